What follows belongs to an exercise in optimizing a design on an open flow for small area, a short achievable clock period and few clock cycles; a production flow would make more cautious choices. RTL that was checked went through simulation tests only; none was proved equivalent to the original. The runs stand in the order in which they began. Some may have run side by side, so a run need not build on the results above it, and the first need not be the original design. The series may have gaps, and a smaller design here may also do less where the tests do not look. Only the layout flow was run in runs 5 to 9, 14 to 17 and 19; the RTL was not checked for function there.

<file path="run.sh">
#!/bin/bash
# synth_recipe.tcl (not shown) runs the flow's synth.tcl, then flattens the netlist and writes it again
# the make line also repeats each setting of config.mk as NAME=value (left out here)
make -C /OpenROAD-flow-scripts/flow DESIGN_CONFIG=/design/flow/config.mk WORK_HOME=/design/flow/orfs CLKGATE_MAP_FILE= SYNTH_SCRIPT=/design/flow/synth_recipe.tcl finish
</file>
<file path="config.mk">
export PLATFORM = sky130hd
export DESIGN_NAME = integer_matrix_multiply
export DESIGN_NICKNAME = integer_matrix_multiply
export VERILOG_FILES = /design/flow/design.v
export SDC_FILE = /design/flow/constraint.sdc
export NUM_CORES = 4
export LEC_CHECK = 0
export CAP_MARGIN = 20
export CORE_MARGIN = 2
export CORE_UTILIZATION = 40
export SLEW_MARGIN = 20
</file>
<file path="constraint.sdc">
create_clock -name core_clock -period 10.0 [get_ports {clk}]
set_input_delay 2.0000 -clock core_clock [delete_from_list [all_inputs] [get_ports {clk}]]
set_output_delay 2.0000 -clock core_clock [all_outputs]
set_load 0.01 [all_outputs]
</file>
<file path="design.v">
`default_nettype none
package imm_pkg;
  localparam logic [1:0] OP_WRITE_A = 2'd0;
  localparam logic [1:0] OP_WRITE_B = 2'd1;
  localparam logic [1:0] OP_COMPUTE = 2'd2;
  localparam logic [1:0] REG_A_ROWS = 2'd0;
  localparam logic [1:0] REG_A_COLS = 2'd1;
  localparam logic [1:0] REG_B_ROWS = 2'd2;
  localparam logic [1:0] REG_B_COLS = 2'd3;
  localparam int CFG_WIDTH  = 4;
  localparam int PROD_WIDTH = 35;
  typedef struct packed {
    logic mac;     
    logic first;   
    logic shift;   
  } cell_ctl_t;
  function automatic logic [4:0] clamp_dim(logic [CFG_WIDTH-1:0] v, logic [4:0] max_dim);
    if (v == '0) begin
      clamp_dim = 5'd1;
    end else if ({1'b0, v} > max_dim) begin
      clamp_dim = max_dim;
    end else begin
      clamp_dim = {1'b0, v};
    end
  endfunction
endpackage
`default_nettype wire
`default_nettype none
module imm_cell #(
  parameter int ELEM_WIDTH = 16,
  parameter int MAX_DIM    = 8,
  parameter int DIM_W      = 3
) (
  input  wire                                   clk,
  input  wire imm_pkg::cell_ctl_t               ctl,
  input  wire                                   b_we,
  input  wire        [DIM_W-1:0]                b_waddr,
  input  wire signed [ELEM_WIDTH-1:0]           b_wdata,
  input  wire        [DIM_W-1:0]                rd_addr,
  input  wire signed [ELEM_WIDTH-1:0]           a_value,
  input  wire signed [imm_pkg::PROD_WIDTH-1:0]  acc_in,
  output logic signed [imm_pkg::PROD_WIDTH-1:0] acc_out
);
  logic signed [ELEM_WIDTH-1:0]          b_mem [MAX_DIM];
  logic signed [ELEM_WIDTH-1:0]          b_q;
  logic signed [2*ELEM_WIDTH-1:0]        prod;
  logic signed [imm_pkg::PROD_WIDTH-1:0] prod_ext;
  logic signed [imm_pkg::PROD_WIDTH-1:0] acc;
  always_ff @(posedge clk) begin
    if (b_we) begin
      b_mem[b_waddr] <= b_wdata;
    end
    b_q <= b_mem[rd_addr];
  end
  always_ff @(posedge clk) begin
    prod <= a_value * b_q;
  end
  assign prod_ext = imm_pkg::PROD_WIDTH'(prod);
  always_ff @(posedge clk) begin
    if (ctl.shift) begin
      acc <= acc_in;
    end else if (ctl.mac) begin
      acc <= ctl.first ? prod_ext : acc + prod_ext;
    end
  end
  assign acc_out = acc;
endmodule
`default_nettype wire
`default_nettype none
module integer_matrix_multiply #(
  parameter int MAX_DIM    = 8,
  parameter int ELEM_WIDTH = 16
) (
  input  wire                                   clk,
  input  wire                                   rst,
  input  wire                                   in_valid,
  output logic                                  in_ready,
  input  wire        [1:0]                      operation,
  input  wire        [2:0]                      row_index,
  input  wire        [2:0]                      col_index,
  input  wire signed [15:0]                     element_value,
  output logic                                  out_valid,
  input  wire                                   out_ready,
  output logic       [2:0]                      out_row,
  output logic       [2:0]                      out_col,
  output logic signed [imm_pkg::PROD_WIDTH-1:0] product_value,
  output logic                                  last,
  output logic                                  dim_error,
  input  wire                                   cfg_we,
  input  wire        [1:0]                      cfg_index,
  input  wire        [imm_pkg::CFG_WIDTH-1:0]   cfg_data
);
  localparam int DIM_W = (MAX_DIM > 1) ? $clog2(MAX_DIM) : 1;
  localparam int DCW   = $clog2(MAX_DIM + 1);
  localparam int DEPTH = MAX_DIM * MAX_DIM;
  localparam int AW    = (DEPTH > 1) ? $clog2(DEPTH) : 1;
  localparam logic [2:0] ST_IDLE   = 3'd0;
  localparam logic [2:0] ST_ISSUE  = 3'd1;
  localparam logic [2:0] ST_DRAIN  = 3'd2;
  localparam logic [2:0] ST_UNLOAD = 3'd3;
  localparam logic [2:0] ST_ERR    = 3'd4;
  logic [imm_pkg::CFG_WIDTH-1:0] a_rows, a_cols, b_rows, b_cols;
  logic [DCW-1:0] ar, ac, br, bc;
  logic [2:0]     state, state_next;
  logic [DCW-1:0] r, r_next, k, k_next, c, c_next;
  logic                         in_fire, row_ok, col_ok, out_free, load_out;
  logic signed [ELEM_WIDTH-1:0] elem;
  logic [AW-1:0]                a_waddr, a_raddr;
  logic signed [ELEM_WIDTH-1:0] a_mem [DEPTH];
  logic signed [ELEM_WIDTH-1:0] a_q;
  logic                         issue, v1, f1, v2, f2;
  imm_pkg::cell_ctl_t           ctl;
  logic signed [imm_pkg::PROD_WIDTH-1:0] chain [MAX_DIM+1];
  always_ff @(posedge clk) begin
    if (rst) begin
      a_rows <= imm_pkg::CFG_WIDTH'(1);
      a_cols <= imm_pkg::CFG_WIDTH'(1);
      b_rows <= imm_pkg::CFG_WIDTH'(1);
      b_cols <= imm_pkg::CFG_WIDTH'(1);
    end else if (cfg_we) begin
      unique case (cfg_index)
        imm_pkg::REG_A_ROWS: a_rows <= cfg_data;
        imm_pkg::REG_A_COLS: a_cols <= cfg_data;
        imm_pkg::REG_B_ROWS: b_rows <= cfg_data;
        imm_pkg::REG_B_COLS: b_cols <= cfg_data;
        default: ;
      endcase
    end
  end
  assign ar = DCW'(imm_pkg::clamp_dim(a_rows, 5'(MAX_DIM)));
  assign ac = DCW'(imm_pkg::clamp_dim(a_cols, 5'(MAX_DIM)));
  assign br = DCW'(imm_pkg::clamp_dim(b_rows, 5'(MAX_DIM)));
  assign bc = DCW'(imm_pkg::clamp_dim(b_cols, 5'(MAX_DIM)));
  assign in_ready = (state == ST_IDLE);
  assign in_fire  = in_valid && in_ready;
  assign row_ok   = ({2'b0, row_index} < 5'(MAX_DIM));
  assign col_ok   = ({2'b0, col_index} < 5'(MAX_DIM));
  assign elem     = ELEM_WIDTH'(element_value);
  assign a_waddr  = AW'(8'(row_index) * 8'(MAX_DIM) + 8'(col_index));
  assign a_raddr  = AW'(8'(r) * 8'(MAX_DIM) + 8'(k));
  always_ff @(posedge clk) begin
    if (in_fire && operation == imm_pkg::OP_WRITE_A && row_ok && col_ok) begin
      a_mem[a_waddr] <= elem;
    end
    a_q <= a_mem[a_raddr];
  end
  assign out_free = !out_valid || out_ready;
  always_comb begin
    state_next = state;
    r_next     = r;
    k_next     = k;
    c_next     = c;
    issue      = 1'b0;
    load_out   = 1'b0;
    unique case (state)
      ST_IDLE: begin
        if (in_fire && operation == imm_pkg::OP_COMPUTE) begin
          r_next     = '0;
          k_next     = '0;
          state_next = (ac != br) ? ST_ERR : ST_ISSUE;
        end
      end
      ST_ISSUE: begin
        issue  = 1'b1;
        k_next = k + DCW'(1);
        if (k == ac - DCW'(1)) begin
          state_next = ST_DRAIN;
        end
      end
      ST_DRAIN: begin
        if (!v1 && !v2) begin
          c_next     = '0;
          state_next = ST_UNLOAD;
        end
      end
      ST_UNLOAD: begin
        if (out_free) begin
          load_out = 1'b1;
          c_next   = c + DCW'(1);
          if (c == bc - DCW'(1)) begin
            if (r == ar - DCW'(1)) begin
              state_next = ST_IDLE;
            end else begin
              r_next     = r + DCW'(1);
              k_next     = '0;
              state_next = ST_ISSUE;
            end
          end
        end
      end
      ST_ERR: begin
        if (out_free) begin
          load_out   = 1'b1;
          state_next = ST_IDLE;
        end
      end
      default: state_next = ST_IDLE;
    endcase
  end
  always_ff @(posedge clk) begin
    if (rst) begin
      state <= ST_IDLE;
      v1    <= 1'b0;
      v2    <= 1'b0;
    end else begin
      state <= state_next;
      v1    <= issue;
      v2    <= v1;
    end
    r  <= r_next;
    k  <= k_next;
    c  <= c_next;
    f1 <= (k == '0);
    f2 <= f1;
  end
  assign ctl.mac   = v2;
  assign ctl.first = f2;
  assign ctl.shift = (state == ST_UNLOAD) && load_out;
  assign chain[MAX_DIM] = '0;
  for (genvar j = 0; j < MAX_DIM; j++) begin : g_cell
    logic b_we;
    assign b_we = in_fire && operation == imm_pkg::OP_WRITE_B && row_ok && col_ok
                  && (5'(col_index) == 5'(j));
    imm_cell #(
      .ELEM_WIDTH(ELEM_WIDTH),
      .MAX_DIM   (MAX_DIM),
      .DIM_W     (DIM_W)
    ) u_cell (
      .clk    (clk),
      .ctl    (ctl),
      .b_we   (b_we),
      .b_waddr(DIM_W'(row_index)),
      .b_wdata(elem),
      .rd_addr(k[DIM_W-1:0]),
      .a_value(a_q),
      .acc_in (chain[j+1]),
      .acc_out(chain[j])
    );
  end
  always_ff @(posedge clk) begin
    if (rst) begin
      out_valid <= 1'b0;
    end else if (load_out) begin
      out_valid <= 1'b1;
    end else if (out_ready) begin
      out_valid <= 1'b0;
    end
    if (load_out) begin
      if (state == ST_ERR) begin
        out_row       <= 3'd0;
        out_col       <= 3'd0;
        product_value <= '0;
        last          <= 1'b1;
        dim_error     <= 1'b1;
      end else begin
        out_row       <= 3'(r);
        out_col       <= 3'(c);
        product_value <= chain[0];
        last          <= (r == ar - DCW'(1)) && (c == bc - DCW'(1));
        dim_error     <= 1'b0;
      end
    end
  end
endmodule
`default_nettype wire
</file>
==> results.txt, run 1 <==
Layout Nets=~19000; Hold WC Path Type=flip-flop to flip-flop; Worst-Margin Slew=1.20 ns; Core Footprint=481000 sq um; post-CTS sizing=0; top_reg_cell synth=edfxtp_1; Synth top area share=a little over a third; Slew Viols, Final=0; first-pass GRT wire length=762000 um; worst skew pair latency=0.96 ns; Placed Area=slightly above 200000 sq um; DR WL/cell=approximately 22 um; CP startpoint kind=flip-flop; share of cells above drive strength 1=approximately 10%; routability cong.=about 0.87; synth warn=4; synthesized cell area=between 150000 and 200000 sq um; Post-synth top cells=inv_1 (2381), edfxtp_1 (2348), fa_1 (2104); Layout Skew=~0.099 ns; CP max FO=45; sequential-to-total area share from yosys stat=between 40% and 50%; critical path type=flip-flop to flip-flop; Initial Util=40.1%; RSZ-0062 raised after global routing=no; Synth area leader=edfxtp_1; CTS buffer count=a little over 300; FFs w/ async S/R, synth=0%; most used cell, CP=fa_1; cell count after placement=about 22000; gr ovfl total=0; largest cells by area after synthesis=edfxtp_1 (37%), fa_1 (22%), mux4_2 (6.9%); top-count cell post-synth=inv_1; die area=between 400000 and 500000 sq um; Yosys reg bits=about 2800; met3 WL=30300 um; Max Cap Viol=0; Arr. time, crit path=8.36 ns; cts-stage hold buffer count=0; CTS tree=done; Util after Layout=44.0%; DRT iter0 DRCs=9480; clock transition at the registers of the reported paths=approximately 0.07 ns; status=complete, no violations; num rows=around 260; post-synth net total=between 15000 and 20000; overall routing resource usage=between 20% and 30%; post-route insts no fill=roughly 22000; Worst setup EP type=flip-flop; Clock Sinks=roughly 2800; Root Driver=clkbuf_16; Slew headroom=between 10% and 20%; Period minus WS final=roughly 7.5 ns; Die Y=around 700 um; Mapped Cells=15600; CP peak stage delay=between 0.8 and 0.9 ns; Antenna Nets Post-Route=0; crit path max-delay cell type=dfxtp_4; initial antenna violation count=40; Vias=117000; worst path bufs/invs=4; Syn-to-layout area delta=9.79%; DR WL met2=232000 um; Final TNS setup=0 ns; hpwl dp=~350000 um; Distinct cells, synth=~90; cell family with most CP delay=adder cells; TritonRoute pass-1 iters=6; count of buffers from port buffering=just under 80; drt total wl=around 500000 um; Final Hold Viols=0; WP data required=10.85 ns; M1 WL=between 200000 and 250000 um; vias in the first global route=123000; Top Layer Used=met5; Synth Area per Inst=12.4 sq um; DR vias/cell=between 5 and 6; Top Ports=80; period utilization=approximately 75%; number of synthesized flops with an enable pin=about 2300; fin area=~210000 sq um; worst path cell trace=buf_4 > nand2_1 > fa_1 > fa_1 > fa_1 > inv_1 > fa_1 > fa_1 > inv_1 > fa_1 > inv_1 > ha_1 > o21a_1 > o21a_1 > a2111oi_2 > o41ai_1 > a21o_1 > nor2b_1 > or4_1 > a31o_2 > a21oi_2 > xnor2_1; Max clock buf depth=4; Die X=roughly 700 um; Achievable Freq=between 100 and 150 MHz; largest net degree at the start of global routing=roughly 140; setup violators final=0; H-tree Lvls=5; postcts setup bufs=0; drc violations=0
worst paths after layout:
| path | from | to | slack [ns] | depth (start not counted) |
|---|---|---|---|---|
| worst min-delay path | f1 | f2 | 0.44 | 0 |
| worst min register to register | f1 | f2 | 0.44 | 0 |
| worst max-delay path | a_q[12] | g_cell[3].u_cell.prod[30] | 2.48 | 22 |
| worst max register to register | a_q[12] | g_cell[3].u_cell.prod[30] | 2.48 | 22 |
flip-flops by register name, summed over array words and instances, names as in the netlist, 4 cells and up:
name,count
product_value,35
a_cols,4
g_cell.u_cell.b_mem,1024
a_mem,1024
b_rows,4
g_cell.u_cell.b_q,128
k,4
a_q,16
a_rows,4
g_cell.u_cell.prod,256
c,4
g_cell.u_cell.acc,280
r,4
b_cols,4
layer usage:
metal / GRT usage, % / vias up
met5: 0 / -
met4: 6.48 / 28
met3: 2.86 / 734
met2: 33.2 / 3291
met1: 28.4 / 60400
li1: - / 52100
stage by stage:
stage	hold slack [ns]	setup WS [ns]
after global routing	0.428	1.96
after global placement	0.446	2.58
after floorplan	0.310	1.32
after detailed placement	0.449	2.52
final	0.440	2.48
after CTS	0.419	2.48
worst reg2reg max path, delay by kind of cell (launching register included):
kind / cells / cell delay, ns
flops: 1 / 0.88
xor+xnor: 1 / 0.12
compound gates: 7 / 1.69
fa+ha+maj: 7 / 3.35
simple gates: 3 / 0.68
buf+inv: 4 / 0.69
cell families after synthesis:
kind of cell	count (synthesis)	share of synthesized area, %
flops	2807	41.3
mux	770	7.89
simple gates	3638	9.12
buf+inv	3043	5.92
compound gates	1756	5.55
xor+xnor	523	2.37
fa+ha+maj	3041	27.9
layout make-up:
cell class	instances	area (sq um)
well taps	6425	8040
clock buffers	386	8180
multi-input cells	9728	102000
clock inverters	177	1890
fillers	44000	269000
repair buffers	345	3080
diodes	15	37.5
inverters	2381	8940
flip-flops and latches	2807	79800
cell usage in the layout (no fill, tap or decap), types with 16 or more instances in the layout:
cell,instances
nor2_1,777
or3_1,25
a21oi_1,703
fa_1,2104
nor2b_1,115
and3_1,44
o211ai_1,33
nand3_1,63
clkbuf_16,309
nand4_1,32
xnor2_1,358
nor3_1,61
clkinv_2,51
inv_1,2380
ha_1,936
mux2i_1,49
edfxtp_1,2348
mux4_2,589
o21bai_1,73
xor2_1,164
buf_4,257
a21o_1,200
and2_1,1014
clkdlybuf4s50_1,63
dfxtp_1,441
clkinv_1,44
bufinv_16,21
o21ai_0,359
buf_12,23
nand2b_1,130
clkbuf_1,61
mux2_2,132
dfxtp_4,17
o21a_1,81
o21ai_1,16
a31oi_1,58
a211oi_1,45
nand2_1,1264
clkbuf_8,16
Testbench counts, summed over its fixed seeds: cycles 26,473.
Power of run 1 is left out: the tool's default activity adds up to more than one toggle a clock period on the data nets, which glitch-free logic cannot reach.
==> run 2: too many edits to list; what changed since run 1 <==
design.v: 265 -> 3985 lines; modules unchanged: 0
  imm_dot: new, 3736 lines, shown in part
  integer_matrix_multiply: edited, 195 -> 228 lines
  removed: imm_cell
  code outside the modules changed too, not shown
==> module imm_dot as of run 2, first 34 of 3736 lines <==
module imm_dot (
  input  wire         clk,
  input  wire [127:0] a,
  input  wire [127:0] b,
  output wire [34:0]  sum
);
  wire one_0_0 = a[0] ^ 1'b0;
  wire two_0_0 = (a[1] & ~a[0] & ~1'b0) | (~a[1] & a[0] & 1'b0);
  wire neg_0_0 = a[1];
  wire [16:0] v_0_0;
  assign v_0_0[0] = (one_0_0 & b[0]) ^ neg_0_0;
  assign v_0_0[1] = ((one_0_0 & b[1]) | (two_0_0 & b[0])) ^ neg_0_0;
  assign v_0_0[2] = ((one_0_0 & b[2]) | (two_0_0 & b[1])) ^ neg_0_0;
  assign v_0_0[3] = ((one_0_0 & b[3]) | (two_0_0 & b[2])) ^ neg_0_0;
  assign v_0_0[4] = ((one_0_0 & b[4]) | (two_0_0 & b[3])) ^ neg_0_0;
  assign v_0_0[5] = ((one_0_0 & b[5]) | (two_0_0 & b[4])) ^ neg_0_0;
  assign v_0_0[6] = ((one_0_0 & b[6]) | (two_0_0 & b[5])) ^ neg_0_0;
  assign v_0_0[7] = ((one_0_0 & b[7]) | (two_0_0 & b[6])) ^ neg_0_0;
  assign v_0_0[8] = ((one_0_0 & b[8]) | (two_0_0 & b[7])) ^ neg_0_0;
  assign v_0_0[9] = ((one_0_0 & b[9]) | (two_0_0 & b[8])) ^ neg_0_0;
  assign v_0_0[10] = ((one_0_0 & b[10]) | (two_0_0 & b[9])) ^ neg_0_0;
  assign v_0_0[11] = ((one_0_0 & b[11]) | (two_0_0 & b[10])) ^ neg_0_0;
  assign v_0_0[12] = ((one_0_0 & b[12]) | (two_0_0 & b[11])) ^ neg_0_0;
  assign v_0_0[13] = ((one_0_0 & b[13]) | (two_0_0 & b[12])) ^ neg_0_0;
  assign v_0_0[14] = ((one_0_0 & b[14]) | (two_0_0 & b[13])) ^ neg_0_0;
  assign v_0_0[15] = ((one_0_0 & b[15]) | (two_0_0 & b[14])) ^ neg_0_0;
  assign v_0_0[16] = ((one_0_0 | two_0_0) & b[15]) ^ neg_0_0;
  wire one_0_1 = a[2] ^ a[1];
  wire two_0_1 = (a[3] & ~a[2] & ~a[1]) | (~a[3] & a[2] & a[1]);
  wire neg_0_1 = a[3];
  wire [16:0] v_0_1;
  assign v_0_1[0] = (one_0_1 & b[0]) ^ neg_0_1;
  assign v_0_1[1] = ((one_0_1 & b[1]) | (two_0_1 & b[0])) ^ neg_0_1;
  assign v_0_1[2] = ((one_0_1 & b[2]) | (two_0_1 & b[1])) ^ neg_0_1;
==> module integer_matrix_multiply as of run 2 <==
module integer_matrix_multiply (
  input  wire                                   clk,
  input  wire                                   rst,
  input  wire                                   in_valid,
  output logic                                  in_ready,
  input  wire        [1:0]                      operation,
  input  wire        [2:0]                      row_index,
  input  wire        [2:0]                      col_index,
  input  wire signed [15:0]                     element_value,
  output logic                                  out_valid,
  input  wire                                   out_ready,
  output logic       [2:0]                      out_row,
  output logic       [2:0]                      out_col,
  output logic signed [imm_pkg::PROD_WIDTH-1:0] product_value,
  output logic                                  last,
  output logic                                  dim_error,
  input  wire                                   cfg_we,
  input  wire        [1:0]                      cfg_index,
  input  wire        [3:0]                      cfg_data
);
  logic [3:0] a_rows, a_cols, b_rows, b_cols;
  logic [2:0] ar1, ac1, br1, bc1;
  logic       err;
  always_ff @(posedge clk) begin
    if (rst) begin
      a_rows <= 4'd1;
      a_cols <= 4'd1;
      b_rows <= 4'd1;
      b_cols <= 4'd1;
    end else if (cfg_we) begin
      case (cfg_index)
        2'd0: a_rows <= cfg_data;
        2'd1: a_cols <= cfg_data;
        2'd2: b_rows <= cfg_data;
        default: b_cols <= cfg_data;
      endcase
    end
  end
  assign ar1 = imm_pkg::dim_m1(a_rows);
  assign ac1 = imm_pkg::dim_m1(a_cols);
  assign br1 = imm_pkg::dim_m1(b_rows);
  assign bc1 = imm_pkg::dim_m1(b_cols);
  assign err = (ac1 != br1);
  logic        rdy;
  logic        ir_v, sk_v;
  logic [1:0]  ir_op, sk_op;
  logic [2:0]  ir_r, ir_c, sk_r, sk_c;
  logic [15:0] ir_d, sk_d;
  logic        in_fire, ir_go, ir_take;
  assign in_ready = rdy;
  assign in_fire  = in_valid && rdy;
  logic       active, rb_ok;
  logic [2:0] ii, jj;
  logic       iss, iss_last, rb_load;
  logic       haz_a;
  assign rb_load = active && !rb_ok;
  assign haz_a   = active && (ir_r <= ar1) && (ir_r > ii);
  always_comb begin
    case (ir_op)
      imm_pkg::OP_WRITE_A: ir_go = !haz_a;
      imm_pkg::OP_WRITE_B: ir_go = !active;
      imm_pkg::OP_COMPUTE: ir_go = !active;
      default:             ir_go = 1'b1;
    endcase
    ir_go = ir_go && ir_v;
  end
  assign ir_take = !ir_v || ir_go;
  function automatic logic [1:0] keep_op(logic [1:0] op, logic r);
    keep_op = (r && op == imm_pkg::OP_COMPUTE) ? 2'd3 : op;
  endfunction
  always_ff @(posedge clk) begin
    if (ir_take) begin
      ir_v <= sk_v || in_fire;
      sk_v <= 1'b0;
      rdy  <= 1'b1;
    end else if (in_fire) begin
      sk_v <= 1'b1;
      rdy  <= 1'b0;
    end
    if (ir_take) begin
      if (sk_v) begin
        ir_op <= keep_op(sk_op, rst);
        ir_r  <= sk_r;
        ir_c  <= sk_c;
        ir_d  <= sk_d;
      end else begin
        ir_op <= keep_op(operation, rst);
        ir_r  <= row_index;
        ir_c  <= col_index;
        ir_d  <= element_value;
      end
    end else begin
      ir_op <= keep_op(ir_op, rst);
      if (!sk_v) begin
        sk_op <= operation;
        sk_r  <= row_index;
        sk_c  <= col_index;
        sk_d  <= element_value;
      end else begin
        sk_op <= keep_op(sk_op, rst);
      end
    end
  end
  logic [1023:0] a_st, b_st;
  logic          we_a, we_b;
  assign we_a = ir_go && (ir_op == imm_pkg::OP_WRITE_A);
  assign we_b = ir_go && (ir_op == imm_pkg::OP_WRITE_B);
  always_ff @(posedge clk) begin
    for (int w = 0; w < 64; w++) begin
      if (we_a && {ir_r, ir_c} == 6'(w)) a_st[16*w +: 16] <= ir_d;
      if (we_b && {ir_r, ir_c} == 6'(w)) b_st[16*w +: 16] <= ir_d;
    end
  end
  logic [2:0] ar_i, bc_i;
  logic [3:0] occ;
  logic       hand;
  assign hand     = out_valid && out_ready;
  assign ar_i     = err ? 3'd0 : ar1;
  assign bc_i     = err ? 3'd0 : bc1;
  assign iss      = active && (occ != 4'd4 || hand);
  assign iss_last = (ii == ar_i) && (jj == bc_i);
  always_ff @(posedge clk) begin
    if (rst) begin
      active <= 1'b0;
    end else if (ir_go && ir_op == imm_pkg::OP_COMPUTE) begin
      active <= 1'b1;
    end else if (iss && iss_last) begin
      active <= 1'b0;
    end
    if (ir_go && ir_op == imm_pkg::OP_COMPUTE) begin
      ii    <= 3'd0;
      jj    <= 3'd0;
      rb_ok <= 1'b0;
    end else begin
      if (rb_load) rb_ok <= 1'b1;
      if (iss) begin
        if (jj == bc_i) begin
          jj    <= 3'd0;
          ii    <= ii + 3'd1;
          rb_ok <= 1'b0;
        end else begin
          jj <= jj + 3'd1;
        end
      end
    end
  end
  logic [127:0] rb, bcol;
  always_ff @(posedge clk) begin
    if (rb_load) begin
      for (int k = 0; k < 8; k++)
        rb[16*k +: 16] <= (3'(k) <= ac1) ? a_st[128*ii + 16*k +: 16] : 16'd0;
    end
    for (int k = 0; k < 8; k++)
      bcol[16*k +: 16] <= b_st[128*k + 16*jj +: 16];
  end
  logic        v1, v2, v3;
  logic [34:0] dot;
  imm_dot u_dot (
    .clk(clk),
    .a  (rb),
    .b  (bcol),
    .sum(dot)
  );
  always_ff @(posedge clk) begin
    if (rst) begin
      v1 <= 1'b0;
      v2 <= 1'b0;
      v3 <= 1'b0;
    end else begin
      v1 <= iss;
      v2 <= v1;
      v3 <= v2;
    end
  end
  logic [34:0] q0, q1, q2;
  logic [1:0]  qn;
  logic        out_free, take_q, take_d;
  logic [2:0]  orow, ocol;
  logic        olast;
  assign out_free = !out_valid || out_ready;
  assign take_q   = out_free && (qn != 2'd0);
  assign take_d   = out_free && (qn == 2'd0) && v3;
  assign olast    = err || (orow == ar1 && ocol == bc1);
  always_ff @(posedge clk) begin
    if (rst) begin
      occ       <= 4'd0;
      qn        <= 2'd0;
      out_valid <= 1'b0;
      orow      <= 3'd0;
      ocol      <= 3'd0;
    end else begin
      occ <= occ + 4'(iss) - 4'(hand);
      qn  <= qn + 2'(v3 && !take_d) - 2'(take_q);
      if (take_q || take_d) begin
        out_valid <= 1'b1;
        if (olast) begin
          orow <= 3'd0;
          ocol <= 3'd0;
        end else if (ocol == bc1) begin
          ocol <= 3'd0;
          orow <= orow + 3'd1;
        end else begin
          ocol <= ocol + 3'd1;
        end
      end else if (out_ready) begin
        out_valid <= 1'b0;
      end
    end
    if (take_q) begin
      q0 <= q1;
      q1 <= q2;
    end
    if (v3 && !take_d) begin
      case (qn - 2'(take_q))
        2'd0:    q0 <= dot;
        2'd1:    q1 <= dot;
        default: q2 <= dot;
      endcase
    end
    if (take_q || take_d) begin
      out_row       <= err ? 3'd0 : orow;
      out_col       <= err ? 3'd0 : ocol;
      product_value <= err ? 35'd0 : (take_q ? q0 : dot);
      last          <= olast;
      dim_error     <= err;
    end
  end
endmodule
==> run 2 against run 1 <==
Against the previous run: utilization hardly changed; sequential share of layout area grew 7.8 points; critical path depth is 10 lower; hold slack lost 0.12 ns; die area down 9.1%; area after synthesis fell by 9.1%; register-to-register slack improved by 2.5 ns; sequential cell count rose by 417; synthesized cell count down 3.1%; worst setup slack improved by 2.2 ns; highest routed layer unchanged.
==> results.txt, run 2 <==
status=complete, no violations; Antenna Nets Post-Route=0 (unchanged); drt total wl=585000 um (+17%); synth warn=2 (-2); DR vias/cell=5.93 (+13%); Synth area leader=edfxtp_1; Worst setup EP type=flip-flop; commonest cells after routing, fill and taps aside=edfxtp_1 (2303), a21oi_1 (1615), nand2_1 (1390); count of buffers from port buffering=79 (unchanged); WP data required=10.74 ns (-0.11 ns); vias in the first global route=112000 (-8.5%); Achievable Freq=188 MHz (+41%); Vias=122000 (+4.6%); period utilization=53.2% (-22 points); cts-stage hold buffer count=0 (unchanged); hpwl dp=416000 um (+18%); area occupied by multi-input gates=78700 sq um (-23%); overall routing resource usage=25.7% (+5.3 points); CTS buffer count=337 (+10%); Post-synth top cells=edfxtp_1 (2303), a21oi_1 (1616), nand2_1 (1397); routability cong.=1.01 (+16%); number of synthesized flops with an enable pin=2303 (-1.9%); Final Hold Viols=0 (unchanged); synthesized cell area=175000 sq um (-9.1%); initial antenna violation count=33 (-18%); num rows=243 (-4.7%); FF/Latch Area=87600 sq um (+9.8%); Clock Sinks=3224 (+15%); top_reg_cell synth=edfxtp_1; crit path max-delay cell type=clkinv_2; Core Footprint=438000 sq um (-9.1%); Max Cap Viol=0 (unchanged); critical path type=primary input to flip-flop; Mapped Cells=15100 (-3.1%); cell family with most CP delay=buffers and inverters; drc violations=0 (unchanged); Die Y=666 um (-4.7%); leading cell type in the layout, fill and taps excluded=edfxtp_1; Die X=666 um (-4.7%); Root Driver=clkbuf_16; post-CTS sizing=0 (unchanged); Top Ports=80 (unchanged); Arr. time, crit path=6.06 ns (-2.30 ns); Synth top area share=39.4% (+2.9 points); CP peak stage delay=0.87 ns (about the same); CP max FO=70 (+56%); RSZ-0062 raised after global routing=no; sequential-to-total area share from yosys stat=49.9% (+8.7 points); clock transition at the registers of the reported paths=0.06 ns (about the same); setup violators final=0 (unchanged); FFs w/ async S/R, synth=0% (unchanged); Synth Area per Inst=11.6 sq um (-6.2%); Worst-Margin Slew=1.14 ns (-0.0637 ns); first-pass GRT wire length=831000 um (+9.0%); worst path bufs/invs=4 (unchanged); postcts setup bufs=0 (unchanged); largest cells by area after synthesis=edfxtp_1 (39%), fa_1 (12%), dfxtp_1 (11%); H-tree Lvls=5 (unchanged); largest net degree at the start of global routing=129 (-9.2%); worst skew pair latency=1.00 ns (+0.04 ns); Yosys reg bits=3224 (+15%); Period minus WS final=5.32 ns (-2.20 ns); Syn-to-layout area delta=9.84% (about the same); Max clock buf depth=4 (unchanged); Layout Skew=0.132 ns (+0.0335 ns); share of cells above drive strength 1=11.6% (+1.8 points); CP startpoint kind=primary input; TritonRoute pass-1 iters=9 (+3); Final TNS setup=0 ns (unchanged); worst path cell trace=clkdlybuf4s50_1 > nand2b_1 > o21ai_4 > buf_4 > clkinv_2 > ha_1 > nor2_1 > o21ai_0 > a21boi_0 > and2_2 > buf_4 > o21ai_0; top-count cell post-synth=edfxtp_1; DR WL/cell=28.5 um (+27%); gr ovfl total=0 (unchanged); Slew Viols, Final=0 (unchanged); # fillers=39600 (-9.9%); Layout Nets=15700 (-16%); DRT iter0 DRCs=18400 (+94%); biggest regs=a_st (1024), b_st (1024); Initial Util=40.1% (about the same); CTS tree=done; Slew headroom=24.0% (+5.1 points); Distinct cells, synth=81 (-9.0%); Hold WC Path Type=flip-flop to flip-flop; die area=444000 sq um (-9.1%); post-synth net total=16300 (-13%)
run 2: final timing paths:
check	depth (start not counted)	slack (ns)	startpoint	to
setup / recovery	12	4.68	out_ready	q1[7]
hold / removal	0	0.32	u_dot.p4_0[14]	u_dot.p8_0[2]
setup reg to reg	10	5.03	ii[2]	b_st[429]
hold reg to reg	0	0.32	u_dot.p4_0[14]	u_dot.p8_0[2]
run 2: layout make-up:
cell class | count | area share, %
flip-flops and latches | 3224 | 45.5
multi-input cells | 9382 | 40.8
clock buffers | 455 | 4.89
well taps | 5757 | 3.74
repair buffers | 514 | 2.14
inverters | 1044 | 2.04
clock inverters | 160 | 0.852
diodes | 28 | 0.0364
run 2: metrics by stage:
step	util [%]	std cells	instance area, sq um	hold slack [ns]	worst slack, ns
6_report	44.1	20600	193000	0.324	4.68
5_1_grt	44.0	20500	193000	0.335	4.11
4_1_cts	44.0	20500	193000	0.324	4.46
3_5_place_dp	41.5	19900	182000	0.315	3.50
3_3_place_gp	41.5	19900	182000	0.312	3.45
2_1_floorplan	-	15100	175000	0.310	3.63
run 2: kinds of logic after synthesis:
kind of cell	after synthesis	synth area share (%)
buf+inv	2485	5.33
flops	3224	49.9
compound gates	3887	13.6
fa+ha+maj	1431	14.3
simple gates	3037	7.38
mux	768	8.15
xor+xnor	259	1.29
run 2: routing by layer:
layer  share of wire [%]  global-route usage [%]  routed length [um]  vias to the layer above
li1                    -                       -                   -                    53200
met1                  41                    36.3              237000                    61200
met2                  43                    38.0              254000                     6575
met3                  10                    5.08               60000                      970
met5               0.022                       0                 126                        -
met4                 5.8                    12.7               34200                       20
Testbench counts for the RTL of run 2, summed over its fixed seeds: cycles 11,975.
Power of run 2 is not shown: the default activity estimate is doubtful for this run.
==> run 3, diff against run 2 <==
--- a/config.mk
+++ b/config.mk
@@ -7,2 +7,3 @@
 export LEC_CHECK = 0
+export ABC_AREA = 1
 export CAP_MARGIN = 20
==> run 3 against run 2 <==
Against the previous run: still clean; count of clock-buffer cells in the layout up 28; fmax rose by 10%; via count down 13%; global-route usage rose by 1.2 points; sequential cell count unchanged; first-iteration DRC count fell by 20%; cell count is 7.2% lower; critical path type is now flip-flop to flip-flop.
==> results.txt, run 3 <==
CP peak stage delay=0.91 ns (+0.04 ns); drt total wl=546000 um (-6.7%); Die Y=630 um (-5.5%); Arr. time, crit path=5.67 ns (-0.39 ns); Layout Skew=0.0636 ns (-0.0686 ns); biggest regs=a_st (1024), b_st (1024); period utilization=48.2% (-5.0 points); crit path max-delay cell type=o21ai_1; cts-stage hold buffer count=0 (unchanged); cell count after placement=18400 (-7.5%); leading cell type in the layout, fill and taps excluded=edfxtp_1; share of cells above drive strength 1=6.56% (-5.0 points); setup violators final=0 (unchanged); number of synthesized flops with an enable pin=2303 (unchanged); DR WL/cell=28.6 um (+0.51%); first-pass GRT wire length=764000 um (-8.1%); drc violations=0 (unchanged); CTS buffer count=340 (+0.89%); postcts setup bufs=0 (unchanged); hold path cells=0 (unchanged); Mapped Cells=13700 (-9.3%); TritonRoute pass-1 iters=6 (-3); RSZ-0062 raised after global routing=no; sequential-to-total area share from yosys stat=55.9% (+6.0 points); num rows=229 (-5.8%); worst path cell trace=inv_2 > o21ai_1 > o22ai_1 > xor2_1 > fa_1 > inv_1 > fa_1 > inv_1 > fa_1 > inv_1 > fa_1; Achievable Freq=207 MHz (+10%); Root Driver=clkbuf_16; Synth area leader=edfxtp_1; Period minus WS final=4.82 ns (-0.498 ns); commonest cells after routing, fill and taps aside=edfxtp_1 (2303), nor2_1 (2074), inv_1 (1334); Setup WS post-layout=5.18 ns (+0.498 ns); Core Footprint=389000 sq um (-11%); FFs w/ async S/R, synth=0% (unchanged); DRT iter0 DRCs=14700 (-20%); top_reg_cell synth=edfxtp_1; # fillers=35900 (-9.5%); R2R cell count=11 (+1); most used cell, CP=fa_1; Yosys reg bits=3224 (unchanged); vias in the first global route=100000 (-11%); Final Hold Viols=0 (unchanged); Max Cap Viol=0 (unchanged); Clock Sinks=3224 (unchanged); largest net degree at the start of global routing=185 (+43%); Hold WC Path Type=flip-flop to flip-flop; DR vias/cell=5.58 (-5.8%); Slew headroom=20.7% (-3.3 points); Slew Viols, Final=0 (unchanged); largest cells by area after synthesis=edfxtp_1 (44%), fa_1 (13%), dfxtp_1 (12%); hpwl dp=387000 um (-6.9%); status=complete, no violations; post-CTS sizing=0 (unchanged); CTS tree=done; Vias=107000 (-13%); R2R setup slack=5.18 ns (+0.15 ns); CP max FO=15 (-79%); Final TNS setup=0 ns (unchanged); cell family with most CP delay=adder cells; synthesized cell area=157000 sq um (-11%); Antenna Nets Post-Route=0 (unchanged); post-route insts no fill=19100 (-7.2%); critical path type=flip-flop to flip-flop; clock transition at the registers of the reported paths=0.06 ns (about the same); critical path depth=11 (-1); Worst-Margin Slew=1.19 ns (+0.0497 ns); post-synth net total=14900 (-8.6%); WP data required=10.85 ns (+0.11 ns); Post-synth top cells=edfxtp_1 (2303), nor2_1 (2107), inv_1 (1338); initial antenna violation count=55 (+67%); Top Ports=80 (unchanged); gr ovfl total=0 (unchanged); die area=396000 sq um (-11%); Layout Nets=14800 (-6.0%); overall routing resource usage=26.9% (+1.2 points); synth warn=2 (unchanged); Max clock buf depth=4 (unchanged); worst skew pair latency=0.98 ns (-0.02 ns); worst path bufs/invs=4 (unchanged); Synth top area share=44.2% (+4.8 points); Synth Area per Inst=11.4 sq um (-1.6%); Initial Util=40.2% (+0.10 points); Distinct cells, synth=49 (-40%); Worst setup EP type=flip-flop; top-count cell post-synth=edfxtp_1; H-tree Lvls=5 (unchanged); count of buffers from port buffering=79 (unchanged); DP Worst Slack=4.56 ns (+1.06 ns); Die X=630 um (-5.5%); routability cong.=1.04 (+3.3%); CP startpoint kind=flip-flop; Syn-to-layout area delta=11.5%
==> run 3: cell count changes after synthesis, sizes merged, moves of 238 or more <==
cell    delta
a21oi   -1459
a221oi   -238
a22oi    -252
a31oi    +260
clkbuf   -507
inv      +355
maj3     -277
mux4     -512
nand2    -675
nor2    +1137
o21ai    +761
o22ai    +761
xor2     +892
==> run 3: worst paths after layout <==
check | startpoint | to
max | rb[21] | u_dot.p4_14[15]
min | u_dot.p4_0[15] | u_dot.p8_0[3]
max reg2reg | rb[21] | u_dot.p4_14[15]
min reg2reg | u_dot.p4_0[15] | u_dot.p8_0[3]
==> run 3: routing by layer <==
metal	global-route usage [%]	vias up	share of wire (%)
met1	37.2	53500	40
met3	5.72	943	10
met4	14.5	14	6.3
li1	-	46400	-
met5	0	-	0.016
met2	39.6	5724	43
==> run 3: cells by family after synthesis <==
| kind of cell | Yosys count | synth area share (%) |
|---|---|---|
| compound gates | 3107 | 11.3 |
| xor+xnor | 1047 | 5.86 |
| simple gates | 2919 | 7.13 |
| mux | 1 | 0.00639 |
| buf+inv | 2238 | 5.48 |
| fa+ha+maj | 1154 | 14.3 |
| flops | 3224 | 55.9 |
==> run 3: final cells by class <==
cell class                 count  area (sq um)  area share, %
antenna                       44           110         0.0631
clock buffer                 483          9670           5.54
clock inverter               140          1650          0.943
inverter                    1394          5290           3.03
multi-input combinational   8228         60600           34.7
sequential                  3224         87600           50.2
tap                         5197          6500           3.72
timing repair buffer         376          3160           1.81
==> run 3: metrics by stage <==
stage	hold slack, ns	instance area (sq um)	util (%)
2_1_floorplan	0.310	157000	-
3_3_place_gp	0.313	163000	41.9
3_5_place_dp	0.312	163000	41.9
4_1_cts	0.325	174000	44.8
5_1_grt	0.334	175000	44.8
6_report	0.325	175000	44.8
Power of run 3 is left out: the tool's default activity adds up to more than one toggle a clock period on the data nets, which glitch-free logic cannot reach.
==> run 4, diff against run 3 <==
==> flow/run.sh (new file) <==
#!/bin/bash
# The standard layout, with the timing repair steps asked to leave more setup slack.
set -euo pipefail
bash standard.sh SETUP_SLACK_MARGIN=6.5 finish > standard.log 2>&1
==> standard.sh (new file) <==
#!/bin/bash
# synth_recipe.tcl (not shown) runs the flow's synth.tcl, then flattens the netlist and writes it again
# the make line also repeats each setting of config.mk as NAME=value (left out here)
make -C /OpenROAD-flow-scripts/flow DESIGN_CONFIG=/design/flow/config.mk WORK_HOME=/design/flow/orfs CLKGATE_MAP_FILE= SYNTH_SCRIPT=/design/flow/synth_recipe.tcl "${@:-finish}"
removed: run.sh
==> run 4 against run 3 <==
Against the previous run: still clean on timing, DRC and antenna; cell area up 4.4%; area after synthesis unchanged; synthesized cell count unchanged; wire length up 3.3%; highest routed layer unchanged.
==> results.txt, run 4 <==
DR WL/cell=28.9 um (+1.1%); R2R cell count=12 (+1); Final TNS setup=0 ns (unchanged); Antenna Nets Post-Route=0 (unchanged); DRT iter0 DRCs=15000 (+2.2%); number of synthesized flops with an enable pin=2303 (unchanged); Arr. time, crit path=4.66 ns (-1.01 ns); synth warn=2 (unchanged); Die X=630 um (unchanged); CTS buffer count=346 (+1.8%); Yosys reg bits=3224 (unchanged); Layout Skew=0.0738 ns (+0.0102 ns); period utilization=37.0% (-11 points); cts-stage hold buffer count=0 (unchanged); WP data required=10.96 ns (+0.11 ns); Hold WC Path Type=flip-flop to flip-flop; Max Cap Viol=0 (unchanged); Layout Nets=15200 (+2.8%); top_reg_cell synth=edfxtp_1; FFs w/ async S/R, synth=0% (unchanged); commonest cells after routing, fill and taps aside=edfxtp_1 (2303), nor2_1 (1938), o21ai_0 (1256); R2R setup slack=6.30 ns (+1.12 ns); clock transition at the registers of the reported paths=0.07 ns (about the same); RSZ-0062 raised after global routing=yes; Root Driver=clkbuf_16; Worst setup EP type=flip-flop; RR Endpoint=u_dot.p4_15[15]; reg2reg start=rb[11]; DR WL met2=240000 um (+2.4%); Worst-Margin Slew=1.22 ns (+0.0311 ns); multiplexer share of the synthesized area=0.00639% (unchanged); Core Footprint=389000 sq um (unchanged); setup violators final=0 (unchanged); Max clock buf depth=4 (unchanged); Achievable Freq=270 MHz (+30%); biggest regs=a_st (1024), b_st (1024); first-pass GRT wire length=778000 um (+1.9%); Worst Setup SP=rb[11]; Synth Area per Inst=11.4 sq um (unchanged); largest cells by area after synthesis=edfxtp_1 (44%), fa_1 (13%), dfxtp_1 (12%); routability cong.=1.08 (+3.1%); Initial Util=40.2% (unchanged); hpwl dp=388000 um (+0.37%); Period minus WS final=3.70 ns (-1.12 ns); Vias=110000 (+3.0%); drt total wl=564000 um (+3.3%); top-count cell post-synth=edfxtp_1; simple-gate share of the synthesized area=7.13% (unchanged); Distinct cells, synth=49 (unchanged); critical path type=flip-flop to flip-flop; compound-gate portion of the synthesized area=11.3% (unchanged); Worst Hold Path EP=u_dot.p8_0[3]; synthesized cell area=157000 sq um (unchanged); count of buffers from port buffering=79 (unchanged); sequential-to-total area share from yosys stat=55.9% (unchanged); drc violations=0 (unchanged); H-tree Lvls=5 (unchanged); Slew Viols, Final=0 (unchanged); die area=396000 sq um (unchanged); Util after Layout=46.8% (+2.0 points); M1 WL=217000 um (-1.2%); vias in the first global route=102000 (+1.9%); Slew headroom=18.4% (-2.3 points); Syn-to-layout area delta=16.4%; status=complete, no violations; xor and xnor fraction of the mapped netlist area=5.86% (unchanged); num rows=229 (unchanged); Adder-Cell Fraction of Synth Area=14.3% (unchanged); Top Layer Used=met5; Top Ports=80 (unchanged); DR vias/cell=5.63 (+0.79%); Clock Sinks=3224 (unchanged); leading cell type in the layout, fill and taps excluded=edfxtp_1; largest family of logic cells by synthesized area=adder cells; post-synth net total=14900 (unchanged); Final Hold Viols=0 (unchanged); initial antenna violation count=38 (-31%); CP max FO=4 (-11); Mapped Cells=13700 (unchanged); Synth area leader=edfxtp_1; overall routing resource usage=27.5% (+0.57 points); CP startpoint kind=flip-flop; Hold Crit Start=u_dot.p4_0[15]; Post-synth top cells=edfxtp_1 (2303), nor2_1 (2107), inv_1 (1338); Synth top area share=44.2% (unchanged); Die Y=630 um (unchanged); largest net degree at the start of global routing=199 (+7.6%); gr ovfl total=0 (unchanged); share of cells above drive strength 1=13.3% (+6.7 points); met3 WL=64100 um (+13%); worst skew pair latency=1.03 ns (+0.05 ns); TritonRoute pass-1 iters=6 (unchanged); hold path cells=0 (unchanged); CTS tree=done
## run 4: worst max-delay path by stage
stage,end,slack (ns),depth (start not counted)
after floorplan,q2[0],6.24,10
after global placement,q0[21],4.80,12
after detailed placement,q0[22],4.75,12
after CTS,out_row[2],6.20,1
after global routing,out_row[2],6.26,1
final,u_dot.p4_15[15],6.30,12
## run 4: metrics by stage
step | worst slack [ns] | hold WS [ns] | std cells | area (sq um)
floorplan | 6.24 | 0.310 | 13700 | 157000
global placement | 4.80 | 0.312 | 18300 | 163000
detailed placement | 4.75 | 0.319 | 18300 | 163000
CTS | 6.20 | 0.333 | 19300 | 179000
global route | 6.26 | 0.335 | 19500 | 182000
finish | 6.30 | 0.331 | 19500 | 182000
## run 4: kinds of logic after synthesis
family / count (synthesis)
DFF: 3224
AOI/OAI and AO/OA: 3107
and+or+nand+nor: 2919
buffers and inverters: 2238
adders and majority gates: 1154
xor gates and xnor gates: 1047
muxes: 1
## run 4: timing repair
action	CTS	global route
resized for setup	616	298
setup buffers	331	162
pin swaps	81	129
cloned	11	12
endpoints found under the hold margin	0	0
setup endpoints to repair	2660	2076
## run 4: area by class of cell
class / instances / area [sq um]
Multi-Input combinational cell: 8234 / 63000
Sequential cell: 3224 / 87600
Timing Repair Buffer: 768 / 7570
Clock inverter: 183 / 2010
Fill cell: 35000 / 207000
Inverter: 1394 / 5730
Clock buffer: 462 / 9660
Tap cell: 5197 / 6500
Timing Repair inverter: 6 / 37.5
Antenna cell: 31 / 77.6
## run 4: metal layers
metal,up-vias,GRT usage (%)
li1,47300,-
met1,55000,36.6
met2,6260,40.2
met3,1190,7.02
met4,8,16.9
met5,-,0
## run 4: worst max-delay path, cell delays in order, from the launching register on
cell and delay [ns]:
edfxtp_1 0.54, buf_4 0.18, buf_6 0.11, clkinv_8 0.05
o21ai_4 0.17, buf_4 0.16, o22ai_2 0.06, xor2_1 0.21
fa_1 0.59, fa_2 0.47, fa_1 0.53, inv_2 0.08
fa_2 0.51
Power of run 4 is left out for the same reason.
==> run 5, diff against run 4 <==
--- a/design.v
+++ b/design.v
@@ -3860,9 +3860,15 @@
   logic [1023:0] a_st, b_st;
-  logic          we_a, we_b;
-  assign we_a = ir_go && (ir_op == imm_pkg::OP_WRITE_A);
-  assign we_b = ir_go && (ir_op == imm_pkg::OP_WRITE_B);
+  logic          wa, wb;
+  logic [5:0]    w_adr;
+  logic [15:0]   w_dat;
+  always_ff @(posedge clk) begin
+    wa    <= ir_go && (ir_op == imm_pkg::OP_WRITE_A);
+    wb    <= ir_go && (ir_op == imm_pkg::OP_WRITE_B);
+    w_adr <= {ir_r, ir_c};
+    w_dat <= ir_d;
+  end
   always_ff @(posedge clk) begin
     for (int w = 0; w < 64; w++) begin
-      if (we_a && {ir_r, ir_c} == 6'(w)) a_st[16*w +: 16] <= ir_d;
-      if (we_b && {ir_r, ir_c} == 6'(w)) b_st[16*w +: 16] <= ir_d;
+      if (wa && w_adr == 6'(w)) a_st[16*w +: 16] <= w_dat;
+      if (wb && w_adr == 6'(w)) b_st[16*w +: 16] <= w_dat;
     end
@@ -3930,5 +3936,5 @@
   end
-  logic [34:0] q0, q1, q2;
-  logic [1:0]  qn;
-  logic        out_free, take_q, take_d;
+  logic [34:0] q0, q1, q2, qh;
+  logic [1:0]  qn, wp, rp;
+  logic        out_free, take_q, take_d, push;
   logic [2:0]  orow, ocol;
@@ -3938,3 +3944,5 @@
   assign take_d   = out_free && (qn == 2'd0) && v3;
+  assign push     = v3 && !take_d;
   assign olast    = err || (orow == ar1 && ocol == bc1);
+  assign qh       = (rp == 2'd0) ? q0 : (rp == 2'd1) ? q1 : q2;
   always_ff @(posedge clk) begin
@@ -3943,2 +3951,4 @@
       qn        <= 2'd0;
+      wp        <= 2'd0;
+      rp        <= 2'd0;
       out_valid <= 1'b0;
@@ -3948,3 +3958,5 @@
       occ <= occ + 4'(iss) - 4'(hand);
-      qn  <= qn + 2'(v3 && !take_d) - 2'(take_q);
+      qn  <= qn + 2'(push) - 2'(take_q);
+      if (push) wp <= (wp == 2'd2) ? 2'd0 : wp + 2'd1;
+      if (take_q) rp <= (rp == 2'd2) ? 2'd0 : rp + 2'd1;
       if (take_q || take_d) begin
@@ -3964,12 +3976,6 @@
     end
-    if (take_q) begin
-      q0 <= q1;
-      q1 <= q2;
-    end
-    if (v3 && !take_d) begin
-      case (qn - 2'(take_q))
-        2'd0:    q0 <= dot;
-        2'd1:    q1 <= dot;
-        default: q2 <= dot;
-      endcase
+    if (v3) begin
+      if (wp == 2'd0) q0 <= dot;
+      if (wp == 2'd1) q1 <= dot;
+      if (wp == 2'd2) q2 <= dot;
     end
@@ -3978,3 +3984,3 @@
       out_col       <= err ? 3'd0 : ocol;
-      product_value <= err ? 35'd0 : (take_q ? q0 : dot);
+      product_value <= err ? 35'd0 : (take_q ? qh : dot);
       last          <= olast;
==> run.sh (new file) <==
#!/bin/bash
# synth_recipe.tcl (not shown) runs the flow's synth.tcl, then flattens the netlist and writes it again
# the make line also repeats each setting of config.mk as NAME=value (left out here)
make -C /OpenROAD-flow-scripts/flow DESIGN_CONFIG=/design/flow/config.mk WORK_HOME=/design/flow/orfs CLKGATE_MAP_FILE= SYNTH_SCRIPT=/design/flow/synth_recipe.tcl finish
removed: flow/run.sh
removed: standard.sh
==> run 5 against run 4 <==
Against the previous run: still clean on timing, DRC and antenna; count of clock-buffer cells in the layout grew 25; sequential cell count grew 28; utilization shrank 1.9 points; wire length shrank 1.9%; synthesized cell count shrank 1.7%; first-iteration DRC count shrank 4.5%; register-to-register slack lost 1.0 ns; critical endpoint is now u_dot.p4_17[16]; largest cell class unchanged.
==> results.txt, run 5 <==
status=complete, no violations; DR WL/cell=29.3 um (+1.4%); DR vias/cell=5.59 (-0.70%); DRT iter0 DRCs=14400 (-4.5%); simple-gate share of the synthesized area=6.79% (-0.34 points); number of synthesized flops with an enable pin=2373 (+3.0%); worst skew pair latency=1.00 ns (-0.03 ns); Root Driver=clkbuf_16; Post-synth top cells=edfxtp_1 (2373), nor2_1 (2062), inv_1 (1286); Core Footprint=390000 sq um (about the same); leading cell type in the layout, fill and taps excluded=edfxtp_1; Worst setup EP type=flip-flop; Die X=630 um (about the same); cts-stage hold buffer count=0 (unchanged); overall routing resource usage=27.1% (-0.32 points); hold path cells=0 (unchanged); FF/Latch Area=88900 sq um (+1.5%); largest cells by area after synthesis=edfxtp_1 (45%), fa_1 (13%), dfxtp_1 (11%); Worst-Margin Slew=1.14 ns (-0.0811 ns); count of buffers from port buffering=79 (unchanged); die area=397000 sq um (+0.18%); WP data required=10.83 ns (-0.13 ns); # fillers=35700 (+2.2%); drt total wl=553000 um (-1.9%); Die Y=630 um (about the same); period utilization=47.1% (+10 points); Antenna Nets Post-Route=0 (unchanged); Layout Nets=14500 (-4.1%); Arr. time, crit path=5.53 ns (+0.87 ns); Period minus WS final=4.71 ns (+1.01 ns); CP startpoint kind=flip-flop; Vias=105000 (-4.0%); largest family of logic cells by synthesized area=adder cells; post-CTS sizing=0 (-100%); commonest cells after routing, fill and taps aside=edfxtp_1 (2373), nor2_1 (2023), inv_1 (1282); multiplexer share of the synthesized area=0.00638% (-0.000011 points); Top Ports=80 (unchanged); first-pass GRT wire length=767000 um (-1.4%); post-route insts no fill=18900 (-3.3%); drc violations=0 (unchanged); vias in the first global route=98600 (-3.4%); Mapped Cells=13500 (-1.7%); H-tree Lvls=5 (unchanged); hpwl dp=394000 um (+1.4%); CTS tree=done; Syn-to-layout area delta=11.5%; Final Hold Viols=0 (unchanged); compound-gate portion of the synthesized area=11.1% (-0.18 points); Max clock buf depth=4 (unchanged); Initial Util=40.3% (+0.042 points); routability cong.=1.05 (-2.9%); share of cells above drive strength 1=6.90% (-6.4 points); Hold WC Path Type=flip-flop to flip-flop; top_reg_cell synth=edfxtp_1; synthesized cell area=157000 sq um (+0.18%); area occupied by multi-input gates=59900 sq um (-5.0%); RSZ-0062 raised after global routing=no; Slew Viols, Final=0 (unchanged); top-count cell post-synth=edfxtp_1; cell count after placement=18200 (-0.61%); gr ovfl total=0 (unchanged); Final TNS setup=0 ns (unchanged); Clock Sinks=3252 (+0.87%); sequential-to-total area share from yosys stat=56.6% (+0.70 points); Achievable Freq=212 MHz (-21%); biggest regs=a_st (1024), b_st (1024); CTS buffer count=349 (+0.87%); Synth area leader=edfxtp_1; Layout Skew=0.0815 ns (+0.00767 ns); initial antenna violation count=28 (-26%); post-synth net total=14600 (-1.6%); setup violators final=0 (unchanged); Synth top area share=45.4% (+1.3 points); critical path type=flip-flop to flip-flop; TritonRoute pass-1 iters=9 (+3); largest net degree at the start of global routing=164 (-18%); R2R cell count=10 (-2); Distinct cells, synth=48 (-2.0%); Slew headroom=24.0% (+5.5 points); CP max FO=15 (+11); Synth Area per Inst=11.7 sq um (+1.9%); clock transition at the registers of the reported paths=0.06 ns (about the same); FFs w/ async S/R, synth=0% (unchanged); postcts setup bufs=0 (-100%); Adder-Cell Fraction of Synth Area=14.3% (-0.025 points); num rows=229 (unchanged); Yosys reg bits=3252 (+0.87%); synth warn=2 (unchanged); Max Cap Viol=0 (unchanged); xor and xnor fraction of the mapped netlist area=5.87% (+0.013 points)
## run 5: cell types whose count changed in the layout (fill, tap and decap cells not counted), sizes merged, moves of 11 or more
cell | previous run | this run
buf | 727 | 295
nand2 | 725 | 620
clkinvlp | 88 | 10
edfxtp | 2303 | 2373
nor2 | 2112 | 2067
clkdlybuf4s50 | 34 | 78
dfxtp | 921 | 879
o21ai | 1353 | 1312
clkbuf | 468 | 487
diode | 31 | 13
bufinv | 28 | 17
## run 5: kinds of logic after synthesis
| family | Yosys count |
|---|---|
| buffers and inverters | 2168 |
| xor gates and xnor gates | 1052 |
| DFF | 3252 |
| and+or+nand+nor | 2771 |
| muxes | 1 |
| adders and majority gates | 1154 |
| AOI/OAI and AO/OA | 3058 |
## run 5: area by class of cell
| cell class | instances | area share [%] |
|---|---|---|
| well taps | 5197 | 3.72 |
| diodes | 13 | 0.0186 |
| flip-flops and latches | 3252 | 50.8 |
| multi-input cells | 8036 | 34.2 |
| clock inverters | 155 | 0.916 |
| clock buffers | 487 | 5.60 |
| inverters | 1339 | 2.90 |
| repair buffers | 373 | 1.77 |
## run 5: worst max-delay path, cell delays in order, from the launching register on
cell and delay, ns:
edfxtp_1 0.81, inv_2 0.27, o21ai_1 0.85, o22ai_1 0.17, xor2_1 0.21, fa_1 0.45, fa_1 0.55, inv_1 0.05
fa_1 0.59, inv_1 0.14, fa_1 0.48
## run 5: final timing paths
kind / from / to / slack, ns
max reg2reg: rb[5] / u_dot.p4_17[16] / 5.29
max: rb[5] / u_dot.p4_17[16] / 5.29
min: u_dot.p4_0[15] / u_dot.p8_0[3] / 0.33
min reg2reg: u_dot.p4_0[15] / u_dot.p8_0[3] / 0.33
## run 5: through the flow
| stage | instance area (sq um) | utilization [%] | hold WS [ns] | setup slack (ns) |
|---|---|---|---|---|
| after floorplan | 157000 | - | 0.310 | 3.62 |
| after global placement | 163000 | 41.9 | 0.315 | 5.35 |
| after detailed placement | 163000 | 41.9 | 0.312 | 5.33 |
| after CTS | 175000 | 44.9 | 0.325 | 5.31 |
| after global routing | 175000 | 44.9 | 0.329 | 5.03 |
| final | 175000 | 44.9 | 0.325 | 5.29 |
## run 5: routing by layer
layer / wire length, um / part of all wire, % / GRT usage (%)
met3: 55900 / 10 / 5.83
met1: 224000 / 41 / 37.5
met2: 245000 / 44 / 41.5
met4: 28200 / 5.1 / 11.5
met5: 41 / 0.0074 / 0
Power of run 5 is left out for the same reason.
==> run 6, diff against run 5 <==
--- a/design.v
+++ b/design.v
@@ -3550,204 +3550,206 @@
   wire c1057 = (c900 & c901) | (c900 & c902) | (c901 & c902);
-  logic [3:0] p8_0;
-  always_ff @(posedge clk) p8_0 <= {p4_0[15], p4_0[14], p4_0[13], s995};
-  logic [3:0] p8_1;
-  always_ff @(posedge clk) p8_1 <= {p4_1[7], s997, s996, c995};
-  logic [3:0] p8_2;
-  always_ff @(posedge clk) p8_2 <= {s999, s998, c997, c996};
-  logic [3:0] p8_3;
-  always_ff @(posedge clk) p8_3 <= {s1001, s1000, c999, c998};
-  logic [3:0] p8_4;
-  always_ff @(posedge clk) p8_4 <= {s1003, s1002, c1001, c1000};
-  logic [3:0] p8_5;
-  always_ff @(posedge clk) p8_5 <= {s1005, s1004, c1003, c1002};
-  logic [3:0] p8_6;
-  always_ff @(posedge clk) p8_6 <= {s1007, s1006, c1005, c1004};
-  logic [3:0] p8_7;
-  always_ff @(posedge clk) p8_7 <= {s1009, s1008, c1007, c1006};
-  logic [3:0] p8_8;
-  always_ff @(posedge clk) p8_8 <= {s1011, s1010, c1009, c1008};
-  logic [3:0] p8_9;
-  always_ff @(posedge clk) p8_9 <= {s1013, s1012, c1011, c1010};
-  logic [3:0] p8_10;
-  always_ff @(posedge clk) p8_10 <= {s1015, s1014, c1013, c1012};
-  logic [3:0] p8_11;
-  always_ff @(posedge clk) p8_11 <= {s1017, s1016, c1015, c1014};
-  logic [3:0] p8_12;
-  always_ff @(posedge clk) p8_12 <= {s1019, s1018, c1017, c1016};
-  logic [3:0] p8_13;
-  always_ff @(posedge clk) p8_13 <= {s1021, s1020, c1019, c1018};
-  logic [3:0] p8_14;
-  always_ff @(posedge clk) p8_14 <= {s1023, s1022, c1021, c1020};
-  logic [3:0] p8_15;
-  always_ff @(posedge clk) p8_15 <= {s1025, s1024, c1023, c1022};
-  logic [3:0] p8_16;
-  always_ff @(posedge clk) p8_16 <= {s1027, s1026, c1025, c1024};
-  logic [3:0] p8_17;
-  always_ff @(posedge clk) p8_17 <= {s1029, s1028, c1027, c1026};
-  logic [3:0] p8_18;
-  always_ff @(posedge clk) p8_18 <= {s1031, s1030, c1029, c1028};
-  logic [3:0] p8_19;
-  always_ff @(posedge clk) p8_19 <= {s1033, s1032, c1031, c1030};
-  logic [3:0] p8_20;
-  always_ff @(posedge clk) p8_20 <= {s1035, s1034, c1033, c1032};
-  logic [3:0] p8_21;
-  always_ff @(posedge clk) p8_21 <= {s1037, s1036, c1035, c1034};
-  logic [3:0] p8_22;
-  always_ff @(posedge clk) p8_22 <= {s1039, s1038, c1037, c1036};
-  logic [3:0] p8_23;
-  always_ff @(posedge clk) p8_23 <= {s1041, s1040, c1039, c1038};
-  logic [3:0] p8_24;
-  always_ff @(posedge clk) p8_24 <= {s1043, s1042, c1041, c1040};
-  logic [3:0] p8_25;
-  always_ff @(posedge clk) p8_25 <= {s1045, s1044, c1043, c1042};
-  logic [3:0] p8_26;
-  always_ff @(posedge clk) p8_26 <= {s1047, s1046, c1045, c1044};
-  logic [3:0] p8_27;
-  always_ff @(posedge clk) p8_27 <= {s1049, s1048, c1047, c1046};
-  logic [3:0] p8_28;
-  always_ff @(posedge clk) p8_28 <= {s1051, s1050, c1049, c1048};
-  logic [3:0] p8_29;
-  always_ff @(posedge clk) p8_29 <= {s1053, s1052, c1051, c1050};
-  logic [3:0] p8_30;
-  always_ff @(posedge clk) p8_30 <= {s1055, s1054, c1053, c1052};
-  logic [3:0] p8_31;
-  always_ff @(posedge clk) p8_31 <= {s1057, s1056, c1055, c1054};
-  logic [2:0] p8_32;
-  always_ff @(posedge clk) p8_32 <= {p4_32[0], c1057, c1056};
-  logic [0:0] p8_34;
-  always_ff @(posedge clk) p8_34 <= {p4_34[0]};
-  wire s1058 = p8_0[0] ^ p8_0[1];
-  wire c1058 = p8_0[0] & p8_0[1];
-  wire s1059 = p8_1[0] ^ p8_1[1] ^ p8_1[2];
-  wire c1059 = (p8_1[0] & p8_1[1]) | (p8_1[0] & p8_1[2]) | (p8_1[1] & p8_1[2]);
-  wire s1060 = p8_2[0] ^ p8_2[1] ^ p8_2[2];
-  wire c1060 = (p8_2[0] & p8_2[1]) | (p8_2[0] & p8_2[2]) | (p8_2[1] & p8_2[2]);
-  wire s1061 = p8_3[0] ^ p8_3[1] ^ p8_3[2];
-  wire c1061 = (p8_3[0] & p8_3[1]) | (p8_3[0] & p8_3[2]) | (p8_3[1] & p8_3[2]);
-  wire s1062 = p8_4[0] ^ p8_4[1] ^ p8_4[2];
-  wire c1062 = (p8_4[0] & p8_4[1]) | (p8_4[0] & p8_4[2]) | (p8_4[1] & p8_4[2]);
-  wire s1063 = p8_5[0] ^ p8_5[1] ^ p8_5[2];
-  wire c1063 = (p8_5[0] & p8_5[1]) | (p8_5[0] & p8_5[2]) | (p8_5[1] & p8_5[2]);
-  wire s1064 = p8_6[0] ^ p8_6[1] ^ p8_6[2];
-  wire c1064 = (p8_6[0] & p8_6[1]) | (p8_6[0] & p8_6[2]) | (p8_6[1] & p8_6[2]);
-  wire s1065 = p8_7[0] ^ p8_7[1] ^ p8_7[2];
-  wire c1065 = (p8_7[0] & p8_7[1]) | (p8_7[0] & p8_7[2]) | (p8_7[1] & p8_7[2]);
-  wire s1066 = p8_8[0] ^ p8_8[1] ^ p8_8[2];
-  wire c1066 = (p8_8[0] & p8_8[1]) | (p8_8[0] & p8_8[2]) | (p8_8[1] & p8_8[2]);
-  wire s1067 = p8_9[0] ^ p8_9[1] ^ p8_9[2];
-  wire c1067 = (p8_9[0] & p8_9[1]) | (p8_9[0] & p8_9[2]) | (p8_9[1] & p8_9[2]);
-  wire s1068 = p8_10[0] ^ p8_10[1] ^ p8_10[2];
-  wire c1068 = (p8_10[0] & p8_10[1]) | (p8_10[0] & p8_10[2]) | (p8_10[1] & p8_10[2]);
-  wire s1069 = p8_11[0] ^ p8_11[1] ^ p8_11[2];
-  wire c1069 = (p8_11[0] & p8_11[1]) | (p8_11[0] & p8_11[2]) | (p8_11[1] & p8_11[2]);
-  wire s1070 = p8_12[0] ^ p8_12[1] ^ p8_12[2];
-  wire c1070 = (p8_12[0] & p8_12[1]) | (p8_12[0] & p8_12[2]) | (p8_12[1] & p8_12[2]);
-  wire s1071 = p8_13[0] ^ p8_13[1] ^ p8_13[2];
-  wire c1071 = (p8_13[0] & p8_13[1]) | (p8_13[0] & p8_13[2]) | (p8_13[1] & p8_13[2]);
-  wire s1072 = p8_14[0] ^ p8_14[1] ^ p8_14[2];
-  wire c1072 = (p8_14[0] & p8_14[1]) | (p8_14[0] & p8_14[2]) | (p8_14[1] & p8_14[2]);
-  wire s1073 = p8_15[0] ^ p8_15[1] ^ p8_15[2];
-  wire c1073 = (p8_15[0] & p8_15[1]) | (p8_15[0] & p8_15[2]) | (p8_15[1] & p8_15[2]);
-  wire s1074 = p8_16[0] ^ p8_16[1] ^ p8_16[2];
-  wire c1074 = (p8_16[0] & p8_16[1]) | (p8_16[0] & p8_16[2]) | (p8_16[1] & p8_16[2]);
-  wire s1075 = p8_17[0] ^ p8_17[1] ^ p8_17[2];
-  wire c1075 = (p8_17[0] & p8_17[1]) | (p8_17[0] & p8_17[2]) | (p8_17[1] & p8_17[2]);
-  wire s1076 = p8_18[0] ^ p8_18[1] ^ p8_18[2];
-  wire c1076 = (p8_18[0] & p8_18[1]) | (p8_18[0] & p8_18[2]) | (p8_18[1] & p8_18[2]);
-  wire s1077 = p8_19[0] ^ p8_19[1] ^ p8_19[2];
-  wire c1077 = (p8_19[0] & p8_19[1]) | (p8_19[0] & p8_19[2]) | (p8_19[1] & p8_19[2]);
-  wire s1078 = p8_20[0] ^ p8_20[1] ^ p8_20[2];
-  wire c1078 = (p8_20[0] & p8_20[1]) | (p8_20[0] & p8_20[2]) | (p8_20[1] & p8_20[2]);
-  wire s1079 = p8_21[0] ^ p8_21[1] ^ p8_21[2];
-  wire c1079 = (p8_21[0] & p8_21[1]) | (p8_21[0] & p8_21[2]) | (p8_21[1] & p8_21[2]);
-  wire s1080 = p8_22[0] ^ p8_22[1] ^ p8_22[2];
-  wire c1080 = (p8_22[0] & p8_22[1]) | (p8_22[0] & p8_22[2]) | (p8_22[1] & p8_22[2]);
-  wire s1081 = p8_23[0] ^ p8_23[1] ^ p8_23[2];
-  wire c1081 = (p8_23[0] & p8_23[1]) | (p8_23[0] & p8_23[2]) | (p8_23[1] & p8_23[2]);
-  wire s1082 = p8_24[0] ^ p8_24[1] ^ p8_24[2];
-  wire c1082 = (p8_24[0] & p8_24[1]) | (p8_24[0] & p8_24[2]) | (p8_24[1] & p8_24[2]);
-  wire s1083 = p8_25[0] ^ p8_25[1] ^ p8_25[2];
-  wire c1083 = (p8_25[0] & p8_25[1]) | (p8_25[0] & p8_25[2]) | (p8_25[1] & p8_25[2]);
-  wire s1084 = p8_26[0] ^ p8_26[1] ^ p8_26[2];
-  wire c1084 = (p8_26[0] & p8_26[1]) | (p8_26[0] & p8_26[2]) | (p8_26[1] & p8_26[2]);
-  wire s1085 = p8_27[0] ^ p8_27[1] ^ p8_27[2];
-  wire c1085 = (p8_27[0] & p8_27[1]) | (p8_27[0] & p8_27[2]) | (p8_27[1] & p8_27[2]);
-  wire s1086 = p8_28[0] ^ p8_28[1] ^ p8_28[2];
-  wire c1086 = (p8_28[0] & p8_28[1]) | (p8_28[0] & p8_28[2]) | (p8_28[1] & p8_28[2]);
-  wire s1087 = p8_29[0] ^ p8_29[1] ^ p8_29[2];
-  wire c1087 = (p8_29[0] & p8_29[1]) | (p8_29[0] & p8_29[2]) | (p8_29[1] & p8_29[2]);
-  wire s1088 = p8_30[0] ^ p8_30[1] ^ p8_30[2];
-  wire c1088 = (p8_30[0] & p8_30[1]) | (p8_30[0] & p8_30[2]) | (p8_30[1] & p8_30[2]);
-  wire s1089 = p8_31[0] ^ p8_31[1] ^ p8_31[2];
-  wire c1089 = (p8_31[0] & p8_31[1]) | (p8_31[0] & p8_31[2]) | (p8_31[1] & p8_31[2]);
-  wire s1090 = p8_32[0] ^ p8_32[1];
-  wire c1090 = p8_32[0] & p8_32[1];
-  wire s1091 = s1058 ^ p8_0[2];
-  wire c1091 = s1058 & p8_0[2];
-  wire s1092 = c1058 ^ s1059 ^ p8_1[3];
-  wire c1092 = (c1058 & s1059) | (c1058 & p8_1[3]) | (s1059 & p8_1[3]);
-  wire s1093 = c1059 ^ s1060 ^ p8_2[3];
-  wire c1093 = (c1059 & s1060) | (c1059 & p8_2[3]) | (s1060 & p8_2[3]);
-  wire s1094 = c1060 ^ s1061 ^ p8_3[3];
-  wire c1094 = (c1060 & s1061) | (c1060 & p8_3[3]) | (s1061 & p8_3[3]);
-  wire s1095 = c1061 ^ s1062 ^ p8_4[3];
-  wire c1095 = (c1061 & s1062) | (c1061 & p8_4[3]) | (s1062 & p8_4[3]);
-  wire s1096 = c1062 ^ s1063 ^ p8_5[3];
-  wire c1096 = (c1062 & s1063) | (c1062 & p8_5[3]) | (s1063 & p8_5[3]);
-  wire s1097 = c1063 ^ s1064 ^ p8_6[3];
-  wire c1097 = (c1063 & s1064) | (c1063 & p8_6[3]) | (s1064 & p8_6[3]);
-  wire s1098 = c1064 ^ s1065 ^ p8_7[3];
-  wire c1098 = (c1064 & s1065) | (c1064 & p8_7[3]) | (s1065 & p8_7[3]);
-  wire s1099 = c1065 ^ s1066 ^ p8_8[3];
-  wire c1099 = (c1065 & s1066) | (c1065 & p8_8[3]) | (s1066 & p8_8[3]);
-  wire s1100 = c1066 ^ s1067 ^ p8_9[3];
-  wire c1100 = (c1066 & s1067) | (c1066 & p8_9[3]) | (s1067 & p8_9[3]);
-  wire s1101 = c1067 ^ s1068 ^ p8_10[3];
-  wire c1101 = (c1067 & s1068) | (c1067 & p8_10[3]) | (s1068 & p8_10[3]);
-  wire s1102 = c1068 ^ s1069 ^ p8_11[3];
-  wire c1102 = (c1068 & s1069) | (c1068 & p8_11[3]) | (s1069 & p8_11[3]);
-  wire s1103 = c1069 ^ s1070 ^ p8_12[3];
-  wire c1103 = (c1069 & s1070) | (c1069 & p8_12[3]) | (s1070 & p8_12[3]);
-  wire s1104 = c1070 ^ s1071 ^ p8_13[3];
-  wire c1104 = (c1070 & s1071) | (c1070 & p8_13[3]) | (s1071 & p8_13[3]);
-  wire s1105 = c1071 ^ s1072 ^ p8_14[3];
-  wire c1105 = (c1071 & s1072) | (c1071 & p8_14[3]) | (s1072 & p8_14[3]);
-  wire s1106 = c1072 ^ s1073 ^ p8_15[3];
-  wire c1106 = (c1072 & s1073) | (c1072 & p8_15[3]) | (s1073 & p8_15[3]);
-  wire s1107 = c1073 ^ s1074 ^ p8_16[3];
-  wire c1107 = (c1073 & s1074) | (c1073 & p8_16[3]) | (s1074 & p8_16[3]);
-  wire s1108 = c1074 ^ s1075 ^ p8_17[3];
-  wire c1108 = (c1074 & s1075) | (c1074 & p8_17[3]) | (s1075 & p8_17[3]);
-  wire s1109 = c1075 ^ s1076 ^ p8_18[3];
-  wire c1109 = (c1075 & s1076) | (c1075 & p8_18[3]) | (s1076 & p8_18[3]);
-  wire s1110 = c1076 ^ s1077 ^ p8_19[3];
-  wire c1110 = (c1076 & s1077) | (c1076 & p8_19[3]) | (s1077 & p8_19[3]);
-  wire s1111 = c1077 ^ s1078 ^ p8_20[3];
-  wire c1111 = (c1077 & s1078) | (c1077 & p8_20[3]) | (s1078 & p8_20[3]);
-  wire s1112 = c1078 ^ s1079 ^ p8_21[3];
-  wire c1112 = (c1078 & s1079) | (c1078 & p8_21[3]) | (s1079 & p8_21[3]);
-  wire s1113 = c1079 ^ s1080 ^ p8_22[3];
-  wire c1113 = (c1079 & s1080) | (c1079 & p8_22[3]) | (s1080 & p8_22[3]);
-  wire s1114 = c1080 ^ s1081 ^ p8_23[3];
-  wire c1114 = (c1080 & s1081) | (c1080 & p8_23[3]) | (s1081 & p8_23[3]);
-  wire s1115 = c1081 ^ s1082 ^ p8_24[3];
-  wire c1115 = (c1081 & s1082) | (c1081 & p8_24[3]) | (s1082 & p8_24[3]);
-  wire s1116 = c1082 ^ s1083 ^ p8_25[3];
-  wire c1116 = (c1082 & s1083) | (c1082 & p8_25[3]) | (s1083 & p8_25[3]);
-  wire s1117 = c1083 ^ s1084 ^ p8_26[3];
-  wire c1117 = (c1083 & s1084) | (c1083 & p8_26[3]) | (s1084 & p8_26[3]);
-  wire s1118 = c1084 ^ s1085 ^ p8_27[3];
-  wire c1118 = (c1084 & s1085) | (c1084 & p8_27[3]) | (s1085 & p8_27[3]);
-  wire s1119 = c1085 ^ s1086 ^ p8_28[3];
-  wire c1119 = (c1085 & s1086) | (c1085 & p8_28[3]) | (s1086 & p8_28[3]);
-  wire s1120 = c1086 ^ s1087 ^ p8_29[3];
-  wire c1120 = (c1086 & s1087) | (c1086 & p8_29[3]) | (s1087 & p8_29[3]);
-  wire s1121 = c1087 ^ s1088 ^ p8_30[3];
-  wire c1121 = (c1087 & s1088) | (c1087 & p8_30[3]) | (s1088 & p8_30[3]);
-  wire s1122 = c1088 ^ s1089 ^ p8_31[3];
-  wire c1122 = (c1088 & s1089) | (c1088 & p8_31[3]) | (s1089 & p8_31[3]);
-  wire s1123 = c1089 ^ s1090 ^ p8_32[2];
-  wire c1123 = (c1089 & s1090) | (c1089 & p8_32[2]) | (s1090 & p8_32[2]);
-  wire [34:0] r0 = {p8_34[0], c1123, c1122, c1121, c1120, c1119, c1118, c1117, c1116, c1115, c1114, c1113, c1112, c1111, c1110, c1109, c1108, c1107, c1106, c1105, c1104, c1103, c1102, c1101, c1100, c1099, c1098, c1097, c1096, c1095, c1094, c1093, c1092, c1091, s1091};
-  wire [34:0] r1 = {1'b0, c1090, s1123, s1122, s1121, s1120, s1119, s1118, s1117, s1116, s1115, s1114, s1113, s1112, s1111, s1110, s1109, s1108, s1107, s1106, s1105, s1104, s1103, s1102, s1101, s1100, s1099, s1098, s1097, s1096, s1095, s1094, s1093, s1092, p8_0[3]};
+  wire s1058 = s995 ^ p4_0[13];
+  wire c1058 = s995 & p4_0[13];
+  wire s1059 = c995 ^ s996 ^ s997;
+  wire c1059 = (c995 & s996) | (c995 & s997) | (s996 & s997);
+  wire s1060 = c996 ^ c997 ^ s998;
+  wire c1060 = (c996 & c997) | (c996 & s998) | (c997 & s998);
+  wire s1061 = c998 ^ c999 ^ s1000;
+  wire c1061 = (c998 & c999) | (c998 & s1000) | (c999 & s1000);
+  wire s1062 = c1000 ^ c1001 ^ s1002;
+  wire c1062 = (c1000 & c1001) | (c1000 & s1002) | (c1001 & s1002);
+  wire s1063 = c1002 ^ c1003 ^ s1004;
+  wire c1063 = (c1002 & c1003) | (c1002 & s1004) | (c1003 & s1004);
+  wire s1064 = c1004 ^ c1005 ^ s1006;
+  wire c1064 = (c1004 & c1005) | (c1004 & s1006) | (c1005 & s1006);
+  wire s1065 = c1006 ^ c1007 ^ s1008;
+  wire c1065 = (c1006 & c1007) | (c1006 & s1008) | (c1007 & s1008);
+  wire s1066 = c1008 ^ c1009 ^ s1010;
+  wire c1066 = (c1008 & c1009) | (c1008 & s1010) | (c1009 & s1010);
+  wire s1067 = c1010 ^ c1011 ^ s1012;
+  wire c1067 = (c1010 & c1011) | (c1010 & s1012) | (c1011 & s1012);
+  wire s1068 = c1012 ^ c1013 ^ s1014;
+  wire c1068 = (c1012 & c1013) | (c1012 & s1014) | (c1013 & s1014);
+  wire s1069 = c1014 ^ c1015 ^ s1016;
+  wire c1069 = (c1014 & c1015) | (c1014 & s1016) | (c1015 & s1016);
+  wire s1070 = c1016 ^ c1017 ^ s1018;
+  wire c1070 = (c1016 & c1017) | (c1016 & s1018) | (c1017 & s1018);
+  wire s1071 = c1018 ^ c1019 ^ s1020;
+  wire c1071 = (c1018 & c1019) | (c1018 & s1020) | (c1019 & s1020);
+  wire s1072 = c1020 ^ c1021 ^ s1022;
+  wire c1072 = (c1020 & c1021) | (c1020 & s1022) | (c1021 & s1022);
+  wire s1073 = c1022 ^ c1023 ^ s1024;
+  wire c1073 = (c1022 & c1023) | (c1022 & s1024) | (c1023 & s1024);
+  wire s1074 = c1024 ^ c1025 ^ s1026;
+  wire c1074 = (c1024 & c1025) | (c1024 & s1026) | (c1025 & s1026);
+  wire s1075 = c1026 ^ c1027 ^ s1028;
+  wire c1075 = (c1026 & c1027) | (c1026 & s1028) | (c1027 & s1028);
+  wire s1076 = c1028 ^ c1029 ^ s1030;
+  wire c1076 = (c1028 & c1029) | (c1028 & s1030) | (c1029 & s1030);
+  wire s1077 = c1030 ^ c1031 ^ s1032;
+  wire c1077 = (c1030 & c1031) | (c1030 & s1032) | (c1031 & s1032);
+  wire s1078 = c1032 ^ c1033 ^ s1034;
+  wire c1078 = (c1032 & c1033) | (c1032 & s1034) | (c1033 & s1034);
+  wire s1079 = c1034 ^ c1035 ^ s1036;
+  wire c1079 = (c1034 & c1035) | (c1034 & s1036) | (c1035 & s1036);
+  wire s1080 = c1036 ^ c1037 ^ s1038;
+  wire c1080 = (c1036 & c1037) | (c1036 & s1038) | (c1037 & s1038);
+  wire s1081 = c1038 ^ c1039 ^ s1040;
+  wire c1081 = (c1038 & c1039) | (c1038 & s1040) | (c1039 & s1040);
+  wire s1082 = c1040 ^ c1041 ^ s1042;
+  wire c1082 = (c1040 & c1041) | (c1040 & s1042) | (c1041 & s1042);
+  wire s1083 = c1042 ^ c1043 ^ s1044;
+  wire c1083 = (c1042 & c1043) | (c1042 & s1044) | (c1043 & s1044);
+  wire s1084 = c1044 ^ c1045 ^ s1046;
+  wire c1084 = (c1044 & c1045) | (c1044 & s1046) | (c1045 & s1046);
+  wire s1085 = c1046 ^ c1047 ^ s1048;
+  wire c1085 = (c1046 & c1047) | (c1046 & s1048) | (c1047 & s1048);
+  wire s1086 = c1048 ^ c1049 ^ s1050;
+  wire c1086 = (c1048 & c1049) | (c1048 & s1050) | (c1049 & s1050);
+  wire s1087 = c1050 ^ c1051 ^ s1052;
+  wire c1087 = (c1050 & c1051) | (c1050 & s1052) | (c1051 & s1052);
+  wire s1088 = c1052 ^ c1053 ^ s1054;
+  wire c1088 = (c1052 & c1053) | (c1052 & s1054) | (c1053 & s1054);
+  wire s1089 = c1054 ^ c1055 ^ s1056;
+  wire c1089 = (c1054 & c1055) | (c1054 & s1056) | (c1055 & s1056);
+  wire s1090 = c1056 ^ c1057;
+  wire c1090 = c1056 & c1057;
+  logic [2:0] p9_0;
+  always_ff @(posedge clk) p9_0 <= {p4_0[15], p4_0[14], s1058};
+  logic [2:0] p9_1;
+  always_ff @(posedge clk) p9_1 <= {p4_1[7], s1059, c1058};
+  logic [2:0] p9_2;
+  always_ff @(posedge clk) p9_2 <= {s999, s1060, c1059};
+  logic [2:0] p9_3;
+  always_ff @(posedge clk) p9_3 <= {s1001, s1061, c1060};
+  logic [2:0] p9_4;
+  always_ff @(posedge clk) p9_4 <= {s1003, s1062, c1061};
+  logic [2:0] p9_5;
+  always_ff @(posedge clk) p9_5 <= {s1005, s1063, c1062};
+  logic [2:0] p9_6;
+  always_ff @(posedge clk) p9_6 <= {s1007, s1064, c1063};
+  logic [2:0] p9_7;
+  always_ff @(posedge clk) p9_7 <= {s1009, s1065, c1064};
+  logic [2:0] p9_8;
+  always_ff @(posedge clk) p9_8 <= {s1011, s1066, c1065};
+  logic [2:0] p9_9;
+  always_ff @(posedge clk) p9_9 <= {s1013, s1067, c1066};
+  logic [2:0] p9_10;
+  always_ff @(posedge clk) p9_10 <= {s1015, s1068, c1067};
+  logic [2:0] p9_11;
+  always_ff @(posedge clk) p9_11 <= {s1017, s1069, c1068};
+  logic [2:0] p9_12;
+  always_ff @(posedge clk) p9_12 <= {s1019, s1070, c1069};
+  logic [2:0] p9_13;
+  always_ff @(posedge clk) p9_13 <= {s1021, s1071, c1070};
+  logic [2:0] p9_14;
+  always_ff @(posedge clk) p9_14 <= {s1023, s1072, c1071};
+  logic [2:0] p9_15;
+  always_ff @(posedge clk) p9_15 <= {s1025, s1073, c1072};
+  logic [2:0] p9_16;
+  always_ff @(posedge clk) p9_16 <= {s1027, s1074, c1073};
+  logic [2:0] p9_17;
+  always_ff @(posedge clk) p9_17 <= {s1029, s1075, c1074};
+  logic [2:0] p9_18;
+  always_ff @(posedge clk) p9_18 <= {s1031, s1076, c1075};
+  logic [2:0] p9_19;
+  always_ff @(posedge clk) p9_19 <= {s1033, s1077, c1076};
+  logic [2:0] p9_20;
+  always_ff @(posedge clk) p9_20 <= {s1035, s1078, c1077};
+  logic [2:0] p9_21;
+  always_ff @(posedge clk) p9_21 <= {s1037, s1079, c1078};
+  logic [2:0] p9_22;
+  always_ff @(posedge clk) p9_22 <= {s1039, s1080, c1079};
+  logic [2:0] p9_23;
+  always_ff @(posedge clk) p9_23 <= {s1041, s1081, c1080};
+  logic [2:0] p9_24;
+  always_ff @(posedge clk) p9_24 <= {s1043, s1082, c1081};
+  logic [2:0] p9_25;
+  always_ff @(posedge clk) p9_25 <= {s1045, s1083, c1082};
+  logic [2:0] p9_26;
+  always_ff @(posedge clk) p9_26 <= {s1047, s1084, c1083};
+  logic [2:0] p9_27;
+  always_ff @(posedge clk) p9_27 <= {s1049, s1085, c1084};
+  logic [2:0] p9_28;
+  always_ff @(posedge clk) p9_28 <= {s1051, s1086, c1085};
+  logic [2:0] p9_29;
+  always_ff @(posedge clk) p9_29 <= {s1053, s1087, c1086};
+  logic [2:0] p9_30;
+  always_ff @(posedge clk) p9_30 <= {s1055, s1088, c1087};
+  logic [2:0] p9_31;
+  always_ff @(posedge clk) p9_31 <= {s1057, s1089, c1088};
+  logic [2:0] p9_32;
+  always_ff @(posedge clk) p9_32 <= {p4_32[0], s1090, c1089};
+  logic [0:0] p9_33;
+  always_ff @(posedge clk) p9_33 <= {c1090};
+  logic [0:0] p9_34;
+  always_ff @(posedge clk) p9_34 <= {p4_34[0]};
+  wire s1091 = p9_0[0] ^ p9_0[1];
+  wire c1091 = p9_0[0] & p9_0[1];
+  wire s1092 = p9_1[0] ^ p9_1[1] ^ p9_1[2];
+  wire c1092 = (p9_1[0] & p9_1[1]) | (p9_1[0] & p9_1[2]) | (p9_1[1] & p9_1[2]);
+  wire s1093 = p9_2[0] ^ p9_2[1] ^ p9_2[2];
+  wire c1093 = (p9_2[0] & p9_2[1]) | (p9_2[0] & p9_2[2]) | (p9_2[1] & p9_2[2]);
+  wire s1094 = p9_3[0] ^ p9_3[1] ^ p9_3[2];
+  wire c1094 = (p9_3[0] & p9_3[1]) | (p9_3[0] & p9_3[2]) | (p9_3[1] & p9_3[2]);
+  wire s1095 = p9_4[0] ^ p9_4[1] ^ p9_4[2];
+  wire c1095 = (p9_4[0] & p9_4[1]) | (p9_4[0] & p9_4[2]) | (p9_4[1] & p9_4[2]);
+  wire s1096 = p9_5[0] ^ p9_5[1] ^ p9_5[2];
+  wire c1096 = (p9_5[0] & p9_5[1]) | (p9_5[0] & p9_5[2]) | (p9_5[1] & p9_5[2]);
+  wire s1097 = p9_6[0] ^ p9_6[1] ^ p9_6[2];
+  wire c1097 = (p9_6[0] & p9_6[1]) | (p9_6[0] & p9_6[2]) | (p9_6[1] & p9_6[2]);
+  wire s1098 = p9_7[0] ^ p9_7[1] ^ p9_7[2];
+  wire c1098 = (p9_7[0] & p9_7[1]) | (p9_7[0] & p9_7[2]) | (p9_7[1] & p9_7[2]);
+  wire s1099 = p9_8[0] ^ p9_8[1] ^ p9_8[2];
+  wire c1099 = (p9_8[0] & p9_8[1]) | (p9_8[0] & p9_8[2]) | (p9_8[1] & p9_8[2]);
+  wire s1100 = p9_9[0] ^ p9_9[1] ^ p9_9[2];
+  wire c1100 = (p9_9[0] & p9_9[1]) | (p9_9[0] & p9_9[2]) | (p9_9[1] & p9_9[2]);
+  wire s1101 = p9_10[0] ^ p9_10[1] ^ p9_10[2];
+  wire c1101 = (p9_10[0] & p9_10[1]) | (p9_10[0] & p9_10[2]) | (p9_10[1] & p9_10[2]);
+  wire s1102 = p9_11[0] ^ p9_11[1] ^ p9_11[2];
+  wire c1102 = (p9_11[0] & p9_11[1]) | (p9_11[0] & p9_11[2]) | (p9_11[1] & p9_11[2]);
+  wire s1103 = p9_12[0] ^ p9_12[1] ^ p9_12[2];
+  wire c1103 = (p9_12[0] & p9_12[1]) | (p9_12[0] & p9_12[2]) | (p9_12[1] & p9_12[2]);
+  wire s1104 = p9_13[0] ^ p9_13[1] ^ p9_13[2];
+  wire c1104 = (p9_13[0] & p9_13[1]) | (p9_13[0] & p9_13[2]) | (p9_13[1] & p9_13[2]);
+  wire s1105 = p9_14[0] ^ p9_14[1] ^ p9_14[2];
+  wire c1105 = (p9_14[0] & p9_14[1]) | (p9_14[0] & p9_14[2]) | (p9_14[1] & p9_14[2]);
+  wire s1106 = p9_15[0] ^ p9_15[1] ^ p9_15[2];
+  wire c1106 = (p9_15[0] & p9_15[1]) | (p9_15[0] & p9_15[2]) | (p9_15[1] & p9_15[2]);
+  wire s1107 = p9_16[0] ^ p9_16[1] ^ p9_16[2];
+  wire c1107 = (p9_16[0] & p9_16[1]) | (p9_16[0] & p9_16[2]) | (p9_16[1] & p9_16[2]);
+  wire s1108 = p9_17[0] ^ p9_17[1] ^ p9_17[2];
+  wire c1108 = (p9_17[0] & p9_17[1]) | (p9_17[0] & p9_17[2]) | (p9_17[1] & p9_17[2]);
+  wire s1109 = p9_18[0] ^ p9_18[1] ^ p9_18[2];
+  wire c1109 = (p9_18[0] & p9_18[1]) | (p9_18[0] & p9_18[2]) | (p9_18[1] & p9_18[2]);
+  wire s1110 = p9_19[0] ^ p9_19[1] ^ p9_19[2];
+  wire c1110 = (p9_19[0] & p9_19[1]) | (p9_19[0] & p9_19[2]) | (p9_19[1] & p9_19[2]);
+  wire s1111 = p9_20[0] ^ p9_20[1] ^ p9_20[2];
+  wire c1111 = (p9_20[0] & p9_20[1]) | (p9_20[0] & p9_20[2]) | (p9_20[1] & p9_20[2]);
+  wire s1112 = p9_21[0] ^ p9_21[1] ^ p9_21[2];
+  wire c1112 = (p9_21[0] & p9_21[1]) | (p9_21[0] & p9_21[2]) | (p9_21[1] & p9_21[2]);
+  wire s1113 = p9_22[0] ^ p9_22[1] ^ p9_22[2];
+  wire c1113 = (p9_22[0] & p9_22[1]) | (p9_22[0] & p9_22[2]) | (p9_22[1] & p9_22[2]);
+  wire s1114 = p9_23[0] ^ p9_23[1] ^ p9_23[2];
+  wire c1114 = (p9_23[0] & p9_23[1]) | (p9_23[0] & p9_23[2]) | (p9_23[1] & p9_23[2]);
+  wire s1115 = p9_24[0] ^ p9_24[1] ^ p9_24[2];
+  wire c1115 = (p9_24[0] & p9_24[1]) | (p9_24[0] & p9_24[2]) | (p9_24[1] & p9_24[2]);
+  wire s1116 = p9_25[0] ^ p9_25[1] ^ p9_25[2];
+  wire c1116 = (p9_25[0] & p9_25[1]) | (p9_25[0] & p9_25[2]) | (p9_25[1] & p9_25[2]);
+  wire s1117 = p9_26[0] ^ p9_26[1] ^ p9_26[2];
+  wire c1117 = (p9_26[0] & p9_26[1]) | (p9_26[0] & p9_26[2]) | (p9_26[1] & p9_26[2]);
+  wire s1118 = p9_27[0] ^ p9_27[1] ^ p9_27[2];
+  wire c1118 = (p9_27[0] & p9_27[1]) | (p9_27[0] & p9_27[2]) | (p9_27[1] & p9_27[2]);
+  wire s1119 = p9_28[0] ^ p9_28[1] ^ p9_28[2];
+  wire c1119 = (p9_28[0] & p9_28[1]) | (p9_28[0] & p9_28[2]) | (p9_28[1] & p9_28[2]);
+  wire s1120 = p9_29[0] ^ p9_29[1] ^ p9_29[2];
+  wire c1120 = (p9_29[0] & p9_29[1]) | (p9_29[0] & p9_29[2]) | (p9_29[1] & p9_29[2]);
+  wire s1121 = p9_30[0] ^ p9_30[1] ^ p9_30[2];
+  wire c1121 = (p9_30[0] & p9_30[1]) | (p9_30[0] & p9_30[2]) | (p9_30[1] & p9_30[2]);
+  wire s1122 = p9_31[0] ^ p9_31[1] ^ p9_31[2];
+  wire c1122 = (p9_31[0] & p9_31[1]) | (p9_31[0] & p9_31[2]) | (p9_31[1] & p9_31[2]);
+  wire s1123 = p9_32[0] ^ p9_32[1] ^ p9_32[2];
+  wire c1123 = (p9_32[0] & p9_32[1]) | (p9_32[0] & p9_32[2]) | (p9_32[1] & p9_32[2]);
+  wire [34:0] r0 = {p9_34[0], c1123, c1122, c1121, c1120, c1119, c1118, c1117, c1116, c1115, c1114, c1113, c1112, c1111, c1110, c1109, c1108, c1107, c1106, c1105, c1104, c1103, c1102, c1101, c1100, c1099, c1098, c1097, c1096, c1095, c1094, c1093, c1092, c1091, s1091};
+  wire [34:0] r1 = {1'b0, p9_33[0], s1123, s1122, s1121, s1120, s1119, s1118, s1117, s1116, s1115, s1114, s1113, s1112, s1111, s1110, s1109, s1108, s1107, s1106, s1105, s1104, s1103, s1102, s1101, s1100, s1099, s1098, s1097, s1096, s1095, s1094, s1093, s1092, p9_0[2]};
   assign sum = r0 + r1;
==> flow/run.sh (new file) <==
#!/bin/bash
# The standard layout, with the timing repair steps asked to leave more setup slack.
set -euo pipefail
bash standard.sh SETUP_SLACK_MARGIN=6.5 finish > standard.log 2>&1
==> standard.sh (new file) <==
#!/bin/bash
# synth_recipe.tcl (not shown) runs the flow's synth.tcl, then flattens the netlist and writes it again
# the make line also repeats each setting of config.mk as NAME=value (left out here)
make -C /OpenROAD-flow-scripts/flow DESIGN_CONFIG=/design/flow/config.mk WORK_HOME=/design/flow/orfs CLKGATE_MAP_FILE= SYNTH_SCRIPT=/design/flow/synth_recipe.tcl "${@:-finish}"
removed: run.sh
==> run 6 against run 5 <==
Against the previous run: hold slack barely moved; non-clock buffer count rose by 429; wire length rose by 2.2%; sequential cell count fell by 31; highest routed layer unchanged; cell area rose by 3.8%; still clean on timing, DRC and antenna; fmax rose by 24%; largest cell class unchanged.
==> results.txt, run 6 <==
num rows=230 (+0.44%); largest cells by area after synthesis=edfxtp_1 (45%), fa_1 (13%), dfxtp_1 (11%); worst skew pair latency=1.00 ns (about the same); biggest regs=a_st (1024), b_st (1024); CP peak stage delay=0.59 ns (-0.26 ns); Antenna Nets Post-Route=0 (unchanged); cell family with most CP delay=adder cells; drt total wl=565000 um (+2.2%); top-count cell post-synth=edfxtp_1; Period minus WS final=3.78 ns (-0.923 ns); Synth top area share=45.2% (-0.25 points); CTS tree=done; period utilization=37.8% (-9.2 points); top_reg_cell synth=edfxtp_1; Top Ports=80 (unchanged); number of synthesized flops with an enable pin=2373 (unchanged); Core Footprint=393000 sq um (+0.73%); overall routing resource usage=27.6% (+0.46 points); Setup WS post-layout=6.22 ns (+0.923 ns); Worst setup EP type=flip-flop; setup violators final=0 (unchanged); die area=399000 sq um (+0.55%); Hold WC Path Type=flip-flop to flip-flop; synth warn=2 (unchanged); status=complete, no violations; Post-synth top cells=edfxtp_1 (2373), nor2_1 (2076), inv_1 (1696); Initial Util=40.2% (-0.071 points); largest net degree at the start of global routing=205 (+25%); Vias=110000 (+4.1%); worst path bufs/invs=4 (+1); DRT iter0 DRCs=15400 (+7.0%); RSZ-0062 raised after global routing=yes; CP max FO=4 (-11); leading cell type in the layout, fill and taps excluded=edfxtp_1; hpwl dp=390000 um (-1.0%); TritonRoute pass-1 iters=6 (-3); Worst-Margin Slew=1.27 ns (+0.135 ns); Distinct cells, synth=49 (+2.1%); Synth area leader=edfxtp_1; Root Driver=clkbuf_16; crit path max-delay cell type=fa_2; Layout Nets=15400 (+5.7%); share of cells above drive strength 1=12.6% (+5.7 points); Max Cap Viol=0 (unchanged); DR vias/cell=5.56 (-0.55%); vias in the first global route=103000 (+4.7%); clock transition at the registers of the reported paths=0.06 ns (about the same); WP data required=10.91 ns (+0.08 ns); Slew Viols, Final=0 (unchanged); post-synth net total=15000 (+2.7%); DR WL/cell=28.6 um (-2.4%); sequential-to-total area share from yosys stat=55.9% (-0.71 points); Layout Skew=0.0891 ns (+0.00755 ns); Achievable Freq=264 MHz (+24%); commonest cells after routing, fill and taps aside=edfxtp_1 (2373), nor2_1 (2004), inv_1 (1538); FFs w/ async S/R, synth=0% (unchanged); DP Worst Slack=5.12 ns (-0.207 ns); count of buffers from port buffering=79 (unchanged); CTS buffer count=346 (-0.86%); initial antenna violation count=51 (+82%); critical path type=flip-flop to flip-flop; worst path cell trace=buf_6 > nor2_4 > nor2_2 > inv_2 > o22ai_2 > xor2_1 > fa_1 > fa_2 > inv_2 > fa_2 > inv_2 > fa_2; Syn-to-layout area delta=15.1%; Synth Area per Inst=11.4 sq um (-2.3%); first-pass GRT wire length=786000 um (+2.5%); H-tree Lvls=5 (unchanged); Final TNS setup=0 ns (unchanged); Die X=632 um (+0.28%); Max clock buf depth=4 (unchanged); Slew headroom=14.7% (-9.3 points); gr ovfl total=0 (unchanged); routability cong.=1.07 (+2.6%); Die Y=632 um (+0.28%); Clock Sinks=3221 (-0.95%); Arr. time, crit path=4.70 ns (-0.83 ns); Yosys reg bits=3221 (-0.95%); synthesized cell area=158000 sq um (+0.55%); Mapped Cells=13800 (+2.9%); CP startpoint kind=flip-flop; drc violations=0 (unchanged); Final Hold Viols=0 (unchanged)
run 6: changes by cell type after synthesis, moves of 6 or more:
| cell | before | now |
|---|---|---|
| o21ai_0 | 1246 | 1271 |
| dfxtp_1 | 879 | 848 |
| buf_1 | 89 | 98 |
| nor2_1 | 2062 | 2076 |
| inv_1 | 1286 | 1696 |
| o221ai_1 | 10 | 3 |
| clkbuf_1 | 611 | 590 |
| a211oi_1 | 53 | 47 |
| xor2_1 | 1028 | 1022 |
| buf_2 | 124 | 134 |
run 6: final timing paths:
check	startpoint	end	slack, ns	cells past startpoint
worst max-delay path	rb[2]	u_dot.p4_14[15]	6.22	12
worst min-delay path	u_dot.p4_0[14]	u_dot.p9_0[1]	0.33	0
worst max register to register	rb[2]	u_dot.p4_14[15]	6.22	12
worst min register to register	u_dot.p4_0[14]	u_dot.p9_0[1]	0.33	0
run 6: layout make-up:
type / instances / area (sq um)
inverter: 1753 / 7060
clock buffer: 482 / 9770
multi-input combinational: 8049 / 61000
timing repair buffer: 802 / 6720
clock inverter: 159 / 2090
tap: 5220 / 6530
antenna: 46 / 115
timing repair inverter: 6 / 32.5
fill: 35400 / 211000
sequential: 3221 / 88300
run 6: repair_timing:
item	CTS	global route
hold endpoints to repair	0	0
setup buffers	318	123
endpoints found under the setup margin	378	188
pin swaps	59	118
hold buffers	0	0
gates resized for setup	463	271
gates cloned	4	4
run 6: through the flow:
stage | cell area (sq um) | utilization, % | hold slack (ns) | std cells
6_report | 182000 | 46.3 | 0.325 | 19700
5_1_grt | 182000 | 46.3 | 0.331 | 19700
4_1_cts | 179000 | 45.7 | 0.325 | 19600
3_5_place_dp | 164000 | 41.9 | 0.314 | 18600
3_3_place_gp | 164000 | 41.9 | 0.313 | 18600
2_1_floorplan | 158000 | - | 0.310 | 13800
run 6: metal layers:
layer | track usage, % | up-vias | routed length [um]
met5 | 0 | - | 204
met3 | 7.34 | 1067 | 65600
met1 | 37.7 | 55100 | 223000
met2 | 39.8 | 6040 | 239000
li1 | - | 47500 | -
met4 | 15.5 | 32 | 37700
run 6: cells by family after synthesis:
group	Yosys count	synth area share [%]
compound gates	3074	11.1
xor+xnor	1044	5.80
fa+ha+maj	1154	14.2
buf+inv	2579	6.26
flops	3221	55.9
simple gates	2777	6.73
Power of run 6 is left out for the same reason.
## Run 7: large edit since run 6, in outline
design.v: 3993 -> 3981 lines; modules unchanged: 1
  imm_dot: edited, 3738 -> 3726 lines, shown in part
==> module imm_dot as of run 7, first 34 of 3726 lines <==
module imm_dot (
  input  wire         clk,
  input  wire [127:0] a,
  input  wire [127:0] b,
  output wire [34:0]  sum
);
  wire one_0_0 = a[0] ^ 1'b0;
  wire two_0_0 = (a[1] & ~a[0] & ~1'b0) | (~a[1] & a[0] & 1'b0);
  wire neg_0_0 = a[1];
  wire [16:0] v_0_0;
  assign v_0_0[0] = (one_0_0 & b[0]) ^ neg_0_0;
  assign v_0_0[1] = ((one_0_0 & b[1]) | (two_0_0 & b[0])) ^ neg_0_0;
  assign v_0_0[2] = ((one_0_0 & b[2]) | (two_0_0 & b[1])) ^ neg_0_0;
  assign v_0_0[3] = ((one_0_0 & b[3]) | (two_0_0 & b[2])) ^ neg_0_0;
  assign v_0_0[4] = ((one_0_0 & b[4]) | (two_0_0 & b[3])) ^ neg_0_0;
  assign v_0_0[5] = ((one_0_0 & b[5]) | (two_0_0 & b[4])) ^ neg_0_0;
  assign v_0_0[6] = ((one_0_0 & b[6]) | (two_0_0 & b[5])) ^ neg_0_0;
  assign v_0_0[7] = ((one_0_0 & b[7]) | (two_0_0 & b[6])) ^ neg_0_0;
  assign v_0_0[8] = ((one_0_0 & b[8]) | (two_0_0 & b[7])) ^ neg_0_0;
  assign v_0_0[9] = ((one_0_0 & b[9]) | (two_0_0 & b[8])) ^ neg_0_0;
  assign v_0_0[10] = ((one_0_0 & b[10]) | (two_0_0 & b[9])) ^ neg_0_0;
  assign v_0_0[11] = ((one_0_0 & b[11]) | (two_0_0 & b[10])) ^ neg_0_0;
  assign v_0_0[12] = ((one_0_0 & b[12]) | (two_0_0 & b[11])) ^ neg_0_0;
  assign v_0_0[13] = ((one_0_0 & b[13]) | (two_0_0 & b[12])) ^ neg_0_0;
  assign v_0_0[14] = ((one_0_0 & b[14]) | (two_0_0 & b[13])) ^ neg_0_0;
  assign v_0_0[15] = ((one_0_0 & b[15]) | (two_0_0 & b[14])) ^ neg_0_0;
  assign v_0_0[16] = ((one_0_0 | two_0_0) & b[15]) ^ neg_0_0;
  wire one_0_1 = a[2] ^ a[1];
  wire two_0_1 = (a[3] & ~a[2] & ~a[1]) | (~a[3] & a[2] & a[1]);
  wire neg_0_1 = a[3];
  wire [16:0] v_0_1;
  assign v_0_1[0] = (one_0_1 & b[0]) ^ neg_0_1;
  assign v_0_1[1] = ((one_0_1 & b[1]) | (two_0_1 & b[0])) ^ neg_0_1;
  assign v_0_1[2] = ((one_0_1 & b[2]) | (two_0_1 & b[1])) ^ neg_0_1;
==> run 7 against run 6 <==
Against the previous run: sequential share of layout area is 3.9 points lower; non-clock buffer count is 365 higher; sequential cell count is 299 lower; critical endpoint is now u_dot.p4_12[9]; global-route usage is 1.7 points higher; wire length is 1.7% higher; cell count is 2.8% lower; clock skew is 0.030 ns higher; worst setup slack worse by 0.31 ns; hold slack worse by 0.010 ns; count of clock-buffer cells in the layout is 43 lower; still clean; cell area is 1.3% higher.
==> results.txt, run 7 <==
status=complete, no violations; largest net degree at the start of global routing=172 (-16%); synthesized cell area=150000 sq um (-4.7%); DR WL/cell=30.0 um (+4.7%); Worst Hold Path EP=w_dat[13]; top_reg_cell synth=edfxtp_1; Distinct cells, synth=52 (+6.1%); Root Driver=clkbuf_16; Layout Nets=15100 (-2.0%); Synth top area share=47.4% (+2.2 points); Period minus WS final=4.09 ns (+0.306 ns); Arr. time, crit path=4.88 ns (+0.18 ns); clock transition at the registers of the reported paths=0.07 ns (about the same); leading cell type in the layout, fill and taps excluded=edfxtp_1; number of synthesized flops with an enable pin=2373 (unchanged); hpwl dp=401000 um (+2.9%); RSZ-0062 raised after global routing=yes; first-pass GRT wire length=794000 um (+0.95%); cts-stage hold buffer count=0 (unchanged); DR vias/cell=5.65 (+1.7%); share of cells above drive strength 1=24.3% (+12 points); CTS tree=done; worst skew pair latency=1.00 ns (about the same); Top Ports=80 (unchanged); CP peak stage delay=0.58 ns (about the same); biggest regs=a_st (1024), b_st (1024); Max Cap Viol=0 (unchanged); synth warn=2 (unchanged); H-tree Lvls=5 (unchanged); Die Y=617 um (-2.4%); # fillers=33100 (-6.4%); most used cell, CP=fa_2; Die X=617 um (-2.4%); routability cong.=1.08 (+0.65%); hold path cells=0 (unchanged); Achievable Freq=245 MHz (-7.5%); initial antenna violation count=32 (-37%); die area=381000 sq um (-4.7%); FF/Latch Area=82300 sq um (-6.8%); Slew headroom=23.9% (+9.2 points); Worst-Margin Slew=1.14 ns (-0.136 ns); Antenna Nets Post-Route=0 (unchanged); Clock Sinks=2922 (-9.3%); R2R cell count=13 (+1); Max clock buf depth=4 (unchanged); sequential-to-total area share from yosys stat=54.7% (-1.2 points); Final TNS setup=0 ns (unchanged); Post-synth top cells=edfxtp_1 (2373), nor2_1 (2099), inv_1 (1346); Initial Util=40.1% (-0.094 points); count of buffers from port buffering=79 (unchanged); CP startpoint kind=flip-flop; cell family with most CP delay=adder cells; WP data required=10.79 ns (-0.12 ns); setup violators final=0 (unchanged); drc violations=0 (unchanged); FFs w/ async S/R, synth=0% (unchanged); Mapped Cells=13200 (-4.4%); Hold Crit Start=ir_d[13]; RR Endpoint=u_dot.p4_12[9]; Vias=108000 (-1.2%); gr ovfl total=0 (unchanged); CTS buffer count=318 (-8.1%); Synth area leader=edfxtp_1; largest cells by area after synthesis=edfxtp_1 (47%), fa_1 (14%), dfxtp_1 (7.3%); CP max FO=8 (+4); overall routing resource usage=29.4% (+1.7 points); Worst setup EP type=flip-flop; Core Footprint=375000 sq um (-4.5%); top-count cell post-synth=edfxtp_1; reg2reg start=rb[67]; commonest cells after routing, fill and taps aside=edfxtp_1 (2373), nor2_1 (1955), o21ai_0 (1299); worst path bufs/invs=5 (+1); Synth Area per Inst=11.4 sq um (-0.26%); DRT iter0 DRCs=13300 (-14%); post-synth net total=14400 (-4.3%); area occupied by multi-input gates=67000 sq um (+9.9%); Syn-to-layout area delta=22.4%; period utilization=40.9% (+3.1 points); critical path type=flip-flop to flip-flop; TritonRoute pass-1 iters=8 (+2); crit path max-delay cell type=fa_2; vias in the first global route=104000 (+0.46%); worst path cell trace=nand2_2 > inv_2 > nor2_4 > clkinvlp_4 > buf_4 > buf_4 > o22ai_1 > xor2_1 > fa_2 > inv_2 > fa_2 > fa_2 > fa_2; Layout Skew=0.119 ns (+0.0302 ns); R2R setup slack=5.91 ns (-0.31 ns); Slew Viols, Final=0 (unchanged); num rows=225 (-2.2%); Yosys reg bits=2922 (-9.3%); Hold WC Path Type=flip-flop to flip-flop; drt total wl=575000 um (+1.7%); Final Hold Viols=0 (unchanged)
run 7: worst max path at each step:
stage | from | end | slack, ns | cells past startpoint
2_1_floorplan | rb[91] | u_dot.p4_17[12] | 6.44 | 11
3_3_place_gp | rb[75] | u_dot.p4_17[12] | 4.59 | 11
3_5_place_dp | rb[67] | u_dot.p4_17[12] | 4.66 | 10
4_1_cts | rb[37] | u_dot.p4_11[8] | 6.08 | 13
5_1_grt | rb[105] | u_dot.p4_17[12] | 5.91 | 14
6_report | rb[67] | u_dot.p4_12[9] | 5.91 | 13
run 7: cells by family (layout without fill, tap and decap cells):
kind of cell    count (synthesis)  count (layout)  synth area share [%]
fa+ha+maj                    1129            1129                  14.6
other cells                     0              17                     0
mux                             7               7                0.0508
buf+inv                      2220            3153                  5.70
xor+xnor                     1050            1050                  6.12
simple gates                 2835            2836                  7.23
flops                        2922            2922                  54.7
compound gates               3071            3072                  11.6
run 7: routing by layer:
layer | routed length [um] | global-route usage, % | share of wire, %
met5 | 61 | 0 | 0.011
met1 | 223000 | 38.3 | 39
met4 | 40200 | 16.7 | 7.0
met3 | 59500 | 7.32 | 10
met2 | 253000 | 44.7 | 44
run 7: final cells by class:
| type | instances | share of cell area (%) |
|---|---|---|
| Timing Repair Buffer | 1167 | 6.27 |
| Clock inverter | 147 | 0.911 |
| Sequential cell | 2922 | 44.8 |
| Tap cell | 4994 | 3.40 |
| Antenna cell | 17 | 0.0231 |
| Timing Repair inverter | 10 | 0.0388 |
| Inverter | 1390 | 3.45 |
| Clock buffer | 439 | 4.73 |
| Multi-Input combinational cell | 8094 | 36.4 |
run 7: per-stage QoR:
| stage | instances | util, % | setup slack (ns) | hold slack (ns) | cell area [sq um] |
|---|---|---|---|---|---|
| final | 19200 | 49.1 | 5.91 | 0.315 | 184000 |
| after global placement | 17800 | 41.8 | 4.59 | 0.310 | 157000 |
| after floorplan | 13200 | - | 6.44 | 0.310 | 151000 |
| after detailed placement | 17800 | 41.9 | 4.66 | 0.313 | 157000 |
| after CTS | 19000 | 47.6 | 6.08 | 0.320 | 179000 |
| after global routing | 19200 | 49.1 | 5.91 | 0.323 | 184000 |
run 7: timing repair:
action | CTS | global route
pin swaps | 445 | 541
endpoints found under the setup margin | 354 | 303
gates cloned | 15 | 6
resized for setup | 1642 | 909
setup buffers | 611 | 178
Power of run 7 is left out for the same reason.
==> run 8, diff against run 7 <==
--- a/design.v
+++ b/design.v
@@ -20,3 +20,3 @@
   input  wire         clk,
-  input  wire [127:0] a,
+  input  wire [191:0] a,
   input  wire [127:0] b,
@@ -24,5 +24,5 @@
 );
-  wire one_0_0 = a[0] ^ 1'b0;
-  wire two_0_0 = (a[1] & ~a[0] & ~1'b0) | (~a[1] & a[0] & 1'b0);
-  wire neg_0_0 = a[1];
+  wire one_0_0 = a[0];
+  wire two_0_0 = a[1];
+  wire neg_0_0 = a[2];
   wire [16:0] v_0_0;
@@ -45,5 +45,5 @@
   assign v_0_0[16] = ((one_0_0 | two_0_0) & b[15]) ^ neg_0_0;
-  wire one_0_1 = a[2] ^ a[1];
-  wire two_0_1 = (a[3] & ~a[2] & ~a[1]) | (~a[3] & a[2] & a[1]);
-  wire neg_0_1 = a[3];
+  wire one_0_1 = a[3];
+  wire two_0_1 = a[4];
+  wire neg_0_1 = a[5];
   wire [16:0] v_0_1;
@@ -66,5 +66,5 @@
   assign v_0_1[16] = ((one_0_1 | two_0_1) & b[15]) ^ neg_0_1;
-  wire one_0_2 = a[4] ^ a[3];
-  wire two_0_2 = (a[5] & ~a[4] & ~a[3]) | (~a[5] & a[4] & a[3]);
-  wire neg_0_2 = a[5];
+  wire one_0_2 = a[6];
+  wire two_0_2 = a[7];
+  wire neg_0_2 = a[8];
   wire [16:0] v_0_2;
@@ -87,5 +87,5 @@
   assign v_0_2[16] = ((one_0_2 | two_0_2) & b[15]) ^ neg_0_2;
-  wire one_0_3 = a[6] ^ a[5];
-  wire two_0_3 = (a[7] & ~a[6] & ~a[5]) | (~a[7] & a[6] & a[5]);
-  wire neg_0_3 = a[7];
+  wire one_0_3 = a[9];
+  wire two_0_3 = a[10];
+  wire neg_0_3 = a[11];
   wire [16:0] v_0_3;
@@ -108,5 +108,5 @@
   assign v_0_3[16] = ((one_0_3 | two_0_3) & b[15]) ^ neg_0_3;
-  wire one_0_4 = a[8] ^ a[7];
-  wire two_0_4 = (a[9] & ~a[8] & ~a[7]) | (~a[9] & a[8] & a[7]);
-  wire neg_0_4 = a[9];
+  wire one_0_4 = a[12];
+  wire two_0_4 = a[13];
+  wire neg_0_4 = a[14];
   wire [16:0] v_0_4;
@@ -129,5 +129,5 @@
   assign v_0_4[16] = ((one_0_4 | two_0_4) & b[15]) ^ neg_0_4;
-  wire one_0_5 = a[10] ^ a[9];
-  wire two_0_5 = (a[11] & ~a[10] & ~a[9]) | (~a[11] & a[10] & a[9]);
-  wire neg_0_5 = a[11];
+  wire one_0_5 = a[15];
+  wire two_0_5 = a[16];
+  wire neg_0_5 = a[17];
   wire [16:0] v_0_5;
@@ -150,5 +150,5 @@
   assign v_0_5[16] = ((one_0_5 | two_0_5) & b[15]) ^ neg_0_5;
-  wire one_0_6 = a[12] ^ a[11];
-  wire two_0_6 = (a[13] & ~a[12] & ~a[11]) | (~a[13] & a[12] & a[11]);
-  wire neg_0_6 = a[13];
+  wire one_0_6 = a[18];
+  wire two_0_6 = a[19];
+  wire neg_0_6 = a[20];
   wire [16:0] v_0_6;
@@ -171,5 +171,5 @@
   assign v_0_6[16] = ((one_0_6 | two_0_6) & b[15]) ^ neg_0_6;
-  wire one_0_7 = a[14] ^ a[13];
-  wire two_0_7 = (a[15] & ~a[14] & ~a[13]) | (~a[15] & a[14] & a[13]);
-  wire neg_0_7 = a[15];
+  wire one_0_7 = a[21];
+  wire two_0_7 = a[22];
+  wire neg_0_7 = a[23];
   wire [16:0] v_0_7;
@@ -192,5 +192,5 @@
   assign v_0_7[16] = ((one_0_7 | two_0_7) & b[15]) ^ neg_0_7;
-  wire one_1_0 = a[16] ^ 1'b0;
-  wire two_1_0 = (a[17] & ~a[16] & ~1'b0) | (~a[17] & a[16] & 1'b0);
-  wire neg_1_0 = a[17];
+  wire one_1_0 = a[24];
+  wire two_1_0 = a[25];
+  wire neg_1_0 = a[26];
   wire [16:0] v_1_0;
@@ -213,5 +213,5 @@
   assign v_1_0[16] = ((one_1_0 | two_1_0) & b[31]) ^ neg_1_0;
-  wire one_1_1 = a[18] ^ a[17];
-  wire two_1_1 = (a[19] & ~a[18] & ~a[17]) | (~a[19] & a[18] & a[17]);
-  wire neg_1_1 = a[19];
+  wire one_1_1 = a[27];
+  wire two_1_1 = a[28];
+  wire neg_1_1 = a[29];
   wire [16:0] v_1_1;
@@ -234,5 +234,5 @@
   assign v_1_1[16] = ((one_1_1 | two_1_1) & b[31]) ^ neg_1_1;
-  wire one_1_2 = a[20] ^ a[19];
-  wire two_1_2 = (a[21] & ~a[20] & ~a[19]) | (~a[21] & a[20] & a[19]);
-  wire neg_1_2 = a[21];
+  wire one_1_2 = a[30];
+  wire two_1_2 = a[31];
+  wire neg_1_2 = a[32];
   wire [16:0] v_1_2;
@@ -255,5 +255,5 @@
   assign v_1_2[16] = ((one_1_2 | two_1_2) & b[31]) ^ neg_1_2;
-  wire one_1_3 = a[22] ^ a[21];
-  wire two_1_3 = (a[23] & ~a[22] & ~a[21]) | (~a[23] & a[22] & a[21]);
-  wire neg_1_3 = a[23];
+  wire one_1_3 = a[33];
+  wire two_1_3 = a[34];
+  wire neg_1_3 = a[35];
   wire [16:0] v_1_3;
@@ -276,5 +276,5 @@
   assign v_1_3[16] = ((one_1_3 | two_1_3) & b[31]) ^ neg_1_3;
-  wire one_1_4 = a[24] ^ a[23];
-  wire two_1_4 = (a[25] & ~a[24] & ~a[23]) | (~a[25] & a[24] & a[23]);
-  wire neg_1_4 = a[25];
+  wire one_1_4 = a[36];
+  wire two_1_4 = a[37];
+  wire neg_1_4 = a[38];
   wire [16:0] v_1_4;
@@ -297,5 +297,5 @@
   assign v_1_4[16] = ((one_1_4 | two_1_4) & b[31]) ^ neg_1_4;
-  wire one_1_5 = a[26] ^ a[25];
-  wire two_1_5 = (a[27] & ~a[26] & ~a[25]) | (~a[27] & a[26] & a[25]);
-  wire neg_1_5 = a[27];
+  wire one_1_5 = a[39];
+  wire two_1_5 = a[40];
+  wire neg_1_5 = a[41];
   wire [16:0] v_1_5;
@@ -318,5 +318,5 @@
   assign v_1_5[16] = ((one_1_5 | two_1_5) & b[31]) ^ neg_1_5;
-  wire one_1_6 = a[28] ^ a[27];
-  wire two_1_6 = (a[29] & ~a[28] & ~a[27]) | (~a[29] & a[28] & a[27]);
-  wire neg_1_6 = a[29];
+  wire one_1_6 = a[42];
+  wire two_1_6 = a[43];
+  wire neg_1_6 = a[44];
   wire [16:0] v_1_6;
@@ -339,5 +339,5 @@
   assign v_1_6[16] = ((one_1_6 | two_1_6) & b[31]) ^ neg_1_6;
-  wire one_1_7 = a[30] ^ a[29];
-  wire two_1_7 = (a[31] & ~a[30] & ~a[29]) | (~a[31] & a[30] & a[29]);
-  wire neg_1_7 = a[31];
+  wire one_1_7 = a[45];
+  wire two_1_7 = a[46];
+  wire neg_1_7 = a[47];
   wire [16:0] v_1_7;
@@ -360,5 +360,5 @@
   assign v_1_7[16] = ((one_1_7 | two_1_7) & b[31]) ^ neg_1_7;
-  wire one_2_0 = a[32] ^ 1'b0;
-  wire two_2_0 = (a[33] & ~a[32] & ~1'b0) | (~a[33] & a[32] & 1'b0);
-  wire neg_2_0 = a[33];
+  wire one_2_0 = a[48];
+  wire two_2_0 = a[49];
+  wire neg_2_0 = a[50];
   wire [16:0] v_2_0;
@@ -381,5 +381,5 @@
   assign v_2_0[16] = ((one_2_0 | two_2_0) & b[47]) ^ neg_2_0;
-  wire one_2_1 = a[34] ^ a[33];
-  wire two_2_1 = (a[35] & ~a[34] & ~a[33]) | (~a[35] & a[34] & a[33]);
-  wire neg_2_1 = a[35];
+  wire one_2_1 = a[51];
+  wire two_2_1 = a[52];
+  wire neg_2_1 = a[53];
   wire [16:0] v_2_1;
@@ -402,5 +402,5 @@
   assign v_2_1[16] = ((one_2_1 | two_2_1) & b[47]) ^ neg_2_1;
-  wire one_2_2 = a[36] ^ a[35];
-  wire two_2_2 = (a[37] & ~a[36] & ~a[35]) | (~a[37] & a[36] & a[35]);
-  wire neg_2_2 = a[37];
+  wire one_2_2 = a[54];
+  wire two_2_2 = a[55];
+  wire neg_2_2 = a[56];
   wire [16:0] v_2_2;
@@ -423,5 +423,5 @@
   assign v_2_2[16] = ((one_2_2 | two_2_2) & b[47]) ^ neg_2_2;
-  wire one_2_3 = a[38] ^ a[37];
-  wire two_2_3 = (a[39] & ~a[38] & ~a[37]) | (~a[39] & a[38] & a[37]);
-  wire neg_2_3 = a[39];
+  wire one_2_3 = a[57];
+  wire two_2_3 = a[58];
+  wire neg_2_3 = a[59];
   wire [16:0] v_2_3;
@@ -444,5 +444,5 @@
   assign v_2_3[16] = ((one_2_3 | two_2_3) & b[47]) ^ neg_2_3;
-  wire one_2_4 = a[40] ^ a[39];
-  wire two_2_4 = (a[41] & ~a[40] & ~a[39]) | (~a[41] & a[40] & a[39]);
-  wire neg_2_4 = a[41];
+  wire one_2_4 = a[60];
+  wire two_2_4 = a[61];
+  wire neg_2_4 = a[62];
   wire [16:0] v_2_4;
@@ -465,5 +465,5 @@
   assign v_2_4[16] = ((one_2_4 | two_2_4) & b[47]) ^ neg_2_4;
-  wire one_2_5 = a[42] ^ a[41];
-  wire two_2_5 = (a[43] & ~a[42] & ~a[41]) | (~a[43] & a[42] & a[41]);
-  wire neg_2_5 = a[43];
+  wire one_2_5 = a[63];
+  wire two_2_5 = a[64];
+  wire neg_2_5 = a[65];
   wire [16:0] v_2_5;
@@ -486,5 +486,5 @@
   assign v_2_5[16] = ((one_2_5 | two_2_5) & b[47]) ^ neg_2_5;
-  wire one_2_6 = a[44] ^ a[43];
-  wire two_2_6 = (a[45] & ~a[44] & ~a[43]) | (~a[45] & a[44] & a[43]);
-  wire neg_2_6 = a[45];
+  wire one_2_6 = a[66];
+  wire two_2_6 = a[67];
+  wire neg_2_6 = a[68];
   wire [16:0] v_2_6;
@@ -507,5 +507,5 @@
   assign v_2_6[16] = ((one_2_6 | two_2_6) & b[47]) ^ neg_2_6;
-  wire one_2_7 = a[46] ^ a[45];
-  wire two_2_7 = (a[47] & ~a[46] & ~a[45]) | (~a[47] & a[46] & a[45]);
-  wire neg_2_7 = a[47];
+  wire one_2_7 = a[69];
+  wire two_2_7 = a[70];
+  wire neg_2_7 = a[71];
   wire [16:0] v_2_7;
@@ -528,5 +528,5 @@
   assign v_2_7[16] = ((one_2_7 | two_2_7) & b[47]) ^ neg_2_7;
-  wire one_3_0 = a[48] ^ 1'b0;
-  wire two_3_0 = (a[49] & ~a[48] & ~1'b0) | (~a[49] & a[48] & 1'b0);
-  wire neg_3_0 = a[49];
+  wire one_3_0 = a[72];
+  wire two_3_0 = a[73];
+  wire neg_3_0 = a[74];
   wire [16:0] v_3_0;
@@ -549,5 +549,5 @@
   assign v_3_0[16] = ((one_3_0 | two_3_0) & b[63]) ^ neg_3_0;
-  wire one_3_1 = a[50] ^ a[49];
-  wire two_3_1 = (a[51] & ~a[50] & ~a[49]) | (~a[51] & a[50] & a[49]);
-  wire neg_3_1 = a[51];
+  wire one_3_1 = a[75];
+  wire two_3_1 = a[76];
+  wire neg_3_1 = a[77];
   wire [16:0] v_3_1;
@@ -570,5 +570,5 @@
   assign v_3_1[16] = ((one_3_1 | two_3_1) & b[63]) ^ neg_3_1;
-  wire one_3_2 = a[52] ^ a[51];
-  wire two_3_2 = (a[53] & ~a[52] & ~a[51]) | (~a[53] & a[52] & a[51]);
-  wire neg_3_2 = a[53];
+  wire one_3_2 = a[78];
+  wire two_3_2 = a[79];
+  wire neg_3_2 = a[80];
   wire [16:0] v_3_2;
@@ -591,5 +591,5 @@
   assign v_3_2[16] = ((one_3_2 | two_3_2) & b[63]) ^ neg_3_2;
-  wire one_3_3 = a[54] ^ a[53];
-  wire two_3_3 = (a[55] & ~a[54] & ~a[53]) | (~a[55] & a[54] & a[53]);
-  wire neg_3_3 = a[55];
+  wire one_3_3 = a[81];
+  wire two_3_3 = a[82];
+  wire neg_3_3 = a[83];
   wire [16:0] v_3_3;
@@ -612,5 +612,5 @@
   assign v_3_3[16] = ((one_3_3 | two_3_3) & b[63]) ^ neg_3_3;
-  wire one_3_4 = a[56] ^ a[55];
-  wire two_3_4 = (a[57] & ~a[56] & ~a[55]) | (~a[57] & a[56] & a[55]);
-  wire neg_3_4 = a[57];
+  wire one_3_4 = a[84];
+  wire two_3_4 = a[85];
+  wire neg_3_4 = a[86];
   wire [16:0] v_3_4;
@@ -633,5 +633,5 @@
   assign v_3_4[16] = ((one_3_4 | two_3_4) & b[63]) ^ neg_3_4;
-  wire one_3_5 = a[58] ^ a[57];
-  wire two_3_5 = (a[59] & ~a[58] & ~a[57]) | (~a[59] & a[58] & a[57]);
-  wire neg_3_5 = a[59];
+  wire one_3_5 = a[87];
+  wire two_3_5 = a[88];
+  wire neg_3_5 = a[89];
   wire [16:0] v_3_5;
@@ -654,5 +654,5 @@
   assign v_3_5[16] = ((one_3_5 | two_3_5) & b[63]) ^ neg_3_5;
-  wire one_3_6 = a[60] ^ a[59];
-  wire two_3_6 = (a[61] & ~a[60] & ~a[59]) | (~a[61] & a[60] & a[59]);
-  wire neg_3_6 = a[61];
+  wire one_3_6 = a[90];
+  wire two_3_6 = a[91];
+  wire neg_3_6 = a[92];
   wire [16:0] v_3_6;
@@ -675,5 +675,5 @@
   assign v_3_6[16] = ((one_3_6 | two_3_6) & b[63]) ^ neg_3_6;
-  wire one_3_7 = a[62] ^ a[61];
-  wire two_3_7 = (a[63] & ~a[62] & ~a[61]) | (~a[63] & a[62] & a[61]);
-  wire neg_3_7 = a[63];
+  wire one_3_7 = a[93];
+  wire two_3_7 = a[94];
+  wire neg_3_7 = a[95];
   wire [16:0] v_3_7;
@@ -696,5 +696,5 @@
   assign v_3_7[16] = ((one_3_7 | two_3_7) & b[63]) ^ neg_3_7;
-  wire one_4_0 = a[64] ^ 1'b0;
-  wire two_4_0 = (a[65] & ~a[64] & ~1'b0) | (~a[65] & a[64] & 1'b0);
-  wire neg_4_0 = a[65];
+  wire one_4_0 = a[96];
+  wire two_4_0 = a[97];
+  wire neg_4_0 = a[98];
   wire [16:0] v_4_0;
@@ -717,5 +717,5 @@
   assign v_4_0[16] = ((one_4_0 | two_4_0) & b[79]) ^ neg_4_0;
-  wire one_4_1 = a[66] ^ a[65];
-  wire two_4_1 = (a[67] & ~a[66] & ~a[65]) | (~a[67] & a[66] & a[65]);
-  wire neg_4_1 = a[67];
+  wire one_4_1 = a[99];
+  wire two_4_1 = a[100];
+  wire neg_4_1 = a[101];
   wire [16:0] v_4_1;
@@ -738,5 +738,5 @@
   assign v_4_1[16] = ((one_4_1 | two_4_1) & b[79]) ^ neg_4_1;
-  wire one_4_2 = a[68] ^ a[67];
-  wire two_4_2 = (a[69] & ~a[68] & ~a[67]) | (~a[69] & a[68] & a[67]);
-  wire neg_4_2 = a[69];
+  wire one_4_2 = a[102];
+  wire two_4_2 = a[103];
+  wire neg_4_2 = a[104];
   wire [16:0] v_4_2;
@@ -759,5 +759,5 @@
   assign v_4_2[16] = ((one_4_2 | two_4_2) & b[79]) ^ neg_4_2;
-  wire one_4_3 = a[70] ^ a[69];
-  wire two_4_3 = (a[71] & ~a[70] & ~a[69]) | (~a[71] & a[70] & a[69]);
-  wire neg_4_3 = a[71];
+  wire one_4_3 = a[105];
+  wire two_4_3 = a[106];
+  wire neg_4_3 = a[107];
   wire [16:0] v_4_3;
@@ -780,5 +780,5 @@
   assign v_4_3[16] = ((one_4_3 | two_4_3) & b[79]) ^ neg_4_3;
-  wire one_4_4 = a[72] ^ a[71];
-  wire two_4_4 = (a[73] & ~a[72] & ~a[71]) | (~a[73] & a[72] & a[71]);
-  wire neg_4_4 = a[73];
+  wire one_4_4 = a[108];
+  wire two_4_4 = a[109];
+  wire neg_4_4 = a[110];
   wire [16:0] v_4_4;
@@ -801,5 +801,5 @@
   assign v_4_4[16] = ((one_4_4 | two_4_4) & b[79]) ^ neg_4_4;
-  wire one_4_5 = a[74] ^ a[73];
-  wire two_4_5 = (a[75] & ~a[74] & ~a[73]) | (~a[75] & a[74] & a[73]);
-  wire neg_4_5 = a[75];
+  wire one_4_5 = a[111];
+  wire two_4_5 = a[112];
+  wire neg_4_5 = a[113];
   wire [16:0] v_4_5;
@@ -822,5 +822,5 @@
   assign v_4_5[16] = ((one_4_5 | two_4_5) & b[79]) ^ neg_4_5;
-  wire one_4_6 = a[76] ^ a[75];
-  wire two_4_6 = (a[77] & ~a[76] & ~a[75]) | (~a[77] & a[76] & a[75]);
-  wire neg_4_6 = a[77];
+  wire one_4_6 = a[114];
+  wire two_4_6 = a[115];
+  wire neg_4_6 = a[116];
   wire [16:0] v_4_6;
@@ -843,5 +843,5 @@
   assign v_4_6[16] = ((one_4_6 | two_4_6) & b[79]) ^ neg_4_6;
-  wire one_4_7 = a[78] ^ a[77];
-  wire two_4_7 = (a[79] & ~a[78] & ~a[77]) | (~a[79] & a[78] & a[77]);
-  wire neg_4_7 = a[79];
+  wire one_4_7 = a[117];
+  wire two_4_7 = a[118];
+  wire neg_4_7 = a[119];
   wire [16:0] v_4_7;
@@ -864,5 +864,5 @@
   assign v_4_7[16] = ((one_4_7 | two_4_7) & b[79]) ^ neg_4_7;
-  wire one_5_0 = a[80] ^ 1'b0;
-  wire two_5_0 = (a[81] & ~a[80] & ~1'b0) | (~a[81] & a[80] & 1'b0);
-  wire neg_5_0 = a[81];
+  wire one_5_0 = a[120];
+  wire two_5_0 = a[121];
+  wire neg_5_0 = a[122];
   wire [16:0] v_5_0;
@@ -885,5 +885,5 @@
   assign v_5_0[16] = ((one_5_0 | two_5_0) & b[95]) ^ neg_5_0;
-  wire one_5_1 = a[82] ^ a[81];
-  wire two_5_1 = (a[83] & ~a[82] & ~a[81]) | (~a[83] & a[82] & a[81]);
-  wire neg_5_1 = a[83];
+  wire one_5_1 = a[123];
+  wire two_5_1 = a[124];
+  wire neg_5_1 = a[125];
   wire [16:0] v_5_1;
@@ -906,5 +906,5 @@
   assign v_5_1[16] = ((one_5_1 | two_5_1) & b[95]) ^ neg_5_1;
-  wire one_5_2 = a[84] ^ a[83];
-  wire two_5_2 = (a[85] & ~a[84] & ~a[83]) | (~a[85] & a[84] & a[83]);
-  wire neg_5_2 = a[85];
+  wire one_5_2 = a[126];
+  wire two_5_2 = a[127];
+  wire neg_5_2 = a[128];
   wire [16:0] v_5_2;
@@ -927,5 +927,5 @@
   assign v_5_2[16] = ((one_5_2 | two_5_2) & b[95]) ^ neg_5_2;
-  wire one_5_3 = a[86] ^ a[85];
-  wire two_5_3 = (a[87] & ~a[86] & ~a[85]) | (~a[87] & a[86] & a[85]);
-  wire neg_5_3 = a[87];
+  wire one_5_3 = a[129];
+  wire two_5_3 = a[130];
+  wire neg_5_3 = a[131];
   wire [16:0] v_5_3;
@@ -948,5 +948,5 @@
   assign v_5_3[16] = ((one_5_3 | two_5_3) & b[95]) ^ neg_5_3;
-  wire one_5_4 = a[88] ^ a[87];
-  wire two_5_4 = (a[89] & ~a[88] & ~a[87]) | (~a[89] & a[88] & a[87]);
-  wire neg_5_4 = a[89];
+  wire one_5_4 = a[132];
+  wire two_5_4 = a[133];
+  wire neg_5_4 = a[134];
   wire [16:0] v_5_4;
@@ -969,5 +969,5 @@
   assign v_5_4[16] = ((one_5_4 | two_5_4) & b[95]) ^ neg_5_4;
-  wire one_5_5 = a[90] ^ a[89];
-  wire two_5_5 = (a[91] & ~a[90] & ~a[89]) | (~a[91] & a[90] & a[89]);
-  wire neg_5_5 = a[91];
+  wire one_5_5 = a[135];
+  wire two_5_5 = a[136];
+  wire neg_5_5 = a[137];
   wire [16:0] v_5_5;
@@ -990,5 +990,5 @@
   assign v_5_5[16] = ((one_5_5 | two_5_5) & b[95]) ^ neg_5_5;
-  wire one_5_6 = a[92] ^ a[91];
-  wire two_5_6 = (a[93] & ~a[92] & ~a[91]) | (~a[93] & a[92] & a[91]);
-  wire neg_5_6 = a[93];
+  wire one_5_6 = a[138];
+  wire two_5_6 = a[139];
+  wire neg_5_6 = a[140];
   wire [16:0] v_5_6;
@@ -1011,5 +1011,5 @@
   assign v_5_6[16] = ((one_5_6 | two_5_6) & b[95]) ^ neg_5_6;
-  wire one_5_7 = a[94] ^ a[93];
-  wire two_5_7 = (a[95] & ~a[94] & ~a[93]) | (~a[95] & a[94] & a[93]);
-  wire neg_5_7 = a[95];
+  wire one_5_7 = a[141];
+  wire two_5_7 = a[142];
+  wire neg_5_7 = a[143];
   wire [16:0] v_5_7;
@@ -1032,5 +1032,5 @@
   assign v_5_7[16] = ((one_5_7 | two_5_7) & b[95]) ^ neg_5_7;
-  wire one_6_0 = a[96] ^ 1'b0;
-  wire two_6_0 = (a[97] & ~a[96] & ~1'b0) | (~a[97] & a[96] & 1'b0);
-  wire neg_6_0 = a[97];
+  wire one_6_0 = a[144];
+  wire two_6_0 = a[145];
+  wire neg_6_0 = a[146];
   wire [16:0] v_6_0;
@@ -1053,5 +1053,5 @@
   assign v_6_0[16] = ((one_6_0 | two_6_0) & b[111]) ^ neg_6_0;
-  wire one_6_1 = a[98] ^ a[97];
-  wire two_6_1 = (a[99] & ~a[98] & ~a[97]) | (~a[99] & a[98] & a[97]);
-  wire neg_6_1 = a[99];
+  wire one_6_1 = a[147];
+  wire two_6_1 = a[148];
+  wire neg_6_1 = a[149];
   wire [16:0] v_6_1;
@@ -1074,5 +1074,5 @@
   assign v_6_1[16] = ((one_6_1 | two_6_1) & b[111]) ^ neg_6_1;
-  wire one_6_2 = a[100] ^ a[99];
-  wire two_6_2 = (a[101] & ~a[100] & ~a[99]) | (~a[101] & a[100] & a[99]);
-  wire neg_6_2 = a[101];
+  wire one_6_2 = a[150];
+  wire two_6_2 = a[151];
+  wire neg_6_2 = a[152];
   wire [16:0] v_6_2;
@@ -1095,5 +1095,5 @@
   assign v_6_2[16] = ((one_6_2 | two_6_2) & b[111]) ^ neg_6_2;
-  wire one_6_3 = a[102] ^ a[101];
-  wire two_6_3 = (a[103] & ~a[102] & ~a[101]) | (~a[103] & a[102] & a[101]);
-  wire neg_6_3 = a[103];
+  wire one_6_3 = a[153];
+  wire two_6_3 = a[154];
+  wire neg_6_3 = a[155];
   wire [16:0] v_6_3;
@@ -1116,5 +1116,5 @@
   assign v_6_3[16] = ((one_6_3 | two_6_3) & b[111]) ^ neg_6_3;
-  wire one_6_4 = a[104] ^ a[103];
-  wire two_6_4 = (a[105] & ~a[104] & ~a[103]) | (~a[105] & a[104] & a[103]);
-  wire neg_6_4 = a[105];
+  wire one_6_4 = a[156];
+  wire two_6_4 = a[157];
+  wire neg_6_4 = a[158];
   wire [16:0] v_6_4;
@@ -1137,5 +1137,5 @@
   assign v_6_4[16] = ((one_6_4 | two_6_4) & b[111]) ^ neg_6_4;
-  wire one_6_5 = a[106] ^ a[105];
-  wire two_6_5 = (a[107] & ~a[106] & ~a[105]) | (~a[107] & a[106] & a[105]);
-  wire neg_6_5 = a[107];
+  wire one_6_5 = a[159];
+  wire two_6_5 = a[160];
+  wire neg_6_5 = a[161];
   wire [16:0] v_6_5;
@@ -1158,5 +1158,5 @@
   assign v_6_5[16] = ((one_6_5 | two_6_5) & b[111]) ^ neg_6_5;
-  wire one_6_6 = a[108] ^ a[107];
-  wire two_6_6 = (a[109] & ~a[108] & ~a[107]) | (~a[109] & a[108] & a[107]);
-  wire neg_6_6 = a[109];
+  wire one_6_6 = a[162];
+  wire two_6_6 = a[163];
+  wire neg_6_6 = a[164];
   wire [16:0] v_6_6;
@@ -1179,5 +1179,5 @@
   assign v_6_6[16] = ((one_6_6 | two_6_6) & b[111]) ^ neg_6_6;
-  wire one_6_7 = a[110] ^ a[109];
-  wire two_6_7 = (a[111] & ~a[110] & ~a[109]) | (~a[111] & a[110] & a[109]);
-  wire neg_6_7 = a[111];
+  wire one_6_7 = a[165];
+  wire two_6_7 = a[166];
+  wire neg_6_7 = a[167];
   wire [16:0] v_6_7;
@@ -1200,5 +1200,5 @@
   assign v_6_7[16] = ((one_6_7 | two_6_7) & b[111]) ^ neg_6_7;
-  wire one_7_0 = a[112] ^ 1'b0;
-  wire two_7_0 = (a[113] & ~a[112] & ~1'b0) | (~a[113] & a[112] & 1'b0);
-  wire neg_7_0 = a[113];
+  wire one_7_0 = a[168];
+  wire two_7_0 = a[169];
+  wire neg_7_0 = a[170];
   wire [16:0] v_7_0;
@@ -1221,5 +1221,5 @@
   assign v_7_0[16] = ((one_7_0 | two_7_0) & b[127]) ^ neg_7_0;
-  wire one_7_1 = a[114] ^ a[113];
-  wire two_7_1 = (a[115] & ~a[114] & ~a[113]) | (~a[115] & a[114] & a[113]);
-  wire neg_7_1 = a[115];
+  wire one_7_1 = a[171];
+  wire two_7_1 = a[172];
+  wire neg_7_1 = a[173];
   wire [16:0] v_7_1;
@@ -1242,5 +1242,5 @@
   assign v_7_1[16] = ((one_7_1 | two_7_1) & b[127]) ^ neg_7_1;
-  wire one_7_2 = a[116] ^ a[115];
-  wire two_7_2 = (a[117] & ~a[116] & ~a[115]) | (~a[117] & a[116] & a[115]);
-  wire neg_7_2 = a[117];
+  wire one_7_2 = a[174];
+  wire two_7_2 = a[175];
+  wire neg_7_2 = a[176];
   wire [16:0] v_7_2;
@@ -1263,5 +1263,5 @@
   assign v_7_2[16] = ((one_7_2 | two_7_2) & b[127]) ^ neg_7_2;
-  wire one_7_3 = a[118] ^ a[117];
-  wire two_7_3 = (a[119] & ~a[118] & ~a[117]) | (~a[119] & a[118] & a[117]);
-  wire neg_7_3 = a[119];
+  wire one_7_3 = a[177];
+  wire two_7_3 = a[178];
+  wire neg_7_3 = a[179];
   wire [16:0] v_7_3;
@@ -1284,5 +1284,5 @@
   assign v_7_3[16] = ((one_7_3 | two_7_3) & b[127]) ^ neg_7_3;
-  wire one_7_4 = a[120] ^ a[119];
-  wire two_7_4 = (a[121] & ~a[120] & ~a[119]) | (~a[121] & a[120] & a[119]);
-  wire neg_7_4 = a[121];
+  wire one_7_4 = a[180];
+  wire two_7_4 = a[181];
+  wire neg_7_4 = a[182];
   wire [16:0] v_7_4;
@@ -1305,5 +1305,5 @@
   assign v_7_4[16] = ((one_7_4 | two_7_4) & b[127]) ^ neg_7_4;
-  wire one_7_5 = a[122] ^ a[121];
-  wire two_7_5 = (a[123] & ~a[122] & ~a[121]) | (~a[123] & a[122] & a[121]);
-  wire neg_7_5 = a[123];
+  wire one_7_5 = a[183];
+  wire two_7_5 = a[184];
+  wire neg_7_5 = a[185];
   wire [16:0] v_7_5;
@@ -1326,5 +1326,5 @@
   assign v_7_5[16] = ((one_7_5 | two_7_5) & b[127]) ^ neg_7_5;
-  wire one_7_6 = a[124] ^ a[123];
-  wire two_7_6 = (a[125] & ~a[124] & ~a[123]) | (~a[125] & a[124] & a[123]);
-  wire neg_7_6 = a[125];
+  wire one_7_6 = a[186];
+  wire two_7_6 = a[187];
+  wire neg_7_6 = a[188];
   wire [16:0] v_7_6;
@@ -1347,5 +1347,5 @@
   assign v_7_6[16] = ((one_7_6 | two_7_6) & b[127]) ^ neg_7_6;
-  wire one_7_7 = a[126] ^ a[125];
-  wire two_7_7 = (a[127] & ~a[126] & ~a[125]) | (~a[127] & a[126] & a[125]);
-  wire neg_7_7 = a[127];
+  wire one_7_7 = a[189];
+  wire two_7_7 = a[190];
+  wire neg_7_7 = a[191];
   wire [16:0] v_7_7;
@@ -3816,11 +3816,8 @@
   endfunction
+  logic sk_v_next;
+  assign sk_v_next = !ir_take && (sk_v || in_fire);
   always_ff @(posedge clk) begin
-    if (ir_take) begin
-      ir_v <= sk_v || in_fire;
-      sk_v <= 1'b0;
-      rdy  <= 1'b1;
-    end else if (in_fire) begin
-      sk_v <= 1'b1;
-      rdy  <= 1'b0;
-    end
+    if (ir_take) ir_v <= sk_v || in_fire;
+    sk_v <= sk_v_next;
+    rdy  <= !sk_v_next;
     if (ir_take) begin
@@ -3898,3 +3895,15 @@
   end
-  logic [127:0] rb, bcol;
+  function automatic logic [23:0] booth(logic [15:0] x);
+    logic x2, x1, x0;
+    for (int m = 0; m < 8; m++) begin
+      x2 = x[2*m+1];
+      x1 = x[2*m];
+      x0 = (m == 0) ? 1'b0 : x[2*m-1];
+      booth[3*m]   = x1 ^ x0;
+      booth[3*m+1] = (x2 & ~x1 & ~x0) | (~x2 & x1 & x0);
+      booth[3*m+2] = x2;
+    end
+  endfunction
+  logic [191:0] rb;
+  logic [127:0] bcol;
   always_ff @(posedge clk) begin
@@ -3902,3 +3911,3 @@
       for (int k = 0; k < 8; k++)
-        rb[16*k +: 16] <= (3'(k) <= ac1) ? a_st[128*ii + 16*k +: 16] : 16'd0;
+        rb[24*k +: 24] <= (3'(k) <= ac1) ? booth(a_st[128*ii + 16*k +: 16]) : 24'd0;
     end
@@ -3926,13 +3935,16 @@
   end
-  logic [34:0] q0, q1, q2, qh;
-  logic [1:0]  qn, wp, rp;
-  logic        out_free, take_q, take_d, push;
-  logic [2:0]  orow, ocol;
-  logic        olast;
-  assign out_free = !out_valid || out_ready;
-  assign take_q   = out_free && (qn != 2'd0);
-  assign take_d   = out_free && (qn == 2'd0) && v3;
-  assign push     = v3 && !take_d;
-  assign olast    = err || (orow == ar1 && ocol == bc1);
-  assign qh       = (rp == 2'd0) ? q0 : (rp == 2'd1) ? q1 : q2;
+  logic [34:0] e0, e1, e2, e3, pres;
+  logic [2:0]  cnt, cnt_left, cnt_next;
+  logic [1:0]  wp, rp, rp_next;
+  logic [2:0]  hrow, hcol, hrow_next, hcol_next;
+  logic        hlast;
+  assign cnt_left  = cnt - 3'(hand);
+  assign cnt_next  = cnt_left + 3'(v3);
+  assign rp_next   = rp + 2'(hand);
+  assign hlast     = err || (hrow == ar1 && hcol == bc1);
+  assign hrow_next = !hand ? hrow : hlast ? 3'd0 : (hcol == bc1) ? hrow + 3'd1 : hrow;
+  assign hcol_next = !hand ? hcol : (hlast || hcol == bc1) ? 3'd0 : hcol + 3'd1;
+  assign pres      = (cnt_left == 3'd0) ? dot :
+                     (rp_next == 2'd0) ? e0 : (rp_next == 2'd1) ? e1 :
+                     (rp_next == 2'd2) ? e2 : e3;
   always_ff @(posedge clk) begin
@@ -3940,40 +3952,28 @@
       occ       <= 4'd0;
-      qn        <= 2'd0;
+      cnt       <= 3'd0;
       wp        <= 2'd0;
       rp        <= 2'd0;
+      hrow      <= 3'd0;
+      hcol      <= 3'd0;
       out_valid <= 1'b0;
-      orow      <= 3'd0;
-      ocol      <= 3'd0;
     end else begin
-      occ <= occ + 4'(iss) - 4'(hand);
-      qn  <= qn + 2'(push) - 2'(take_q);
-      if (push) wp <= (wp == 2'd2) ? 2'd0 : wp + 2'd1;
-      if (take_q) rp <= (rp == 2'd2) ? 2'd0 : rp + 2'd1;
-      if (take_q || take_d) begin
-        out_valid <= 1'b1;
-        if (olast) begin
-          orow <= 3'd0;
-          ocol <= 3'd0;
-        end else if (ocol == bc1) begin
-          ocol <= 3'd0;
-          orow <= orow + 3'd1;
-        end else begin
-          ocol <= ocol + 3'd1;
-        end
-      end else if (out_ready) begin
-        out_valid <= 1'b0;
-      end
+      occ       <= occ + 4'(iss) - 4'(hand);
+      cnt       <= cnt_next;
+      wp        <= wp + 2'(v3);
+      rp        <= rp_next;
+      hrow      <= hrow_next;
+      hcol      <= hcol_next;
+      out_valid <= (cnt_next != 3'd0);
     end
     if (v3) begin
-      if (wp == 2'd0) q0 <= dot;
-      if (wp == 2'd1) q1 <= dot;
-      if (wp == 2'd2) q2 <= dot;
-    end
-    if (take_q || take_d) begin
-      out_row       <= err ? 3'd0 : orow;
-      out_col       <= err ? 3'd0 : ocol;
-      product_value <= err ? 35'd0 : (take_q ? qh : dot);
-      last          <= olast;
-      dim_error     <= err;
+      if (wp == 2'd0) e0 <= dot;
+      if (wp == 2'd1) e1 <= dot;
+      if (wp == 2'd2) e2 <= dot;
+      if (wp == 2'd3) e3 <= dot;
     end
+    out_row       <= err ? 3'd0 : hrow_next;
+    out_col       <= err ? 3'd0 : hcol_next;
+    product_value <= err ? 35'd0 : pres;
+    last          <= err || (hrow_next == ar1 && hcol_next == bc1);
+    dim_error     <= err;
   end
==> run 8 against run 7 <==
Against the previous run: cell area is 1.2% higher; critical endpoint is now u_dot.p4_6[3]; utilization decreased by 0.78 points; sequential cell count grew 100; critical path depth down 4; register-to-register slack improved by 0.31 ns; global-route usage is 0.076 points lower.
==> results.txt, run 8 <==
status=complete, no violations; DR vias/cell=5.64 (-0.27%); simple-gate share of the synthesized area=6.77% (-0.46 points); Initial Util=40.2% (+0.065 points); critical path type=flip-flop to flip-flop; Post-synth top cells=edfxtp_1 (2429), nor2_1 (1767), inv_1 (1571); H-tree Lvls=5 (unchanged); clock transition at the registers of the reported paths=0.06 ns (about the same); Achievable Freq=265 MHz (+8.3%); worst skew pair latency=1.00 ns (about the same); CP startpoint kind=flip-flop; Root Driver=clkbuf_16; Top Layer Used=met5; TritonRoute pass-1 iters=8 (unchanged); Layout Skew=0.0850 ns (-0.0343 ns); Max Cap Viol=0 (unchanged); DRT iter0 DRCs=15200 (+15%); biggest regs=a_st (1024), b_st (1024), rb (192); setup violators final=0 (unchanged); synthesized cell area=155000 sq um (+3.0%); Layout Nets=15400 (+2.5%); R2R setup slack=6.22 ns (+0.31 ns); Syn-to-layout area delta=20.3%; Final TNS setup=0 ns (unchanged); count of buffers from port buffering=79 (unchanged); Yosys reg bits=3022 (+3.4%); CP endpoint=u_dot.p4_6[3]; Synth Area per Inst=11.5 sq um (+0.81%); Hold WC Path Type=flip-flop to flip-flop; Slew Viols, Final=0 (unchanged); Synth area leader=edfxtp_1; die area=392000 sq um (+3.0%); Adder-Cell Fraction of Synth Area=14.2% (-0.40 points); CTS tree=done; Placed Area=161000 sq um (+2.5%); Antenna Nets Post-Route=0 (unchanged); multiplexer share of the synthesized area=0.294% (+0.24 points); compound-gate portion of the synthesized area=11.5% (-0.15 points); Die X=626 um (+1.5%); DR WL met2=253000 um (-0.12%); reg2reg start=rb[174]; commonest cells after routing, fill and taps aside=edfxtp_1 (2429), nor2_1 (1728), o21ai_0 (1177); largest cells by area after synthesis=edfxtp_1 (47%), fa_1 (13%), dfxtp_1 (7.7%); share of cells above drive strength 1=21.6% (-2.7 points); leading cell type in the layout, fill and taps excluded=edfxtp_1; number of synthesized flops with an enable pin=2429 (+2.4%); synth warn=2 (unchanged); fin area=186000 sq um (+1.2%); Worst Setup SP=rb[174]; CTS buffer count=323 (+1.6%); CP max FO=3 (-5); R2R cell count=9 (-4); top-count cell post-synth=edfxtp_1; largest family of logic cells by synthesized area=adder cells; Max clock buf depth=4 (unchanged); Die Y=626 um (+1.5%); M1 WL=235000 um (+5.8%); Top Ports=80 (unchanged); Arr. time, crit path=4.57 ns (-0.31 ns); Distinct cells, synth=62 (+19%); initial antenna violation count=33 (+3.1%); period utilization=37.8% (-3.1 points); gr ovfl total=0 (unchanged); Period minus WS final=3.78 ns (-0.312 ns); drc violations=0 (unchanged); FFs w/ async S/R, synth=0% (unchanged); top_reg_cell synth=edfxtp_1; Clock Sinks=3022 (+3.4%); RR Endpoint=u_dot.p4_6[3]; xor and xnor fraction of the mapped netlist area=6.36% (+0.24 points); WP data required=10.79 ns (about the same); vias in the first global route=104000 (+0.77%); Mapped Cells=13500 (+2.2%); sequential-to-total area share from yosys stat=54.8% (about the same); drt total wl=592000 um (+2.9%); routability cong.=1.09 (+0.69%); cts-stage hold buffer count=0 (unchanged); post-synth net total=14700 (+2.0%); hpwl dp=412000 um (+2.7%); num rows=228 (+1.3%); Synth top area share=47.1% (-0.30 points); overall routing resource usage=29.3% (-0.076 points); DR WL/cell=30.0 um (+0.12%); RSZ-0062 raised after global routing=yes; Worst setup EP type=flip-flop; Final Hold Viols=0 (unchanged); Vias=111000 (+2.5%); largest net degree at the start of global routing=227 (+32%); Slew headroom=12.0% (-12 points); # fillers=34400 (+3.9%); first-pass GRT wire length=811000 um (+2.2%); Worst-Margin Slew=1.32 ns (+0.182 ns); met3 WL=62100 um (+4.5%); Core Footprint=386000 sq um (+2.9%)
-- run 8: cell count changes in the layout (fill, tap and decap cells not counted), sizes merged, moves of 25 or more --
cell      before   now
nor2        2103  1776
edfxtp      2373  2429
a31oi        286   138
o21ai       1397  1329
mux2i          2    27
buf         1128  1177
nand3         51   100
a21oi        133   178
nand2        643   746
xor2        1019  1113
dfxtp        549   593
clkinvlp     153   298
o22ai       1196  1336
inv         1246  1358
-- run 8: layout make-up --
cell class / instances / area (sq um) / area share [%]
diodes: 11 / 27.5 / 0.0148
well taps: 5175 / 6470 / 3.48
multi-input cells: 8068 / 64800 / 34.8
clock inverters: 135 / 1480 / 0.792
repair inverters: 19 / 140 / 0.0752
clock buffers: 443 / 9030 / 4.85
flip-flops and latches: 3022 / 85100 / 45.7
repair buffers: 1215 / 11900 / 6.41
inverters: 1627 / 7280 / 3.91
-- run 8: worst min path at each step --
stage,slack (ns),startpoint,cells after the start,endpoint
2_1_floorplan,0.31,u_dot.p4_0[0],0,u_dot.p9_0[0]
4_1_cts,0.33,u_dot.p4_30[2],0,u_dot.p9_30[2]
3_5_place_dp,0.31,u_dot.p4_30[2],0,u_dot.p9_30[2]
3_3_place_gp,0.31,u_dot.p4_30[2],0,u_dot.p9_30[2]
6_report,0.33,u_dot.p4_30[2],0,u_dot.p9_30[2]
5_1_grt,0.33,u_dot.p4_31[2],0,u_dot.p9_31[2]
-- run 8: through the flow --
stage / worst slack, ns / cells / utilization (%) / hold slack, ns
after detailed placement: 5.08 / 18200 / 41.7 / 0.312
final: 6.22 / 19700 / 48.3 / 0.325
after CTS: 6.33 / 19600 / 47.3 / 0.326
after floorplan: 6.36 / 13500 / - / 0.310
after global routing: 6.20 / 19700 / 48.3 / 0.330
after global placement: 5.07 / 18200 / 41.7 / 0.312
-- run 8: metal layers --
layer	vias to the layer above	GRT usage, %
met3	1379	6.74
met4	16	16.3
met2	6471	43.0
met5	-	0
li1	47500	-
met1	55700	40.0
-- run 8: worst max-delay path, stage by stage (launching register included) --
cell and delay [ns]:
edfxtp_1 0.58, clkinvlp_4 0.26, buf_4 0.20, o22ai_2 0.10, xor2_1 0.11, fa_1 0.56, clkinvlp_4 0.29, fa_2 0.48
fa_2 0.55, fa_2 0.50
-- run 8: logic make-up after synthesis --
group	Yosys count
AO/OA/AOI/OAI	3073
XOR/XNOR	1124
adder cells (fa/ha/maj)	1133
buffers and inverters	2436
flip-flops	3022
multiplexers	39
AND/OR/NAND/NOR	2697
-- run 8: repair_timing --
item / in CTS / in global routing
setup buffers: 772 / 128
resized for setup: 1165 / 601
endpoints found under the setup margin: 509 / 333
cloned: 15 / 10
pin swaps: 204 / 332
Power of run 8 is left out for the same reason.
==> run 9, diff against run 8 <==
--- a/config.mk
+++ b/config.mk
@@ -12 +12,2 @@
 export SLEW_MARGIN = 20
+export TNS_END_PERCENT = 10
==> run 9 against run 8 <==
Against the previous run: still clean; critical path depth increased by 1; register-to-register slack got worse by 0.02 ns; sequential cell count unchanged; critical path type unchanged; critical endpoint is now u_dot.p4_17[11].
==> results.txt, run 9 <==
status=complete, no violations; # fillers=35000 (+1.7%); CTS tree=done; post-synth net total=14700 (unchanged); overall routing resource usage=28.6% (-0.65 points); drc violations=0 (unchanged); biggest regs=a_st (1024), b_st (1024), rb (192); top-count cell post-synth=edfxtp_1; Synth top area share=47.1% (unchanged); synth warn=2 (unchanged); H-tree Lvls=5 (unchanged); Fin Hold WS=0.325 ns (+0.000104 ns); WP data required=10.82 ns (+0.03 ns); Period minus WS final=3.80 ns (+0.0237 ns); Worst setup EP type=flip-flop; worst skew pair latency=1.01 ns (about the same); Distinct cells, synth=62 (unchanged); synthesized cell area=155000 sq um (unchanged); DR WL/cell=29.4 um (-2.0%); Worst-Margin Slew=1.28 ns (-0.0410 ns); period utilization=38.0% (+0.24 points); CP peak stage delay=0.71 ns (+0.13 ns); crit path max-delay cell type=fa_1; Arr. time, crit path=4.62 ns (+0.05 ns); drt total wl=576000 um (-2.7%); Synth area leader=edfxtp_1; Synth Area per Inst=11.5 sq um (unchanged); worst path cell trace=clkinvlp_4 > buf_6 > o22ai_1 > xor2_1 > fa_1 > inv_1 > fa_1 > fa_1 > inv_1 > fa_1; Syn-to-layout area delta=17.5%; clock transition at the registers of the reported paths=0.06 ns (about the same); Layout Nets=15300 (-1.0%); Clock Sinks=3022 (unchanged); Final Hold Viols=0 (unchanged); leading cell type in the layout, fill and taps excluded=edfxtp_1; critical path type=flip-flop to flip-flop; Vias=111000 (-0.42%); top_reg_cell synth=edfxtp_1; Hold WC Path Type=flip-flop to flip-flop; Slew headroom=14.1% (+2.2 points); gr ovfl total=0 (unchanged); Layout Skew=0.124 ns (+0.0388 ns); TritonRoute pass-1 iters=8 (unchanged); Root Driver=clkbuf_16; Max clock buf depth=4 (unchanged); die area=392000 sq um (unchanged); DRT iter0 DRCs=16300 (+6.9%); Die X=626 um (unchanged); Initial Util=40.2% (unchanged); Die Y=626 um (unchanged); Yosys reg bits=3022 (unchanged); CP max FO=6 (+3); CTS buffer count=326 (+0.93%); Slew Viols, Final=0 (unchanged); hpwl dp=398000 um (-3.4%); most used cell, CP=fa_1; initial antenna violation count=42 (+27%); Core Footprint=386000 sq um (unchanged); first-pass GRT wire length=796000 um (-1.9%); largest net degree at the start of global routing=209 (-7.9%); worst path bufs/invs=4 (+1); Post-synth top cells=edfxtp_1 (2429), nor2_1 (1767), inv_1 (1571); share of cells above drive strength 1=15.8% (-5.8 points); CP startpoint kind=flip-flop; Mapped Cells=13500 (unchanged); largest cells by area after synthesis=edfxtp_1 (47%), fa_1 (13%), dfxtp_1 (7.7%); RSZ-0062 raised after global routing=yes; num rows=228 (unchanged); Max Cap Viol=0 (unchanged); cell family with most CP delay=adder cells; sequential-to-total area share from yosys stat=54.8% (unchanged); number of synthesized flops with an enable pin=2429 (unchanged); vias in the first global route=103000 (-1.1%); cts-stage hold buffer count=0 (unchanged); commonest cells after routing, fill and taps aside=edfxtp_1 (2429), nor2_1 (1726), o22ai_1 (1287); FFs w/ async S/R, synth=0% (unchanged); Antenna Nets Post-Route=0 (unchanged); setup violators final=0 (unchanged); Achievable Freq=263 MHz (-0.62%); DR vias/cell=5.65 (+0.26%); count of buffers from port buffering=79 (unchanged); Top Ports=80 (unchanged); Final TNS setup=0 ns (unchanged); routability cong.=1.10 (+0.92%)
-- run 9: worst register-to-register path: stages, from the launching register on --
cell	delay [ns]
edfxtp_1	0.58
clkinvlp_4	0.25
buf_6	0.19
o22ai_1	0.16
xor2_1	0.11
fa_1	0.44
inv_1	0.10
fa_1	0.47
fa_1	0.71
inv_1	0.12
fa_1	0.48
-- run 9: final cells by class --
type	count	area [sq um]	area share (%)
multi-input combinational	8068	61800	34.0
timing repair buffer	1067	10500	5.79
antenna	17	42.5	0.0234
clock buffer	428	8790	4.83
tap	5175	6470	3.56
timing repair inverter	9	66.3	0.0364
clock inverter	168	1990	1.10
sequential	3022	85000	46.7
inverter	1627	7210	3.96
-- run 9: logic make-up (layout without fill, tap and decap cells) --
family,after synthesis,in the layout,synth area share [%]
buffers and inverters,2436,3299,6.17
xor gates and xnor gates,1124,1124,6.36
adders and majority gates,1133,1133,14.2
and+or+nand+nor,2697,2699,6.77
other,0,17,0
AOI/OAI and AO/OA,3073,3073,11.5
DFF,3022,3022,54.8
muxes,39,39,0.294
-- run 9: worst paths after layout --
| path | slack (ns) | start | end | cells past startpoint |
|---|---|---|---|---|
| max reg2reg | 6.20 | rb[57] | u_dot.p4_17[11] | 10 |
| max | 6.20 | rb[57] | u_dot.p4_17[11] | 10 |
| min | 0.33 | u_dot.p4_2[2] | u_dot.p9_2[2] | 0 |
| min reg2reg | 0.33 | u_dot.p4_2[2] | u_dot.p9_2[2] | 0 |
-- run 9: timing repair --
action	4_1_cts	5_1_grt
endpoints found under the setup margin	537	388
resized for setup	584	182
gates cloned	11	5
pin swaps	74	89
setup buffers	644	125
-- run 9: per-stage QoR --
stage | util (%) | cells | worst slack, ns | cell area (sq um)
floorplan | - | 13500 | 6.35 | 155000
global placement | 41.7 | 18200 | 4.77 | 161000
detailed placement | 41.7 | 18200 | 4.81 | 161000
CTS | 46.7 | 19400 | 6.30 | 180000
global route | 47.2 | 19600 | 6.18 | 182000
finish | 47.2 | 19600 | 6.20 | 182000
-- run 9: metal layers --
metal	GRT usage (%)	share of wire (%)	wire (um)
met5	0	0.011	65
met3	6.23	11	62900
met4	16.7	7.2	41700
met1	39.4	40	228000
met2	41.7	42	243000
Power of run 9 is left out for the same reason.
--- run 10: outline of the changes from run 9 ---
design.v: 3981 -> 3979 lines; modules unchanged: 1
  imm_dot: edited, 3726 -> 3724 lines, shown in part
==> module imm_dot, changes in run 10, first 37 of 1577 lines <==
@@ -2936,790 +2936,788 @@
   wire c792 = (s624 & s373) | (s624 & s374) | (s373 & s374);
-  wire s793 = s626 ^ s378 ^ s379;
-  wire c793 = (s626 & s378) | (s626 & s379) | (s378 & s379);
-  wire s794 = c626 ^ s627 ^ s628;
-  wire c794 = (c626 & s627) | (c626 & s628) | (s627 & s628);
-  wire s795 = c627 ^ c628 ^ s629;
-  wire c795 = (c627 & c628) | (c627 & s629) | (c628 & s629);
-  wire s796 = c629 ^ c630 ^ c631;
-  wire c796 = (c629 & c630) | (c629 & c631) | (c630 & c631);
-  wire s797 = s632 ^ s633 ^ s634;
-  wire c797 = (s632 & s633) | (s632 & s634) | (s633 & s634);
-  wire s798 = c632 ^ c633 ^ c634;
-  wire c798 = (c632 & c633) | (c632 & c634) | (c633 & c634);
-  wire s799 = s635 ^ s636 ^ s637;
-  wire c799 = (s635 & s636) | (s635 & s637) | (s636 & s637);
-  wire s800 = c635 ^ c636 ^ c637;
-  wire c800 = (c635 & c636) | (c635 & c637) | (c636 & c637);
-  wire s801 = s638 ^ s639 ^ s640;
-  wire c801 = (s638 & s639) | (s638 & s640) | (s639 & s640);
-  wire s802 = s641 ^ s404 ^ neg_7_3;
-  wire c802 = (s641 & s404) | (s641 & neg_7_3) | (s404 & neg_7_3);
-  wire s803 = c638 ^ c639 ^ c640;
-  wire c803 = (c638 & c639) | (c638 & c640) | (c639 & c640);
-  wire s804 = c641 ^ s642 ^ s643;
-  wire c804 = (c641 & s642) | (c641 & s643) | (s642 & s643);
-  wire s805 = s644 ^ s645 ^ s646;
-  wire c805 = (s644 & s645) | (s644 & s646) | (s645 & s646);
-  wire s806 = c642 ^ c643 ^ c644;
-  wire c806 = (c642 & c643) | (c642 & c644) | (c643 & c644);
-  wire s807 = c645 ^ c646 ^ s647;
-  wire c807 = (c645 & c646) | (c645 & s647) | (c646 & s647);
-  wire s808 = s648 ^ s649 ^ s650;
-  wire c808 = (s648 & s649) | (s648 & s650) | (s649 & s650);
-  wire s809 = c647 ^ c648 ^ c649;
-  wire c809 = (c647 & c648) | (c647 & c649) | (c648 & c649);
-  wire s810 = c650 ^ c651 ^ c652;
--- a/config.mk
+++ b/config.mk
@@ -11,2 +11,4 @@
 export CORE_UTILIZATION = 40
+export CTS_BUF_LIST = sky130_fd_sc_hd__clkbuf_8
+export CTS_CLUSTER_SIZE = 20
 export SLEW_MARGIN = 20
==> run 10 against run 9 <==
Against the previous run: via count decreased by 1.5%; global-route usage fell by 0.53 points; cell area fell by 3.2%; highest routed layer unchanged; critical path depth shrank 4; count of clock-buffer cells in the layout rose by 160; worst setup slack got worse by 0.054 ns; utilization decreased by 2.3 points.
==> results.txt, run 10 <==
count of buffers from port buffering=79 (unchanged); Mapped Cells=13700 (+1.1%); RSZ-0062 raised after global routing=yes; H-tree Lvls=6 (+1); commonest cells after routing, fill and taps aside=edfxtp_1 (2429), nor2_1 (1728), inv_1 (1727); drc violations=0 (unchanged); CTS tree=done; multiplexer share of the synthesized area=0.333% (+0.039 points); met3 WL=63500 um (+0.95%); crit path max-delay cell type=edfxtp_1; largest family of logic cells by synthesized area=adder cells; CP peak stage delay=0.89 ns (+0.18 ns); cell family with most CP delay=adder cells; largest cells by area after synthesis=edfxtp_1 (46%), fa_1 (13%), dfxtp_1 (9.3%); status=complete, no violations; Die X=632 um (+0.87%); Slew headroom=24.4% (+10 points); DRT iter0 DRCs=14200 (-13%); die area=399000 sq um (+1.8%); share of cells above drive strength 1=9.92% (-5.9 points); synthesized cell area=158000 sq um (+1.8%); compound-gate portion of the synthesized area=11.2% (-0.28 points); period utilization=38.6% (+0.54 points); hpwl dp=409000 um (+2.9%); worst path bufs/invs=2 (-2); overall routing resource usage=28.1% (-0.53 points); Initial Util=40.2% (about the same); Distinct cells, synth=56 (-9.7%); drt total wl=576000 um (about the same); M1 WL=228000 um (about the same); Top Layer Used=met5; gr ovfl total=0 (unchanged); Top Ports=80 (unchanged); Setup WS post-layout=6.14 ns (-0.0542 ns); Final Hold Viols=0 (unchanged); top-count cell post-synth=edfxtp_1; WP data required=11.09 ns (+0.27 ns); Syn-to-layout area delta=11.8%; # fillers=36300 (+3.7%); cts-stage hold buffer count=0 (unchanged); Worst-Margin Slew=1.13 ns (-0.145 ns); FFs w/ async S/R, synth=0% (unchanged); initial antenna violation count=31 (-26%); Max Cap Viol=0 (unchanged); Yosys reg bits=3161 (+4.6%); Synth Area per Inst=11.5 sq um (+0.68%); TritonRoute pass-1 iters=6 (-2); clock transition at the registers of the reported paths=0.07 ns (about the same); DP Worst Slack=3.23 ns (-1.58 ns); Core Footprint=392000 sq um (+1.7%); setup violators final=0 (unchanged); Vias=109000 (-1.5%); Post-synth top cells=edfxtp_1 (2429), nor2_1 (1765), inv_1 (1561); Slew Viols, Final=0 (unchanged); DR WL met2=249000 um (+2.3%); simple-gate share of the synthesized area=6.75% (-0.027 points); Layout Skew=0.106 ns (-0.0175 ns); CP max FO=11 (+5); Final TNS setup=0 ns (unchanged); Arr. time, crit path=4.94 ns (+0.32 ns); worst skew pair latency=1.26 ns (+0.25 ns); DR WL/cell=29.5 um (+0.24%); Synth top area share=46.3% (-0.82 points); number of synthesized flops with an enable pin=2429 (unchanged); num rows=230 (+0.88%); Clock Sinks=3161 (+4.6%); Antenna Nets Post-Route=0 (unchanged); Root Driver=clkbuf_8; sequential-to-total area share from yosys stat=55.6% (+0.82 points); Synth area leader=edfxtp_1; top_reg_cell synth=edfxtp_1; xor and xnor fraction of the mapped netlist area=6.20% (-0.15 points); vias in the first global route=104000 (+1.0%); leading cell type in the layout, fill and taps excluded=edfxtp_1; post-route insts no fill=19500 (-0.31%); CTS buffer count=538 (+65%); Worst setup EP type=flip-flop; Hold WC Path Type=flip-flop to flip-flop; Layout Nets=15000 (-1.6%); critical path type=flip-flop to flip-flop; synth warn=2 (unchanged); most used cell, CP=fa_1; cell count after placement=18400 (+1.1%); Achievable Freq=259 MHz (-1.4%); worst path cell trace=inv_2 > xor2_1 > fa_1 > inv_1 > fa_1 > fa_1; post-synth net total=14800 (+1.0%); routability cong.=1.09 (-0.47%); largest net degree at the start of global routing=199 (-4.8%); CP startpoint kind=flip-flop; Max clock buf depth=4 (unchanged); Die Y=632 um (+0.87%); Adder-Cell Fraction of Synth Area=13.9% (-0.24 points); Period minus WS final=3.86 ns (+0.0542 ns); biggest regs=a_st (1024), b_st (1024), rb (192); DR vias/cell=5.59 (-1.2%); first-pass GRT wire length=797000 um (+0.11%)
run 10: cell count changes after synthesis, sizes merged, moves of 10 or more:
cell | previous run | this run
a21oi | 178 | 168
nand2 | 746 | 782
buf | 318 | 279
xor2 | 1113 | 1096
nand3 | 98 | 120
clkbuf | 491 | 531
dfxtp | 593 | 732
inv | 1613 | 1588
run 10: repair_timing:
action	CTS	global route
pin swaps	3	2
endpoints found under the hold margin	0	0
setup buffers	10	159
setup endpoints to repair	625	586
resized for setup	233	123
cloned	2	6
run 10: cells by family after synthesis:
kind of cell	count (synthesis)
DFF	3161
AOI/OAI and AO/OA	3053
and+or+nand+nor	2741
buffers and inverters	2417
adders and majority gates	1134
xor gates and xnor gates	1116
muxes	48
run 10: per-stage QoR:
stage	cell area, sq um	utilization [%]	hold slack, ns
2_1_floorplan	158000	-	0.310
3_3_place_gp	163000	41.7	0.311
3_5_place_dp	163000	41.7	0.313
4_1_cts	174000	44.4	0.273
5_1_grt	176000	44.9	0.292
6_report	176000	44.9	0.270
run 10: worst paths after layout:
| kind | startpoint | to | slack, ns | cells past startpoint |
|---|---|---|---|---|
| setup / recovery | rb[116] | u_dot.p3_27[6] | 6.14 | 6 |
| hold reg to reg | u_dot.p3_3[4] | u_dot.p8_3[3] | 0.27 | 0 |
| setup reg to reg | rb[116] | u_dot.p3_27[6] | 6.14 | 6 |
| hold / removal | u_dot.p3_3[4] | u_dot.p8_3[3] | 0.27 | 0 |
run 10: area by class of cell:
| cell class | count | area [sq um] | share of cell area, % |
|---|---|---|---|
| Timing Repair Buffer | 470 | 4250 | 2.41 |
| Timing Repair inverter | 1 | 7.51 | 0.00426 |
| Multi-Input combinational cell | 8094 | 60900 | 34.6 |
| Sequential cell | 3161 | 87700 | 49.8 |
| Inverter | 1607 | 6280 | 3.56 |
| Antenna cell | 12 | 30.0 | 0.0170 |
| Clock buffer | 588 | 8090 | 4.59 |
| Clock inverter | 368 | 2350 | 1.34 |
| Tap cell | 5220 | 6530 | 3.71 |
run 10: layer usage:
metal,vias up,global-route usage [%]
met1,54700,37.4
met4,14,14.8
met3,1260,8.00
met2,5918,41.7
met5,-,0
li1,47100,-
Testbench counts for the RTL of run 10, summed over its fixed seeds: cycles 11,975.
Power of run 10 is left out for the same reason.
==> run 11, diff against run 10 <==
--- a/config.mk
+++ b/config.mk
@@ -10,5 +10,6 @@
 export CORE_MARGIN = 2
-export CORE_UTILIZATION = 40
+export CORE_UTILIZATION = 55
 export CTS_BUF_LIST = sky130_fd_sc_hd__clkbuf_8
 export CTS_CLUSTER_SIZE = 20
+export PLACE_DENSITY = 0.65
 export SLEW_MARGIN = 20
==> run 11 against run 10 <==
Against the previous run: highest routed layer unchanged; register-to-register slack better by 0.03 ns; cell area is 0.57% higher; via count rose by 3.9%; sequential cell count unchanged; synthesized cell count is the same; global-route usage rose by 12 points; sequential share of layout area down 0.23 points; non-clock buffer count is 248 higher; first-iteration DRC count is 16% higher.
==> results.txt, run 11 <==
FFs w/ async S/R, synth=0% (unchanged); initial antenna violation count=41 (+32%); status=complete, no violations; Worst-Margin Slew=1.28 ns (+0.148 ns); Slew Viols, Final=0 (unchanged); largest net degree at the start of global routing=203 (+2.0%); met3 usage=10.9% (+2.9 points); number of synthesized flops with an enable pin=2429 (unchanged); Yosys reg bits=3161 (unchanged); Global Route met1 Usage=55.8% (+18 points); synthesized cell area=158000 sq um (unchanged); Fin Hold WS=0.326 ns (+0.0556 ns); Distinct cells, synth=56 (unchanged); setup violators final=0 (unchanged); clock transition at the registers of the reported paths=0.06 ns (about the same); cell family with most CP delay=buffers and inverters; CTS tree=done; drt total wl=600000 um (+4.3%); Clock Sinks=3161 (unchanged); CP max FO=137 (+126); Layout Nets=15300 (+1.6%); DR WL/cell=32.8 um (+11%); count of buffers from port buffering=79 (unchanged); synth warn=2 (unchanged); overall routing resource usage=40.5% (+12 points); Core Footprint=285000 sq um (-27%); share of cells above drive strength 1=12.9% (+3.0 points); # fillers=22600 (-38%); die area=291000 sq um (-27%); post-synth net total=14800 (unchanged); CP startpoint kind=flip-flop; Layout Skew=0.123 ns (+0.0168 ns); top_reg_cell synth=edfxtp_1; most used cell, CP=buf_4; RSZ-0062 raised after global routing=yes; DR vias/cell=6.18 (+11%); Worst setup EP type=flip-flop; Hold WC Path Type=flip-flop to flip-flop; crit path max-delay cell type=a31oi_1; TritonRoute pass-1 iters=6 (unchanged); gr ovfl total=0 (unchanged); worst skew pair latency=1.23 ns (-0.03 ns); worst path bufs/invs=3 (+1); critical path type=flip-flop to flip-flop; num rows=196 (-15%); CP peak stage delay=0.65 ns (-0.24 ns); CTS buffer count=528 (-1.9%); Root Driver=clkbuf_8; Synth top area share=46.3% (unchanged); post-route insts no fill=18300 (-6.2%); Die X=539 um (-15%); Top Ports=80 (unchanged); Mapped Cells=13700 (unchanged); routability cong.=1.06 (-2.8%); period utilization=38.2% (-0.32 points); Achievable Freq=262 MHz (+0.82%); Post-synth top cells=edfxtp_1 (2429), nor2_1 (1765), inv_1 (1561); H-tree Lvls=6 (unchanged); worst path cell trace=buf_4 > buf_4 > buf_16 > o21ai_0 > o22ai_1 > nor2_1 > a31oi_1; vias in the first global route=107000 (+2.8%); drc violations=0 (unchanged); Slew headroom=14.5% (-9.8 points); Final Hold Viols=0 (unchanged); Die Y=539 um (-15%); most used routing layer=met2; Vias=113000 (+3.9%); Synth area leader=edfxtp_1; first-pass GRT wire length=827000 um (+3.8%); Synth Area per Inst=11.5 sq um (unchanged); DRT iter0 DRCs=16500 (+16%); Max Cap Viol=0 (unchanged); top-count cell post-synth=edfxtp_1; Max clock buf depth=4 (unchanged); biggest regs=a_st (1024), b_st (1024), rb (192); largest cells by area after synthesis=edfxtp_1 (46%), fa_1 (13%), dfxtp_1 (9.3%); sequential-to-total area share from yosys stat=55.6% (unchanged); Syn-to-layout area delta=12.4%; leading cell type in the layout, fill and taps excluded=edfxtp_1; Antenna Nets Post-Route=0 (unchanged); cts-stage hold buffer count=0 (unchanged); WP data required=10.97 ns (-0.12 ns); Final TNS setup=0 ns (unchanged); hpwl dp=424000 um (+3.7%); commonest cells after routing, fill and taps aside=edfxtp_1 (2429), nor2_1 (1729), inv_1 (1593); Initial Util=55.3% (+15 points); GR Layer Usage met2=59.3% (+18 points); Arr. time, crit path=4.80 ns (-0.14 ns); Period minus WS final=3.82 ns (-0.0315 ns); cell count after placement=16900 (-8.0%)
[run 11: final timing paths]
| check | cells past startpoint | slack [ns] | startpoint | endpoint |
|---|---|---|---|---|
| setup / recovery | 7 | 6.18 | jj[1] | bcol[109] |
| setup reg to reg | 7 | 6.18 | jj[1] | bcol[109] |
| hold reg to reg | 0 | 0.33 | u_dot.p3_4[7] | u_dot.p8_4[3] |
| hold / removal | 0 | 0.33 | u_dot.p3_4[7] | u_dot.p8_4[3] |
[run 11: worst register-to-register path: stages, from the launching register on]
cell     delay (ns)
dfxtp_4        0.44
buf_4          0.35
buf_4          0.61
buf_16         0.63
o21ai_0        0.53
o22ai_1        0.38
nor2_1         0.09
a31oi_1        0.65
[run 11: cell families after synthesis]
family          synth area share, %
simple gates                   6.75
mux                           0.333
flops                          55.6
buf+inv                        6.01
fa+ha+maj                      13.9
xor+xnor                       6.20
compound gates                 11.2
[run 11: area by class of cell]
class / instances / area (sq um) / area share [%]
Multi-Input combinational cell: 8094 / 61200 / 34.5
Inverter: 1607 / 6750 / 3.81
Tap cell: 3762 / 4710 / 2.66
Antenna cell: 19 / 47.5 / 0.0268
Clock buffer: 576 / 7930 / 4.47
Clock inverter: 377 / 2330 / 1.32
Sequential cell: 3161 / 87800 / 49.6
Timing Repair inverter: 1 / 7.51 / 0.00424
Timing Repair Buffer: 718 / 6420 / 3.62
[run 11: per-layer routing]
| metal | routed length, um | up-vias |
|---|---|---|
| met5 | 112 | - |
| met4 | 35200 | 16 |
| met3 | 76400 | 1262 |
| met2 | 261000 | 7738 |
| met1 | 228000 | 56600 |
| li1 | - | 47600 |
[run 11: per-stage QoR]
| stage | setup slack (ns) | utilization, % | area (sq um) |
|---|---|---|---|
| final | 6.18 | 62.1 | 177000 |
| after global routing | 6.27 | 62.1 | 177000 |
| after CTS | 6.22 | 60.5 | 173000 |
| after detailed placement | 3.47 | 56.7 | 162000 |
| after global placement | 3.45 | 56.6 | 162000 |
| after floorplan | 6.13 | - | 158000 |
[run 11: timing repair]
| item | 4_1_cts | 5_1_grt |
|---|---|---|
| endpoints found under the setup margin | 634 | 664 |
| cloned | 3 | 1 |
| pin swaps | 5 | 7 |
| setup buffers | 49 | 381 |
| resized for setup | 338 | 278 |
Power of run 11 is left out for the same reason.
==> run 12, diff against run 11 <==
--- a/config.mk
+++ b/config.mk
@@ -10,7 +10,3 @@
 export CORE_MARGIN = 2
-export CORE_UTILIZATION = 55
-export CTS_BUF_LIST = sky130_fd_sc_hd__clkbuf_8
-export CTS_CLUSTER_SIZE = 20
-export PLACE_DENSITY = 0.65
+export CORE_UTILIZATION = 40
 export SLEW_MARGIN = 20
-export TNS_END_PERCENT = 10
==> run 12 against run 11 <==
Against the previous run: still clean; sequential cell count is the same; first-iteration DRC count shrank 12%; wire length down 1.6%; hold slack about the same; die area grew 37%; count of clock-buffer cells in the layout is 122 lower; critical path depth fell by 1; critical path type unchanged; critical endpoint is now u_dot.p3_11[12].
==> results.txt, run 12 <==
largest net degree at the start of global routing=191 (-5.9%); Final TNS setup=0 ns (unchanged); Distinct cells, synth=56 (unchanged); gr ovfl total=0 (unchanged); count of buffers from port buffering=79 (unchanged); FF/Latch Area=87700 sq um (about the same); Hold WC Path Type=flip-flop to flip-flop; synthesized cell area=158000 sq um (unchanged); Max Cap Viol=0 (unchanged); Core Footprint=392000 sq um (+38%); share of cells above drive strength 1=11.4% (-1.5 points); Vias=110000 (-3.0%); crit path max-delay cell type=edfxtp_1; vias in the first global route=103000 (-3.9%); num rows=230 (+17%); Mapped Cells=13700 (unchanged); status=complete, no violations; overall routing resource usage=28.9% (-12 points); top_reg_cell synth=edfxtp_1; FFs w/ async S/R, synth=0% (unchanged); CP peak stage delay=0.84 ns (+0.19 ns); area occupied by multi-input gates=61200 sq um (about the same); DR vias/cell=5.66 (-8.5%); biggest regs=a_st (1024), b_st (1024), rb (192); first-pass GRT wire length=813000 um (-1.6%); routability cong.=1.09 (+3.1%); worst path cell trace=clkinv_4 > xor2_1 > fa_1 > inv_1 > fa_1 > fa_1; initial antenna violation count=45 (+9.8%); Synth top area share=46.3% (unchanged); Arr. time, crit path=4.43 ns (-0.37 ns); Slew Viols, Final=0 (unchanged); worst skew pair latency=0.99 ns (-0.24 ns); Max clock buf depth=4 (unchanged); CTS tree=done; largest cells by area after synthesis=edfxtp_1 (46%), fa_1 (13%), dfxtp_1 (9.3%); Layout Nets=15100 (-1.5%); Slew headroom=21.3% (+6.8 points); most used cell, CP=fa_1; critical path type=flip-flop to flip-flop; TritonRoute pass-1 iters=8 (+2); synth warn=2 (unchanged); drt total wl=591000 um (-1.6%); top-count cell post-synth=edfxtp_1; Worst-Margin Slew=1.17 ns (-0.114 ns); Clock Sinks=3161 (unchanged); Post-synth top cells=edfxtp_1 (2429), nor2_1 (1765), inv_1 (1561); Final Hold Viols=0 (unchanged); DRT iter0 DRCs=14500 (-12%); Syn-to-layout area delta=13.8%; Top Ports=80 (unchanged); CP startpoint kind=flip-flop; Synth area leader=edfxtp_1; number of synthesized flops with an enable pin=2429 (unchanged); die area=399000 sq um (+37%); # fillers=35900 (+59%); clock transition at the registers of the reported paths=0.06 ns (about the same); Achievable Freq=277 MHz (+6.0%); post-synth net total=14800 (unchanged); sequential-to-total area share from yosys stat=55.6% (unchanged); DR WL/cell=30.4 um (-7.1%); hpwl dp=420000 um (-0.95%); Antenna Nets Post-Route=0 (unchanged); cell family with most CP delay=adder cells; Die X=632 um (+17%); commonest cells after routing, fill and taps aside=edfxtp_1 (2429), nor2_1 (1719), inv_1 (1389); Root Driver=clkbuf_16; RSZ-0062 raised after global routing=yes; Worst setup EP type=flip-flop; Initial Util=40.2% (-15 points); Synth Area per Inst=11.5 sq um (unchanged); CTS buffer count=336 (-36%); CP max FO=13 (-91%); Period minus WS final=3.61 ns (-0.215 ns); setup violators final=0 (unchanged); Layout Skew=0.106 ns (-0.0166 ns); WP data required=10.82 ns (-0.15 ns); drc violations=0 (unchanged); H-tree Lvls=5 (-1); Yosys reg bits=3161 (unchanged); leading cell type in the layout, fill and taps excluded=edfxtp_1; period utilization=36.1% (-2.2 points); worst path bufs/invs=2 (-1); Die Y=632 um (+17%)
## run 12: final timing paths
path | startpoint | end | slack [ns] | depth (start not counted)
worst max register to register | rb[14] | u_dot.p3_11[12] | 6.39 | 6
worst min register to register | u_dot.p3_0[0] | u_dot.p8_0[0] | 0.33 | 0
worst max-delay path | rb[14] | u_dot.p3_11[12] | 6.39 | 6
worst min-delay path | u_dot.p3_0[0] | u_dot.p8_0[0] | 0.33 | 0
## run 12: per-stage QoR
step | instance area, sq um | hold slack [ns] | utilization (%) | std cells | worst slack (ns)
after detailed placement | 164000 | 0.313 | 41.7 | 18400 | 3.98
after global routing | 179000 | 0.329 | 45.7 | 19400 | 6.33
after floorplan | 158000 | 0.310 | - | 13700 | 6.37
after global placement | 164000 | 0.312 | 41.7 | 18400 | 4.00
after CTS | 177000 | 0.326 | 45.2 | 19200 | 6.42
final | 179000 | 0.325 | 45.7 | 19400 | 6.39
## run 12: final cells by class
class	count	area share, %
Antenna cell	19	0.0265
Timing Repair inverter	3	0.0112
Tap cell	5220	3.64
Clock inverter	162	0.944
Clock buffer	454	5.13
Timing Repair Buffer	680	3.44
Sequential cell	3161	48.9
Inverter	1607	3.78
Multi-Input combinational cell	8093	34.1
## run 12: cell families (layout without fill, tap and decap cells)
family	Yosys count	after routing	synth area share (%)
other	0	19	0
xor gates and xnor gates	1116	1116	6.20
and+or+nand+nor	2741	2742	6.75
AOI/OAI and AO/OA	3053	3053	11.2
DFF	3161	3161	55.6
adders and majority gates	1134	1134	13.9
buffers and inverters	2417	2906	6.01
muxes	48	48	0.333
## run 12: routing by layer
layer / wire (um) / GRT usage, %
met1: 236000 / 38.9
met2: 256000 / 43.4
met3: 59700 / 6.73
met4: 38700 / 15.2
met5: 142 / 0
## run 12: timing repair
action / CTS / global route
hold buffers: 0 / 0
cloned: 4 / 2
endpoints found under the hold margin: 0 / 0
setup endpoints to repair: 611 / 285
pin swaps: 3 / 4
setup buffers: 238 / 132
gates resized for setup: 421 / 143
Power of run 12 is left out for the same reason.
==> run 13, diff against run 12 <==
--- a/config.mk
+++ b/config.mk
@@ -10,3 +10,4 @@
 export CORE_MARGIN = 2
-export CORE_UTILIZATION = 40
+export CORE_UTILIZATION = 55
+export PLACE_DENSITY = 0.65
 export SLEW_MARGIN = 20
==> run 13 against run 12 <==
Against the previous run: fmax is 0.34% higher; sequential cell count stayed put; first-iteration DRC count is 18% higher; worst setup slack improved by 0.012 ns; via count up 2.8%; sequential share of layout area grew 0.15 points; wire length rose by 1.8%; global-route usage increased by 12 points; area after synthesis is the same; utilization grew 17 points.
==> results.txt, run 13 <==
FFs w/ async S/R, synth=0% (unchanged); crit path max-delay cell type=fa_1; commonest cells after routing, fill and taps aside=edfxtp_1 (2429), nor2_1 (1728), inv_1 (1380); overall routing resource usage=40.6% (+12 points); worst skew pair latency=1.01 ns (+0.02 ns); Max Cap Viol=0 (unchanged); Final Hold Viols=0 (unchanged); Hold WC Path Type=flip-flop to flip-flop; die area=291000 sq um (-27%); number of synthesized flops with an enable pin=2429 (unchanged); CP startpoint kind=flip-flop; top_reg_cell synth=edfxtp_1; DR vias/cell=6.25 (+10%); biggest regs=a_st (1024), b_st (1024), rb (192); leading cell type in the layout, fill and taps excluded=edfxtp_1; Slew Viols, Final=0 (unchanged); most used cell, CP=fa_1; # fillers=22300 (-38%); Slew headroom=14.9% (-6.4 points); Synth area leader=edfxtp_1; count of buffers from port buffering=79 (unchanged); synthesized cell area=158000 sq um (unchanged); sequential-to-total area share from yosys stat=55.6% (unchanged); Synth top area share=46.3% (unchanged); drc violations=0 (unchanged); status=complete, no violations; Die Y=539 um (-15%); share of cells above drive strength 1=12.8% (+1.4 points); Top Ports=80 (unchanged); Max clock buf depth=4 (unchanged); cts-stage hold buffer count=0 (unchanged); initial antenna violation count=35 (-22%); drt total wl=601000 um (+1.8%); Arr. time, crit path=4.43 ns (about the same); critical path type=flip-flop to flip-flop; routability cong.=1.11 (+1.0%); Die X=539 um (-15%); Final TNS setup=0 ns (unchanged); DRT iter0 DRCs=17200 (+18%); gr ovfl total=0 (unchanged); Core Footprint=285000 sq um (-27%); worst path bufs/invs=2 (unchanged); largest net degree at the start of global routing=199 (+4.2%); Worst setup EP type=flip-flop; clock transition at the registers of the reported paths=0.06 ns (about the same); synth warn=2 (unchanged); Layout Skew=0.116 ns (+0.00970 ns); Synth Area per Inst=11.5 sq um (unchanged); DR WL/cell=33.3 um (+9.4%); Mapped Cells=13700 (unchanged); Initial Util=55.3% (+15 points); TritonRoute pass-1 iters=8 (unchanged); Syn-to-layout area delta=13.5%; Distinct cells, synth=56 (unchanged); Clock Sinks=3161 (unchanged); WP data required=10.83 ns (about the same); vias in the first global route=107000 (+3.8%); num rows=196 (-15%); Layout Nets=15200 (+0.77%); CTS buffer count=338 (+0.60%); Period minus WS final=3.60 ns (-0.0121 ns); Antenna Nets Post-Route=0 (unchanged); RSZ-0062 raised after global routing=yes; cell family with most CP delay=adder cells; Yosys reg bits=3161 (unchanged); Post-synth top cells=edfxtp_1 (2429), nor2_1 (1765), inv_1 (1561); post-synth net total=14800 (unchanged); H-tree Lvls=5 (unchanged); top-count cell post-synth=edfxtp_1; largest cells by area after synthesis=edfxtp_1 (46%), fa_1 (13%), dfxtp_1 (9.3%); CP max FO=12 (-1); Vias=113000 (+2.8%); hpwl dp=426000 um (+1.3%); Achievable Freq=278 MHz (+0.34%); Root Driver=clkbuf_16; Worst-Margin Slew=1.26 ns (+0.0950 ns); CP peak stage delay=0.78 ns (-0.06 ns); period utilization=36.0% (-0.12 points); setup violators final=0 (unchanged); first-pass GRT wire length=829000 um (+2.0%); CTS tree=done; worst path cell trace=clkinvlp_4 > o22ai_1 > xor2_1 > fa_1 > fa_1 > inv_1 > fa_1
run 13: cell count changes in the layout (fill, tap and decap cells not counted), sizes merged, moves of 4 or more:
cell	change
diode	-4
buf	+107
clkbuf	-15
clkinvlp	+6
bufinv	+4
clkinv	+7
inv	+8
run 13: worst paths after layout:
path | slack, ns | to | cells after the start | from
max | 6.40 | u_dot.p3_19[15] | 7 | rb[105]
min | 0.30 | u_dot.p8_3[2] | 0 | u_dot.p3_3[3]
max reg2reg | 6.40 | u_dot.p3_19[15] | 7 | rb[105]
min reg2reg | 0.30 | u_dot.p8_3[2] | 0 | u_dot.p3_3[3]
run 13: per-stage QoR:
stage / setup slack (ns) / instances / hold WS, ns / util [%] / instance area, sq um
finish: 6.40 / 18100 / 0.299 / 62.7 / 179000
detailed placement: 4.40 / 16900 / 0.312 / 56.7 / 162000
CTS: 6.47 / 17800 / 0.300 / 61.5 / 175000
floorplan: 6.37 / 13700 / 0.310 / - / 158000
global placement: 4.38 / 16900 / 0.310 / 56.7 / 162000
global route: 6.44 / 18100 / 0.320 / 62.7 / 179000
run 13: repair_timing:
action / CTS / global route
setup buffers: 215 / 267
pin swaps: 5 / 15
gates cloned: 4 / 6
gates resized for setup: 446 / 224
setup endpoints to repair: 631 / 362
run 13: cells by family after synthesis:
logic type | count (synthesis) | synth area share (%)
flops | 3161 | 55.6
compound gates | 3053 | 11.2
simple gates | 2741 | 6.75
buf+inv | 2417 | 6.01
fa+ha+maj | 1134 | 13.9
xor+xnor | 1116 | 6.20
mux | 48 | 0.333
run 13: cell type report:
cell class,count,area [sq um],share of cell area (%)
diodes,15,37.5,0.0210
inverters,1607,6790,3.79
repair buffers,792,7080,3.96
multi-input cells,8094,61500,34.3
repair inverters,4,22.5,0.0126
flip-flops and latches,3161,87800,49.1
clock buffers,437,9100,5.09
clock inverters,186,1960,1.10
well taps,3762,4710,2.63
run 13: metal layers:
layer	part of all wire [%]	global-route usage, %
met1	38	56.5
met3	13	9.92
met5	0.015	0
met4	6.4	21.0
met2	43	59.4
Power of run 13 is left out for the same reason.
==> run 14, diff against run 13 <==
--- a/design.v
+++ b/design.v
@@ -3796,3 +3796,4 @@
   logic       active, rb_ok;
-  logic [2:0] ii, jj;
+  logic [2:0] ii, jj, ii_n, jj_n;
+  logic [7:0] ii_oh, jj_oh;
   logic       iss, iss_last, rb_load;
@@ -3877,15 +3878,25 @@
     if (ir_go && ir_op == imm_pkg::OP_COMPUTE) begin
-      ii    <= 3'd0;
-      jj    <= 3'd0;
       rb_ok <= 1'b0;
-    end else begin
-      if (rb_load) rb_ok <= 1'b1;
-      if (iss) begin
-        if (jj == bc_i) begin
-          jj    <= 3'd0;
-          ii    <= ii + 3'd1;
-          rb_ok <= 1'b0;
-        end else begin
-          jj <= jj + 3'd1;
-        end
+    end else if (iss && jj == bc_i) begin
+      rb_ok <= 1'b0;
+    end else if (rb_load) begin
+      rb_ok <= 1'b1;
+    end
+    ii    <= ii_n;
+    jj    <= jj_n;
+    ii_oh <= 8'd1 << ii_n;
+    jj_oh <= 8'd1 << jj_n;
+  end
+  always_comb begin
+    ii_n = ii;
+    jj_n = jj;
+    if (ir_go && ir_op == imm_pkg::OP_COMPUTE) begin
+      ii_n = 3'd0;
+      jj_n = 3'd0;
+    end else if (iss) begin
+      if (jj == bc_i) begin
+        jj_n = 3'd0;
+        ii_n = ii + 3'd1;
+      end else begin
+        jj_n = jj + 3'd1;
       end
@@ -3905,3 +3916,13 @@
   logic [191:0] rb;
-  logic [127:0] bcol;
+  logic [127:0] bcol, arow, bsel;
+  always_comb begin
+    for (int k = 0; k < 8; k++) begin
+      arow[16*k +: 16] = 16'd0;
+      bsel[16*k +: 16] = 16'd0;
+      for (int x = 0; x < 8; x++) begin
+        arow[16*k +: 16] = arow[16*k +: 16] | ({16{ii_oh[x]}} & a_st[128*x + 16*k +: 16]);
+        bsel[16*k +: 16] = bsel[16*k +: 16] | ({16{jj_oh[x]}} & b_st[128*k + 16*x +: 16]);
+      end
+    end
+  end
   always_ff @(posedge clk) begin
@@ -3909,6 +3930,5 @@
       for (int k = 0; k < 8; k++)
-        rb[24*k +: 24] <= (3'(k) <= ac1) ? booth(a_st[128*ii + 16*k +: 16]) : 24'd0;
+        rb[24*k +: 24] <= (3'(k) <= ac1) ? booth(arow[16*k +: 16]) : 24'd0;
     end
-    for (int k = 0; k < 8; k++)
-      bcol[16*k +: 16] <= b_st[128*k + 16*jj +: 16];
+    bcol <= bsel;
   end
--- a/config.mk
+++ b/config.mk
@@ -10,4 +10,3 @@
 export CORE_MARGIN = 2
-export CORE_UTILIZATION = 55
-export PLACE_DENSITY = 0.65
+export CORE_UTILIZATION = 40
 export SLEW_MARGIN = 20
==> run 14 against run 13 <==
Against the previous run: still clean on timing, DRC and antenna; fmax is 2.0% lower; largest cell class unchanged; utilization is 17 points lower; cell area is 2.6% lower.
==> results.txt, run 14 <==
status=complete, no violations; Arr. time, crit path=4.23 ns (-0.20 ns); multiplexer share of the synthesized area=0.203% (-0.13 points); largest cells by area after synthesis=edfxtp_1 (48%), fa_1 (14%), dfxtp_1 (9.8%); compound-gate portion of the synthesized area=8.89% (-2.3 points); CP max FO=16 (+4); Initial Util=40.1% (-15 points); CTS tree=done; Layout Skew=0.0616 ns (-0.0546 ns); number of synthesized flops with an enable pin=2429 (unchanged); Hold WC Path Type=flip-flop to flip-flop; Top Layer Used=met5; clock transition at the registers of the reported paths=0.06 ns (about the same); overall routing resource usage=27.9% (-13 points); DR WL/cell=30.9 um (-7.2%); Worst-Margin Slew=1.28 ns (+0.0220 ns); vias in the first global route=96400 (-9.9%); setup violators final=0 (unchanged); largest net degree at the start of global routing=96 (-52%); drc violations=0 (unchanged); Final Hold Viols=0 (unchanged); RSZ-0062 raised after global routing=yes; Clock Sinks=3177 (+0.51%); Antenna Nets Post-Route=0 (unchanged); Synth Area per Inst=12.4 sq um (+7.7%); Root Driver=clkbuf_16; largest family of logic cells by synthesized area=adder cells; # fillers=34400 (+54%); Period minus WS final=3.67 ns (+0.0719 ns); initial antenna violation count=44 (+26%); H-tree Lvls=5 (unchanged); synthesized cell area=153000 sq um (-2.9%); Core Footprint=381000 sq um (+34%); simple-gate share of the synthesized area=7.02% (+0.27 points); cts-stage hold buffer count=0 (unchanged); worst skew pair latency=0.97 ns (-0.04 ns); Synth top area share=47.7% (+1.4 points); CP startpoint kind=flip-flop; xor and xnor fraction of the mapped netlist area=6.50% (+0.30 points); Vias=101000 (-10%); Worst setup EP type=flip-flop; drt total wl=553000 um (-8.0%); WP data required=10.56 ns (-0.27 ns); Adder-Cell Fraction of Synth Area=14.4% (+0.42 points); Layout Nets=13700 (-9.4%); TritonRoute pass-1 iters=6 (-2); sequential-to-total area share from yosys stat=57.5% (+1.9 points); area occupied by multi-input gates=57400 sq um (-6.6%); Achievable Freq=273 MHz (-2.0%); Fin Hold WS=0.312 ns (+0.0126 ns); Die Y=622 um (+15%); Slew headroom=13.6% (-1.3 points); Yosys reg bits=3177 (+0.51%); top-count cell post-synth=edfxtp_1; Top Ports=80 (unchanged); share of cells above drive strength 1=11.2% (-1.6 points); Max clock buf depth=4 (unchanged); count of buffers from port buffering=79 (unchanged); Die X=622 um (+15%); Slew Viols, Final=0 (unchanged); leading cell type in the layout, fill and taps excluded=edfxtp_1; FF/Latch Area=88100 sq um (+0.33%); Synth area leader=edfxtp_1; Final TNS setup=0 ns (unchanged); DRT iter0 DRCs=14400 (-16%); Mapped Cells=12300 (-9.9%); Distinct cells, synth=54 (-3.6%); commonest cells after routing, fill and taps aside=edfxtp_1 (2429), nand2_1 (1632), inv_1 (1447); routability cong.=1.08 (-2.6%); CTS buffer count=338 (unchanged); met3 WL=55600 um (-27%); gr ovfl total=0 (unchanged); Post-synth top cells=edfxtp_1 (2429), nand2_1 (1642), inv_1 (1560); hpwl dp=397000 um (-6.9%); period utilization=36.7% (+0.72 points); post-synth net total=13500 (-9.1%); Syn-to-layout area delta=13.9%; DR vias/cell=5.64 (-9.7%); DR WL met2=241000 um (-7.1%); critical path type=flip-flop to flip-flop; top_reg_cell synth=edfxtp_1; biggest regs=a_st (1024), b_st (1024), rb (192); Max Cap Viol=0 (unchanged); M1 WL=222000 um (-2.2%); num rows=227 (+16%); FFs w/ async S/R, synth=0% (unchanged); synth warn=2 (unchanged); die area=387000 sq um (+33%); first-pass GRT wire length=766000 um (-7.7%)
-- run 14: layout make-up --
| cell class | instances | area share, % |
|---|---|---|
| antenna | 10 | 0.0144 |
| clock buffer | 456 | 5.28 |
| clock inverter | 161 | 1.07 |
| inverter | 1611 | 3.74 |
| multi-input combinational | 6893 | 32.9 |
| sequential | 3177 | 50.5 |
| tap | 5038 | 3.62 |
| timing repair buffer | 544 | 2.79 |
| timing repair inverter | 1 | 0.00431 |
-- run 14: cell families (layout without fill, tap and decap cells) --
group	Yosys count	in the layout
simple gates	2546	2549
other cells	0	10
buf+inv	2251	2773
mux	29	29
flops	3177	3177
fa+ha+maj	1134	1134
compound gates	2045	2045
xor+xnor	1136	1136
-- run 14: repair_timing --
action                                  4_1_cts  5_1_grt
gates resized for setup                     315      134
pin swaps                                     3        3
endpoints found under the setup margin      529      224
cloned                                        3        2
setup buffers                                89      148
-- run 14: critical path: stages, from the launching register on --
cell and delay, ns:
dfxtp_1 0.50, inv_1 0.16, nand2_1 0.12, nor2_1 0.76, nand2_1 0.89, nor2_4 0.80
-- run 14: path summary, 6_finish.rpt --
| check | slack [ns] | depth (start not counted) | start | end |
|---|---|---|---|---|
| worst max-delay path | 6.33 | 5 | w_adr[3] | a_st[777] |
| worst min-delay path | 0.31 | 0 | u_dot.p3_32[0] | u_dot.p8_32[1] |
| worst max register to register | 6.33 | 5 | w_adr[3] | a_st[777] |
| worst min register to register | 0.31 | 0 | u_dot.p3_32[0] | u_dot.p8_32[1] |
-- run 14: metrics by stage --
step	cells	utilization [%]	area, sq um	worst slack (ns)
floorplan	12300	-	153000	6.36
CTS	17700	45.1	172000	6.46
finish	17900	45.7	174000	6.33
global route	17900	45.7	174000	6.37
detailed placement	17000	41.9	160000	4.71
global placement	17000	41.9	160000	4.76
-- run 14: layer usage --
metal,track usage (%),up-vias
li1,-,42900
met1,38.7,51300
met2,41.9,5662
met3,5.31,1086
met4,14.2,12
met5,0,-
Power of run 14 is left out for the same reason.
==> run 15, diff against run 14 <==
==> flow/run.sh (replaced) <==
#!/bin/bash
# The standard layout, with the timing repair steps asked to leave more setup slack.
set -euo pipefail
bash standard.sh SETUP_SLACK_MARGIN=6.8 finish > standard.log 2>&1
==> run 15 against run 14 <==
Against the previous run: count of clock-buffer cells in the layout down 5; sequential share of layout area is 2.3 points lower; first-iteration DRC count fell by 3.0%; largest cell class unchanged; via count is 3.4% higher; area after synthesis is the same.
==> results.txt, run 15 <==
status=complete, no violations; vias in the first global route=99300 (+2.9%); Distinct cells, synth=54 (unchanged); Max Cap Viol=0 (unchanged); Layout Skew=0.0874 ns (+0.0258 ns); Hold WC Path Type=flip-flop to flip-flop; largest net degree at the start of global routing=97 (+1.0%); reg2reg start=rb[51]; FFs w/ async S/R, synth=0% (unchanged); Layout Nets=14300 (+4.2%); Mapped Cells=12300 (unchanged); period utilization=34.6% (-2.1 points); first-pass GRT wire length=764000 um (-0.17%); Max clock buf depth=4 (unchanged); num rows=227 (unchanged); top-count cell post-synth=edfxtp_1; CTS tree=done; Syn-to-layout area delta=19.4%; critical path type=flip-flop to flip-flop; largest family of logic cells by synthesized area=adder cells; die area=387000 sq um (unchanged); Arr. time, crit path=4.29 ns (+0.06 ns); Top Ports=80 (unchanged); Synth top area share=47.7% (unchanged); Adder-Cell Fraction of Synth Area=14.4% (unchanged); Synth area leader=edfxtp_1; CP max FO=3 (-13); overall routing resource usage=27.7% (-0.24 points); Core Footprint=381000 sq um (unchanged); drc violations=0 (unchanged); routability cong.=1.09 (+1.1%); worst skew pair latency=0.99 ns (+0.02 ns); hpwl dp=386000 um (-2.7%); DR vias/cell=5.66 (+0.21%); xor and xnor fraction of the mapped netlist area=6.50% (unchanged); biggest regs=a_st (1024), b_st (1024), rb (192); Slew Viols, Final=0 (unchanged); sequential-to-total area share from yosys stat=57.5% (unchanged); RSZ-0062 raised after global routing=yes; compound-gate portion of the synthesized area=8.89% (unchanged); Hold Crit Start=u_dot.p3_32[0]; Worst setup EP type=flip-flop; Synth Area per Inst=12.4 sq um (unchanged); Root Driver=clkbuf_16; Die X=622 um (unchanged); Clock Sinks=3177 (unchanged); Achievable Freq=289 MHz (+6.1%); post-synth net total=13500 (unchanged); H-tree Lvls=5 (unchanged); largest cells by area after synthesis=edfxtp_1 (48%), fa_1 (14%), dfxtp_1 (9.8%); clock transition at the registers of the reported paths=0.06 ns (about the same); Period minus WS final=3.46 ns (-0.209 ns); setup violators final=0 (unchanged); Antenna Nets Post-Route=0 (unchanged); synthesized cell area=153000 sq um (unchanged); leading cell type in the layout, fill and taps excluded=edfxtp_1; Slew headroom=19.3% (+5.7 points); CTS buffer count=327 (-3.3%); simple-gate share of the synthesized area=7.02% (unchanged); DR WL/cell=29.9 um (-3.2%); drt total wl=553000 um (about the same); Initial Util=40.1% (unchanged); Final TNS setup=0 ns (unchanged); CP startpoint kind=flip-flop; top_reg_cell synth=edfxtp_1; Yosys reg bits=3177 (unchanged); number of synthesized flops with an enable pin=2429 (unchanged); multiplexer share of the synthesized area=0.203% (unchanged); cts-stage hold buffer count=0 (unchanged); synth warn=2 (unchanged); count of buffers from port buffering=79 (unchanged); Worst Setup SP=rb[51]; share of cells above drive strength 1=19.6% (+8.4 points); Worst-Margin Slew=1.20 ns (-0.0857 ns); Final Hold Viols=0 (unchanged); Die Y=622 um (unchanged); TritonRoute pass-1 iters=7 (+1); WP data required=10.83 ns (+0.27 ns); # fillers=33500 (-2.5%); Vias=104000 (+3.4%); commonest cells after routing, fill and taps aside=edfxtp_1 (2429), nand2_1 (1595), inv_1 (1256); initial antenna violation count=36 (-18%); DRT iter0 DRCs=14000 (-3.0%); gr ovfl total=0 (unchanged); Post-synth top cells=edfxtp_1 (2429), nand2_1 (1642), inv_1 (1560)
==> run 15: worst max-delay path, cell delays in order, from the launching register on <==
cell and delay, ns:
edfxtp_1 0.68, clkinvlp_4 0.26, buf_6 0.17, o22ai_4 0.19, xor2_2 0.15, fa_2 0.82, fa_1 0.54, fa_1 0.53
==> run 15: path summary, 6_finish.rpt <==
kind | to | slack, ns | depth (start not counted)
max reg2reg | u_dot.p3_3[4] | 6.54 | 7
min reg2reg | u_dot.p8_32[1] | 0.27 | 0
max | u_dot.p3_3[4] | 6.54 | 7
min | u_dot.p8_32[1] | 0.27 | 0
==> run 15: metal layers <==
metal,wire length [um],GRT usage [%],vias to the layer above
met2,235000,40.7,6308
met1,213000,36.8,52600
met3,63300,7.25,1463
met5,115,0,-
met4,41700,16.5,20
li1,-,-,44000
==> run 15: kinds of logic (layout without fill, tap and decap cells) <==
logic type,count (synthesis),count (layout)
AOI/OAI and AO/OA,2045,2045
xor gates and xnor gates,1136,1136
adders and majority gates,1134,1134
buffers and inverters,2251,3341
DFF,3177,3177
muxes,29,29
other,0,14
and+or+nand+nor,2546,2551
==> run 15: area by class of cell <==
type	instances	area, sq um	area share (%)
diodes	14	35.0	0.0192
clock buffers	451	9060	4.96
clock inverters	147	1590	0.873
inverters	1611	7130	3.90
multi-input cells	6895	59600	32.7
flip-flops and latches	3177	88200	48.3
well taps	5038	6300	3.45
repair buffers	1121	10600	5.82
repair inverters	11	78.8	0.0432
==> run 15: timing repair <==
action / CTS / global route
pin swaps: 37 / 240
setup buffers: 599 / 223
setup endpoints to repair: 851 / 492
hold endpoints to repair: 0 / 0
cloned: 9 / 7
gates resized for setup: 720 / 518
==> run 15: metrics by stage <==
stage	instances	util (%)	worst slack (ns)	cell area, sq um	hold WS (ns)
2_1_floorplan	12300	-	6.36	153000	0.310
3_3_place_gp	17000	41.9	5.03	160000	0.311
3_5_place_dp	17000	42.0	4.99	160000	0.314
4_1_cts	18200	46.8	6.46	178000	0.270
5_1_grt	18500	47.9	6.49	183000	0.274
6_report	18500	47.9	6.54	183000	0.269
Power of run 15 is left out for the same reason.
==> run 16, diff against run 15 <==
==> flow/run.sh (replaced) <==
#!/bin/bash
# The standard layout, with the timing repair steps asked to leave more setup slack.
set -euo pipefail
bash standard.sh SETUP_SLACK_MARGIN=6.2 finish > standard.log 2>&1
==> run 16 against run 15 <==
Against the previous run: still clean on timing, DRC and antenna; hold slack better by 0.059 ns; worst setup slack worse by 0.43 ns; sequential cell count stayed put; via count is 4.3% lower; non-clock buffer count is 809 lower; fmax is 11% lower; critical path type unchanged; critical endpoint is now u_dot.p3_26[7].
==> results.txt, run 16 <==
status=complete, no violations; R2R setup slack=6.11 ns (-0.43 ns); Achievable Freq=257 MHz (-11%); Die Y=622 um (unchanged); biggest regs=a_st (1024), b_st (1024), rb (192); top-count cell post-synth=edfxtp_1; post-synth net total=13500 (unchanged); Die X=622 um (unchanged); CTS buffer count=330 (+0.92%); RSZ-0062 raised after global routing=no; gr ovfl total=0 (unchanged); Post-synth top cells=edfxtp_1 (2429), nand2_1 (1642), inv_1 (1560); Clock Sinks=3177 (unchanged); fin area=171000 sq um (-6.2%); Slew headroom=20.3% (+0.96 points); Setup WS post-layout=6.11 ns (-0.429 ns); initial antenna violation count=36 (unchanged); WP data required=10.79 ns (-0.04 ns); worst path cell trace=inv_1 > xor2_1 > fa_1 > inv_1 > fa_1 > fa_1; Core Footprint=381000 sq um (unchanged); Final TNS setup=0 ns (unchanged); crit path max-delay cell type=fa_1; largest cells by area after synthesis=edfxtp_1 (48%), fa_1 (14%), dfxtp_1 (9.8%); Synth area leader=edfxtp_1; die area=387000 sq um (unchanged); vias in the first global route=95500 (-3.8%); worst skew pair latency=0.99 ns (about the same); critical path type=flip-flop to flip-flop; DP Worst Slack=3.91 ns (-1.08 ns); top_reg_cell synth=edfxtp_1; Distinct cells, synth=54 (unchanged); drt total wl=538000 um (-2.6%); first-pass GRT wire length=749000 um (-2.1%); Top Ports=80 (unchanged); routability cong.=1.08 (-1.0%); Placed Area=160000 sq um (-0.14%); sequential-to-total area share from yosys stat=57.5% (unchanged); Mapped Cells=12300 (unchanged); Antenna Nets Post-Route=0 (unchanged); Arr. time, crit path=4.68 ns (+0.39 ns); Synth top area share=47.7% (unchanged); overall routing resource usage=27.2% (-0.51 points); Final Hold Viols=0 (unchanged); hpwl dp=387000 um (+0.20%); Util after Layout=44.9% (-2.9 points); num rows=227 (unchanged); leading cell type in the layout, fill and taps excluded=edfxtp_1; CTS tree=done; Slew Viols, Final=0 (unchanged); Max Cap Viol=0 (unchanged); Synth Area per Inst=12.4 sq um (unchanged); commonest cells after routing, fill and taps aside=edfxtp_1 (2429), nand2_1 (1639), inv_1 (1556); DR vias/cell=5.66 (+0.16%); synth warn=2 (unchanged); Vias=100000 (-4.3%); number of synthesized flops with an enable pin=2429 (unchanged); most used cell, CP=fa_1; worst path bufs/invs=2 (unchanged); drc violations=0 (unchanged); CP startpoint kind=flip-flop; Period minus WS final=3.89 ns (+0.429 ns); TritonRoute pass-1 iters=8 (+1); synthesized cell area=153000 sq um (unchanged); Layout Nets=13500 (-5.7%); cts-stage hold buffer count=0 (unchanged); share of cells above drive strength 1=7.82% (-12 points); largest net degree at the start of global routing=90 (-7.2%); CP peak stage delay=0.84 ns (+0.02 ns); Initial Util=40.1% (unchanged); Layout Skew=0.0840 ns (-0.00342 ns); CP max FO=11 (+8); cell family with most CP delay=adder cells; Root Driver=clkbuf_16; DRT iter0 DRCs=14100 (+0.80%); Worst setup EP type=flip-flop; Syn-to-layout area delta=12.0%; Hold WC Path Type=flip-flop to flip-flop; FFs w/ async S/R, synth=0% (unchanged); clock transition at the registers of the reported paths=0.06 ns (about the same); period utilization=38.9% (+4.3 points); H-tree Lvls=5 (unchanged); Yosys reg bits=3177 (unchanged); Worst-Margin Slew=1.18 ns (-0.0158 ns); setup violators final=0 (unchanged); count of buffers from port buffering=79 (unchanged); DR WL/cell=30.5 um (+1.9%); Max clock buf depth=4 (unchanged)
[run 16: layer usage]
metal / routed length [um] / vias up / global-route usage [%]
met4: 31800 / 6 / 13.6
met1: 217000 / 51000 / 37.7
met2: 231000 / 5663 / 39.9
li1: - / 42300 / -
met5: 41 / - / 0
met3: 58700 / 1002 / 6.50
[run 16: cell type report]
class                           count  area, sq um
Fill cell                       34600       210000
Sequential cell                  3177        88000
Multi-Input combinational cell   6891        57000
Clock buffer                      455         9290
Tap cell                         5038         6300
Inverter                         1611         6080
Timing Repair Buffer              312         2710
Clock inverter                    154         1900
Antenna cell                        9         22.5
Timing Repair inverter              2         15.0
[run 16: cell families after synthesis]
| group | Yosys count | share of synthesized area, % |
|---|---|---|
| and+or+nand+nor | 2546 | 7.02 |
| buffers and inverters | 2251 | 5.56 |
| DFF | 3177 | 57.5 |
| muxes | 29 | 0.203 |
| xor gates and xnor gates | 1136 | 6.50 |
| adders and majority gates | 1134 | 14.4 |
| AOI/OAI and AO/OA | 2045 | 8.89 |
[run 16: through the flow]
step                      hold slack, ns  cells
after CTS                          0.327  17600
after detailed placement           0.314  17000
final                              0.327  17600
after global routing               0.325  17600
after floorplan                    0.310  12300
after global placement             0.311  17000
[run 16: final timing paths]
kind | from | endpoint | cells after the start
worst min register to register | u_dot.p3_31[3] | u_dot.p8_31[3] | 0
worst max-delay path | rb[89] | u_dot.p3_26[7] | 6
worst max register to register | rb[89] | u_dot.p3_26[7] | 6
worst min-delay path | u_dot.p3_31[3] | u_dot.p8_31[3] | 0
[run 16: repair_timing]
item,CTS,global route
endpoints found under the hold margin,0,0
gates cloned,2,1
pin swaps,3,1
endpoints found under the setup margin,101,88
setup buffers,7,4
resized for setup,62,20
Power of run 16 is left out for the same reason.
==> run 17, diff against run 16 <==
==> flow/run.sh (replaced) <==
#!/bin/bash
# The standard layout, with the timing repair steps asked to leave more setup slack.
set -euo pipefail
bash standard.sh SETUP_SLACK_MARGIN=6.5 finish > standard.log 2>&1
--- a/config.mk
+++ b/config.mk
@@ -11,2 +11,4 @@
 export CORE_UTILIZATION = 40
+export CTS_CLUSTER_DIAMETER = 120
+export CTS_CLUSTER_SIZE = 25
 export SLEW_MARGIN = 20
==> run 17 against run 16 <==
Against the previous run: sequential cell count unchanged; via count decreased by 0.15%; global-route usage increased by 0.48 points.
==> results.txt, run 17 <==
status=complete, no violations; largest family of logic cells by synthesized area=adder cells; synthesized cell area=153000 sq um (unchanged); Top Ports=80 (unchanged); Worst-Margin Slew=1.38 ns (+0.194 ns); WP data required=10.61 ns (-0.18 ns); hold path cells=0 (unchanged); Top Layer Used=met5; number of synthesized flops with an enable pin=2429 (unchanged); simple-gate share of the synthesized area=7.02% (unchanged); # fillers=34900 (+0.91%); multiplexer share of the synthesized area=0.203% (unchanged); vias in the first global route=94400 (-1.1%); compound-gate portion of the synthesized area=8.89% (unchanged); DP Worst Slack=4.71 ns (+0.806 ns); Placed Area=160000 sq um (about the same); CP max FO=16 (+5); Slew headroom=7.41% (-13 points); largest cells by area after synthesis=edfxtp_1 (48%), fa_1 (14%), dfxtp_1 (9.8%); met3 WL=54300 um (-7.5%); Achievable Freq=277 MHz (+7.8%); Core Footprint=381000 sq um (unchanged); Hold WC Path Type=flip-flop to flip-flop; R2R cell count=6 (unchanged); Synth top area share=47.7% (unchanged); CTS buffer count=154 (-53%); DR WL/cell=31.1 um (+1.9%); DRT iter0 DRCs=14400 (+2.0%); Max clock buf depth=4 (unchanged); Initial Util=40.1% (unchanged); count of buffers from port buffering=79 (unchanged); routability cong.=1.08 (about the same); gr ovfl total=0 (unchanged); die area=387000 sq um (unchanged); Setup WS post-layout=6.39 ns (+0.282 ns); Final TNS setup=0 ns (unchanged); drc violations=0 (unchanged); setup violators final=0 (unchanged); largest net degree at the start of global routing=96 (+6.7%); critical path type=flip-flop to flip-flop; sequential-to-total area share from yosys stat=57.5% (unchanged); TritonRoute pass-1 iters=8 (unchanged); worst skew pair latency=0.96 ns (-0.03 ns); worst path cell trace=inv_1 > nand2_1 > nor2_1 > nand2_1 > nor2_2 > buf_4; Arr. time, crit path=4.22 ns (-0.46 ns); Synth area leader=edfxtp_1; Layout Skew=0.0959 ns (+0.0119 ns); Final Hold Viols=0 (unchanged); post-route insts no fill=17700 (+0.062%); share of cells above drive strength 1=10.1% (+2.3 points); Layout Nets=13700 (+1.2%); DR vias/cell=5.65 (-0.21%); period utilization=36.1% (-2.8 points); initial antenna violation count=41 (+14%); Synth Area per Inst=12.4 sq um (unchanged); Die X=622 um (unchanged); RSZ-0062 raised after global routing=yes; synth warn=2 (unchanged); Syn-to-layout area delta=10.6%; Root Driver=clkbuf_16; Mapped Cells=12300 (unchanged); top_reg_cell synth=edfxtp_1; Vias=99800 (-0.15%); H-tree Lvls=4 (-1); first-pass GRT wire length=757000 um (+1.1%); overall routing resource usage=27.7% (+0.48 points); top-count cell post-synth=edfxtp_1; CP peak stage delay=0.78 ns (-0.06 ns); crit path max-delay cell type=nor2_1; cell count after placement=17000 (+0.053%); FFs w/ async S/R, synth=0% (unchanged); CTS tree=done; xor and xnor fraction of the mapped netlist area=6.50% (unchanged); Post-synth top cells=edfxtp_1 (2429), nand2_1 (1642), inv_1 (1560); post-synth net total=13500 (unchanged); Adder-Cell Fraction of Synth Area=14.4% (unchanged); hpwl dp=397000 um (+2.5%); Antenna Nets Post-Route=0 (unchanged); DR WL met2=238000 um (+3.4%); Worst setup EP type=flip-flop; commonest cells after routing, fill and taps aside=edfxtp_1 (2429), nand2_1 (1630), inv_1 (1422); most used cell, CP=nand2_1; Distinct cells, synth=54 (unchanged); fin area=169000 sq um (-1.3%); drt total wl=549000 um (+2.0%); leading cell type in the layout, fill and taps excluded=edfxtp_1; Die Y=622 um (unchanged); Clock Sinks=3177 (unchanged); clock transition at the registers of the reported paths=0.10 ns (+0.04 ns); Yosys reg bits=3177 (unchanged); biggest regs=a_st (1024), b_st (1024), rb (192); Max Cap Viol=0 (unchanged); M1 WL=222000 um (+2.1%); Slew Viols, Final=0 (unchanged); num rows=227 (unchanged); Period minus WS final=3.61 ns (-0.282 ns); CP startpoint kind=flip-flop
==> run 17: cell counts after synthesis <==
Identical to the previous run, type by type.
==> run 17: critical path, delay by kind of cell (launching register included) <==
family                 cells  cell delay [ns]
flip-flops                 1             0.51
buffers and inverters      2             0.60
AND/OR/NAND/NOR            4             2.11
==> run 17: metrics by stage <==
step	hold WS (ns)	util (%)
2_1_floorplan	0.310	-
3_3_place_gp	0.312	41.9
3_5_place_dp	0.312	41.9
4_1_cts	0.323	43.5
5_1_grt	0.339	44.3
6_report	0.322	44.3
==> run 17: final timing paths <==
check,from,slack [ns],endpoint
worst min-delay path,u_dot.p3_31[3],0.32,u_dot.p8_31[3]
worst max-delay path,w_adr[3],6.39,b_st[794]
worst min register to register,u_dot.p3_31[3],0.32,u_dot.p8_31[3]
worst max register to register,w_adr[3],6.39,b_st[794]
==> run 17: timing repair <==
action                     4_1_cts  5_1_grt
gates resized for setup        334      158
pin swaps                        2        3
gates cloned                     2        2
hold endpoints to repair         0        0
setup endpoints to repair      537      282
hold buffers                     0        0
setup buffers                  103      238
==> run 17: final cells by class <==
| class | count | area (sq um) | area share (%) |
|---|---|---|---|
| clock inverters | 22 | 363 | 0.215 |
| well taps | 5038 | 6300 | 3.73 |
| flip-flops and latches | 3177 | 88100 | 52.1 |
| clock buffers | 255 | 4300 | 2.54 |
| inverters | 1611 | 6610 | 3.91 |
| diodes | 16 | 40.0 | 0.0237 |
| multi-input cells | 6893 | 57500 | 34.0 |
| repair inverters | 1 | 7.51 | 0.00444 |
| repair buffers | 647 | 5930 | 3.51 |
==> run 17: kinds of logic (layout without fill, tap and decap cells) <==
group	count (synthesis)	in the layout
DFF	3177	3177
other	0	16
adders and majority gates	1134	1134
muxes	29	29
and+or+nand+nor	2546	2549
buffers and inverters	2251	2536
xor gates and xnor gates	1136	1136
AOI/OAI and AO/OA	2045	2045
==> run 17: metal layers <==
layer	up-vias	GRT usage, %
met5	-	0
met4	8	14.0
met3	968	5.20
met2	5430	41.5
met1	50900	38.5
li1	42500	-
Power of run 17 is left out for the same reason.
==> run 18, diff against run 17 <==
--- a/design.v
+++ b/design.v
@@ -3794,3 +3794,3 @@
   assign in_ready = rdy;
-  assign in_fire  = in_valid && rdy;
+  assign in_fire  = in_valid && rdy && !rst;
   logic       active, rb_ok;
@@ -3846,9 +3846,10 @@
   logic [1023:0] a_st, b_st;
-  logic          wa, wb;
-  logic [5:0]    w_adr;
+  logic [7:0]    wra, wrb, wcol;
   logic [15:0]   w_dat;
   always_ff @(posedge clk) begin
-    wa    <= ir_go && (ir_op == imm_pkg::OP_WRITE_A);
-    wb    <= ir_go && (ir_op == imm_pkg::OP_WRITE_B);
-    w_adr <= {ir_r, ir_c};
+    for (int r = 0; r < 8; r++) begin
+      wra[r]  <= ir_go && (ir_op == imm_pkg::OP_WRITE_A) && (ir_r == 3'(r));
+      wrb[r]  <= ir_go && (ir_op == imm_pkg::OP_WRITE_B) && (ir_r == 3'(r));
+      wcol[r] <= (ir_c == 3'(r));
+    end
     w_dat <= ir_d;
@@ -3857,4 +3858,4 @@
     for (int w = 0; w < 64; w++) begin
-      if (wa && w_adr == 6'(w)) a_st[16*w +: 16] <= w_dat;
-      if (wb && w_adr == 6'(w)) b_st[16*w +: 16] <= w_dat;
+      if (wra[w / 8] && wcol[w % 8]) a_st[16*w +: 16] <= w_dat;
+      if (wrb[w / 8] && wcol[w % 8]) b_st[16*w +: 16] <= w_dat;
     end
--- a/config.mk
+++ b/config.mk
@@ -11,4 +11,2 @@
 export CORE_UTILIZATION = 40
-export CTS_CLUSTER_DIAMETER = 120
-export CTS_CLUSTER_SIZE = 25
 export SLEW_MARGIN = 20
==> run 18 against run 17 <==
Against the previous run: cell area rose by 2.2%; critical path depth did not move; via count barely moved; count of clock-buffer cells in the layout rose by 200; synthesized cell count rose by 0.41%; cell count rose by 0.69%; largest cell class unchanged; highest routed layer unchanged.
==> results.txt, run 18 <==
critical path type=flip-flop to flip-flop; # fillers=34500 (-1.1%); initial antenna violation count=30 (-27%); post-synth net total=13500 (+0.37%); DR WL/cell=29.8 um (-4.1%); worst skew pair latency=1.00 ns (+0.04 ns); WP data required=10.85 ns (+0.24 ns); Die X=624 um (+0.17%); Syn-to-layout area delta=12.6%; Final Hold Viols=0 (unchanged); compound-gate portion of the synthesized area=9.04% (+0.15 points); Vias=99900 (+0.095%); Max Cap Viol=0 (unchanged); share of cells above drive strength 1=9.29% (-0.82 points); Post-synth top cells=edfxtp_1 (2429), inv_1 (1702), nand2_1 (1665); DRT iter0 DRCs=13700 (-4.6%); number of synthesized flops with an enable pin=2429 (unchanged); routability cong.=1.08 (about the same); RSZ-0062 raised after global routing=yes; Period minus WS final=3.64 ns (+0.0350 ns); synthesized cell area=154000 sq um (+0.34%); largest net degree at the start of global routing=95 (-1.0%); largest cells by area after synthesis=edfxtp_1 (48%), fa_1 (14%), dfxtp_1 (10%); synth warn=2 (unchanged); period utilization=36.4% (+0.35 points); count of buffers from port buffering=79 (unchanged); Max clock buf depth=4 (unchanged); Hold WC Path Type=flip-flop to flip-flop; Distinct cells, synth=57 (+5.6%); Root Driver=clkbuf_16; Antenna Nets Post-Route=0 (unchanged); Final TNS setup=0 ns (unchanged); leading cell type in the layout, fill and taps excluded=edfxtp_1; largest family of logic cells by synthesized area=adder cells; Worst-Margin Slew=1.21 ns (-0.171 ns); CP max FO=16 (unchanged); die area=389000 sq um (+0.34%); DR vias/cell=5.62 (-0.59%); num rows=227 (unchanged); gr ovfl total=0 (unchanged); xor and xnor fraction of the mapped netlist area=6.48% (-0.028 points); hpwl dp=377000 um (-5.0%); Initial Util=40.2% (+0.048 points); drt total wl=530000 um (-3.4%); Core Footprint=382000 sq um (+0.22%); drc violations=0 (unchanged); most used cell, CP=fa_1; R2R cell count=6 (unchanged); Worst setup EP type=flip-flop; CP startpoint kind=flip-flop; Synth top area share=47.5% (-0.16 points); Achievable Freq=275 MHz (-0.96%); first-pass GRT wire length=738000 um (-2.6%); fin area=173000 sq um (+2.2%); critical path depth=6 (unchanged); worst path bufs/invs=1 (-1); clock transition at the registers of the reported paths=0.06 ns (-0.04 ns); Synth Area per Inst=12.4 sq um (about the same); status=complete, no violations; Clock Sinks=3193 (+0.50%); Adder-Cell Fraction of Synth Area=14.3% (-0.049 points); Mapped Cells=12400 (+0.41%); Slew Viols, Final=0 (unchanged); top-count cell post-synth=edfxtp_1; cell family with most CP delay=adder cells; CTS buffer count=334 (+120%); FFs w/ async S/R, synth=0% (unchanged); commonest cells after routing, fill and taps aside=edfxtp_1 (2429), nand2_1 (1651), inv_1 (1631); multiplexer share of the synthesized area=0.218% (+0.015 points); Top Ports=80 (unchanged); CP peak stage delay=0.87 ns (+0.09 ns); Slew headroom=18.8% (+11 points); TritonRoute pass-1 iters=7 (-1); Layout Nets=13600 (-0.27%); top_reg_cell synth=edfxtp_1; overall routing resource usage=26.6% (-1.0 points); cts-stage hold buffer count=0 (unchanged); worst path cell trace=clkinvlp_4 > o22ai_1 > xor2_1 > fa_1 > fa_1 > fa_1; Arr. time, crit path=4.49 ns (+0.27 ns); simple-gate share of the synthesized area=6.55% (-0.46 points); crit path max-delay cell type=fa_1; setup violators final=0 (unchanged); biggest regs=a_st (1024), b_st (1024), rb (192); Die Y=624 um (+0.17%); Yosys reg bits=3193 (+0.50%); Synth area leader=edfxtp_1; CTS tree=done; Placed Area=160000 sq um (-0.26%); sequential-to-total area share from yosys stat=57.5% (about the same); H-tree Lvls=5 (+1); vias in the first global route=95000 (+0.63%); Layout Skew=0.0997 ns (+0.00382 ns); hold path cells=0 (unchanged)
-- run 18: stage by stage --
stage                     util [%]  cells  hold WS, ns  setup WS (ns)
after floorplan                  -  12400        0.310           6.36
after global placement        41.7  17000        0.312           4.85
after detailed placement      41.7  17000        0.312           4.87
after CTS                     44.8  17700        0.292           6.26
after global routing          45.2  17800        0.307           6.41
final                         45.2  17800        0.308           6.36
-- run 18: repair_timing --
item | 4_1_cts | 5_1_grt
setup buffers | 68 | 108
resized for setup | 297 | 128
gates cloned | 2 | 3
endpoints found under the setup margin | 268 | 232
hold endpoints to repair | 0 | 0
pin swaps | 2 | 6
-- run 18: cell type report --
class | count | area [sq um] | share of cell area (%)
diodes | 21 | 52.6 | 0.0304
clock buffers | 455 | 9230 | 5.34
clock inverters | 156 | 1680 | 0.972
inverters | 1747 | 6880 | 3.98
multi-input cells | 6775 | 56800 | 32.9
flip-flops and latches | 3193 | 88400 | 51.2
well taps | 5038 | 6300 | 3.65
repair buffers | 395 | 3440 | 1.99
repair inverters | 2 | 12.5 | 0.00724
-- run 18: path summary, 6_finish.rpt --
path,from,end,slack (ns)
min,u_dot.p3_3[3],u_dot.p8_3[2],0.31
max reg2reg,bcol[33],u_dot.p3_3[4],6.36
max,bcol[33],u_dot.p3_3[4],6.36
min reg2reg,u_dot.p3_3[3],u_dot.p8_3[2],0.31
-- run 18: routing by layer --
layer	wire [um]	GRT usage, %	up-vias
met3	58500	6.70	997
li1	-	-	42500
met2	232000	40.2	5591
met4	29100	12.0	12
met1	210000	36.2	50800
met5	77	0	-
-- run 18: kinds of logic after synthesis --
| logic type | count (synthesis) |
|---|---|
| compound gates | 2068 |
| flops | 3193 |
| simple gates | 2404 |
| xor+xnor | 1135 |
| mux | 31 |
| fa+ha+maj | 1134 |
| buf+inv | 2403 |
Testbench counts for the RTL of run 18, summed over its fixed seeds: cycles 11,975.
Power of run 18 is left out for the same reason.
==> run 19, diff against run 18 <==
--- a/design.v
+++ b/design.v
@@ -3797,7 +3797,9 @@
   logic [2:0] ii, jj, ii_n, jj_n;
-  logic [7:0] ii_oh, jj_oh;
-  logic       iss, iss_last, rb_load;
+  logic [7:0] ii_oh, nx_oh, jj_oh;
+  logic       iss, iss_last, fin, rb_load, rb_next;
   logic       haz_a;
-  assign rb_load = active && !rb_ok;
-  assign haz_a   = active && (ir_r <= ar1) && (ir_r > ii);
+  assign rb_next = iss && (jj == bc_i) && !iss_last;
+  assign rb_load = active && (!rb_ok || rb_next);
+  assign haz_a   = active && (ir_r <= ar1) && (ir_r > ii) &&
+                   !(rb_next && ir_r == ii + 3'd1);
   always_comb begin
@@ -3805,4 +3807,4 @@
       imm_pkg::OP_WRITE_A: ir_go = !haz_a;
-      imm_pkg::OP_WRITE_B: ir_go = !active;
-      imm_pkg::OP_COMPUTE: ir_go = !active;
+      imm_pkg::OP_WRITE_B: ir_go = !active || fin;
+      imm_pkg::OP_COMPUTE: ir_go = !active || fin;
       default:             ir_go = 1'b1;
@@ -3868,4 +3870,5 @@
   assign bc_i     = err ? 3'd0 : bc1;
-  assign iss      = active && (occ != 4'd4 || hand);
+  assign iss      = active && rb_ok && (occ != 4'd5);
   assign iss_last = (ii == ar_i) && (jj == bc_i);
+  assign fin      = iss && iss_last;
   always_ff @(posedge clk) begin
@@ -3875,3 +3878,3 @@
       active <= 1'b1;
-    end else if (iss && iss_last) begin
+    end else if (fin) begin
       active <= 1'b0;
@@ -3880,3 +3883,3 @@
       rb_ok <= 1'b0;
-    end else if (iss && jj == bc_i) begin
+    end else if (fin) begin
       rb_ok <= 1'b0;
@@ -3888,2 +3891,3 @@
     ii_oh <= 8'd1 << ii_n;
+    nx_oh <= 8'd1 << (ii_n + 3'd1);
     jj_oh <= 8'd1 << jj_n;
@@ -3916,4 +3920,6 @@
   endfunction
-  logic [191:0] rb;
-  logic [127:0] bcol, arow, bsel;
+  logic [127:0] rb, bcol, arow, bsel;
+  logic [191:0] rbd;
+  logic [7:0]   rsel;
+  assign rsel = rb_ok ? nx_oh : ii_oh;
   always_comb begin
@@ -3923,3 +3929,3 @@
       for (int x = 0; x < 8; x++) begin
-        arow[16*k +: 16] = arow[16*k +: 16] | ({16{ii_oh[x]}} & a_st[128*x + 16*k +: 16]);
+        arow[16*k +: 16] = arow[16*k +: 16] | ({16{rsel[x]}} & a_st[128*x + 16*k +: 16]);
         bsel[16*k +: 16] = bsel[16*k +: 16] | ({16{jj_oh[x]}} & b_st[128*k + 16*x +: 16]);
@@ -3931,4 +3937,6 @@
       for (int k = 0; k < 8; k++)
-        rb[24*k +: 24] <= (3'(k) <= ac1) ? booth(arow[16*k +: 16]) : 24'd0;
+        rb[16*k +: 16] <= (3'(k) <= ac1) ? arow[16*k +: 16] : 16'd0;
     end
+    for (int k = 0; k < 8; k++)
+      rbd[24*k +: 24] <= booth(rb[16*k +: 16]);
     bcol <= bsel;
@@ -3939,3 +3947,3 @@
     .clk(clk),
-    .a  (rb),
+    .a  (rbd),
     .b  (bcol),
@@ -3954,5 +3962,5 @@
   end
-  logic [34:0] e0, e1, e2, e3, pres;
+  logic [34:0] e0, e1, e2, e3, e4, pres;
   logic [2:0]  cnt, cnt_left, cnt_next;
-  logic [1:0]  wp, rp, rp_next;
+  logic [2:0]  wp, rp, rp_next;
   logic [2:0]  hrow, hcol, hrow_next, hcol_next;
@@ -3961,3 +3969,3 @@
   assign cnt_next  = cnt_left + 3'(v3);
-  assign rp_next   = rp + 2'(hand);
+  assign rp_next   = !hand ? rp : (rp == 3'd4) ? 3'd0 : rp + 3'd1;
   assign hlast     = err || (hrow == ar1 && hcol == bc1);
@@ -3966,4 +3974,4 @@
   assign pres      = (cnt_left == 3'd0) ? dot :
-                     (rp_next == 2'd0) ? e0 : (rp_next == 2'd1) ? e1 :
-                     (rp_next == 2'd2) ? e2 : e3;
+                     (rp_next == 3'd0) ? e0 : (rp_next == 3'd1) ? e1 :
+                     (rp_next == 3'd2) ? e2 : (rp_next == 3'd3) ? e3 : e4;
   always_ff @(posedge clk) begin
@@ -3972,4 +3980,4 @@
       cnt       <= 3'd0;
-      wp        <= 2'd0;
-      rp        <= 2'd0;
+      wp        <= 3'd0;
+      rp        <= 3'd0;
       hrow      <= 3'd0;
@@ -3980,3 +3988,3 @@
       cnt       <= cnt_next;
-      wp        <= wp + 2'(v3);
+      if (v3) wp <= (wp == 3'd4) ? 3'd0 : wp + 3'd1;
       rp        <= rp_next;
@@ -3987,6 +3995,7 @@
     if (v3) begin
-      if (wp == 2'd0) e0 <= dot;
-      if (wp == 2'd1) e1 <= dot;
-      if (wp == 2'd2) e2 <= dot;
-      if (wp == 2'd3) e3 <= dot;
+      if (wp == 3'd0) e0 <= dot;
+      if (wp == 3'd1) e1 <= dot;
+      if (wp == 3'd2) e2 <= dot;
+      if (wp == 3'd3) e3 <= dot;
+      if (wp == 3'd4) e4 <= dot;
     end
==> run 19 against run 18 <==
Against the previous run: still clean; global-route usage increased by 0.31 points; utilization rose by 0.26 points; synthesized cell count up 0.42%; hold slack gained 0.0055 ns; register-to-register slack better by 0.09 ns; area after synthesis increased by 1.8%; wire length rose by 2.8%; largest cell class unchanged; highest routed layer unchanged.
==> results.txt, run 19 <==
routability cong.=1.04 (-3.1%); DRT iter0 DRCs=12500 (-8.9%); Max Cap Viol=0 (unchanged); biggest regs=a_st (1024), b_st (1024), rbd (192); top-count cell post-synth=edfxtp_1; drc violations=0 (unchanged); commonest cells after routing, fill and taps aside=edfxtp_1 (2400), nand2_1 (1647), inv_1 (1547); die area=396000 sq um (+1.8%); Util after Layout=45.5% (+0.26 points); num rows=229 (+0.88%); R2R cell count=7 (+1); Antenna Nets Post-Route=0 (unchanged); CP max FO=3 (-13); Core Footprint=389000 sq um (+1.8%); setup violators final=0 (unchanged); Slew headroom=22.8% (+4.0 points); RR Endpoint=u_dot.p3_16[17]; Slew Viols, Final=0 (unchanged); sequential-to-total area share from yosys stat=58.5% (+1.0 points); TritonRoute pass-1 iters=9 (+2); Hold Crit Start=u_dot.p3_2[1]; fin area=177000 sq um (+2.4%); CTS tree=done; Achievable Freq=281 MHz (+2.5%); Setup WS post-layout=6.45 ns (+0.0875 ns); Worst setup EP type=flip-flop; hpwl dp=388000 um (+3.0%); Mapped Cells=12400 (+0.42%); Distinct cells, synth=53 (-7.0%); Layout Nets=13700 (+0.26%); gr ovfl total=0 (unchanged); number of synthesized flops with an enable pin=2400 (-1.2%); Final Hold Viols=0 (unchanged); clock transition at the registers of the reported paths=0.06 ns (about the same); top_reg_cell synth=edfxtp_1; Worst-Margin Slew=1.16 ns (-0.0495 ns); Worst Setup SP=rbd[0]; Synth area leader=edfxtp_1; period utilization=35.5% (-0.87 points); Vias=100000 (+0.56%); worst skew pair latency=1.01 ns (about the same); Yosys reg bits=3366 (+5.4%); DR WL/cell=30.3 um (+1.7%); CP startpoint kind=flip-flop; Top Ports=80 (unchanged); Hold WC Path Type=flip-flop to flip-flop; drt total wl=545000 um (+2.8%); Syn-to-layout area delta=13.2%; Post-synth top cells=edfxtp_1 (2400), nand2_1 (1662), inv_1 (1596); initial antenna violation count=39 (+30%); Initial Util=40.2% (about the same); H-tree Lvls=5 (unchanged); Synth Area per Inst=12.6 sq um (+1.4%); Root Driver=clkbuf_16; share of cells above drive strength 1=10.2% (+0.91 points); DP Worst Slack=4.33 ns (-0.538 ns); Die Y=629 um (+0.88%); first-pass GRT wire length=756000 um (+2.5%); CTS buffer count=349 (+4.5%); R2R setup slack=6.45 ns (+0.09 ns); largest net degree at the start of global routing=112 (+18%); Max clock buf depth=4 (unchanged); # fillers=35200 (+1.9%); FFs w/ async S/R, synth=0% (unchanged); hold path cells=0 (unchanged); Clock Sinks=3366 (+5.4%); Die X=629 um (+0.88%); vias in the first global route=96300 (+1.4%); critical path type=flip-flop to flip-flop; WP data required=10.81 ns (-0.04 ns); synth warn=2 (unchanged); Final TNS setup=0 ns (unchanged); Synth top area share=46.1% (-1.4 points); Placed Area=162000 sq um (+1.8%); leading cell type in the layout, fill and taps excluded=edfxtp_1; cts-stage hold buffer count=0 (unchanged); Arr. time, crit path=4.36 ns (-0.13 ns); overall routing resource usage=26.9% (+0.31 points); RSZ-0062 raised after global routing=yes; status=complete, no violations; post-synth net total=13600 (+0.42%); Worst Hold Path EP=u_dot.p8_2[1]; synthesized cell area=156000 sq um (+1.8%); DR vias/cell=5.59 (-0.52%); Layout Skew=0.104 ns (+0.00427 ns); reg2reg start=rbd[0]; count of buffers from port buffering=79 (unchanged); Period minus WS final=3.55 ns (-0.0875 ns); largest cells by area after synthesis=edfxtp_1 (46%), fa_1 (13%), dfxtp_1 (12%)
[run 19: cell count changes after synthesis, sizes merged, moves of 53 or more]
cell    delta
a221oi   +152
nor4      -63
a22o     -208
mux2      +53
inv      -100
dfxtp    +202
a21oi     +65
[run 19: what timing repair did]
item / CTS / global route
gates resized for setup: 446 / 115
setup buffers: 89 / 60
pin swaps: 30 / 39
cloned: 8 / 1
setup endpoints to repair: 706 / 364
[run 19: routing by layer]
layer  GRT usage, %  routed length, um  part of all wire [%]  vias to the layer above
met5              0                 97                 0.018                        -
met4           10.3              25100                   4.6                       16
met3           6.93              58000                    11                     1026
met2           40.9             239000                    44                     5362
met1           37.1             223000                    41                    51300
li1               -                  -                     -                    42800
[run 19: cell families after synthesis]
kind of cell / Yosys count / synth area share, %
DFF: 3366 / 58.5
and+or+nand+nor: 2316 / 6.07
buffers and inverters: 2299 / 5.55
AOI/OAI and AO/OA: 2089 / 8.87
adders and majority gates: 1139 / 14.1
xor gates and xnor gates: 1136 / 6.37
muxes: 75 / 0.538
[run 19: per-stage QoR]
| stage | std cells | hold WS (ns) |
|---|---|---|
| finish | 18000 | 0.313 |
| global route | 18000 | 0.329 |
| global placement | 17200 | 0.312 |
| detailed placement | 17200 | 0.312 |
| CTS | 17900 | 0.311 |
| floorplan | 12400 | 0.310 |
[run 19: area by class of cell]
cell class	count	area, sq um	share of cell area [%]
Timing Repair Buffer	359	3380	1.91
Multi-Input combinational cell	6758	57300	32.4
Timing Repair inverter	2	15.0	0.00849
Clock inverter	180	2140	1.21
Sequential cell	3366	91600	51.8
Tap cell	5197	6500	3.68
Antenna cell	4	10.0	0.00566
Inverter	1643	6420	3.63
Clock buffer	466	9550	5.40
[run 19: worst max path at each step]
stage                     slack, ns  depth (start not counted)                to
after CTS                      6.45                          1  product_value[6]
after global placement         4.31                         14  product_value[8]
after detailed placement       4.33                         14  product_value[8]
final                          6.45                          7   u_dot.p3_16[17]
after floorplan                5.74                         14             rb[0]
after global routing           6.34                         17            e4[29]
[run 19: critical path: stages, from the launching register on]
cell	delay, ns
dfxtp_1	0.38
o21ai_0	0.77
xor2_1	0.36
fa_1	0.63
inv_1	0.06
fa_1	0.47
inv_1	0.25
fa_1	0.46
Power of run 19 is left out for the same reason.
==> run 20, diff against run 19 <==
==> design.v: back to that of run 18 <==
--- a/config.mk
+++ b/config.mk
@@ -11,2 +11,4 @@
 export CORE_UTILIZATION = 40
+export CTS_CLUSTER_DIAMETER = 100
+export CTS_CLUSTER_SIZE = 20
 export SLEW_MARGIN = 20
==> run 20 against run 19 <==
Against the previous run: non-clock buffer count increased by 43; still clean; register-to-register slack hardly changed; hold slack better by 0.012 ns; largest cell class unchanged; critical path depth shrank 1; via count down 1.6%; clock skew increased by 0.021 ns; utilization down 1.6 points; worst setup slack lost 0.0091 ns; die area down 1.7%; cell area shrank 5.2%; count of clock-buffer cells in the layout is 174 lower; area after synthesis shrank 1.8%.
==> results.txt, run 20 <==
number of synthesized flops with an enable pin=2429 (+1.2%); Synth top area share=47.5% (+1.4 points); CTS tree=done; sequential-to-total area share from yosys stat=57.5% (-1.0 points); Post-synth top cells=edfxtp_1 (2429), inv_1 (1702), nand2_1 (1665); Worst setup EP type=flip-flop; Clock Sinks=3193 (-5.1%); CP startpoint kind=flip-flop; Vias=98900 (-1.6%); drc violations=0 (unchanged); Layout Skew=0.125 ns (+0.0213 ns); commonest cells after routing, fill and taps aside=edfxtp_1 (2429), nand2_1 (1652), inv_1 (1628); Die X=624 um (-0.88%); first-pass GRT wire length=732000 um (-3.1%); Initial Util=40.2% (about the same); top-count cell post-synth=edfxtp_1; post-synth net total=13500 (-0.42%); largest cells by area after synthesis=edfxtp_1 (48%), fa_1 (14%), dfxtp_1 (10%); Mapped Cells=12400 (-0.42%); reg2reg start=rb[116]; overall routing resource usage=26.5% (-0.46 points); Hold Crit Start=u_dot.p3_4[7]; FFs w/ async S/R, synth=0% (unchanged); xor and xnor fraction of the mapped netlist area=6.48% (+0.11 points); Hold WC Path Type=flip-flop to flip-flop; drt total wl=527000 um (-3.3%); Top Ports=80 (unchanged); DR WL/cell=30.1 um (-0.61%); Core Footprint=382000 sq um (-1.7%); Final TNS setup=0 ns (unchanged); WP data required=10.76 ns (-0.05 ns); vias in the first global route=93200 (-3.2%); Period minus WS final=3.56 ns (+0.00906 ns); Max Cap Viol=0 (unchanged); TritonRoute pass-1 iters=6 (-3); multiplexer share of the synthesized area=0.218% (-0.32 points); leading cell type in the layout, fill and taps excluded=edfxtp_1; simple-gate share of the synthesized area=6.55% (+0.48 points); Yosys reg bits=3193 (-5.1%); share of cells above drive strength 1=7.52% (-2.7 points); Arr. time, crit path=4.32 ns (-0.04 ns); num rows=227 (-0.87%); Worst-Margin Slew=1.18 ns (+0.0275 ns); Worst Hold Path EP=u_dot.p8_4[3]; Antenna Nets Post-Route=0 (unchanged); Achievable Freq=281 MHz (-0.25%); RSZ-0062 raised after global routing=yes; setup violators final=0 (unchanged); R2R cell count=6 (-1); CP max FO=11 (+8); worst skew pair latency=1.00 ns (about the same); routability cong.=1.08 (+3.2%); largest family of logic cells by synthesized area=adder cells; count of buffers from port buffering=79 (unchanged); die area=389000 sq um (-1.7%); hold path cells=0 (unchanged); Adder-Cell Fraction of Synth Area=14.3% (+0.21 points); Distinct cells, synth=57 (+7.5%); DR vias/cell=5.65 (+1.1%); Layout Nets=13500 (-1.3%); period utilization=35.6% (+0.091 points); Synth area leader=edfxtp_1; biggest regs=a_st (1024), b_st (1024), rb (192); Synth Area per Inst=12.4 sq um (-1.3%); top_reg_cell synth=edfxtp_1; R2R setup slack=6.44 ns (about the same); compound-gate portion of the synthesized area=9.04% (+0.17 points); largest net degree at the start of global routing=95 (-15%); critical path type=flip-flop to flip-flop; Syn-to-layout area delta=9.22%; initial antenna violation count=36 (-7.7%); synthesized cell area=154000 sq um (-1.8%); H-tree Lvls=4 (-1); Die Y=624 um (-0.88%); hpwl dp=377000 um (-3.0%); gr ovfl total=0 (unchanged); DRT iter0 DRCs=13900 (+11%); clock transition at the registers of the reported paths=0.09 ns (+0.03 ns); Slew Viols, Final=0 (unchanged); status=complete, no violations; Slew headroom=20.9% (-2.0 points); synth warn=2 (unchanged); Root Driver=clkbuf_16; Final Hold Viols=0 (unchanged); Max clock buf depth=4 (unchanged); CTS buffer count=188 (-46%); RR Endpoint=u_dot.p3_23[11]
-- run 20: changes by cell type in the layout (fill, tap and decap cells not counted), moves of 34 or more --
cell	change
a21oi_1	-53
a221oi_1	-149
a22o_1	+208
a31oi_1	-34
buf_4	+54
clkbuf_16	-161
clkinv_2	-66
dfxtp_1	-203
inv_1	+81
mux2_2	-53
nor3_1	+37
nor4_1	+48
o21ai_0	+60
-- run 20: how the worst max path moves through the flow --
| stage | cells after the start | slack (ns) | to | from |
|---|---|---|---|---|
| after detailed placement | 12 | 4.87 | product_value[31] | out_ready |
| after CTS | 1 | 6.39 | out_col[0] | out_col[0] |
| after floorplan | 2 | 6.36 | rb[0] | active |
| final | 6 | 6.44 | u_dot.p3_23[11] | rb[116] |
| after global routing | 14 | 6.44 | product_value[29] | u_dot.p8_16[0] |
| after global placement | 12 | 4.85 | product_value[31] | out_ready |
-- run 20: cell type report --
type | count | area [sq um]
Fill cell | 35000 | 215000
Clock inverter | 28 | 402
Timing Repair Buffer | 402 | 3580
Tap cell | 5038 | 6300
Sequential cell | 3193 | 88400
Timing Repair inverter | 2 | 15.0
Antenna cell | 18 | 45.0
Clock buffer | 292 | 5160
Inverter | 1747 | 6890
Multi-Input combinational cell | 6776 | 56900
-- run 20: per-layer routing --
layer,up-vias,wire [um],track usage (%)
met5,-,116,0
met4,18,27500,11.2
met3,902,57800,6.29
met2,5521,233000,40.3
li1,42100,-,-
met1,50300,209000,36.2
-- run 20: cell families after synthesis --
logic type,Yosys count
flops,3193
simple gates,2404
buf+inv,2403
compound gates,2068
xor+xnor,1135
fa+ha+maj,1134
mux,31
-- run 20: critical path: stages, from the launching register on --
cell and delay, ns:
edfxtp_1 0.90, inv_2 0.34, xor2_1 0.28, fa_1 0.55, inv_1 0.07, fa_1 0.78, fa_1 0.51
-- run 20: through the flow --
| step | setup WS, ns | instance area (sq um) | hold WS [ns] | utilization [%] | cells |
|---|---|---|---|---|---|
| 2_1_floorplan | 6.36 | 154000 | 0.310 | - | 12400 |
| 3_3_place_gp | 4.85 | 160000 | 0.312 | 41.7 | 17000 |
| 3_5_place_dp | 4.87 | 160000 | 0.312 | 41.7 | 17000 |
| 4_1_cts | 6.39 | 166000 | 0.330 | 43.4 | 17400 |
| 5_1_grt | 6.44 | 168000 | 0.332 | 43.9 | 17500 |
| 6_report | 6.44 | 168000 | 0.326 | 43.9 | 17500 |
-- run 20: timing repair --
item	4_1_cts	5_1_grt
endpoints found under the setup margin	265	191
cloned	2	4
hold buffers	0	0
resized for setup	323	124
setup buffers	71	112
pin swaps	2	7
Testbench counts for the RTL of run 20, summed over its fixed seeds: cycles 11,975.
Power of run 20 is left out for the same reason.
==> run 21, diff against run 20 <==
--- a/config.mk
+++ b/config.mk
@@ -14 +14,2 @@
 export SLEW_MARGIN = 20
+export TNS_END_PERCENT = 10
==> run 21 against run 20 <==
Against the previous run: first-iteration DRC count down 4.4%; cell area down 0.39%; clock skew up 0.0012 ns; global-route usage up 0.47 points; largest cell class unchanged; highest routed layer unchanged.
==> results.txt, run 21 <==
status=complete, no violations; hpwl dp=386000 um (+2.6%); Slew Viols, Final=0 (unchanged); Syn-to-layout area delta=8.79%; Yosys reg bits=3193 (unchanged); Worst Hold Path EP=u_dot.p8_2[1]; clock transition at the registers of the reported paths=0.08 ns (about the same); synthesized cell area=154000 sq um (unchanged); Worst setup EP type=flip-flop; Post-synth top cells=edfxtp_1 (2429), inv_1 (1702), nand2_1 (1665); Layout Skew=0.127 ns (+0.00123 ns); Final Hold Viols=0 (unchanged); worst skew pair latency=1.01 ns (about the same); synth warn=2 (unchanged); DR WL/cell=30.7 um (+1.8%); Slew headroom=18.5% (-2.4 points); share of cells above drive strength 1=6.07% (-1.5 points); R2R cell count=6 (unchanged); first-pass GRT wire length=740000 um (+1.0%); reg2reg start=bcol[30]; Distinct cells, synth=57 (unchanged); Die X=624 um (unchanged); largest net degree at the start of global routing=95 (unchanged); Mapped Cells=12400 (unchanged); Worst-Margin Slew=1.22 ns (+0.0383 ns); Synth Area per Inst=12.4 sq um (unchanged); Hold Crit Start=u_dot.p3_2[1]; setup violators final=0 (unchanged); post-synth net total=13500 (unchanged); Arr. time, crit path=4.64 ns (+0.32 ns); critical path type=flip-flop to flip-flop; Hold WC Path Type=flip-flop to flip-flop; drt total wl=537000 um (+1.8%); Clock Sinks=3193 (unchanged); Root Driver=clkbuf_16; vias in the first global route=93300 (+0.12%); largest cells by area after synthesis=edfxtp_1 (48%), fa_1 (14%), dfxtp_1 (10%); Final TNS setup=0 ns (unchanged); Period minus WS final=3.92 ns (+0.353 ns); drc violations=0 (unchanged); CTS buffer count=188 (unchanged); period utilization=39.2% (+3.5 points); RSZ-0062 raised after global routing=yes; routability cong.=1.07 (-0.58%); Synth top area share=47.5% (unchanged); Layout Nets=13500 (-0.16%); CTS tree=done; count of buffers from port buffering=79 (unchanged); WP data required=10.72 ns (-0.04 ns); Core Footprint=382000 sq um (unchanged); R2R setup slack=6.08 ns (-0.35 ns); DRT iter0 DRCs=13300 (-4.4%); RR Endpoint=u_dot.p3_29[2]; TritonRoute pass-1 iters=8 (+2); DR vias/cell=5.63 (-0.43%); cts-stage hold buffer count=0 (unchanged); # fillers=35100 (+0.22%); Top Ports=80 (unchanged); Synth area leader=edfxtp_1; Initial Util=40.2% (unchanged); Achievable Freq=255 MHz (-9.0%); CP max FO=16 (+5); commonest cells after routing, fill and taps aside=edfxtp_1 (2429), nand2_1 (1660), inv_1 (1653); top-count cell post-synth=edfxtp_1; CP startpoint kind=flip-flop; initial antenna violation count=41 (+14%); number of synthesized flops with an enable pin=2429 (unchanged); overall routing resource usage=26.9% (+0.47 points); H-tree Lvls=4 (unchanged); num rows=227 (unchanged); FFs w/ async S/R, synth=0% (unchanged); die area=389000 sq um (unchanged); Max clock buf depth=4 (unchanged); leading cell type in the layout, fill and taps excluded=edfxtp_1; Die Y=624 um (unchanged); hold path cells=0 (unchanged); biggest regs=a_st (1024), b_st (1024), rb (192); Max Cap Viol=0 (unchanged); sequential-to-total area share from yosys stat=57.5% (unchanged); Vias=98500 (-0.40%); top_reg_cell synth=edfxtp_1; gr ovfl total=0 (unchanged); Antenna Nets Post-Route=0 (unchanged)
## run 21: cell counts after synthesis
No cell type changed its count.
## run 21: worst max-delay path: stages, from the launching register on
cell and delay, ns:
dfxtp_1 0.66, inv_1 0.50, o22ai_1 0.28, xor2_1 0.28, fa_1 0.54, fa_1 0.53, fa_1 0.86
## run 21: kinds of logic (layout without fill, tap and decap cells)
| group | after synthesis | after routing | synth area share, % |
|---|---|---|---|
| flip-flops | 3193 | 3193 | 57.5 |
| AND/OR/NAND/NOR | 2404 | 2404 | 6.55 |
| buffers and inverters | 2403 | 2466 | 5.92 |
| AO/OA/AOI/OAI | 2068 | 2068 | 9.04 |
| XOR/XNOR | 1135 | 1135 | 6.48 |
| adder cells (fa/ha/maj) | 1134 | 1134 | 14.3 |
| multiplexers | 31 | 31 | 0.218 |
| other | 0 | 31 | 0 |
## run 21: cell type report
cell class | count | area (sq um) | share of cell area, %
clock inverter | 23 | 375 | 0.225
sequential | 3193 | 88400 | 52.9
timing repair buffer | 385 | 3360 | 2.01
timing repair inverter | 1 | 7.51 | 0.00450
clock buffer | 310 | 5240 | 3.14
multi-input combinational | 6772 | 56500 | 33.8
inverter | 1747 | 6790 | 4.07
tap | 5038 | 6300 | 3.77
antenna | 31 | 77.6 | 0.0464
## run 21: metal layers
metal	up-vias	track usage (%)	part of all wire, %
met5	-	0	0.010
met3	852	7.00	11
met1	50500	37.1	41
met2	5011	39.7	43
met4	8	12.9	5.8
li1	42100	-	-
## run 21: metrics by stage
stage               instance area [sq um]  utilization (%)  hold WS, ns  instances  setup WS (ns)
finish                             167000             43.7        0.332      17500           6.08
detailed placement                 159000             41.7        0.312      17000           4.09
global route                       167000             43.7        0.339      17500           6.17
global placement                   159000             41.7        0.311      17000           4.08
floorplan                          154000                -        0.310      12400           5.95
CTS                                165000             43.2        0.331      17300           6.22
## run 21: repair_timing
action / in CTS / in global routing
setup buffers: 5 / 159
gates resized for setup: 92 / 76
pin swaps: 1 / 0
gates cloned: 1 / 0
endpoints found under the setup margin: 329 / 438
## run 21: how the worst max path moves through the flow
stage	startpoint	end	cells after the start
2_1_floorplan	out_ready	product_value[10]	13
4_1_cts	rb[107]	u_dot.p3_22[6]	6
3_3_place_gp	out_ready	product_value[31]	14
5_1_grt	a_cols[0]	rb[28]	12
3_5_place_dp	out_ready	product_value[32]	14
6_report	bcol[30]	u_dot.p3_29[2]	6
Power of run 21 is left out for the same reason.
==> run 22, diff against run 21 <==
--- a/config.mk
+++ b/config.mk
@@ -13,3 +13,3 @@
 export CTS_CLUSTER_SIZE = 20
+export PLACE_DENSITY = 0.7
 export SLEW_MARGIN = 20
-export TNS_END_PERCENT = 10
==> run 22 against run 21 <==
Against the previous run: still clean on timing, DRC and antenna; wire length shrank 2.8%; fmax grew 8.1%; synthesized cell count is the same; clock skew shrank 0.0082 ns; cell area grew 0.54%; area after synthesis is the same; global-route usage shrank 0.79 points; count of clock-buffer cells in the layout shrank 13.
==> results.txt, run 22 <==
status=complete, no violations; Clock Sinks=3193 (unchanged); number of synthesized flops with an enable pin=2429 (unchanged); die area=389000 sq um (unchanged); drt total wl=522000 um (-2.8%); count of buffers from port buffering=79 (unchanged); Final Hold Viols=0 (unchanged); cts-stage hold buffer count=0 (unchanged); Max Cap Viol=0 (unchanged); crit path max-delay cell type=a221oi_1; synth warn=2 (unchanged); sequential-to-total area share from yosys stat=57.5% (unchanged); cell count after placement=17000 (-0.11%); Slew Viols, Final=0 (unchanged); overall routing resource usage=26.2% (-0.79 points); RSZ-0062 raised after global routing=yes; period utilization=36.2% (-2.9 points); Synth top area share=47.5% (unchanged); first-pass GRT wire length=727000 um (-1.7%); Vias=100000 (+1.7%); CP peak stage delay=0.99 ns (+0.13 ns); R2R cell count=7 (+1); hold path cells=0 (unchanged); DR WL met2=225000 um (-2.4%); Yosys reg bits=3193 (unchanged); post-route insts no fill=17500 (+0.10%); Syn-to-layout area delta=9.38%; critical path type=flip-flop to flip-flop; num rows=227 (unchanged); CP startpoint kind=flip-flop; initial antenna violation count=44 (+7.3%); Final TNS setup=0 ns (unchanged); WP data required=10.83 ns (+0.11 ns); hpwl dp=373000 um (-3.6%); Period minus WS final=3.62 ns (-0.293 ns); biggest regs=a_st (1024), b_st (1024), rb (192); routability cong.=1.08 (+0.67%); Antenna Nets Post-Route=0 (unchanged); Achievable Freq=276 MHz (+8.1%); largest cells by area after synthesis=edfxtp_1 (48%), fa_1 (14%), dfxtp_1 (10%); largest net degree at the start of global routing=103 (+8.4%); Placed Area=159000 sq um (about the same); CTS tree=done; setup violators final=0 (unchanged); most used cell, CP=fa_1; worst skew pair latency=0.98 ns (-0.03 ns); FFs w/ async S/R, synth=0% (unchanged); Root Driver=clkbuf_16; Layout Nets=13500 (+0.35%); Slew headroom=14.6% (-3.8 points); H-tree Lvls=4 (unchanged); CTS buffer count=190 (+1.1%); synthesized cell area=154000 sq um (unchanged); Distinct cells, synth=57 (unchanged); M1 WL=202000 um (-7.4%); drc violations=0 (unchanged); DR vias/cell=5.72 (+1.6%); top_reg_cell synth=edfxtp_1; commonest cells after routing, fill and taps aside=edfxtp_1 (2429), nand2_1 (1654), inv_1 (1616); gr ovfl total=0 (unchanged); Post-synth top cells=edfxtp_1 (2429), inv_1 (1702), nand2_1 (1665); Synth Area per Inst=12.4 sq um (unchanged); Arr. time, crit path=4.46 ns (-0.18 ns); Max clock buf depth=4 (unchanged); Layout Skew=0.118 ns (-0.00816 ns); fin area=168000 sq um (+0.54%); worst path cell trace=clkinvlp_4 > buf_4 > o22ai_1 > nor3_1 > a221oi_1 > fa_1 > fa_1; Worst setup EP type=flip-flop; DRT iter0 DRCs=13900 (+4.5%); Initial Util=40.2% (unchanged); clock transition at the registers of the reported paths=0.08 ns (about the same); Top Ports=80 (unchanged); Worst-Margin Slew=1.28 ns (+0.0574 ns); vias in the first global route=94600 (+1.4%); Synth area leader=edfxtp_1; TritonRoute pass-1 iters=7 (-1); post-synth net total=13500 (unchanged); met3 WL=66200 um (+15%); Top Layer Used=met5; leading cell type in the layout, fill and taps excluded=edfxtp_1; Mapped Cells=12400 (unchanged); Die Y=624 um (unchanged); Die X=624 um (unchanged); Fin Hold WS=0.329 ns (-0.00275 ns); CP max FO=12 (-4); share of cells above drive strength 1=7.75% (+1.7 points); Hold WC Path Type=flip-flop to flip-flop; Core Footprint=382000 sq um (unchanged); DR WL/cell=29.8 um (-2.9%); top-count cell post-synth=edfxtp_1
-- run 22: cell counts after synthesis --
No cell type changed its count.
-- run 22: logic make-up after synthesis --
| logic type | Yosys count | share of synthesized area (%) |
|---|---|---|
| and+or+nand+nor | 2404 | 6.55 |
| DFF | 3193 | 57.5 |
| buffers and inverters | 2403 | 5.92 |
| xor gates and xnor gates | 1135 | 6.48 |
| muxes | 31 | 0.218 |
| adders and majority gates | 1134 | 14.3 |
| AOI/OAI and AO/OA | 2068 | 9.04 |
-- run 22: layout make-up --
cell class	instances	area, sq um
fill	34500	214000
sequential	3193	88400
multi-input combinational	6775	56900
inverter	1747	6940
tap	5038	6300
clock buffer	297	5190
timing repair buffer	425	3720
clock inverter	29	430
antenna	11	27.5
timing repair inverter	3	17.5
-- run 22: critical path, delay by kind of cell, from the launching register on --
family | cells | cell delay, ns
simple gates | 1 | 0.08
buf+inv | 2 | 0.34
flops | 1 | 0.54
fa+ha+maj | 2 | 1.28
compound gates | 2 | 1.27
-- run 22: final timing paths --
check / from / to / slack [ns]
hold / removal: u_dot.p3_32[0] / u_dot.p8_32[1] / 0.33
hold reg to reg: u_dot.p3_32[0] / u_dot.p8_32[1] / 0.33
setup reg to reg: bcol[34] / u_dot.p3_3[3] / 6.38
setup / recovery: bcol[34] / u_dot.p3_3[3] / 6.38
-- run 22: per-layer routing --
metal  global-route usage (%)  vias to the layer above
met5                        0                        -
met4                     11.3                       28
met3                     7.43                     1017
met2                     38.7                     6269
met1                     35.9                    50600
li1                         -                    42200
-- run 22: metrics by stage --
| step | util, % | setup slack [ns] |
|---|---|---|
| after CTS | 43.4 | 6.43 |
| final | 43.9 | 6.38 |
| after floorplan | - | 6.36 |
| after global routing | 43.9 | 6.40 |
| after detailed placement | 41.7 | 4.82 |
| after global placement | 41.7 | 4.83 |
-- run 22: repair_timing --
action	4_1_cts	5_1_grt
endpoints found under the setup margin	248	243
cloned	3	3
pin swaps	3	12
hold endpoints to repair	0	0
gates resized for setup	287	165
setup buffers	72	151
Power of run 22 is left out for the same reason.
==> run 23, diff against run 22 <==
==> flow/run.sh (replaced) <==
#!/bin/bash
# The standard layout, with the timing repair steps asked to leave more setup slack.
set -euo pipefail
bash standard.sh SETUP_SLACK_MARGIN=6.7 finish > standard.log 2>&1
--- a/config.mk
+++ b/config.mk
@@ -13,3 +13,2 @@
 export CTS_CLUSTER_SIZE = 20
-export PLACE_DENSITY = 0.7
 export SLEW_MARGIN = 20
==> run 23 against run 22 <==
Against the previous run: count of clock-buffer cells in the layout grew 13; sequential share of layout area fell by 1.7 points; global-route usage increased by 1.5 points; first-iteration DRC count up 3.0%; cell area increased by 3.4%; wire length rose by 6.1%; clock skew grew 0.020 ns; area after synthesis did not move; critical path type is now flip-flop to output pin.
==> results.txt, run 23 <==
num rows=227 (unchanged); RSZ-0062 raised after global routing=yes; clock transition at the registers of the reported paths=0.08 ns (about the same); CP startpoint kind=flip-flop; FF/Latch Area=88500 sq um (+0.11%); Layout Nets=13900 (+3.0%); Antenna Nets Post-Route=0 (unchanged); sequential-to-total area share from yosys stat=57.5% (unchanged); fin area=174000 sq um (+3.4%); Synth area leader=edfxtp_1; setup violators final=0 (unchanged); Initial Util=40.2% (unchanged); Clock Sinks=3193 (unchanged); Yosys reg bits=3193 (unchanged); drt total wl=554000 um (+6.1%); Worst setup EP type=output pin; Mapped Cells=12400 (unchanged); H-tree Lvls=4 (unchanged); synth warn=2 (unchanged); hpwl dp=390000 um (+4.6%); top-count cell post-synth=edfxtp_1; Distinct cells, synth=57 (unchanged); number of synthesized flops with an enable pin=2429 (unchanged); Die Y=624 um (unchanged); WP data required=8.00 ns (-2.83 ns); Top Ports=80 (unchanged); worst path bufs/invs=1 (-1); CP peak stage delay=0.36 ns (-0.63 ns); Max clock buf depth=4 (unchanged); Max Cap Viol=0 (unchanged); Layout Skew=0.138 ns (+0.0196 ns); TritonRoute pass-1 iters=6 (-1); Arr. time, crit path=1.49 ns (-2.97 ns); biggest regs=a_st (1024), b_st (1024), rb (192); Worst-Margin Slew=1.30 ns (+0.0194 ns); leading cell type in the layout, fill and taps excluded=edfxtp_1; Vias=102000 (+1.4%); die area=389000 sq um (unchanged); Synth Area per Inst=12.4 sq um (unchanged); DR vias/cell=5.66 (-0.98%); Placed Area=160000 sq um (+0.14%); Final Hold Viols=0 (unchanged); synthesized cell area=154000 sq um (unchanged); status=complete, no violations; Fin Hold WS=0.315 ns (-0.0138 ns); DR WL/cell=30.9 um (+3.6%); Die X=624 um (unchanged); Post-synth top cells=edfxtp_1 (2429), inv_1 (1702), nand2_1 (1665); DRT iter0 DRCs=14300 (+3.0%); Synth top area share=47.5% (unchanged); routability cong.=1.08 (-0.12%); Final TNS setup=0 ns (unchanged); largest cells by area after synthesis=edfxtp_1 (48%), fa_1 (14%), dfxtp_1 (10%); count of buffers from port buffering=79 (unchanged); Root Driver=clkbuf_16; Period minus WS final=3.49 ns (-0.132 ns); # fillers=34600 (+0.32%); initial antenna violation count=38 (-14%); Achievable Freq=286 MHz (+3.8%); Slew Viols, Final=0 (unchanged); CTS tree=done; post-synth net total=13500 (unchanged); period utilization=34.9% (-1.3 points); top_reg_cell synth=edfxtp_1; share of cells above drive strength 1=13.5% (+5.7 points); largest net degree at the start of global routing=97 (-5.8%); area occupied by multi-input gates=57800 sq um (+1.6%); Syn-to-layout area delta=13.1%; Core Footprint=382000 sq um (unchanged); drc violations=0 (unchanged); critical path type=flip-flop to output pin; overall routing resource usage=27.7% (+1.5 points); Slew headroom=12.4% (-2.2 points); worst path cell trace=buf_6; commonest cells after routing, fill and taps aside=edfxtp_1 (2429), nand2_1 (1635), inv_1 (1477); cell family with most CP delay=flip-flops; CP max FO=2 (-10); vias in the first global route=95700 (+1.2%); worst skew pair latency=1.02 ns (+0.04 ns); first-pass GRT wire length=760000 um (+4.5%); FFs w/ async S/R, synth=0% (unchanged); Hold WC Path Type=flip-flop to flip-flop; CTS buffer count=191 (+0.53%); gr ovfl total=0 (unchanged); crit path max-delay cell type=dfxtp_4
-- run 23: cell counts after synthesis --
No cell type changed its count.
-- run 23: kinds of logic after synthesis --
| logic type | count (synthesis) | synth area share, % |
|---|---|---|
| AOI/OAI and AO/OA | 2068 | 9.04 |
| xor gates and xnor gates | 1135 | 6.48 |
| adders and majority gates | 1134 | 14.3 |
| buffers and inverters | 2403 | 5.92 |
| DFF | 3193 | 57.5 |
| muxes | 31 | 0.218 |
| and+or+nand+nor | 2404 | 6.55 |
-- run 23: per-stage QoR --
stage          utilization, %  instances  worst slack [ns]
6_report                 45.4      17900              6.51
5_1_grt                  45.4      17900              6.46
4_1_cts                  44.6      17700              6.38
3_5_place_dp             41.7      17000              5.11
3_3_place_gp             41.7      17000              5.16
2_1_floorplan               -      12400              6.36
-- run 23: worst paths after layout --
check | slack, ns | depth (start not counted) | start | to
min | 0.32 | 0 | u_dot.p3_32[0] | u_dot.p8_32[1]
min reg2reg | 0.32 | 0 | u_dot.p3_32[0] | u_dot.p8_32[1]
max reg2reg | 6.58 | 6 | rb[56] | u_dot.p3_5[5]
max | 6.51 | 1 | out_valid | out_valid
-- run 23: timing repair --
action,4_1_cts,5_1_grt
pin swaps,18,96
gates cloned,7,8
setup buffers,438,179
gates resized for setup,577,290
endpoints found under the setup margin,519,367
hold endpoints to repair,0,0
hold buffers,0,0
-- run 23: area by class of cell --
class / instances / share of cell area [%]
inverters: 1747 / 4.27
clock inverters: 28 / 0.277
clock buffers: 310 / 3.05
diodes: 16 / 0.0231
repair inverters: 6 / 0.0238
flip-flops and latches: 3193 / 51.0
well taps: 5038 / 3.63
repair buffers: 824 / 4.43
multi-input cells: 6780 / 33.3
-- run 23: layer usage --
metal | part of all wire [%] | vias to the layer above | routed length (um) | GRT usage [%]
li1 | - | 43000 | - | -
met1 | 40 | 51900 | 223000 | 38.2
met2 | 43 | 5579 | 240000 | 41.2
met3 | 11 | 1037 | 58700 | 6.50
met4 | 5.9 | 12 | 32500 | 13.0
met5 | 0.012 | - | 67 | 0
Power of run 23 is left out for the same reason.
==> run 24, diff against run 23 <==
==> flow/run.sh (replaced) <==
#!/bin/bash
# The standard layout, with the timing repair steps asked to leave more setup slack.
set -euo pipefail
bash standard.sh SETUP_SLACK_MARGIN=6.6 finish > standard.log 2>&1
==> run 24 against run 23 <==
Against the previous run: wire length fell by 3.3%; critical path depth rose by 5; count of clock-buffer cells in the layout fell by 7; non-clock buffer count fell by 249; critical path type is now flip-flop to flip-flop.
==> results.txt, run 24 <==
DR WL/cell=30.3 um (-1.9%); top-count cell post-synth=edfxtp_1; worst path cell trace=inv_1 > o22ai_1 > xor2_1 > fa_1 > fa_1 > fa_1; CP max FO=15 (+13); hpwl dp=376000 um (-3.5%); Setup WS post-layout=6.54 ns (+0.0272 ns); largest net degree at the start of global routing=124 (+28%); Max clock buf depth=4 (unchanged); fin area=170000 sq um (-2.2%); cts-stage hold buffer count=0 (unchanged); critical path type=flip-flop to flip-flop; TritonRoute pass-1 iters=6 (unchanged); worst skew pair latency=1.00 ns (-0.02 ns); routability cong.=1.08 (+0.46%); CTS buffer count=188 (-1.6%); synthesized cell area=154000 sq um (unchanged); Arr. time, crit path=4.22 ns (+2.73 ns); Post-synth top cells=edfxtp_1 (2429), inv_1 (1702), nand2_1 (1665); Period minus WS final=3.46 ns (-0.0272 ns); sequential-to-total area share from yosys stat=57.5% (unchanged); FFs w/ async S/R, synth=0% (unchanged); status=complete, no violations; crit path max-delay cell type=fa_1; RSZ-0062 raised after global routing=yes; Slew headroom=17.0% (+4.5 points); worst path bufs/invs=1 (unchanged); leading cell type in the layout, fill and taps excluded=edfxtp_1; number of synthesized flops with an enable pin=2429 (unchanged); period utilization=34.6% (-0.27 points); vias in the first global route=93900 (-1.9%); Achievable Freq=289 MHz (+0.79%); Layout Nets=13700 (-1.9%); drc violations=0 (unchanged); WP data required=10.75 ns (+2.75 ns); Worst setup EP type=flip-flop; DRT iter0 DRCs=14000 (-2.5%); Final TNS setup=0 ns (unchanged); gr ovfl total=0 (unchanged); post-synth net total=13500 (unchanged); DR vias/cell=5.66 (about the same); die area=389000 sq um (unchanged); most used cell, CP=fa_1; biggest regs=a_st (1024), b_st (1024), rb (192); CP peak stage delay=0.69 ns (+0.33 ns); CP startpoint kind=flip-flop; Root Driver=clkbuf_16; Antenna Nets Post-Route=0 (unchanged); Hold WC Path Type=flip-flop to flip-flop; cell family with most CP delay=adder cells; Synth area leader=edfxtp_1; Die X=624 um (unchanged); Final Hold Viols=0 (unchanged); drt total wl=535000 um (-3.3%); Vias=100000 (-1.4%); Die Y=624 um (unchanged); Mapped Cells=12400 (unchanged); Max Cap Viol=0 (unchanged); initial antenna violation count=35 (-7.9%); Layout Skew=0.123 ns (-0.0150 ns); Distinct cells, synth=57 (unchanged); num rows=227 (unchanged); Clock Sinks=3193 (unchanged); DP Worst Slack=5.10 ns (-0.0145 ns); top_reg_cell synth=edfxtp_1; H-tree Lvls=4 (unchanged); Top Ports=80 (unchanged); Core Footprint=382000 sq um (unchanged); commonest cells after routing, fill and taps aside=edfxtp_1 (2429), nand2_1 (1653), inv_1 (1547); synth warn=2 (unchanged); Fin Hold WS=0.294 ns (-0.0207 ns); first-pass GRT wire length=741000 um (-2.5%); clock transition at the registers of the reported paths=0.09 ns (about the same); Synth top area share=47.5% (unchanged); share of cells above drive strength 1=9.77% (-3.7 points); Slew Viols, Final=0 (unchanged); Placed Area=159000 sq um (-0.13%); CTS tree=done; count of buffers from port buffering=79 (unchanged); Yosys reg bits=3193 (unchanged); Synth Area per Inst=12.4 sq um (unchanged); setup violators final=0 (unchanged); overall routing resource usage=26.9% (-0.81 points); Initial Util=40.2% (unchanged); Worst-Margin Slew=1.24 ns (-0.0587 ns); largest cells by area after synthesis=edfxtp_1 (48%), fa_1 (14%), dfxtp_1 (10%); Syn-to-layout area delta=10.6%
==> run 24: cell counts after synthesis <==
No cell type changed its count.
==> run 24: worst register-to-register path: stages, from the launching register on <==
cell and delay, ns:
edfxtp_1 0.41, inv_1 0.43, o22ai_1 0.19, xor2_1 0.41, fa_1 0.61, fa_1 0.69, fa_1 0.56
==> run 24: timing repair <==
item	CTS	global route
setup buffers	178	199
resized for setup	417	167
cloned	5	1
pin swaps	9	10
setup endpoints to repair	373	330
==> run 24: cell type report <==
cell class                 count  area [sq um]
antenna                       41           103
clock buffer                 303          5190
clock inverter                24           380
fill                       35000        213000
inverter                    1747          7180
multi-input combinational   6776         57100
sequential                  3193         88400
tap                         5038          6300
timing repair buffer         575          5050
timing repair inverter         2          12.5
==> run 24: logic make-up after synthesis <==
kind of cell,share of synthesized area (%)
and+or+nand+nor,6.55
buffers and inverters,5.92
xor gates and xnor gates,6.48
muxes,0.218
DFF,57.5
AOI/OAI and AO/OA,9.04
adders and majority gates,14.3
==> run 24: routing by layer <==
| metal | GRT usage, % | wire, um | vias to the layer above |
|---|---|---|---|
| met5 | 0 | 100 | - |
| met4 | 12.1 | 29100 | 10 |
| met3 | 6.40 | 57900 | 959 |
| met2 | 40.8 | 236000 | 5768 |
| met1 | 36.6 | 212000 | 50900 |
| li1 | - | - | 42500 |
==> run 24: metrics by stage <==
step | utilization [%] | cells
3_3_place_gp | 41.7 | 16900
4_1_cts | 43.7 | 17500
3_5_place_dp | 41.7 | 16900
6_report | 44.4 | 17700
2_1_floorplan | - | 12400
5_1_grt | 44.4 | 17700
==> run 24: worst paths after layout <==
path                  from        endpoint  slack, ns  cells after the start
max                 rb[39]  u_dot.p3_24[9]       6.54                      6
min          u_dot.p3_2[0]   u_dot.p8_2[0]       0.29                      0
max reg2reg         rb[39]  u_dot.p3_24[9]       6.54                      6
min reg2reg  u_dot.p3_2[0]   u_dot.p8_2[0]       0.29                      0
Power of run 24 is left out for the same reason.

==> re-timing with driven ports <==
Ports are ideal in the flow. The routed layouts listed here were re-timed in OpenROAD. Step 1 (the two cells are an assumption about what drives the block):
set clk [get_ports {clk}]
set_driving_cell -lib_cell sky130_fd_sc_hd__clkbuf_16 $clk
set_driving_cell -lib_cell sky130_fd_sc_hd__buf_2 [delete_from_list [all_inputs] $clk]
Step 2 also shifts input and output timing later by t, the mid clock arrival at the registers, as if the neighbouring blocks saw the same clock. a / b / c = ideal / step 1 / step 2; a / b = the first two.
run	t (ns)	setup WS [ns]	pins driven straight from the clock port
run 1	1.025	2.483 / 2.483 / 2.483	1
run 2	1.057	4.682 / 4.759 / 3.702	1
run 3	1.063	5.180 / 5.180 / 4.504	1
run 4	1.109	6.301 / 6.197 / 5.615	1
run 5	1.060	5.294 / 5.294 / 5.294	1
run 6	1.058	6.216 / 6.169 / 5.621	1
run 7	1.045	5.910 / 5.910 / 5.710	1
run 8	1.069	6.222 / 6.222 / 5.579	1
run 9	1.052	6.199 / 6.199 / 5.646	1
run 10	1.318	6.144 / 6.121 / 5.477	1
run 11	1.268	6.176 / 6.176 / 5.395	1
run 12	1.060	6.391 / 6.352 / 5.733	1
run 13	1.040	6.403 / 6.403 / 5.574	1
run 14	1.062	6.331 / 6.331 / 5.661	1
run 15	1.081	6.541 / 6.412 / 6.057	1
run 16	1.060	6.112 / 6.112 / 5.401	1
run 17	1.033	6.394 / 6.394 / 5.740	1
run 18	1.065	6.359 / 6.359 / 5.627	1
run 19	1.056	6.446 / 6.408 / 5.790	1
run 20	1.058	6.437 / 6.410 / 5.643	1
run 21	1.059	6.084 / 6.084 / 5.443	1
run 22	1.038	6.377 / 6.377 / 5.612	1
run 23	1.063	6.509 / 6.395 / 5.893	1
run 24	1.065	6.536 / 6.422 / 5.948	1
After both steps every run listed still meets setup and hold. For run 2, which loses most, drivers alone change the setup slack by +0.077 ns; drivers and shift together by -0.980 ns.
